From an optimization exercise on the open Yosys and OpenROAD flow, aimed at a short achievable clock period and few clock cycles; shortcuts taken in it are not production practice.
RTL that was checked went through simulation tests only; none was proved equivalent to the original.
Runs are listed by start time; runs that overlapped did not see each other's results, and the first one shown may already differ from the original design.
The series may have gaps, and a smaller design here may also do less where the tests do not look.
Function not checked in run 2: the RTL went through the layout flow alone.
No activity file was given, so power comes from the tool's default toggle rates.

<file path="design/flow/config.mk">
export PLATFORM = sky130hd
export DESIGN_NAME = mips_core
export DESIGN_NICKNAME = mips_core
export VERILOG_FILES = /design/flow/design.v
export SDC_FILE = /design/flow/constraint.sdc
export NUM_CORES = 4
export LEC_CHECK = 0
export CAP_MARGIN = 20
export CELL_PAD_IN_SITES_DETAIL_PLACEMENT = 1
export CELL_PAD_IN_SITES_GLOBAL_PLACEMENT = 2
export CORE_MARGIN = 2
export CORE_UTILIZATION = 35
export SLEW_MARGIN = 20
</file>
<file path="design/flow/constraint.sdc">
create_clock -name core_clock -period 8.0 [get_ports {clk}]
set_input_delay 1.6000 -clock core_clock [delete_from_list [all_inputs] [get_ports {clk}]]
set_output_delay 1.6000 -clock core_clock [all_outputs]
set_load 0.01 [all_outputs]
</file>
<file path="design/flow/design.v">
`default_nettype none
`default_nettype wire
`default_nettype none
package mips_pkg;
	typedef enum logic [5:0] {
		OP_SPECIAL = 6'h00,
		OP_BEQ     = 6'h04,
		OP_BNE     = 6'h05,
		OP_ADDIU   = 6'h09,
		OP_ORI     = 6'h0d,
		OP_LUI     = 6'h0f,
		OP_LW      = 6'h23,
		OP_SW      = 6'h2b
	} opcode_t;
	typedef enum logic [5:0] {
		FN_SLL  = 6'h00,
		FN_SRL  = 6'h02,
		FN_ADDU = 6'h21,
		FN_SUBU = 6'h23,
		FN_AND  = 6'h24,
		FN_OR   = 6'h25,
		FN_SLT  = 6'h2a
	} funct_t;
	typedef enum logic [2:0] {
		ALU_ADD,
		ALU_SUB,
		ALU_AND,
		ALU_OR,
		ALU_SLT,
		ALU_SLL,
		ALU_SRL,
		ALU_PASS_B
	} alu_op_t;
	typedef enum logic [1:0] {
		IMM_SIGN,
		IMM_ZERO,
		IMM_UPPER
	} imm_kind_t;
	typedef enum logic [1:0] {
		FWD_REG,
		FWD_FROM_M,
		FWD_FROM_W
	} fwd_sel_t;
endpackage
`default_nettype wire
`timescale 1ns/100ps
 `default_nettype none
`default_nettype wire
`default_nettype none
module mips_decoder (
	input  wire [32-1:0]    instr,
	output mips_pkg::alu_op_t       alu_op,
	output mips_pkg::imm_kind_t     imm_kind,
	output logic                    alu_src_imm,
	output logic                    shift_by_shamt,
	output logic                    reg_write,
	output logic [5-1:0] dest,
	output logic                    mem_read,
	output logic                    mem_write,
	output logic                    branch_eq,
	output logic                    branch_ne,
	output logic                    uses_rs,
	output logic                    uses_rt
);
	mips_pkg::opcode_t       opcode;
	mips_pkg::funct_t        funct;
	logic [5-1:0] rt;
	logic [5-1:0] rd;
	logic                    writes;
	assign opcode = mips_pkg::opcode_t'(instr[31:26]);
	assign funct  = mips_pkg::funct_t'(instr[5:0]);
	assign rt     = instr[20:16];
	assign rd     = instr[15:11];
	always_comb begin
		alu_op         = mips_pkg::ALU_ADD;
		imm_kind       = mips_pkg::IMM_SIGN;
		alu_src_imm    = 1'b0;
		shift_by_shamt = 1'b0;
		writes         = 1'b0;
		dest           = rt;
		mem_read       = 1'b0;
		mem_write      = 1'b0;
		branch_eq      = 1'b0;
		branch_ne      = 1'b0;
		uses_rs        = 1'b0;
		uses_rt        = 1'b0;
		case (opcode)
			mips_pkg::OP_SPECIAL: begin
				dest    = rd;
				writes  = 1'b1;
				uses_rs = 1'b1;
				uses_rt = 1'b1;
				case (funct)
					mips_pkg::FN_ADDU: alu_op = mips_pkg::ALU_ADD;
					mips_pkg::FN_SUBU: alu_op = mips_pkg::ALU_SUB;
					mips_pkg::FN_AND:  alu_op = mips_pkg::ALU_AND;
					mips_pkg::FN_OR:   alu_op = mips_pkg::ALU_OR;
					mips_pkg::FN_SLT:  alu_op = mips_pkg::ALU_SLT;
					mips_pkg::FN_SLL,
					mips_pkg::FN_SRL: begin
						alu_op         = (funct == mips_pkg::FN_SLL) ?
						                 mips_pkg::ALU_SLL : mips_pkg::ALU_SRL;
						shift_by_shamt = 1'b1;
						uses_rs        = 1'b0;
					end
					default: begin
						writes  = 1'b0;
						uses_rs = 1'b0;
						uses_rt = 1'b0;
					end
				endcase
			end
			mips_pkg::OP_ADDIU: begin
				alu_src_imm = 1'b1;
				writes      = 1'b1;
				uses_rs     = 1'b1;
			end
			mips_pkg::OP_ORI: begin
				alu_op      = mips_pkg::ALU_OR;
				imm_kind    = mips_pkg::IMM_ZERO;
				alu_src_imm = 1'b1;
				writes      = 1'b1;
				uses_rs     = 1'b1;
			end
			mips_pkg::OP_LUI: begin
				alu_op      = mips_pkg::ALU_PASS_B;
				imm_kind    = mips_pkg::IMM_UPPER;
				alu_src_imm = 1'b1;
				writes      = 1'b1;
			end
			mips_pkg::OP_LW: begin
				alu_src_imm = 1'b1;
				writes      = 1'b1;
				mem_read    = 1'b1;
				uses_rs     = 1'b1;
			end
			mips_pkg::OP_SW: begin
				alu_src_imm = 1'b1;
				mem_write   = 1'b1;
				uses_rs     = 1'b1;
				uses_rt     = 1'b1;
			end
			mips_pkg::OP_BEQ,
			mips_pkg::OP_BNE: begin
				branch_eq = (opcode == mips_pkg::OP_BEQ);
				branch_ne = (opcode == mips_pkg::OP_BNE);
				uses_rs   = 1'b1;
				uses_rt   = 1'b1;
			end
			default: ;
		endcase
	end
	assign reg_write = writes && (dest != '0);
endmodule
`default_nettype wire
`timescale 1ns/100ps
 `default_nettype none
`default_nettype wire
`default_nettype none
module mips_regfile (
	input  wire                     clk,
	input  wire                     rst_n,
	input  wire                     we,
	input  wire [5-1:0]  waddr,
	input  wire [32-1:0]    wdata,
	input  wire [5-1:0]  raddr_a,
	input  wire [5-1:0]  raddr_b,
	output logic [32-1:0]   rdata_a,
	output logic [32-1:0]   rdata_b
);
	logic [32-1:0] regs [32];
	always_ff @(posedge clk or negedge rst_n) begin
		if (!rst_n) begin
			for (int i = 0; i < 32; i++) begin
				regs[i] <= '0;
			end
		end else if (we && waddr != '0) begin
			regs[waddr] <= wdata;
		end
	end
	assign rdata_a = (raddr_a == '0) ? '0 :
	                 (we && waddr == raddr_a) ? wdata : regs[raddr_a];
	assign rdata_b = (raddr_b == '0) ? '0 :
	                 (we && waddr == raddr_b) ? wdata : regs[raddr_b];
endmodule
`default_nettype wire
`timescale 1ns/100ps
 `default_nettype none
`default_nettype wire
`default_nettype none
module mips_alu (
	input  wire mips_pkg::alu_op_t  op,
	input  wire [32-1:0]    a,
	input  wire [32-1:0]    b,
	input  wire [4:0]               shamt,
	output logic [32-1:0]   result
);
	logic less;
	assign less = $signed(a) < $signed(b);
	always_comb begin
		case (op)
			mips_pkg::ALU_ADD:
				result = a + b;
			mips_pkg::ALU_SUB:
				result = a - b;
			mips_pkg::ALU_AND:
				result = a & b;
			mips_pkg::ALU_OR:
				result = a | b;
			mips_pkg::ALU_SLT:
				result = {{(32-1){1'b0}}, less};
			mips_pkg::ALU_SLL:
				result = b << shamt;
			mips_pkg::ALU_SRL:
				result = b >> shamt;
			default:
				result = b;
		endcase
	end
endmodule
`default_nettype wire
`timescale 1ns/100ps
 `default_nettype none
`default_nettype wire
`default_nettype none
module mips_hazard_unit (
	input  wire [5-1:0]  rs_d,
	input  wire [5-1:0]  rt_d,
	input  wire                     uses_rs_d,
	input  wire                     uses_rt_d,
	input  wire                     branch_d,
	input  wire [5-1:0]  rs_e,
	input  wire [5-1:0]  rt_e,
	input  wire [5-1:0]  dest_e,
	input  wire                     reg_write_e,
	input  wire                     mem_read_e,
	input  wire [5-1:0]  dest_m,
	input  wire                     reg_write_m,
	input  wire                     mem_read_m,
	input  wire [5-1:0]  dest_w,
	input  wire                     reg_write_w,
	output mips_pkg::fwd_sel_t      fwd_a_e,
	output mips_pkg::fwd_sel_t      fwd_b_e,
	output mips_pkg::fwd_sel_t      fwd_a_d,
	output mips_pkg::fwd_sel_t      fwd_b_d,
	output logic                    stall
);
	logic load_use;
	logic branch_wait;
	function automatic logic [1:0] pick_e(input logic [5-1:0] src);
		if (reg_write_m && dest_m == src)
			pick_e = mips_pkg::FWD_FROM_M;
		else if (reg_write_w && dest_w == src)
			pick_e = mips_pkg::FWD_FROM_W;
		else
			pick_e = mips_pkg::FWD_REG;
	endfunction
	function automatic logic [1:0] pick_d(input logic [5-1:0] src);
		if (reg_write_m && !mem_read_m && dest_m == src)
			pick_d = mips_pkg::FWD_FROM_M;
		else
			pick_d = mips_pkg::FWD_REG;
	endfunction
	function automatic logic reads_reg(input logic [5-1:0] dest);
		reads_reg = (uses_rs_d && rs_d == dest) || (uses_rt_d && rt_d == dest);
	endfunction
	always_comb begin
		fwd_a_e = mips_pkg::fwd_sel_t'(pick_e(rs_e));
		fwd_b_e = mips_pkg::fwd_sel_t'(pick_e(rt_e));
		fwd_a_d = mips_pkg::fwd_sel_t'(pick_d(rs_d));
		fwd_b_d = mips_pkg::fwd_sel_t'(pick_d(rt_d));
	end
	always_comb begin
		load_use    = mem_read_e && reg_write_e && reads_reg(dest_e);
		branch_wait = branch_d &&
		              ((reg_write_e && reads_reg(dest_e)) ||
		               (mem_read_m && reg_write_m && reads_reg(dest_m)));
		stall       = load_use || branch_wait;
	end
endmodule
`default_nettype wire
`timescale 1ns/100ps
 `default_nettype none
`default_nettype wire
`default_nettype none
module mips_core (
	input  wire                    clk,
	input  wire                    rst_n,
	input  wire [32-1:0]   imem_data,
	input  wire [32-1:0]   dmem_rdata,
	output logic [32-1:0]  imem_addr,
	output logic [32-1:0]  dmem_addr,
	output logic [32-1:0]  dmem_wdata,
	output logic                   dmem_we
);
	logic [32-1:0]   pc;
	logic [32-1:0]   pc_plus4;
	logic [32-1:0]   pc_next;
	logic [32-1:0]   instr_d;
	logic [32-1:0]   pc_plus4_d;
	logic [5-1:0] rs_d;
	logic [5-1:0] rt_d;
	logic [15:0]             imm16_d;
	logic [32-1:0]   imm_ext_d;
	logic [32-1:0]   branch_target_d;
	logic [32-1:0]   rdata_a_d;
	logic [32-1:0]   rdata_b_d;
	logic [32-1:0]   cmp_a_d;
	logic [32-1:0]   cmp_b_d;
	logic                    branch_d;
	logic                    branch_taken_d;
	mips_pkg::alu_op_t       alu_op_d;
	mips_pkg::imm_kind_t     imm_kind_d;
	logic                    alu_src_imm_d;
	logic                    shift_by_shamt_d;
	logic                    reg_write_d;
	logic [5-1:0] dest_d;
	logic                    mem_read_d;
	logic                    mem_write_d;
	logic                    branch_eq_d;
	logic                    branch_ne_d;
	logic                    uses_rs_d;
	logic                    uses_rt_d;
	logic [32-1:0]   instr_e;
	logic [32-1:0]   rdata_a_e;
	logic [32-1:0]   rdata_b_e;
	logic [32-1:0]   imm_e;
	mips_pkg::alu_op_t       alu_op_e;
	logic                    alu_src_imm_e;
	logic                    shift_by_shamt_e;
	logic                    reg_write_e;
	logic [5-1:0] dest_e;
	logic                    mem_read_e;
	logic                    mem_write_e;
	logic [5-1:0] rs_e;
	logic [5-1:0] rt_e;
	logic [32-1:0]   src_a_e;
	logic [32-1:0]   src_b_e;
	logic [32-1:0]   alu_b_e;
	logic [4:0]              alu_shamt_e;
	logic [32-1:0]   alu_result_e;
	logic [32-1:0]   alu_out_m;
	logic [32-1:0]   store_data_m;
	logic                    reg_write_m;
	logic [5-1:0] dest_m;
	logic                    mem_read_m;
	logic                    mem_write_m;
	logic [32-1:0]   alu_out_w;
	logic [32-1:0]   load_data_w;
	logic                    reg_write_w;
	logic [5-1:0] dest_w;
	logic                    mem_read_w;
	logic [32-1:0]   wb_data_w;
	mips_pkg::fwd_sel_t      fwd_a_e;
	mips_pkg::fwd_sel_t      fwd_b_e;
	mips_pkg::fwd_sel_t      fwd_a_d;
	mips_pkg::fwd_sel_t      fwd_b_d;
	logic                    stall;
	function automatic logic [32-1:0] fwd_pick(
		input mips_pkg::fwd_sel_t    sel,
		input logic [32-1:0] reg_val,
		input logic [32-1:0] from_m,
		input logic [32-1:0] from_w
	);
		case (sel)
			mips_pkg::FWD_FROM_M: fwd_pick = from_m;
			mips_pkg::FWD_FROM_W: fwd_pick = from_w;
			default:              fwd_pick = reg_val;
		endcase
	endfunction
	assign pc_plus4  = pc + 4;
	assign pc_next   = branch_taken_d ? branch_target_d : pc_plus4;
	assign imem_addr = pc;
	always_ff @(posedge clk or negedge rst_n) begin
		if (!rst_n) begin
			pc      <= 32'h0000_0000;
			instr_d <= 32'h0000_0000;
		end else if (!stall) begin
			pc      <= pc_next;
			instr_d <= imem_data;
		end
	end
	always_ff @(posedge clk) begin
		if (!stall) begin
			pc_plus4_d <= pc_plus4;
		end
	end
	assign rs_d    = instr_d[25:21];
	assign rt_d    = instr_d[20:16];
	assign imm16_d = instr_d[15:0];
	mips_decoder u_decoder (
		.instr          (instr_d),
		.alu_op         (alu_op_d),
		.imm_kind       (imm_kind_d),
		.alu_src_imm    (alu_src_imm_d),
		.shift_by_shamt (shift_by_shamt_d),
		.reg_write      (reg_write_d),
		.dest           (dest_d),
		.mem_read       (mem_read_d),
		.mem_write      (mem_write_d),
		.branch_eq      (branch_eq_d),
		.branch_ne      (branch_ne_d),
		.uses_rs        (uses_rs_d),
		.uses_rt        (uses_rt_d)
	);
	mips_regfile u_regfile (
		.clk     (clk),
		.rst_n   (rst_n),
		.we      (reg_write_w),
		.waddr   (dest_w),
		.wdata   (wb_data_w),
		.raddr_a (rs_d),
		.raddr_b (rt_d),
		.rdata_a (rdata_a_d),
		.rdata_b (rdata_b_d)
	);
	always_comb begin
		case (imm_kind_d)
			mips_pkg::IMM_ZERO:
				imm_ext_d = {{(32-16){1'b0}}, imm16_d};
			mips_pkg::IMM_UPPER:
				imm_ext_d = {imm16_d, {(32-16){1'b0}}};
			default:
				imm_ext_d = {{(32-16){imm16_d[15]}}, imm16_d};
		endcase
	end
	assign branch_target_d = pc_plus4_d + {{(32-18){imm16_d[15]}}, imm16_d, 2'b00};
	assign cmp_a_d        = (fwd_a_d == mips_pkg::FWD_FROM_M) ? alu_out_m : rdata_a_d;
	assign cmp_b_d        = (fwd_b_d == mips_pkg::FWD_FROM_M) ? alu_out_m : rdata_b_d;
	assign branch_d       = branch_eq_d || branch_ne_d;
	assign branch_taken_d = (branch_eq_d && cmp_a_d == cmp_b_d) ||
	                        (branch_ne_d && cmp_a_d != cmp_b_d);
	always_ff @(posedge clk or negedge rst_n) begin
		if (!rst_n) begin
			instr_e          <= 32'h0000_0000;
			alu_op_e         <= mips_pkg::ALU_ADD;
			alu_src_imm_e    <= 1'b0;
			shift_by_shamt_e <= 1'b0;
			reg_write_e      <= 1'b0;
			dest_e           <= '0;
			mem_read_e       <= 1'b0;
			mem_write_e      <= 1'b0;
		end else begin
			instr_e          <= stall ? 32'h0000_0000 : instr_d;
			alu_op_e         <= stall ? mips_pkg::ALU_ADD : alu_op_d;
			alu_src_imm_e    <= alu_src_imm_d && !stall;
			shift_by_shamt_e <= shift_by_shamt_d && !stall;
			reg_write_e      <= reg_write_d && !stall;
			dest_e           <= stall ? '0 : dest_d;
			mem_read_e       <= mem_read_d && !stall;
			mem_write_e      <= mem_write_d && !stall;
		end
	end
	always_ff @(posedge clk) begin
		rdata_a_e <= rdata_a_d;
		rdata_b_e <= rdata_b_d;
		imm_e     <= imm_ext_d;
	end
	assign rs_e        = instr_e[25:21];
	assign rt_e        = instr_e[20:16];
	assign src_a_e     = fwd_pick(fwd_a_e, rdata_a_e, alu_out_m, wb_data_w);
	assign src_b_e     = fwd_pick(fwd_b_e, rdata_b_e, alu_out_m, wb_data_w);
	assign alu_b_e     = alu_src_imm_e ? imm_e : src_b_e;
	assign alu_shamt_e = shift_by_shamt_e ? instr_e[10:6] : 5'd0;
	mips_alu u_alu (
		.op     (alu_op_e),
		.a      (src_a_e),
		.b      (alu_b_e),
		.shamt  (alu_shamt_e),
		.result (alu_result_e)
	);
	always_ff @(posedge clk or negedge rst_n) begin
		if (!rst_n) begin
			reg_write_m <= 1'b0;
			dest_m      <= '0;
			mem_read_m  <= 1'b0;
			mem_write_m <= 1'b0;
			reg_write_w <= 1'b0;
			dest_w      <= '0;
			mem_read_w  <= 1'b0;
		end else begin
			reg_write_m <= reg_write_e;
			dest_m      <= dest_e;
			mem_read_m  <= mem_read_e;
			mem_write_m <= mem_write_e;
			reg_write_w <= reg_write_m;
			dest_w      <= dest_m;
			mem_read_w  <= mem_read_m;
		end
	end
	always_ff @(posedge clk) begin
		alu_out_m    <= alu_result_e;
		store_data_m <= src_b_e;
		alu_out_w    <= alu_out_m;
		load_data_w  <= dmem_rdata;
	end
	assign dmem_addr  = alu_out_m;
	assign dmem_wdata = store_data_m;
	assign dmem_we    = mem_write_m;
	assign wb_data_w  = mem_read_w ? load_data_w : alu_out_w;
	mips_hazard_unit u_hazard (
		.rs_d        (rs_d),
		.rt_d        (rt_d),
		.uses_rs_d   (uses_rs_d),
		.uses_rt_d   (uses_rt_d),
		.branch_d    (branch_d),
		.rs_e        (rs_e),
		.rt_e        (rt_e),
		.dest_e      (dest_e),
		.reg_write_e (reg_write_e),
		.mem_read_e  (mem_read_e),
		.dest_m      (dest_m),
		.reg_write_m (reg_write_m),
		.mem_read_m  (mem_read_m),
		.dest_w      (dest_w),
		.reg_write_w (reg_write_w),
		.fwd_a_e     (fwd_a_e),
		.fwd_b_e     (fwd_b_e),
		.fwd_a_d     (fwd_a_d),
		.fwd_b_d     (fwd_b_d),
		.stall       (stall)
	);
endmodule
`default_nettype wire
</file>
<file path="design/flow/run.sh">
#!/bin/bash
# synth_recipe.tcl (not shown) runs the flow's synth.tcl, then flattens the netlist and writes it again
# the make line also repeats each setting of config.mk as NAME=value (left out here)
make -C /OpenROAD-flow-scripts/flow DESIGN_CONFIG=/design/flow/config.mk WORK_HOME=/design/flow/orfs CLKGATE_MAP_FILE= SYNTH_SCRIPT=/design/flow/synth_recipe.tcl finish
</file>
==> results.txt, run 1 <==
### Clock tree
• 0.06 ns — clock slew at the register clock pins of the worst setup and hold paths
• 164 — number of buffers created by CTS
• 0 — number of buffers inserted by post-CTS setup repair
• sky130_fd_sc_hd__clkbuf_16 — Clk Tree Root Cell
• 3 — buffers from clock root to sink, at most
• 1355 — number of sinks on the clock net
• 0.87 ns — clock latency reported for the late side of the worst-skew pair
• 0 — hold buffer count at cts
• 0 — # resized after CTS
• 4 — CTS HTree Levels
• built — CTS tree

### Worst setup path
• reg2reg — kind of critical path
• alu_out_m[30] — end of the worst register-to-register path
• 26 — number of cells traversed by the worst register-to-register path
• 11 — top fanout value on the critical path
• 0.82 ns — register-to-register path setup slack
• dest_w[2] — Critical R2R Launch
• flip-flop — nature of the critical path endpoint
• 7.83 ns — worst path arrival time
• flip-flop — launching element type of the critical path
• 8.65 ns — Data required, critical path

### STA
• 0 ns — setup tns final
• 89.79% — post-route clock period utilization
• 0.1392 GHz — highest achievable clock rate
• 11.63% — Max-slew headroom
• 0.3493 ns — smallest hold slack
• 0.05654 ns — Fin Clk Skew
• 7.183 ns — shortest clock period the worst path allows after layout
• 0 — final slew viol count
• 1.315 ns — transition time of the tightest slew-check pin
• 0 — setup-violating endpoint count in the final report
• 0 — Final Hold Fails
• false — RSZ-0062 raised after global routing

### Cells and area
• 11.72% — share of final-layout standard cells stronger than drive strength 1
• 16.14% — area added between synthesis and finish
• 8531 — number of nets in the final layout
• sky130_fd_sc_hd__dfrtp_1 — most common library cell in the layout ignoring fill and taps
• sky130_fd_sc_hd__dfrtp_1, sky130_fd_sc_hd__a21oi_1, sky130_fd_sc_hd__nor2_1 — commonest non-fill, non-tap cells in the layout

### Die
• 462.6 um — chip width
• 214000 um^2 — area of the die
• 209400 um^2 — Placeable Area
• 35.16% — initial cell density of the core
• 168 — number of placement rows
• 462.6 um — vertical extent of the die
• 163 — io pins

### Placement
• 0.9600 — routability congestion estimate from global placement
• 311.1 mm — Final HPWL DP
• 162 — Port Buf Inserts

### Yosys
• 32 — number of enable-type register cells in the synthesized netlist
• 116 — count of unique library cells instantiated by Yosys
• 1.820% — xor and xnor area share after synthesis
• 6 — Yosys warning total
• 44.75% — sequential share of the synthesized area
• 73620 um^2 — Cell Area, Synth
• 2.942% — mux share of post-synthesis cell area
• 8380 — Cells after Synth
• 81.11% — share of flip-flops with an asynchronous set or reset after synthesis
• 8.785 um^2 — average size of a mapped cell
• compound AO/OA/AOI/OAI gates — largest family of logic cells by synthesized area
• 18.27% — Simple-Gate Fraction of Synth Area
• sky130_fd_sc_hd__dfrtp_1 — Most used DFF post-synth
• 24.42% — share of the synthesized area in compound gates (AO/OA/AOI/OAI)
• 2.376% — adder-cell share of the synthesized area
• 1355 — flop and latch count out of synthesis

### Detailed routing
• 11130 — violation count after the first detailed-route iteration
• 40.56 um — drt wl/cell
• 0 — residual antenna-violating net count after detailed routing
• met5 — Top Layer Used
• 6 — first-pass iteration count of the detailed router
• 458.3 mm — final routed wirelength across all metal layers
• 6.703 — detail-routed via count per cell
• 0 — Post-route DRC
• 47.63 mm — routed wl met3
• 192.9 mm — post-route met1 wirelength
• 188.2 mm — WL met2
• 75740 — vias post-DR

### Power and ir drop
• 37.34 nW — leakage power summed over all cells
• 0.0002428 V — IR drop worst, VDD
• 242.0 nW/um^2 — Power Density

### Run
• 0 — max-cap violation count

### Global route
• 41.56% — gr usage total
• 0 — total grt overflow
• 626.1 mm — first-pass GRT wire length
• 42 — number of antenna violations at the first check in global routing
• 146 — largest net degree at the start of global routing
• 73560 — via count of the first global-routing pass

### Min path
• reg2reg — path category of the worst min-delay check
• mem_write_e — origin of the worst min-delay path
• mem_write_m — hold worst-path end
• 0 — number of stages on the worst hold path

### Run status
• finished clean — outcome

==> stage by stage <==
stage          total power [mW]  utilization (%)  setup slack, ns  area, um^2  cells
2_1_floorplan             10.25                -            2.304       73620   8380
3_3_place_gp              12.48            37.99            1.061       79540  10960
3_5_place_dp              12.53            38.05           0.9431       79650  10960
4_1_cts                   20.64            40.77           0.8994       85360  11270
5_1_grt                   21.32            40.80           0.2934       85430  11270
6_report                  20.69            40.84           0.8168       85500  11300
==> cell usage after synthesis, types with 23 or more instances <==
cell type | count | share of area, %
sky130_fd_sc_hd__mux2_2 | 40 | 0.61
sky130_fd_sc_hd__buf_2 | 124 | 0.84
sky130_fd_sc_hd__o21ai_0 | 680 | 4.6
sky130_fd_sc_hd__xnor2_1 | 98 | 1.2
sky130_fd_sc_hd__nand3_1 | 234 | 1.6
sky130_fd_sc_hd__and2_1 | 45 | 0.38
sky130_fd_sc_hd__a31oi_1 | 23 | 0.20
sky130_fd_sc_hd__a32oi_1 | 34 | 0.40
sky130_fd_sc_hd__nand2_1 | 808 | 4.1
sky130_fd_sc_hd__clkbuf_1 | 534 | 2.7
sky130_fd_sc_hd__dfrtp_1 | 1099 | 37
sky130_fd_sc_hd__a211oi_1 | 36 | 0.37
sky130_fd_sc_hd__nand2b_1 | 34 | 0.29
sky130_fd_sc_hd__buf_6 | 28 | 0.43
sky130_fd_sc_hd__inv_1 | 173 | 0.88
sky130_fd_sc_hd__o211ai_1 | 36 | 0.37
sky130_fd_sc_hd__buf_4 | 35 | 0.36
sky130_fd_sc_hd__ha_1 | 135 | 2.3
sky130_fd_sc_hd__edfxtp_1 | 32 | 1.3
sky130_fd_sc_hd__o22ai_1 | 48 | 0.41
sky130_fd_sc_hd__and3_1 | 363 | 3.1
sky130_fd_sc_hd__nor2b_1 | 27 | 0.23
sky130_fd_sc_hd__nand4_1 | 151 | 1.3
sky130_fd_sc_hd__a22oi_1 | 505 | 5.1
sky130_fd_sc_hd__dfxtp_1 | 224 | 6.1
sky130_fd_sc_hd__nor2_2 | 29 | 0.25
sky130_fd_sc_hd__a221oi_1 | 91 | 1.1
sky130_fd_sc_hd__nor4_1 | 62 | 0.53
sky130_fd_sc_hd__a22o_1 | 69 | 0.82
sky130_fd_sc_hd__buf_1 | 31 | 0.16
sky130_fd_sc_hd__mux2i_1 | 125 | 1.7
sky130_fd_sc_hd__a21o_1 | 54 | 0.55
sky130_fd_sc_hd__xor2_1 | 55 | 0.65
sky130_fd_sc_hd__a21oi_1 | 852 | 5.8
sky130_fd_sc_hd__a2111oi_0 | 101 | 1.2
sky130_fd_sc_hd__nor3_1 | 66 | 0.45
sky130_fd_sc_hd__nor2_1 | 864 | 4.4
==> registers in the layout (all words and copies together) (netlist names), 3 cells and up <==
name / count
u_regfile.regs: 992
load_data_w: 32
store_data_m: 32
rdata_a_e: 32
alu_out_w: 32
rdata_b_e: 32
dest_m: 5
dest_e: 5
dest_w: 5
pc_plus4_d: 32
imm_e: 32
alu_op_e: 3
pc: 32
instr_d: 32
instr_e: 15
alu_out_m: 32
==> power breakdown <==
group	switching, mW	total, mW	internal [mW]
clock	3.39	8.13	4.74
combinational	2.89	4.32	1.43
sequential	0.736	8.24	7.51
total	7.02	20.7	13.7
==> worst max-delay path, stage by stage (launching register included) <==
cell,delay (ns)
sky130_fd_sc_hd__dfrtp_1,0.54
sky130_fd_sc_hd__xor2_1,0.22
sky130_fd_sc_hd__nor4_1,0.41
sky130_fd_sc_hd__nand3_1,0.35
sky130_fd_sc_hd__or2_1,0.34
sky130_fd_sc_hd__o21ai_0,0.32
sky130_fd_sc_hd__mux2i_1,0.25
sky130_fd_sc_hd__inv_1,0.24
sky130_fd_sc_hd__ha_1,0.19
sky130_fd_sc_hd__inv_1,0.07
sky130_fd_sc_hd__fa_1,0.46
sky130_fd_sc_hd__a21o_1,0.19
sky130_fd_sc_hd__a21oi_1,0.29
sky130_fd_sc_hd__o21ai_0,0.22
sky130_fd_sc_hd__a31oi_1,0.38
sky130_fd_sc_hd__a2111oi_0,0.23
sky130_fd_sc_hd__buf_4,0.19
sky130_fd_sc_hd__o41ai_1,0.69
sky130_fd_sc_hd__o31a_1,0.25
sky130_fd_sc_hd__a21oi_1,0.15
sky130_fd_sc_hd__a31o_2,0.32
sky130_fd_sc_hd__a21o_1,0.20
sky130_fd_sc_hd__a21oi_1,0.14
sky130_fd_sc_hd__nor2_1,0.07
sky130_fd_sc_hd__nand4_1,0.11
sky130_fd_sc_hd__o21a_1,0.13
sky130_fd_sc_hd__a32oi_1,0.09
==> worst max path at each step <==
| stage | startpoint | end | depth (start not counted) |
|---|---|---|---|
| floorplan | dest_w[0] | alu_out_m[31] | 24 |
| global placement | mem_read_w | alu_out_m[30] | 22 |
| detailed placement | dest_w[2] | alu_out_m[30] | 26 |
| CTS | dest_w[2] | alu_out_m[30] | 26 |
| global route | dest_w[2] | alu_out_m[30] | 26 |
| finish | dest_w[2] | alu_out_m[30] | 26 |
==> cells by family after synthesis <==
group | after synthesis
AO/OA/AOI/OAI | 2793
flip-flops | 1355
adder cells (fa/ha/maj) | 138
buffers and inverters | 931
AND/OR/NAND/NOR | 2824
XOR/XNOR | 153
multiplexers | 186
==> metal layers <==
metal  track usage [%]  vias to the layer above
met3             10.52                     1294
met2             58.91                     4896
met4             22.83                       12
li1                  -                    30460
met1             57.51                    39080
met5                 0                        -
==> final cells by class <==
cell class / instances / area, um^2
flip-flops and latches: 1355 / 32960
repair buffers: 533 / 4688
fillers: 23800 / 123900
well taps: 2805 / 3510
inverters: 179 / 671.9
clock buffers: 239 / 4800
diodes: 31 / 77.57
multi-input cells: 6094 / 37880
clock inverters: 63 / 910.9
Testbench counts, summed over its fixed seeds: cycles 85,529.
==> inputs of run 2 (changes only) <==
--- a/design/flow/design.v
+++ b/design/flow/design.v
@@ -294,231 +294,228 @@
 	output logic                   dmem_we
 );
-	logic [32-1:0]   pc;
-	logic [32-1:0]   pc_plus4;
-	logic [32-1:0]   pc_next;
-	logic [32-1:0]   instr_d;
-	logic [32-1:0]   pc_plus4_d;
-	logic [5-1:0] rs_d;
-	logic [5-1:0] rt_d;
-	logic [15:0]             imm16_d;
-	logic [32-1:0]   imm_ext_d;
-	logic [32-1:0]   branch_target_d;
-	logic [32-1:0]   rdata_a_d;
-	logic [32-1:0]   rdata_b_d;
-	logic [32-1:0]   cmp_a_d;
-	logic [32-1:0]   cmp_b_d;
-	logic                    branch_d;
-	logic                    branch_taken_d;
-	mips_pkg::alu_op_t       alu_op_d;
-	mips_pkg::imm_kind_t     imm_kind_d;
-	logic                    alu_src_imm_d;
-	logic                    shift_by_shamt_d;
-	logic                    reg_write_d;
-	logic [5-1:0] dest_d;
-	logic                    mem_read_d;
-	logic                    mem_write_d;
-	logic                    branch_eq_d;
-	logic                    branch_ne_d;
-	logic                    uses_rs_d;
-	logic                    uses_rt_d;
-	logic [32-1:0]   instr_e;
-	logic [32-1:0]   rdata_a_e;
-	logic [32-1:0]   rdata_b_e;
-	logic [32-1:0]   imm_e;
-	mips_pkg::alu_op_t       alu_op_e;
-	logic                    alu_src_imm_e;
-	logic                    shift_by_shamt_e;
-	logic                    reg_write_e;
-	logic [5-1:0] dest_e;
-	logic                    mem_read_e;
-	logic                    mem_write_e;
-	logic [5-1:0] rs_e;
-	logic [5-1:0] rt_e;
-	logic [32-1:0]   src_a_e;
-	logic [32-1:0]   src_b_e;
-	logic [32-1:0]   alu_b_e;
-	logic [4:0]              alu_shamt_e;
-	logic [32-1:0]   alu_result_e;
-	logic [32-1:0]   alu_out_m;
-	logic [32-1:0]   store_data_m;
-	logic                    reg_write_m;
-	logic [5-1:0] dest_m;
-	logic                    mem_read_m;
-	logic                    mem_write_m;
-	logic [32-1:0]   alu_out_w;
-	logic [32-1:0]   load_data_w;
-	logic                    reg_write_w;
-	logic [5-1:0] dest_w;
-	logic                    mem_read_w;
-	logic [32-1:0]   wb_data_w;
-	mips_pkg::fwd_sel_t      fwd_a_e;
-	mips_pkg::fwd_sel_t      fwd_b_e;
-	mips_pkg::fwd_sel_t      fwd_a_d;
-	mips_pkg::fwd_sel_t      fwd_b_d;
-	logic                    stall;
-	function automatic logic [32-1:0] fwd_pick(
-		input mips_pkg::fwd_sel_t    sel,
-		input logic [32-1:0] reg_val,
-		input logic [32-1:0] from_m,
-		input logic [32-1:0] from_w
-	);
-		case (sel)
-			mips_pkg::FWD_FROM_M: fwd_pick = from_m;
-			mips_pkg::FWD_FROM_W: fwd_pick = from_w;
-			default:              fwd_pick = reg_val;
-		endcase
-	endfunction
-	assign pc_plus4  = pc + 4;
-	assign pc_next   = branch_taken_d ? branch_target_d : pc_plus4;
-	assign imem_addr = pc;
+	localparam int BHT_AW = 6;
+	localparam int BHT_N  = 1 << BHT_AW;
+	logic [31:2]  pc_f;
+	logic [31:0]  ir_d;
+	logic [31:2]  pc_d;
+	logic [31:0]  a_e;
+	logic [31:0]  b_e;
+	logic [31:0]  sd_e;
+	logic         fa_e, fb_e, fsd_e, fsdl_e;
+	logic [4:0]   sh_e;
+	logic         op_add_e, op_sub_e, op_slt_e, op_and_e, op_or_e, op_sll_e, op_srl_e;
+	logic         regw_e, ld_e, st_e, mem_e;
+	logic [4:0]   dest_e;
+	logic         br_e, beq_e, pred_e;
+	logic [31:2]  alt_e;
+	logic [BHT_AW-1:0] bidx_e;
+	logic         bv_e;
+	logic [1:0]   bc_e;
+	logic [31:0]  alu_m;
+	logic [31:0]  daddr_m;
+	logic [31:0]  wdata_m;
+	logic         we_m;
+	logic         regw_m, ld_m;
+	logic [4:0]   dest_m;
+	logic [31:0]  rf [32];
+	logic         bht_v [BHT_N];
+	logic [1:0]   bht_c [BHT_N];
+	logic [5:0]   op_d, fn_d;
+	logic [4:0]   rs_d, rt_d, rd_d;
+	logic [15:0]  imm_d;
+	logic         is_r;
+	logic         r_addu, r_subu, r_and, r_or, r_slt, r_sll, r_srl;
+	logic         i_addiu, i_ori, i_lui, i_lw, i_sw, i_beq, i_bne;
+	logic         writes_d, regw_d, uses_a, uses_b, use_imm;
+	logic [4:0]   dest_d;
+	logic [31:0]  imm_ext_d;
+	assign op_d  = ir_d[31:26];
+	assign fn_d  = ir_d[5:0];
+	assign rs_d  = ir_d[25:21];
+	assign rt_d  = ir_d[20:16];
+	assign rd_d  = ir_d[15:11];
+	assign imm_d = ir_d[15:0];
+	assign is_r    = (op_d == 6'h00);
+	assign r_addu  = is_r && (fn_d == 6'h21);
+	assign r_subu  = is_r && (fn_d == 6'h23);
+	assign r_and   = is_r && (fn_d == 6'h24);
+	assign r_or    = is_r && (fn_d == 6'h25);
+	assign r_slt   = is_r && (fn_d == 6'h2a);
+	assign r_sll   = is_r && (fn_d == 6'h00);
+	assign r_srl   = is_r && (fn_d == 6'h02);
+	assign i_addiu = (op_d == 6'h09);
+	assign i_ori   = (op_d == 6'h0d);
+	assign i_lui   = (op_d == 6'h0f);
+	assign i_lw    = (op_d == 6'h23);
+	assign i_sw    = (op_d == 6'h2b);
+	assign i_beq   = (op_d == 6'h04);
+	assign i_bne   = (op_d == 6'h05);
+	assign writes_d = r_addu | r_subu | r_and | r_or | r_slt | r_sll | r_srl |
+	                  i_addiu | i_ori | i_lui | i_lw;
+	assign dest_d   = is_r ? rd_d : rt_d;
+	assign regw_d   = writes_d && (dest_d != 5'd0);
+	assign uses_a   = r_addu | r_subu | r_and | r_or | r_slt |
+	                  i_addiu | i_ori | i_lw | i_sw | i_beq | i_bne;
+	assign uses_b   = r_addu | r_subu | r_and | r_or | r_slt | r_sll | r_srl |
+	                  i_beq | i_bne;
+	assign use_imm  = i_addiu | i_ori | i_lui | i_lw | i_sw;
+	always_comb begin
+		if (i_ori)
+			imm_ext_d = {16'h0000, imm_d};
+		else if (i_lui)
+			imm_ext_d = {imm_d, 16'h0000};
+		else
+			imm_ext_d = {{16{imm_d[15]}}, imm_d};
+	end
+	logic [31:0]  res_m;
+	logic [31:0]  rf_a, rf_b, val_a, val_b;
+	logic         m_a, m_b, e_a, e_b, e_sd;
+	logic         stall;
+	assign res_m = ld_m ? dmem_rdata : alu_m;
+	assign rf_a = rf[rs_d];
+	assign rf_b = rf[rt_d];
+	assign m_a  = regw_m && (dest_m == rs_d);
+	assign m_b  = regw_m && (dest_m == rt_d);
+	assign e_a  = regw_e && (dest_e == rs_d);
+	assign e_b  = regw_e && (dest_e == rt_d);
+	assign val_a = m_a ? res_m : rf_a;
+	assign val_b = m_b ? res_m : rf_b;
+	assign stall = ld_e && ((uses_a && e_a) || (uses_b && e_b));
+	logic         isbr_d, pred_d;
+	logic [31:2]  seq_d, target_d;
+	logic [BHT_AW-1:0] bidx_d;
+	logic         bv_d;
+	logic [1:0]   bc_d;
+	assign seq_d    = pc_f + 30'd1;
+	assign target_d = pc_f + {{14{imm_d[15]}}, imm_d};
+	assign bidx_d   = pc_d[BHT_AW+1:2];
+	assign bv_d     = bht_v[bidx_d];
+	assign bc_d     = bht_c[bidx_d];
+	assign isbr_d   = (i_beq | i_bne) && (imm_d != 16'd1);
+	assign pred_d   = isbr_d && (bv_d ? bc_d[1] : (imm_d[15] | i_bne));
+	logic [31:0]  a_x, b_x, sum_x, res_x, shl_x, shr_x;
+	logic         lt_x, eq_x, taken_x, mis_x;
+	assign a_x   = fa_e ? alu_m : a_e;
+	assign b_x   = fb_e ? alu_m : b_e;
+	assign sum_x = a_x + ((op_sub_e | op_slt_e) ? ~b_x : b_x) + {31'd0, (op_sub_e | op_slt_e)};
+	assign lt_x  = (a_x[31] ^ b_x[31]) ? a_x[31] : sum_x[31];
+	assign shl_x = b_x << sh_e;
+	assign shr_x = b_x >> sh_e;
+	assign res_x = ({32{op_add_e | op_sub_e}} & sum_x) |
+	               ({32{op_and_e}} & (a_x & b_x)) |
+	               ({32{op_or_e}}  & (a_x | b_x)) |
+	               ({32{op_sll_e}} & shl_x) |
+	               ({32{op_srl_e}} & shr_x) |
+	               {31'd0, op_slt_e & lt_x};
+	assign eq_x    = (a_x == b_x);
+	assign taken_x = beq_e ? eq_x : !eq_x;
+	assign mis_x   = br_e && (taken_x != pred_e);
+	assign imem_addr = {pc_f, 2'b00};
 	always_ff @(posedge clk or negedge rst_n) begin
 		if (!rst_n) begin
-			pc      <= 32'h0000_0000;
-			instr_d <= 32'h0000_0000;
+			pc_f <= '0;
+			ir_d <= 32'h0000_0000;
+		end else if (mis_x) begin
+			pc_f <= alt_e;
+			ir_d <= 32'h0000_0000;
 		end else if (!stall) begin
-			pc      <= pc_next;
-			instr_d <= imem_data;
+			pc_f <= pred_d ? target_d : seq_d;
+			ir_d <= imem_data;
 		end
 	end
 	always_ff @(posedge clk) begin
-		if (!stall) begin
-			pc_plus4_d <= pc_plus4;
-		end
+		if (!stall)
+			pc_d <= pc_f;
 	end
-	assign rs_d    = instr_d[25:21];
-	assign rt_d    = instr_d[20:16];
-	assign imm16_d = instr_d[15:0];
-	mips_decoder u_decoder (
-		.instr          (instr_d),
-		.alu_op         (alu_op_d),
-		.imm_kind       (imm_kind_d),
-		.alu_src_imm    (alu_src_imm_d),
-		.shift_by_shamt (shift_by_shamt_d),
-		.reg_write      (reg_write_d),
-		.dest           (dest_d),
-		.mem_read       (mem_read_d),
-		.mem_write      (mem_write_d),
-		.branch_eq      (branch_eq_d),
-		.branch_ne      (branch_ne_d),
-		.uses_rs        (uses_rs_d),
-		.uses_rt        (uses_rt_d)
-	);
-	mips_regfile u_regfile (
-		.clk     (clk),
-		.rst_n   (rst_n),
-		.we      (reg_write_w),
-		.waddr   (dest_w),
-		.wdata   (wb_data_w),
-		.raddr_a (rs_d),
-		.raddr_b (rt_d),
-		.rdata_a (rdata_a_d),
-		.rdata_b (rdata_b_d)
-	);
-	always_comb begin
-		case (imm_kind_d)
-			mips_pkg::IMM_ZERO:
-				imm_ext_d = {{(32-16){1'b0}}, imm16_d};
-			mips_pkg::IMM_UPPER:
-				imm_ext_d = {imm16_d, {(32-16){1'b0}}};
-			default:
-				imm_ext_d = {{(32-16){imm16_d[15]}}, imm16_d};
-		endcase
-	end
-	assign branch_target_d = pc_plus4_d + {{(32-18){imm16_d[15]}}, imm16_d, 2'b00};
-	assign cmp_a_d        = (fwd_a_d == mips_pkg::FWD_FROM_M) ? alu_out_m : rdata_a_d;
-	assign cmp_b_d        = (fwd_b_d == mips_pkg::FWD_FROM_M) ? alu_out_m : rdata_b_d;
-	assign branch_d       = branch_eq_d || branch_ne_d;
-	assign branch_taken_d = (branch_eq_d && cmp_a_d == cmp_b_d) ||
-	                        (branch_ne_d && cmp_a_d != cmp_b_d);
 	always_ff @(posedge clk or negedge rst_n) begin
 		if (!rst_n) begin
-			instr_e          <= 32'h0000_0000;
-			alu_op_e         <= mips_pkg::ALU_ADD;
-			alu_src_imm_e    <= 1'b0;
-			shift_by_shamt_e <= 1'b0;
-			reg_write_e      <= 1'b0;
-			dest_e           <= '0;
-			mem_read_e       <= 1'b0;
-			mem_write_e      <= 1'b0;
+			regw_e <= 1'b0;
+			ld_e   <= 1'b0;
+			st_e   <= 1'b0;
+			mem_e  <= 1'b0;
+			br_e   <= 1'b0;
+			dest_e <= '0;
 		end else begin
-			instr_e          <= stall ? 32'h0000_0000 : instr_d;
-			alu_op_e         <= stall ? mips_pkg::ALU_ADD : alu_op_d;
-			alu_src_imm_e    <= alu_src_imm_d && !stall;
-			shift_by_shamt_e <= shift_by_shamt_d && !stall;
-			reg_write_e      <= reg_write_d && !stall;
-			dest_e           <= stall ? '0 : dest_d;
-			mem_read_e       <= mem_read_d && !stall;
-			mem_write_e      <= mem_write_d && !stall;
+			regw_e <= regw_d && !stall;
+			ld_e   <= i_lw && !stall;
+			st_e   <= i_sw && !stall;
+			mem_e  <= (i_lw | i_sw) && !stall;
+			br_e   <= isbr_d && !stall;
+			dest_e <= stall ? 5'd0 : dest_d;
 		end
 	end
 	always_ff @(posedge clk) begin
-		rdata_a_e <= rdata_a_d;
-		rdata_b_e <= rdata_b_d;
-		imm_e     <= imm_ext_d;
-	end
-	assign rs_e        = instr_e[25:21];
-	assign rt_e        = instr_e[20:16];
-	assign src_a_e     = fwd_pick(fwd_a_e, rdata_a_e, alu_out_m, wb_data_w);
-	assign src_b_e     = fwd_pick(fwd_b_e, rdata_b_e, alu_out_m, wb_data_w);
-	assign alu_b_e     = alu_src_imm_e ? imm_e : src_b_e;
-	assign alu_shamt_e = shift_by_shamt_e ? instr_e[10:6] : 5'd0;
-	mips_alu u_alu (
-		.op     (alu_op_e),
-		.a      (src_a_e),
-		.b      (alu_b_e),
-		.shamt  (alu_shamt_e),
-		.result (alu_result_e)
-	);
+		a_e      <= uses_a ? val_a : 32'd0;
+		b_e      <= use_imm ? imm_ext_d : val_b;
+		sd_e     <= val_b;
+		fa_e     <= uses_a && e_a;
+		fb_e     <= uses_b && e_b;
+		fsd_e    <= i_sw && e_b && !ld_e;
+		fsdl_e   <= i_sw && e_b && ld_e;
+		sh_e     <= ir_d[10:6];
+		op_add_e <= r_addu | i_addiu | i_lw | i_sw;
+		op_sub_e <= r_subu;
+		op_slt_e <= r_slt;
+		op_and_e <= r_and;
+		op_or_e  <= r_or | i_ori | i_lui;
+		op_sll_e <= r_sll;
+		op_srl_e <= r_srl;
+		beq_e    <= i_beq;
+		pred_e   <= pred_d;
+		alt_e    <= pred_d ? seq_d : target_d;
+		bidx_e   <= bidx_d;
+		bv_e     <= bv_d;
+		bc_e     <= bc_d;
+	end
 	always_ff @(posedge clk or negedge rst_n) begin
 		if (!rst_n) begin
-			reg_write_m <= 1'b0;
-			dest_m      <= '0;
-			mem_read_m  <= 1'b0;
-			mem_write_m <= 1'b0;
-			reg_write_w <= 1'b0;
-			dest_w      <= '0;
-			mem_read_w  <= 1'b0;
+			regw_m <= 1'b0;
+			ld_m   <= 1'b0;
+			we_m   <= 1'b0;
+			dest_m <= '0;
 		end else begin
-			reg_write_m <= reg_write_e;
-			dest_m      <= dest_e;
-			mem_read_m  <= mem_read_e;
-			mem_write_m <= mem_write_e;
-			reg_write_w <= reg_write_m;
-			dest_w      <= dest_m;
-			mem_read_w  <= mem_read_m;
+			regw_m <= regw_e;
+			ld_m   <= ld_e;
+			we_m   <= st_e;
+			dest_m <= dest_e;
 		end
 	end
 	always_ff @(posedge clk) begin
-		alu_out_m    <= alu_result_e;
-		store_data_m <= src_b_e;
-		alu_out_w    <= alu_out_m;
-		load_data_w  <= dmem_rdata;
-	end
-	assign dmem_addr  = alu_out_m;
-	assign dmem_wdata = store_data_m;
-	assign dmem_we    = mem_write_m;
-	assign wb_data_w  = mem_read_w ? load_data_w : alu_out_w;
-	mips_hazard_unit u_hazard (
-		.rs_d        (rs_d),
-		.rt_d        (rt_d),
-		.uses_rs_d   (uses_rs_d),
-		.uses_rt_d   (uses_rt_d),
-		.branch_d    (branch_d),
-		.rs_e        (rs_e),
-		.rt_e        (rt_e),
-		.dest_e      (dest_e),
-		.reg_write_e (reg_write_e),
-		.mem_read_e  (mem_read_e),
-		.dest_m      (dest_m),
-		.reg_write_m (reg_write_m),
-		.mem_read_m  (mem_read_m),
-		.dest_w      (dest_w),
-		.reg_write_w (reg_write_w),
-		.fwd_a_e     (fwd_a_e),
-		.fwd_b_e     (fwd_b_e),
-		.fwd_a_d     (fwd_a_d),
-		.fwd_b_d     (fwd_b_d),
-		.stall       (stall)
-	);
+		alu_m <= res_x;
+		if (mem_e)
+			daddr_m <= sum_x;
+		if (st_e)
+			wdata_m <= fsdl_e ? dmem_rdata : (fsd_e ? alu_m : sd_e);
+	end
+	assign dmem_addr  = daddr_m;
+	assign dmem_wdata = wdata_m;
+	assign dmem_we    = we_m;
+	assign rf[0] = 32'd0;
+	for (genvar i = 1; i < 32; i++) begin : g_rf
+		always_ff @(posedge clk or negedge rst_n) begin
+			if (!rst_n)
+				rf[i] <= '0;
+			else if (regw_m && dest_m == i)
+				rf[i] <= res_m;
+		end
+	end
+	always_ff @(posedge clk or negedge rst_n) begin
+		if (!rst_n) begin
+			for (int i = 0; i < BHT_N; i++)
+				bht_v[i] <= 1'b0;
+		end else if (br_e) begin
+			bht_v[bidx_e] <= 1'b1;
+		end
+	end
+	always_ff @(posedge clk) begin
+		if (br_e) begin
+			if (!bv_e)
+				bht_c[bidx_e] <= taken_x ? 2'd2 : 2'd1;
+			else if (taken_x)
+				bht_c[bidx_e] <= (bc_e == 2'd3) ? 2'd3 : bc_e + 2'd1;
+			else
+				bht_c[bidx_e] <= (bc_e == 2'd0) ? 2'd0 : bc_e - 2'd1;
+		end
+	end
 endmodule
 `default_nettype wire
--- a/design/flow/config.mk
+++ b/design/flow/config.mk
@@ -6,4 +6,5 @@
 export NUM_CORES = 4
 export LEC_CHECK = 0
+export ABC_CLOCK_PERIOD_IN_PS = 2500
 export CAP_MARGIN = 20
 export CELL_PAD_IN_SITES_DETAIL_PLACEMENT = 1
@@ -11,3 +12,5 @@
 export CORE_MARGIN = 2
 export CORE_UTILIZATION = 35
+export SETUP_SLACK_MARGIN = 5
 export SLEW_MARGIN = 20
+export TNS_END_PERCENT = 100
==> results.txt, run 2 <==
### Run status
• finished clean — outcome

### Cells and area
• 992 — number of flip-flops under the largest register name, unchanged
• rf — register containing the most flip-flops in the final layout
• 8637 — number of nets in the final layout, +1.2%
• sky130_fd_sc_hd__dfrtp_1 — most common library cell in the layout ignoring fill and taps
• rf x992, bht_c x128, bht_v x64 — registers with the most flip-flops
• 29.24% — area added between synthesis and finish
• sky130_fd_sc_hd__dfrtp_1, sky130_fd_sc_hd__nor2_1, sky130_fd_sc_hd__a21oi_1 — commonest non-fill, non-tap cells in the layout
• 24.42% — share of final-layout standard cells stronger than drive strength 1, +13 points

### Global route
• 616.4 mm — first-pass GRT wire length, -1.6%
• 72750 — via count of the first global-routing pass, -1.1%
• 162 — largest net degree at the start of global routing, +11%
• 0 — total grt overflow, unchanged
• 39.68% — gr usage total, -1.9 points
• 33 — number of antenna violations at the first check in global routing, -21%

### STA
• true — RSZ-0062 raised after global routing
• 1.159 ns — transition time of the tightest slew-check pin, -0.1562 ns
• 0 — final slew viol count, unchanged
• 0.2578 GHz — highest achievable clock rate, +85%
• 0 ns — setup tns final, unchanged
• 0.4197 ns — smallest hold slack, +0.07038 ns
• 0.03985 ns — Fin Clk Skew, -0.01668 ns
• 0 — setup-violating endpoint count in the final report, unchanged
• 0 — Final Hold Fails, unchanged
• 3.879 ns — shortest clock period the worst path allows after layout, -3.305 ns
• 48.48% — post-route clock period utilization, -41 points
• 4.121 ns — final setup margin, +3.305 ns
• 22.72% — Max-slew headroom, +11 points

### Worst setup path
• 5 — CP bufs+invs, +2
• simple AND/OR/NAND/NOR gates — dominant delay contributor by cell family on the critical path
• fa_e — Critical Path Source
• reg2reg — kind of critical path
• 8.57 ns — Data required, critical path, -0.08 ns
• bht_c[3][0] — destination of the critical timing path
• flip-flop — nature of the critical path endpoint
• sky130_fd_sc_hd__buf_12 — Top cell by count, worst path
• 0.49 ns — maximum cell stage delay along the critical path, -0.20 ns
• sky130_fd_sc_hd__nand4_1 — library cell contributing the largest single delay on the critical path
• 14 — number of cells traversed by the worst register-to-register path, -46%
• 50 — top fanout value on the critical path, +39
• flip-flop — launching element type of the critical path
• 4.45 ns — worst path arrival time, -3.38 ns
• 4.12 ns — register-to-register path setup slack, +3.30 ns
• bht_c[3][0] — end of the worst register-to-register path
• buf_12 > buf_4 > mux2i_4 > ha_4 > nor4_4 > nand4_1 > nor2_4 > xnor2_4 > buf_12 > buf_6 > maj3_2 > nor2_4 > a21oi_4 > buf_12 — cell breakdown of the critical path
• 14 — logic depth of the worst path, buffers included, -46%
• fa_e — Critical R2R Launch

### Yosys
• 50.00% — sequential share of the synthesized area, +5.2 points
• 74.49% — share of flip-flops with an asynchronous set or reset after synthesis, -6.6 points
• 198 — number of enable-type register cells in the synthesized netlist, +520%
• 3 — Yosys warning total, -3
• 8008 — Cells after Synth, -4.4%
• 37.21% — post-synth top area share, -0.15 points
• sky130_fd_sc_hd__dfrtp_1 — cell type with the largest total area after synthesis
• sky130_fd_sc_hd__dfrtp_1 — most common cell in the netlist
• 1.697% — xor and xnor area share after synthesis, -0.12 points
• 1525 — flop and latch count out of synthesis, +13%
• 22.65% — share of the synthesized area in compound gates (AO/OA/AOI/OAI), -1.8 points
• sky130_fd_sc_hd__dfrtp_1, sky130_fd_sc_hd__edfxtp_1, sky130_fd_sc_hd__a21oi_1, sky130_fd_sc_hd__dfxtp_1, sky130_fd_sc_hd__nor2_1 — cells taking the most area after synthesis
• compound AO/OA/AOI/OAI gates — largest family of logic cells by synthesized area
• 2.105% — adder-cell share of the synthesized area, -0.27 points
• sky130_fd_sc_hd__dfrtp_1 — Most used DFF post-synth
• 9.540 um^2 — average size of a mapped cell, +8.6%
• 76400 um^2 — Cell Area, Synth, +3.8%
• 5.665% — mux share of post-synthesis cell area, +2.7 points
• 91 — count of unique library cells instantiated by Yosys, -22%
• sky130_fd_sc_hd__dfrtp_1, sky130_fd_sc_hd__nor2_1, sky130_fd_sc_hd__a21oi_1 — Post-synth top cells
• 13.63% — Simple-Gate Fraction of Synth Area, -4.6 points

### Detailed routing
• 0 — Post-route DRC, unchanged
• 40.34 um — drt wl/cell, -0.55%
• 74720 — vias post-DR, -1.3%
• 9 — first-pass iteration count of the detailed router, +3
• 10220 — violation count after the first detailed-route iteration, -8.2%
• 0 — residual antenna-violating net count after detailed routing, unchanged
• 462.5 mm — final routed wirelength across all metal layers, +0.91%
• 6.517 — detail-routed via count per cell, -2.8%

### Clock tree
• sky130_fd_sc_hd__clkbuf_16 — Clk Tree Root Cell
• 3 — buffers from clock root to sink, at most, unchanged
• 4 — CTS HTree Levels, unchanged
• 181 — number of buffers created by CTS, +10%
• built — CTS tree
• 1525 — number of sinks on the clock net, +13%
• 0.06 ns — clock slew at the register clock pins of the worst setup and hold paths, about the same
• 0.88 ns — clock latency reported for the late side of the worst-skew pair, about the same

### Placement
• 160 — Port Buf Inserts, -1.2%
• 2.522 ns — Placement Setup Slack, +1.579 ns
• 0.9280 — routability congestion estimate from global placement, -3.3%
• 270.2 mm — Final HPWL DP, -13%

### Run
• 0 — max-cap violation count, unchanged

### Min path
• reg2reg — path category of the worst min-delay check

### Die
• 35.18% — initial cell density of the core, about the same
• 471.2 um — chip width, +1.9%
• 217200 um^2 — Placeable Area, +3.7%
• 163 — io pins, unchanged
• 471.2 um — vertical extent of the die, +1.9%
• 222000 um^2 — area of the die, +3.7%
• 171 — number of placement rows, +1.8%

### Power and ir drop
• 0.0002426 V — IR drop worst, VDD, about the same
• 38.90 nW — leakage power summed over all cells, +4.2%
• 256.2 nW/um^2 — Power Density, +5.8%
• 25.30 mW — overall power, +22%

[run 2: cell types whose count changed in the layout (fill, tap and decap cells not counted), moves of 85 or more]
cell                              change
sky130_fd_sc_hd__buf_12              +98
sky130_fd_sc_hd__buf_4               +89
sky130_fd_sc_hd__o21ai_0            -117
sky130_fd_sc_hd__a2111oi_0          -100
sky130_fd_sc_hd__a21oi_1            -115
sky130_fd_sc_hd__edfxtp_1           +166
sky130_fd_sc_hd__buf_6              +168
sky130_fd_sc_hd__nand2_1            -108
sky130_fd_sc_hd__a22o_1             +168
sky130_fd_sc_hd__and3_1             -335
sky130_fd_sc_hd__clkdlybuf4s50_1     -97
sky130_fd_sc_hd__a221oi_1            +85
[run 2: worst min path at each step]
stage	startpoint	endpoint	slack (ns)	depth (start not counted)
2_1_floorplan	pc_d[2]	bidx_e[0]	0.34	0
3_3_place_gp	regw_e	regw_m	0.41	0
3_5_place_dp	regw_e	regw_m	0.40	0
4_1_cts	regw_e	regw_m	0.41	0
5_1_grt	regw_e	regw_m	0.44	0
6_report	regw_e	regw_m	0.42	0
[run 2: cell families after synthesis]
kind of cell / Yosys count
AO/OA/AOI/OAI: 2657
XOR/XNOR: 148
adder cells (fa/ha/maj): 128
buffers and inverters: 839
flip-flops: 1525
multiplexers: 354
other: 1
AND/OR/NAND/NOR: 2356
[run 2: report_power, final]
group / leakage [nW] / internal, mW / switching, mW / total, mW
clock: 2.94 / 4.75 / 3.75 / 8.50
sequential: 14.3 / 8.79 / 1.04 / 9.82
combinational: 21.6 / 2.83 / 4.14 / 6.97
total: 38.9 / 16.4 / 8.93 / 25.3
[run 2: layout make-up]
| type | count | area, um^2 |
|---|---|---|
| diodes | 12 | 30.03 |
| clock buffers | 265 | 5246 |
| clock inverters | 70 | 730.7 |
| fillers | 23370 | 118400 |
| inverters | 145 | 550.5 |
| multi-input cells | 5661 | 39870 |
| flip-flops and latches | 1525 | 38300 |
| well taps | 2854 | 3571 |
| repair buffers | 933 | 10440 |
[run 2: repair_timing]
| item | CTS | global route |
|---|---|---|
| setup endpoints to repair | 898 | 599 |
| setup buffers | 310 | 177 |
| gates cloned | 33 | 26 |
| hold buffers | 0 | 0 |
| pin swaps | 161 | 237 |
| resized for setup | 1154 | 475 |
[run 2: layer usage]
metal  GRT usage [%]  up-vias  share of wire [%]  wire length, um
li1                -    30320                  -                -
met1           53.13    38710                 41           187700
met2           58.62     4379                 43           198500
met3           10.12     1284                9.6            44560
met4           21.40       24                6.7            31190
met5          0.2812        -               0.10              483
[run 2: metrics by stage]
| step | area (um^2) | utilization, % | std cells |
|---|---|---|---|
| after floorplan | 76670 | - | 8009 |
| after global placement | 82100 | 37.80 | 10570 |
| after detailed placement | 82140 | 37.83 | 10570 |
| after CTS | 94390 | 43.47 | 11250 |
| after global routing | 98720 | 45.46 | 11460 |
| final | 98740 | 45.47 | 11470 |
==> inputs of run 3 (changes only) <==
--- a/design/flow/design.v
+++ b/design/flow/design.v
@@ -298,12 +298,16 @@
 	logic [31:2]  pc_f;
 	logic [31:0]  ir_d;
+	logic         valid_d;
 	logic [31:2]  pc_d;
-	logic [31:0]  a_e;
-	logic [31:0]  b_e;
-	logic [31:0]  sd_e;
-	logic         fa_e, fb_e, fsd_e, fsdl_e;
+	logic [31:0]  a_e;         
+	logic [31:0]  b_e;         
+	logic [31:0]  sb_e;        
+	logic [31:0]  ca_e, cb_e;  
+	logic [31:0]  sd_e;        
+	logic         sdl_e;       
 	logic [4:0]   sh_e;
+	logic         cin_e;
 	logic         op_add_e, op_sub_e, op_slt_e, op_and_e, op_or_e, op_sll_e, op_srl_e;
-	logic         regw_e, ld_e, st_e, mem_e;
+	logic         regw_e, ld_e, st_e;
 	logic [4:0]   dest_e;
 	logic         br_e, beq_e, pred_e;
@@ -327,5 +331,5 @@
 	logic         r_addu, r_subu, r_and, r_or, r_slt, r_sll, r_srl;
 	logic         i_addiu, i_ori, i_lui, i_lw, i_sw, i_beq, i_bne;
-	logic         writes_d, regw_d, uses_a, uses_b, use_imm;
+	logic         writes_d, regw_d, uses_a, uses_b, use_imm, ld_d, st_d, sh_d, bq_d;
 	logic [4:0]   dest_d;
 	logic [31:0]  imm_ext_d;
@@ -351,12 +355,16 @@
 	assign i_beq   = (op_d == 6'h04);
 	assign i_bne   = (op_d == 6'h05);
-	assign writes_d = r_addu | r_subu | r_and | r_or | r_slt | r_sll | r_srl |
-	                  i_addiu | i_ori | i_lui | i_lw;
+	assign writes_d = valid_d & (r_addu | r_subu | r_and | r_or | r_slt | r_sll | r_srl |
+	                  i_addiu | i_ori | i_lui | i_lw);
 	assign dest_d   = is_r ? rd_d : rt_d;
 	assign regw_d   = writes_d && (dest_d != 5'd0);
-	assign uses_a   = r_addu | r_subu | r_and | r_or | r_slt |
-	                  i_addiu | i_ori | i_lw | i_sw | i_beq | i_bne;
-	assign uses_b   = r_addu | r_subu | r_and | r_or | r_slt | r_sll | r_srl |
-	                  i_beq | i_bne;
+	assign uses_a   = valid_d & (r_addu | r_subu | r_and | r_or | r_slt |
+	                  i_addiu | i_ori | i_lw | i_sw | i_beq | i_bne);
+	assign uses_b   = valid_d & (r_addu | r_subu | r_and | r_or | r_slt | r_sll | r_srl |
+	                  i_beq | i_bne);
+	assign ld_d     = valid_d & i_lw;
+	assign st_d     = valid_d & i_sw;
+	assign sh_d     = r_sll | r_srl;
+	assign bq_d     = i_beq | i_bne;
 	assign use_imm  = i_addiu | i_ori | i_lui | i_lw | i_sw;
 	always_comb begin
@@ -368,7 +376,8 @@
 			imm_ext_d = {{16{imm_d[15]}}, imm_d};
 	end
+	logic [31:0]  res_x;
 	logic [31:0]  res_m;
-	logic [31:0]  rf_a, rf_b, val_a, val_b;
-	logic         m_a, m_b, e_a, e_b, e_sd;
+	logic [31:0]  rf_a, rf_b, val_a, val_b, opa_d, opb_d;
+	logic         m_a, m_b, e_a, e_b;
 	logic         stall;
 	assign res_m = ld_m ? dmem_rdata : alu_m;
@@ -381,32 +390,52 @@
 	assign val_a = m_a ? res_m : rf_a;
 	assign val_b = m_b ? res_m : rf_b;
+	assign opa_d = e_a ? res_x : val_a;
+	assign opb_d = e_b ? res_x : val_b;
 	assign stall = ld_e && ((uses_a && e_a) || (uses_b && e_b));
 	logic         isbr_d, pred_d;
 	logic [31:2]  seq_d, target_d;
 	logic [BHT_AW-1:0] bidx_d;
-	logic         bv_d;
+	logic         bv_d;      
 	logic [1:0]   bc_d;
 	assign seq_d    = pc_f + 30'd1;
 	assign target_d = pc_f + {{14{imm_d[15]}}, imm_d};
 	assign bidx_d   = pc_d[BHT_AW+1:2];
-	assign bv_d     = bht_v[bidx_d];
-	assign bc_d     = bht_c[bidx_d];
-	assign isbr_d   = (i_beq | i_bne) && (imm_d != 16'd1);
+	assign isbr_d   = valid_d && bq_d && (imm_d != 16'd1);
 	assign pred_d   = isbr_d && (bv_d ? bc_d[1] : (imm_d[15] | i_bne));
-	logic [31:0]  a_x, b_x, sum_x, res_x, shl_x, shr_x;
+	logic [31:0]  sum_x, shl_x, shr_x;
 	logic         lt_x, eq_x, taken_x, mis_x;
-	assign a_x   = fa_e ? alu_m : a_e;
-	assign b_x   = fb_e ? alu_m : b_e;
-	assign sum_x = a_x + ((op_sub_e | op_slt_e) ? ~b_x : b_x) + {31'd0, (op_sub_e | op_slt_e)};
-	assign lt_x  = (a_x[31] ^ b_x[31]) ? a_x[31] : sum_x[31];
-	assign shl_x = b_x << sh_e;
-	assign shr_x = b_x >> sh_e;
+	logic [31:0]  p_x, g_x, c_x;
+	assign p_x = a_e ^ b_e;
+	assign g_x = a_e & b_e;
+	always_comb begin
+		logic [31:0] gg, pp, gn, pn;
+		gg = {g_x[31:1], g_x[0] | (p_x[0] & cin_e)};
+		pp = p_x;
+		for (int d = 1; d < 32; d = d * 2) begin
+			for (int i = 0; i < 32; i++) begin
+				if (i >= d) begin
+					gn[i] = gg[i] | (pp[i] & gg[i-d]);
+					pn[i] = pp[i] & pp[i-d];
+				end else begin
+					gn[i] = gg[i];
+					pn[i] = pp[i];
+				end
+			end
+			gg = gn;
+			pp = pn;
+		end
+		c_x = {gg[30:0], cin_e};
+	end
+	assign sum_x = p_x ^ c_x;
+	assign lt_x  = (a_e[31] == b_e[31]) ? a_e[31] : sum_x[31];
+	assign shl_x = sb_e << sh_e;
+	assign shr_x = sb_e >> sh_e;
 	assign res_x = ({32{op_add_e | op_sub_e}} & sum_x) |
-	               ({32{op_and_e}} & (a_x & b_x)) |
-	               ({32{op_or_e}}  & (a_x | b_x)) |
+	               ({32{op_and_e}} & g_x) |
+	               ({32{op_or_e}}  & (g_x | p_x)) |
 	               ({32{op_sll_e}} & shl_x) |
 	               ({32{op_srl_e}} & shr_x) |
 	               {31'd0, op_slt_e & lt_x};
-	assign eq_x    = (a_x == b_x);
+	assign eq_x    = (ca_e == cb_e);
 	assign taken_x = beq_e ? eq_x : !eq_x;
 	assign mis_x   = br_e && (taken_x != pred_e);
@@ -414,17 +443,31 @@
 	always_ff @(posedge clk or negedge rst_n) begin
 		if (!rst_n) begin
-			pc_f <= '0;
-			ir_d <= 32'h0000_0000;
+			pc_f    <= '0;
+			valid_d <= 1'b0;
 		end else if (mis_x) begin
-			pc_f <= alt_e;
-			ir_d <= 32'h0000_0000;
+			pc_f    <= alt_e;
+			valid_d <= 1'b0;
 		end else if (!stall) begin
-			pc_f <= pred_d ? target_d : seq_d;
-			ir_d <= imem_data;
+			pc_f    <= pred_d ? target_d : seq_d;
+			valid_d <= 1'b1;
 		end
 	end
+	always_ff @(posedge clk or negedge rst_n) begin
+		if (!rst_n)
+			ir_d <= 32'h0000_0000;
+		else if (!stall)
+			ir_d <= imem_data;
+	end
 	always_ff @(posedge clk) begin
-		if (!stall)
+		if (!stall) begin
 			pc_d <= pc_f;
+			bc_d <= bht_c[pc_f[BHT_AW+1:2]];
+		end
+	end
+	always_ff @(posedge clk or negedge rst_n) begin
+		if (!rst_n)
+			bv_d <= 1'b0;
+		else if (!stall)
+			bv_d <= bht_v[pc_f[BHT_AW+1:2]];
 	end
 	always_ff @(posedge clk or negedge rst_n) begin
@@ -433,12 +476,10 @@
 			ld_e   <= 1'b0;
 			st_e   <= 1'b0;
-			mem_e  <= 1'b0;
 			br_e   <= 1'b0;
 			dest_e <= '0;
 		end else begin
 			regw_e <= regw_d && !stall;
-			ld_e   <= i_lw && !stall;
-			st_e   <= i_sw && !stall;
-			mem_e  <= (i_lw | i_sw) && !stall;
+			ld_e   <= ld_d && !stall;
+			st_e   <= st_d && !stall;
 			br_e   <= isbr_d && !stall;
 			dest_e <= stall ? 5'd0 : dest_d;
@@ -446,11 +487,9 @@
 	end
 	always_ff @(posedge clk) begin
-		a_e      <= uses_a ? val_a : 32'd0;
-		b_e      <= use_imm ? imm_ext_d : val_b;
-		sd_e     <= val_b;
-		fa_e     <= uses_a && e_a;
-		fb_e     <= uses_b && e_b;
-		fsd_e    <= i_sw && e_b && !ld_e;
-		fsdl_e   <= i_sw && e_b && ld_e;
+		a_e      <= uses_a ? opa_d : 32'd0;
+		b_e      <= use_imm ? imm_ext_d : ((r_subu | r_slt) ? ~opb_d : opb_d);
+		cin_e    <= r_subu | r_slt;
+		sd_e     <= opb_d;
+		sdl_e    <= ld_e && e_b;
 		sh_e     <= ir_d[10:6];
 		op_add_e <= r_addu | i_addiu | i_lw | i_sw;
@@ -467,4 +506,10 @@
 		bv_e     <= bv_d;
 		bc_e     <= bc_d;
+		if (sh_d)
+			sb_e <= opb_d;
+		if (bq_d) begin
+			ca_e <= opa_d;
+			cb_e <= opb_d;
+		end
 	end
 	always_ff @(posedge clk or negedge rst_n) begin
@@ -482,9 +527,7 @@
 	end
 	always_ff @(posedge clk) begin
-		alu_m <= res_x;
-		if (mem_e)
-			daddr_m <= sum_x;
-		if (st_e)
-			wdata_m <= fsdl_e ? dmem_rdata : (fsd_e ? alu_m : sd_e);
+		alu_m   <= res_x;
+		daddr_m <= sum_x;
+		wdata_m <= sdl_e ? dmem_rdata : sd_e;
 	end
 	assign dmem_addr  = daddr_m;
@@ -500,20 +543,35 @@
 		end
 	end
+	logic              br_u, taken_u, bv_u;
+	logic [1:0]        bc_u;
+	logic [BHT_AW-1:0] bidx_u;
+	always_ff @(posedge clk or negedge rst_n) begin
+		if (!rst_n)
+			br_u <= 1'b0;
+		else
+			br_u <= br_e;
+	end
+	always_ff @(posedge clk) begin
+		taken_u <= taken_x;
+		bv_u    <= bv_e;
+		bc_u    <= bc_e;
+		bidx_u  <= bidx_e;
+	end
 	always_ff @(posedge clk or negedge rst_n) begin
 		if (!rst_n) begin
 			for (int i = 0; i < BHT_N; i++)
 				bht_v[i] <= 1'b0;
-		end else if (br_e) begin
-			bht_v[bidx_e] <= 1'b1;
+		end else if (br_u) begin
+			bht_v[bidx_u] <= 1'b1;
 		end
 	end
 	always_ff @(posedge clk) begin
-		if (br_e) begin
-			if (!bv_e)
-				bht_c[bidx_e] <= taken_x ? 2'd2 : 2'd1;
-			else if (taken_x)
-				bht_c[bidx_e] <= (bc_e == 2'd3) ? 2'd3 : bc_e + 2'd1;
+		if (br_u) begin
+			if (!bv_u)
+				bht_c[bidx_u] <= taken_u ? 2'd2 : 2'd1;
+			else if (taken_u)
+				bht_c[bidx_u] <= (bc_u == 2'd3) ? 2'd3 : bc_u + 2'd1;
 			else
-				bht_c[bidx_e] <= (bc_e == 2'd0) ? 2'd0 : bc_e - 2'd1;
+				bht_c[bidx_u] <= (bc_u == 2'd0) ? 2'd0 : bc_u - 2'd1;
 		end
 	end
==> results.txt, run 3 <==
### Run status
• finished clean — outcome

### Placement
• 11200 — Post-Place Cells, +5.9%
• 294.6 mm — Final HPWL DP, +9.1%
• 2.961 ns — Placement Setup Slack, +0.4388 ns
• 86280 um^2 — area post-placement, +5.0%
• 160 — Port Buf Inserts, unchanged
• 0.9476 — routability congestion estimate from global placement, +2.1%

### Yosys
• 8471 — Cells after Synth, +5.8%
• sky130_fd_sc_hd__dfrtp_1, sky130_fd_sc_hd__edfxtp_1, sky130_fd_sc_hd__a22oi_1, sky130_fd_sc_hd__dfxtp_1, sky130_fd_sc_hd__nand2_1 — cells taking the most area after synthesis
• 9.510 um^2 — average size of a mapped cell, -0.32%
• sky130_fd_sc_hd__nand2_1 — most common cell in the netlist
• 35.35% — post-synth top area share, -1.9 points
• 3 — Yosys warning total, unchanged
• 50.39% — sequential share of the synthesized area, +0.39 points
• 80560 um^2 — Cell Area, Synth, +5.4%
• sky130_fd_sc_hd__nand2_1, sky130_fd_sc_hd__dfrtp_1, sky130_fd_sc_hd__nor2_1 — Post-synth top cells
• sky130_fd_sc_hd__dfrtp_1 — cell type with the largest total area after synthesis
• sky130_fd_sc_hd__dfrtp_1 — Most used DFF post-synth
• 108 — count of unique library cells instantiated by Yosys, +19%
• 232 — number of enable-type register cells in the synthesized netlist, +17%
• 69.94% — share of flip-flops with an asynchronous set or reset after synthesis, -4.5 points
• 1627 — flop and latch count out of synthesis, +6.7%

### Cells and area
• 12240 — Cell Count, Final, Fillers Out, +6.8%
• sky130_fd_sc_hd__nand2_1, sky130_fd_sc_hd__dfrtp_1, sky130_fd_sc_hd__nor2_1 — commonest non-fill, non-tap cells in the layout
• rf x992, bht_c x128, bht_v x64 — registers with the most flip-flops
• sky130_fd_sc_hd__nand2_1 — most common library cell in the layout ignoring fill and taps
• 24730 — fill cell total of the finished layout, +5.8%
• 26.80% — share of final-layout standard cells stronger than drive strength 1, +2.4 points
• rf — register containing the most flip-flops in the final layout
• 32.27% — area added between synthesis and finish
• 9200 — number of nets in the final layout, +6.5%
• 992 — number of flip-flops under the largest register name, unchanged
• 106600 um^2 — fin area, +7.9%

### STA
• 1.230 ns — transition time of the tightest slew-check pin, +0.07071 ns
• 18.00% — Max-slew headroom, -4.7 points
• 4.627 ns — final setup margin, +0.5051 ns
• 0 — final slew viol count, unchanged
• 0.2964 GHz — highest achievable clock rate, +15%
• true — RSZ-0062 raised after global routing
• 0.05915 ns — Fin Clk Skew, +0.01930 ns
• 42.17% — post-route clock period utilization, -6.3 points
• 0 ns — setup tns final, unchanged
• 3.373 ns — shortest clock period the worst path allows after layout, -0.5051 ns
• 0 — Final Hold Fails, unchanged
• 0 — setup-violating endpoint count in the final report, unchanged

### Global route
• 662.0 mm — first-pass GRT wire length, +7.4%
• 159 — largest net degree at the start of global routing, -1.9%
• 39 — number of antenna violations at the first check in global routing, +18%
• 0 — total grt overflow, unchanged
• 40.31% — gr usage total, +0.64 points
• 78000 — via count of the first global-routing pass, +7.2%

### Detailed routing
• 11180 — violation count after the first detailed-route iteration, +9.4%
• 0 — residual antenna-violating net count after detailed routing, unchanged
• 40.18 um — drt wl/cell, -0.38%
• 79450 — vias post-DR, +6.3%
• 6.489 — detail-routed via count per cell, -0.43%
• 0 — Post-route DRC, unchanged
• 12 — first-pass iteration count of the detailed router, +3
• 492.0 mm — final routed wirelength across all metal layers, +6.4%

### Worst setup path
• 4.63 ns — register-to-register path setup slack, +0.51 ns
• flip-flop — nature of the critical path endpoint
• 8.74 ns — Data required, critical path, +0.17 ns
• flip-flop — launching element type of the critical path
• 4.12 ns — worst path arrival time, -0.33 ns
• 6 — top fanout value on the critical path, -88%
• 11 — number of cells traversed by the worst register-to-register path, -3
• sh_e[1] — Critical R2R Launch
• reg2reg — kind of critical path
• b_e[12] — end of the worst register-to-register path

### Power and ir drop
• 26.52 mW — overall power, +4.8%
• 26.8% — Combinational Power Share, -0.8 points
• 34.5% — clock network power share, +0.9 points
• 248.9 nW/um^2 — Power Density, -2.9%
• 38.7% — relative contribution of sequential cells to total power, about the same
• 0.0002360 V — IR drop worst, VDD, -2.7%
• 8.887 mW — net switching power, -0.46%
• 17.63 mW — internal power, +7.7%
• 33.51% — switching power as a share of total power, -1.8 points
• 43.30 nW — leakage power summed over all cells, +11%

### Die
• 234000 um^2 — area of the die, +5.4%
• 229500 um^2 — Placeable Area, +5.7%
• 176 — number of placement rows, +2.9%
• 163 — io pins, unchanged
• 35.11% — initial cell density of the core, -0.073 points
• 483.8 um — vertical extent of the die, +2.7%
• 483.8 um — chip width, +2.7%

### Clock tree
• 1627 — number of sinks on the clock net, +6.7%
• 0.89 ns — clock latency reported for the late side of the worst-skew pair, about the same
• 0.06 ns — clock slew at the register clock pins of the worst setup and hold paths, about the same
• 4 — CTS HTree Levels, unchanged
• 189 — number of buffers created by CTS, +4.4%
• built — CTS tree
• 3 — buffers from clock root to sink, at most, unchanged
• 0 — hold buffer count at cts, unchanged
• sky130_fd_sc_hd__clkbuf_16 — Clk Tree Root Cell

### Run
• 0 — max-cap violation count, unchanged

### Min path
• 0 — number of stages on the worst hold path, unchanged
• reg2reg — path category of the worst min-delay check
• bc_e[0] — origin of the worst min-delay path
• bc_u[0] — hold worst-path end

==> run 3: power groups by stage <==
stage / registers (mW) / logic (mW) / clock network [mW]
detailed placement: 10.4 / 5.05 / 0
floorplan: 10.0 / 3.01 / 0
CTS: 10.2 / 6.48 / 9.24
global route: 10.3 / 7.55 / 9.56
finish: 10.3 / 7.11 / 9.15
global placement: 10.4 / 4.96 / 0
==> run 3: layout make-up <==
type,instances,area (um^2),area share (%)
inverters,139,574.3,0.5390
flip-flops and latches,1627,40790,38.28
diodes,21,52.55,0.04932
multi-input cells,5995,42180,39.59
repair inverters,2,12.51,0.01174
repair buffers,1080,12660,11.88
clock buffers,273,5529,5.189
clock inverters,81,970.9,0.9112
well taps,3026,3786,3.553
==> run 3: kinds of logic after synthesis <==
group,share of synthesized area (%)
xor+xnor,1.631
mux,5.161
other cells,0.004655
compound gates,22.27
flops,50.39
fa+ha+maj,1.581
buf+inv,4.427
simple gates,14.54
==> run 3: worst max path at each step <==
stage                     endpoint  slack (ns)     start  depth (start not counted)
after CTS                 cb_e[26]        4.67   a_e[21]                         12
after global placement    sb_e[26]        3.06  ir_d[20]                          9
after global routing       b_e[31]        4.56     cin_e                         13
after detailed placement  sb_e[26]        2.96  ir_d[20]                          9
final                      b_e[12]        4.63   sh_e[1]                         11
after floorplan               bv_d        5.00   pc_f[2]                         13
==> run 3: worst max-delay path, stage by stage, from the launching register on <==
cell and delay (ns):
sky130_fd_sc_hd__dfxtp_4 0.40, sky130_fd_sc_hd__buf_6 0.18, sky130_fd_sc_hd__buf_4 0.15, sky130_fd_sc_hd__mux4_2 0.37
sky130_fd_sc_hd__mux2i_1 0.19, sky130_fd_sc_hd__and2_1 0.24, sky130_fd_sc_hd__a211oi_1 0.75, sky130_fd_sc_hd__nor3_4 0.11
sky130_fd_sc_hd__buf_6 0.19, sky130_fd_sc_hd__a2bb2oi_4 0.27, sky130_fd_sc_hd__nor2_1 0.09, sky130_fd_sc_hd__a221o_1 0.29
==> run 3: metal layers <==
layer	global-route usage, %	vias up	share of wire (%)
li1	-	32040	-
met1	55.26	41130	41
met2	58.92	4832	42
met3	9.573	1427	10
met4	21.16	24	6.4
met5	0	-	0.030
==> run 3: through the flow <==
stage	hold slack, ns	util, %
floorplan	0.3096	-
global placement	0.3105	37.53
detailed placement	0.3132	37.60
CTS	0.3161	44.79
global route	0.3359	46.42
finish	0.3257	46.44
==> run 3: timing repair <==
item | 4_1_cts | 5_1_grt
resized for setup | 1559 | 378
pin swaps | 261 | 194
cloned | 45 | 15
endpoints found under the setup margin | 839 | 495
setup buffers | 440 | 171
Testbench counts for the RTL of run 3, summed over its fixed seeds: cycles 83,120.
==> inputs of run 4 (changes only) <==
--- a/design/flow/design.v
+++ b/design/flow/design.v
@@ -190,32 +190,45 @@
 `default_nettype none
 module mips_alu (
-	input  wire mips_pkg::alu_op_t  op,
-	input  wire [32-1:0]    a,
-	input  wire [32-1:0]    b,
-	input  wire [4:0]               shamt,
-	output logic [32-1:0]   result
+	input  wire [31:0]  a,
+	input  wire [31:0]  b,
+	input  wire [31:0]  sb,
+	input  wire [4:0]   sh,
+	input  wire         op_and,
+	input  wire         op_or,
+	input  wire         op_sll,
+	input  wire         op_srl,
+	output logic [31:0] p,       
+	output logic [31:0] c,       
+	output logic [31:0] oth,     
+	output logic        lt       
 );
-	logic less;
-	assign less = $signed(a) < $signed(b);
+	logic [31:0] g, sum;
+	assign p = a ^ b;
+	assign g = a & b;
 	always_comb begin
-		case (op)
-			mips_pkg::ALU_ADD:
-				result = a + b;
-			mips_pkg::ALU_SUB:
-				result = a - b;
-			mips_pkg::ALU_AND:
-				result = a & b;
-			mips_pkg::ALU_OR:
-				result = a | b;
-			mips_pkg::ALU_SLT:
-				result = {{(32-1){1'b0}}, less};
-			mips_pkg::ALU_SLL:
-				result = b << shamt;
-			mips_pkg::ALU_SRL:
-				result = b >> shamt;
-			default:
-				result = b;
-		endcase
+		logic [31:0] gg, pp, gn, pn;
+		gg = g;
+		pp = p;
+		for (int d = 1; d < 32; d = d * 2) begin
+			for (int i = 0; i < 32; i++) begin
+				if (i >= d) begin
+					gn[i] = gg[i] | (pp[i] & gg[i-d]);
+					pn[i] = pp[i] & pp[i-d];
+				end else begin
+					gn[i] = gg[i];
+					pn[i] = pp[i];
+				end
+			end
+			gg = gn;
+			pp = pn;
+		end
+		c = {gg[30:0], 1'b0};
 	end
+	assign sum = p ^ c;
+	assign lt  = (a[31] == b[31]) ? ~a[31] : ~sum[31];
+	assign oth = ({32{op_and}} & g) |
+	             ({32{op_or}}  & (g | p)) |
+	             ({32{op_sll}} & (sb << sh)) |
+	             ({32{op_srl}} & (sb >> sh));
 endmodule
 `default_nettype wire
@@ -298,4 +311,5 @@
 	logic [31:2]  pc_f;
 	logic [31:0]  ir_d;
+	logic [31:1]  rs_oh_d, rt_oh_d;    
 	logic         valid_d;
 	logic [31:2]  pc_d;
@@ -307,6 +321,5 @@
 	logic         sdl_e;       
 	logic [4:0]   sh_e;
-	logic         cin_e;
-	logic         op_add_e, op_sub_e, op_slt_e, op_and_e, op_or_e, op_sll_e, op_srl_e;
+	logic         arith_e, op_sub_e, op_slt_e, op_and_e, op_or_e, op_sll_e, op_srl_e;
 	logic         regw_e, ld_e, st_e;
 	logic [4:0]   dest_e;
@@ -322,5 +335,6 @@
 	logic         regw_m, ld_m;
 	logic [4:0]   dest_m;
-	logic [31:0]  rf [32];
+	logic [31:1]  wen_m;       
+	logic [31:0]  rf [1:31];
 	logic         bht_v [BHT_N];
 	logic [1:0]   bht_c [BHT_N];
@@ -382,6 +396,12 @@
 	logic         stall;
 	assign res_m = ld_m ? dmem_rdata : alu_m;
-	assign rf_a = rf[rs_d];
-	assign rf_b = rf[rt_d];
+	always_comb begin
+		rf_a = '0;
+		rf_b = '0;
+		for (int i = 1; i < 32; i++) begin
+			rf_a = rf_a | (rf[i] & {32{rs_oh_d[i]}});
+			rf_b = rf_b | (rf[i] & {32{rt_oh_d[i]}});
+		end
+	end
 	assign m_a  = regw_m && (dest_m == rs_d);
 	assign m_b  = regw_m && (dest_m == rt_d);
@@ -392,4 +412,9 @@
 	assign opa_d = e_a ? res_x : val_a;
 	assign opb_d = e_b ? res_x : val_b;
+	logic         inv_d;
+	logic [31:0]  a_oth_d, b_oth_d;
+	assign inv_d   = r_subu | r_slt;
+	assign a_oth_d = uses_a ? (val_a ^ {32{inv_d}}) : 32'd0;
+	assign b_oth_d = use_imm ? imm_ext_d : val_b;
 	assign stall = ld_e && ((uses_a && e_a) || (uses_b && e_b));
 	logic         isbr_d, pred_d;
@@ -399,58 +424,68 @@
 	logic [1:0]   bc_d;
 	assign seq_d    = pc_f + 30'd1;
-	assign target_d = pc_f + {{14{imm_d[15]}}, imm_d};
-	assign bidx_d   = pc_d[BHT_AW+1:2];
-	assign isbr_d   = valid_d && bq_d && (imm_d != 16'd1);
-	assign pred_d   = isbr_d && (bv_d ? bc_d[1] : (imm_d[15] | i_bne));
-	logic [31:0]  sum_x, shl_x, shr_x;
-	logic         lt_x, eq_x, taken_x, mis_x;
-	logic [31:0]  p_x, g_x, c_x;
-	assign p_x = a_e ^ b_e;
-	assign g_x = a_e & b_e;
 	always_comb begin
-		logic [31:0] gg, pp, gn, pn;
-		gg = {g_x[31:1], g_x[0] | (p_x[0] & cin_e)};
-		pp = p_x;
-		for (int d = 1; d < 32; d = d * 2) begin
-			for (int i = 0; i < 32; i++) begin
-				if (i >= d) begin
-					gn[i] = gg[i] | (pp[i] & gg[i-d]);
-					pn[i] = pp[i] & pp[i-d];
+		logic [31:2] ta, tb, tp, tg, gn, pn;
+		ta = pc_f;
+		tb = {{14{imm_d[15]}}, imm_d};
+		tp = ta ^ tb;
+		tg = ta & tb;
+		for (int d = 1; d < 30; d = d * 2) begin
+			for (int i = 2; i < 32; i++) begin
+				if (i - 2 >= d) begin
+					gn[i] = tg[i] | (tp[i] & tg[i-d]);
+					pn[i] = tp[i] & tp[i-d];
 				end else begin
-					gn[i] = gg[i];
-					pn[i] = pp[i];
+					gn[i] = tg[i];
+					pn[i] = tp[i];
 				end
 			end
-			gg = gn;
-			pp = pn;
+			tg = gn;
+			tp = pn;
 		end
-		c_x = {gg[30:0], cin_e};
+		target_d = (ta ^ tb) ^ {tg[30:2], 1'b0};
 	end
-	assign sum_x = p_x ^ c_x;
-	assign lt_x  = (a_e[31] == b_e[31]) ? a_e[31] : sum_x[31];
-	assign shl_x = sb_e << sh_e;
-	assign shr_x = sb_e >> sh_e;
-	assign res_x = ({32{op_add_e | op_sub_e}} & sum_x) |
-	               ({32{op_and_e}} & g_x) |
-	               ({32{op_or_e}}  & (g_x | p_x)) |
-	               ({32{op_sll_e}} & shl_x) |
-	               ({32{op_srl_e}} & shr_x) |
-	               {31'd0, op_slt_e & lt_x};
+	assign bidx_d   = pc_d[BHT_AW+1:2];
+	assign isbr_d   = valid_d && bq_d && (imm_d != 16'd1);
+	assign pred_d   = isbr_d && (bv_d ? bc_d[1] : (imm_d[15] | i_bne));
+	logic [31:0]  sum_x, p_x, c_x, oth_x, oth_slt_x, fwd_a_x;
+	logic         lt_x;
+	logic         eq_x, taken_x, mis_x;
+	mips_alu u_alu (
+		.a      (a_e),
+		.b      (b_e),
+		.sb     (sb_e),
+		.sh     (sh_e),
+		.op_and (op_and_e),
+		.op_or  (op_or_e),
+		.op_sll (op_sll_e),
+		.op_srl (op_srl_e),
+		.p      (p_x),
+		.c      (c_x),
+		.oth    (oth_x),
+		.lt     (lt_x)
+	);
+	assign sum_x     = p_x ^ c_x;
+	assign oth_slt_x = {oth_x[31:1], oth_x[0] | (op_slt_e & lt_x)};
+	assign res_x     = arith_e ? (p_x ^ c_x ^ {32{op_sub_e}}) : oth_slt_x;
+	assign fwd_a_x   = arith_e ? (p_x ^ {32{op_sub_e ^ inv_d}} ^ c_x) : (oth_slt_x ^ {32{inv_d}});
 	assign eq_x    = (ca_e == cb_e);
 	assign taken_x = beq_e ? eq_x : !eq_x;
 	assign mis_x   = br_e && (taken_x != pred_e);
-	assign imem_addr = {pc_f, 2'b00};
+	logic [31:2]  pc_next;
+	logic [31:2]  pc_out;      
+	assign pc_next   = mis_x ? alt_e : (stall ? pc_f : (pred_d ? target_d : seq_d));
+	assign imem_addr = {pc_out, 2'b00};
 	always_ff @(posedge clk or negedge rst_n) begin
 		if (!rst_n) begin
 			pc_f    <= '0;
 			valid_d <= 1'b0;
-		end else if (mis_x) begin
-			pc_f    <= alt_e;
-			valid_d <= 1'b0;
-		end else if (!stall) begin
-			pc_f    <= pred_d ? target_d : seq_d;
-			valid_d <= 1'b1;
+		end else begin
+			pc_f    <= pc_next;
+			valid_d <= mis_x ? 1'b0 : (stall ? valid_d : 1'b1);
 		end
 	end
+	always_ff @(posedge clk) begin
+		pc_out <= rst_n ? pc_next : 30'd0;
+	end
 	always_ff @(posedge clk or negedge rst_n) begin
 		if (!rst_n)
@@ -461,4 +496,12 @@
 	always_ff @(posedge clk) begin
 		if (!stall) begin
+			for (int i = 1; i < 32; i++) begin
+				rs_oh_d[i] <= (imem_data[25:21] == i);
+				rt_oh_d[i] <= (imem_data[20:16] == i);
+			end
+		end
+	end
+	always_ff @(posedge clk) begin
+		if (!stall) begin
 			pc_d <= pc_f;
 			bc_d <= bht_c[pc_f[BHT_AW+1:2]];
@@ -487,11 +530,10 @@
 	end
 	always_ff @(posedge clk) begin
-		a_e      <= uses_a ? opa_d : 32'd0;
-		b_e      <= use_imm ? imm_ext_d : ((r_subu | r_slt) ? ~opb_d : opb_d);
-		cin_e    <= r_subu | r_slt;
+		a_e      <= (uses_a && e_a) ? fwd_a_x : a_oth_d;
+		b_e      <= (!use_imm && e_b) ? res_x : b_oth_d;
 		sd_e     <= opb_d;
 		sdl_e    <= ld_e && e_b;
 		sh_e     <= ir_d[10:6];
-		op_add_e <= r_addu | i_addiu | i_lw | i_sw;
+		arith_e  <= r_addu | i_addiu | i_lw | i_sw | r_subu;
 		op_sub_e <= r_subu;
 		op_slt_e <= r_slt;
@@ -519,4 +561,5 @@
 			we_m   <= 1'b0;
 			dest_m <= '0;
+			wen_m  <= '0;
 		end else begin
 			regw_m <= regw_e;
@@ -524,4 +567,6 @@
 			we_m   <= st_e;
 			dest_m <= dest_e;
+			for (int i = 1; i < 32; i++)
+				wen_m[i] <= regw_e && (dest_e == i);
 		end
 	end
@@ -534,10 +579,9 @@
 	assign dmem_wdata = wdata_m;
 	assign dmem_we    = we_m;
-	assign rf[0] = 32'd0;
 	for (genvar i = 1; i < 32; i++) begin : g_rf
 		always_ff @(posedge clk or negedge rst_n) begin
 			if (!rst_n)
 				rf[i] <= '0;
-			else if (regw_m && dest_m == i)
+			else if (wen_m[i])
 				rf[i] <= res_m;
 		end
==> results.txt, run 4 <==
### Detailed routing
• 11010 — violation count after the first detailed-route iteration, -1.6%
• 0 — Post-route DRC, unchanged
• 477.3 mm — final routed wirelength across all metal layers, -3.0%
• 0 — residual antenna-violating net count after detailed routing, unchanged
• 9 — first-pass iteration count of the detailed router, -3
• 40.14 um — drt wl/cell, -0.10%
• 77750 — vias post-DR, -2.1%
• 6.539 — detail-routed via count per cell, +0.78%

### Cells and area
• 104300 um^2 — fin area, -2.1%
• 44.00% — Util after Layout, -2.4 points
• 40260 um^2 — area used by multi-input combinational logic, -4.5%
• 8699 — number of nets in the final layout, -5.4%
• sky130_fd_sc_hd__nor2_1 — most common library cell in the layout ignoring fill and taps
• 11890 — Cell Count, Final, Fillers Out, -2.9%
• rf x992, bht_c x128, bht_v x64 — registers with the most flip-flops
• rf — register containing the most flip-flops in the final layout
• sky130_fd_sc_hd__nor2_1, sky130_fd_sc_hd__dfrtp_1, sky130_fd_sc_hd__a21oi_1 — commonest non-fill, non-tap cells in the layout
• 25320 — fill cell total of the finished layout, +2.4%
• 992 — number of flip-flops under the largest register name, unchanged
• 25.40% — area added between synthesis and finish
• 23.32% — share of final-layout standard cells stronger than drive strength 1, -3.5 points
• 44080 um^2 — Storage cell area, +8.1%

### STA
• 0 — Final Hold Fails, unchanged
• 3.343 ns — shortest clock period the worst path allows after layout, -0.03067 ns
• 41.78% — post-route clock period utilization, -0.38 points
• 0.04688 ns — Fin Clk Skew, -0.01227 ns
• 0 — setup-violating endpoint count in the final report, unchanged
• 0.2992 GHz — highest achievable clock rate, +0.92%
• true — RSZ-0062 raised after global routing
• 1.252 ns — transition time of the tightest slew-check pin, +0.02207 ns
• 0 ns — setup tns final, unchanged
• 15.65% — Max-slew headroom, -2.4 points
• 0 — final slew viol count, unchanged
• 0.3288 ns — smallest hold slack, +0.003156 ns
• 4.657 ns — final setup margin, +0.03067 ns

### Worst setup path
• flip-flop — nature of the critical path endpoint
• 8.73 ns — Data required, critical path, about the same
• 4.08 ns — worst path arrival time, -0.04 ns
• reg2reg — kind of critical path
• flip-flop — launching element type of the critical path
• 3 — top fanout value on the critical path, -3

### Placement
• 285.9 mm — Final HPWL DP, -3.0%
• 88850 um^2 — area post-placement, +3.0%
• 3.302 ns — Placement Setup Slack, +0.3405 ns
• 160 — Port Buf Inserts, unchanged
• 0.9152 — routability congestion estimate from global placement, -3.4%
• 11080 — Post-Place Cells, -1.0%

### Global route
• 0 — total grt overflow, unchanged
• 36 — number of antenna violations at the first check in global routing, -7.7%
• 37.81% — gr usage total, -2.5 points
• 75670 — via count of the first global-routing pass, -3.0%
• 641.1 mm — first-pass GRT wire length, -3.2%
• 137 — largest net degree at the start of global routing, -14%

### Clock tree
• 0.06 ns — clock slew at the register clock pins of the worst setup and hold paths, about the same
• 0 — hold buffer count at cts, unchanged
• 4 — CTS HTree Levels, unchanged
• 1749 — number of sinks on the clock net, +7.5%
• sky130_fd_sc_hd__clkbuf_16 — Clk Tree Root Cell
• 3 — buffers from clock root to sink, at most, unchanged
• 203 — number of buffers created by CTS, +7.4%
• built — CTS tree
• 0.88 ns — clock latency reported for the late side of the worst-skew pair, about the same

### Yosys
• 35.15% — post-synth top area share, -0.20 points
• sky130_fd_sc_hd__dfrtp_1 — cell type with the largest total area after synthesis
• 1749 — flop and latch count out of synthesis, +7.5%
• 83210 um^2 — Cell Area, Synth, +3.3%
• 66.84% — share of flip-flops with an asynchronous set or reset after synthesis, -3.1 points
• 294 — number of enable-type register cells in the synthesized netlist, +27%
• sky130_fd_sc_hd__dfrtp_1 — Most used DFF post-synth
• 8228 — Cells after Synth, -2.9%
• sky130_fd_sc_hd__dfrtp_1, sky130_fd_sc_hd__edfxtp_1, sky130_fd_sc_hd__a21oi_1, sky130_fd_sc_hd__dfxtp_1, sky130_fd_sc_hd__nor2_1 — cells taking the most area after synthesis
• 112 — count of unique library cells instantiated by Yosys, +3.7%
• sky130_fd_sc_hd__nor2_1, sky130_fd_sc_hd__dfrtp_1, sky130_fd_sc_hd__a21oi_1 — Post-synth top cells
• 4 — Yosys warning total, +1
• sky130_fd_sc_hd__nor2_1 — most common cell in the netlist
• 10.11 um^2 — average size of a mapped cell, +6.4%
• 52.64% — sequential share of the synthesized area, +2.3 points

### Power and ir drop
• 260.0 nW/um^2 — Power Density, +4.5%
• 32.50% — switching power as a share of total power, -1.0 points
• 27.13 mW — overall power, +2.3%
• 39.77 nW — leakage power summed over all cells, -8.1%
• 8.817 mW — net switching power, -0.78%
• 35.8% — clock network power share, +1.3 points
• 24.0% — Combinational Power Share, -2.8 points
• 0.0002121 V — IR drop worst, VDD, -10%
• 40.2% — relative contribution of sequential cells to total power, +1.5 points
• 18.31 mW — internal power, +3.8%

### Die
• 491.6 um — vertical extent of the die, +1.6%
• 241700 um^2 — area of the die, +3.3%
• 163 — io pins, unchanged
• 237200 um^2 — Placeable Area, +3.4%
• 35.09% — initial cell density of the core, about the same
• 179 — number of placement rows, +1.7%
• 491.6 um — chip width, +1.6%

### Min path
• reg2reg — path category of the worst min-delay check

### Run
• 0 — max-cap violation count, unchanged

### Run status
• finished clean — outcome

run 4: cell types whose count changed after synthesis, moves of 208 or more:
cell and delta:
sky130_fd_sc_hd__a22o_1 +208, sky130_fd_sc_hd__nor2_1 +529, sky130_fd_sc_hd__nand2_1 -804, sky130_fd_sc_hd__a22oi_1 -487, sky130_fd_sc_hd__a21oi_1 +428, sky130_fd_sc_hd__o21ai_0 -536
sky130_fd_sc_hd__a221oi_1 +287
run 4: worst max-delay path, stage by stage (launching register included):
cell and delay, ns:
sky130_fd_sc_hd__dfxtp_2 0.34, sky130_fd_sc_hd__ha_4 0.17, sky130_fd_sc_hd__fa_2 0.39, sky130_fd_sc_hd__a21o_1 0.21
sky130_fd_sc_hd__o2bb2ai_4 0.16, sky130_fd_sc_hd__o21ai_4 0.19, sky130_fd_sc_hd__o211ai_1 0.17, sky130_fd_sc_hd__a211oi_2 0.31
sky130_fd_sc_hd__xnor3_2 0.37, sky130_fd_sc_hd__a21oi_4 0.29, sky130_fd_sc_hd__mux2_4 0.24, sky130_fd_sc_hd__mux2i_4 0.34
run 4: cell type report:
type                       count  share of cell area (%)
antenna                       12                 0.02878
clock buffer                 300                   5.682
clock inverter                81                  0.8717
inverter                     142                  0.5983
multi-input combinational   5610                   38.59
sequential                  1749                   42.25
tap                         3167                   3.797
timing repair buffer         821                   8.097
timing repair inverter         7                 0.09113
run 4: worst paths after layout:
kind	startpoint	to	slack (ns)	cells after the start
hold reg to reg	bidx_e[3]	bidx_u[3]	0.33	0
setup / recovery	b_e[0]	a_e[20]	4.66	11
setup reg to reg	b_e[0]	a_e[20]	4.66	11
hold / removal	bidx_e[3]	bidx_u[3]	0.33	0
max in group asynchronous	rst_n	rf[26][16]	5.23	3
min in group asynchronous	rst_n	rf[30][18]	0.68	1
run 4: kinds of logic after synthesis:
| group | share of synthesized area (%) |
|---|---|
| and+or+nand+nor | 12.40 |
| AOI/OAI and AO/OA | 21.70 |
| adders and majority gates | 1.507 |
| DFF | 52.64 |
| muxes | 5.456 |
| other | 0.004506 |
| xor gates and xnor gates | 2.183 |
| buffers and inverters | 4.108 |
run 4: power groups by stage:
stage	clock [mW]	combinational [mW]	sequential (mW)
final	9.71	6.51	10.9
after global routing	10.2	6.91	11.0
after CTS	9.81	5.77	10.8
after detailed placement	0	5.12	11.0
after global placement	0	5.05	11.0
after floorplan	0	3.15	10.7
run 4: per-layer routing:
metal  vias up  track usage (%)  share of wire (%)
met2      4523            55.67                 43
met5         -                0              0.036
met4        26            15.52                5.2
met1     41000            53.37                 42
li1      31040                -                  -
met3      1155            8.661                9.8
run 4: timing repair:
| item | CTS | global route |
|---|---|---|
| pin swaps | 118 | 205 |
| resized for setup | 1084 | 457 |
| gates cloned | 19 | 20 |
| setup buffers | 213 | 155 |
| endpoints found under the setup margin | 577 | 309 |
Testbench counts for the RTL of run 4, summed over its fixed seeds: cycles 83,120.
==> inputs of run 5 (changes only) <==
--- a/design/flow/design.v
+++ b/design/flow/design.v
@@ -193,9 +193,9 @@
 	input  wire [31:0]  b,
 	input  wire [31:0]  sb,
-	input  wire [4:0]   sh,
+	input  wire [3:0]   sh_lo,    
+	input  wire [7:0]   shl_hi,   
+	input  wire [7:0]   shr_hi,   
 	input  wire         op_and,
 	input  wire         op_or,
-	input  wire         op_sll,
-	input  wire         op_srl,
 	output logic [31:0] p,       
 	output logic [31:0] c,       
@@ -229,6 +229,20 @@
 	assign oth = ({32{op_and}} & g) |
 	             ({32{op_or}}  & (g | p)) |
-	             ({32{op_sll}} & (sb << sh)) |
-	             ({32{op_srl}} & (sb >> sh));
+	             shl | shr;
+	logic [31:0] l1, r1, shl, shr;
+	always_comb begin
+		l1  = '0;
+		r1  = '0;
+		shl = '0;
+		shr = '0;
+		for (int k = 0; k < 4; k++) begin
+			l1 = l1 | ((sb << k) & {32{sh_lo[k]}});
+			r1 = r1 | ((sb >> k) & {32{sh_lo[k]}});
+		end
+		for (int j = 0; j < 8; j++) begin
+			shl = shl | ((l1 << (4 * j)) & {32{shl_hi[j]}});
+			shr = shr | ((r1 >> (4 * j)) & {32{shr_hi[j]}});
+		end
+	end
 endmodule
 `default_nettype wire
@@ -311,5 +325,8 @@
 	logic [31:2]  pc_f;
 	logic [31:0]  ir_d;
-	logic [31:1]  rs_oh_d, rt_oh_d;    
+	logic [31:1]  rs_oh0_d, rt_oh0_d;    
+	logic [31:1]  rs_ohn1_d, rt_ohn1_d;  
+	logic [31:1]  rs_oh2_d, rt_oh2_d;    
+	logic [31:1]  rs_ohn3_d, rt_ohn3_d;  
 	logic         valid_d;
 	logic [31:2]  pc_d;
@@ -320,6 +337,7 @@
 	logic [31:0]  sd_e;        
 	logic         sdl_e;       
-	logic [4:0]   sh_e;
-	logic         arith_e, op_sub_e, op_slt_e, op_and_e, op_or_e, op_sll_e, op_srl_e;
+	logic [3:0]   sh_lo_e;
+	logic [7:0]   shl_hi_e, shr_hi_e;
+	logic         arith_e, op_sub_e, op_slt_e, op_and_e, op_or_e;
 	logic         regw_e, ld_e, st_e;
 	logic [4:0]   dest_e;
@@ -342,5 +360,4 @@
 	logic [4:0]   rs_d, rt_d, rd_d;
 	logic [15:0]  imm_d;
-	logic         is_r;
 	logic         r_addu, r_subu, r_and, r_or, r_slt, r_sll, r_srl;
 	logic         i_addiu, i_ori, i_lui, i_lw, i_sw, i_beq, i_bne;
@@ -354,32 +371,55 @@
 	assign rd_d  = ir_d[15:11];
 	assign imm_d = ir_d[15:0];
-	assign is_r    = (op_d == 6'h00);
-	assign r_addu  = is_r && (fn_d == 6'h21);
-	assign r_subu  = is_r && (fn_d == 6'h23);
-	assign r_and   = is_r && (fn_d == 6'h24);
-	assign r_or    = is_r && (fn_d == 6'h25);
-	assign r_slt   = is_r && (fn_d == 6'h2a);
-	assign r_sll   = is_r && (fn_d == 6'h00);
-	assign r_srl   = is_r && (fn_d == 6'h02);
-	assign i_addiu = (op_d == 6'h09);
-	assign i_ori   = (op_d == 6'h0d);
-	assign i_lui   = (op_d == 6'h0f);
-	assign i_lw    = (op_d == 6'h23);
-	assign i_sw    = (op_d == 6'h2b);
-	assign i_beq   = (op_d == 6'h04);
-	assign i_bne   = (op_d == 6'h05);
-	assign writes_d = valid_d & (r_addu | r_subu | r_and | r_or | r_slt | r_sll | r_srl |
-	                  i_addiu | i_ori | i_lui | i_lw);
-	assign dest_d   = is_r ? rd_d : rt_d;
-	assign regw_d   = writes_d && (dest_d != 5'd0);
-	assign uses_a   = valid_d & (r_addu | r_subu | r_and | r_or | r_slt |
-	                  i_addiu | i_ori | i_lw | i_sw | i_beq | i_bne);
-	assign uses_b   = valid_d & (r_addu | r_subu | r_and | r_or | r_slt | r_sll | r_srl |
-	                  i_beq | i_bne);
+	localparam int DEC_W = 19;
+	function automatic logic [DEC_W-1:0] predecode(input logic [31:0] w);
+		logic [5:0] op, fn;
+		logic       r, addu, subu, andr, orr, slt, sll, srl;
+		logic       addiu, ori, lui, lw, sw, beq, bne, wr;
+		logic [4:0] dst;
+		op    = w[31:26];
+		fn    = w[5:0];
+		r     = (op == 6'h00);
+		addu  = r && (fn == 6'h21);
+		subu  = r && (fn == 6'h23);
+		andr  = r && (fn == 6'h24);
+		orr   = r && (fn == 6'h25);
+		slt   = r && (fn == 6'h2a);
+		sll   = r && (fn == 6'h00);
+		srl   = r && (fn == 6'h02);
+		addiu = (op == 6'h09);
+		ori   = (op == 6'h0d);
+		lui   = (op == 6'h0f);
+		lw    = (op == 6'h23);
+		sw    = (op == 6'h2b);
+		beq   = (op == 6'h04);
+		bne   = (op == 6'h05);
+		wr    = addu | subu | andr | orr | slt | sll | srl | addiu | ori | lui | lw;
+		dst   = r ? w[15:11] : w[20:16];
+		predecode = {
+			wr && (dst != 5'd0),                                             
+			addiu | ori | lui | lw | sw,                                     
+			addu | subu | andr | orr | slt | sll | srl | beq | bne,          
+			addu | subu | andr | orr | slt | addiu | ori | lw | sw | beq | bne,  
+			wr,                                                              
+			bne, beq, sw, lw, lui, ori, addiu,                               
+			srl, sll, slt, orr, andr, subu, addu                             
+		};
+	endfunction
+	logic [DEC_W-1:0] dec_d;
+	logic [4:0]       dest_pre_d;
+	logic             wnz_d, imm_pre_d, ub_pre_d, ua_pre_d, wr_pre_d;
+	assign {wnz_d, imm_pre_d, ub_pre_d, ua_pre_d, wr_pre_d,
+	        i_bne, i_beq, i_sw, i_lw, i_lui, i_ori, i_addiu,
+	        r_srl, r_sll, r_slt, r_or, r_and, r_subu, r_addu} = dec_d;
+	assign writes_d = valid_d & wr_pre_d;
+	assign dest_d   = dest_pre_d;
+	assign regw_d   = valid_d & wnz_d;
+	assign uses_a   = valid_d & ua_pre_d;
+	assign uses_b   = valid_d & ub_pre_d;
 	assign ld_d     = valid_d & i_lw;
 	assign st_d     = valid_d & i_sw;
 	assign sh_d     = r_sll | r_srl;
 	assign bq_d     = i_beq | i_bne;
-	assign use_imm  = i_addiu | i_ori | i_lui | i_lw | i_sw;
+	assign use_imm  = imm_pre_d;
 	always_comb begin
 		if (i_ori)
@@ -400,12 +440,29 @@
 		rf_b = '0;
 		for (int i = 1; i < 32; i++) begin
-			rf_a = rf_a | (rf[i] & {32{rs_oh_d[i]}});
-			rf_b = rf_b | (rf[i] & {32{rt_oh_d[i]}});
+			rf_a = rf_a | (rf[i] & {{8{~rs_ohn3_d[i]}}, {8{rs_oh2_d[i]}}, {8{~rs_ohn1_d[i]}}, {8{rs_oh0_d[i]}}});
+			rf_b = rf_b | (rf[i] & {{8{~rt_ohn3_d[i]}}, {8{rt_oh2_d[i]}}, {8{~rt_ohn1_d[i]}}, {8{rt_oh0_d[i]}}});
+		end
+	end
+	logic [4:0]   rs_f, rt_f;
+	assign rs_f = imem_data[25:21];
+	assign rt_f = imem_data[20:16];
+	always_ff @(posedge clk or negedge rst_n) begin
+		if (!rst_n) begin
+			e_a <= 1'b0;
+			e_b <= 1'b0;
+			m_a <= 1'b0;
+			m_b <= 1'b0;
+		end else if (stall) begin
+			e_a <= 1'b0;
+			e_b <= 1'b0;
+			m_a <= regw_e && (dest_e == rs_d);
+			m_b <= regw_e && (dest_e == rt_d);
+		end else begin
+			e_a <= regw_d && (dest_d == rs_f);
+			e_b <= regw_d && (dest_d == rt_f);
+			m_a <= regw_e && (dest_e == rs_f);
+			m_b <= regw_e && (dest_e == rt_f);
 		end
 	end
-	assign m_a  = regw_m && (dest_m == rs_d);
-	assign m_b  = regw_m && (dest_m == rt_d);
-	assign e_a  = regw_e && (dest_e == rs_d);
-	assign e_b  = regw_e && (dest_e == rt_d);
 	assign val_a = m_a ? res_m : rf_a;
 	assign val_b = m_b ? res_m : rf_b;
@@ -455,9 +512,9 @@
 		.b      (b_e),
 		.sb     (sb_e),
-		.sh     (sh_e),
+		.sh_lo  (sh_lo_e),
+		.shl_hi (shl_hi_e),
+		.shr_hi (shr_hi_e),
 		.op_and (op_and_e),
 		.op_or  (op_or_e),
-		.op_sll (op_sll_e),
-		.op_srl (op_srl_e),
 		.p      (p_x),
 		.c      (c_x),
@@ -489,15 +546,40 @@
 	end
 	always_ff @(posedge clk or negedge rst_n) begin
-		if (!rst_n)
-			ir_d <= 32'h0000_0000;
-		else if (!stall)
-			ir_d <= imem_data;
+		if (!rst_n) begin
+			ir_d       <= 32'h0000_0000;
+			dec_d      <= predecode(32'h0000_0000);
+			dest_pre_d <= '0;
+		end else if (!stall) begin
+			ir_d       <= imem_data;
+			dec_d      <= predecode(imem_data);
+			dest_pre_d <= (imem_data[31:26] == 6'h00) ? imem_data[15:11] : imem_data[20:16];
+		end
+	end
+	logic [31:1]  rs_oh_f, rt_oh_f;
+	always_comb begin
+		for (int i = 1; i < 32; i++) begin
+			rs_oh_f[i] = (imem_data[25:21] == i);
+			rt_oh_f[i] = (imem_data[20:16] == i);
+		end
 	end
 	always_ff @(posedge clk) begin
 		if (!stall) begin
-			for (int i = 1; i < 32; i++) begin
-				rs_oh_d[i] <= (imem_data[25:21] == i);
-				rt_oh_d[i] <= (imem_data[20:16] == i);
-			end
+			rs_oh0_d  <= rs_oh_f;
+			rt_oh0_d  <= rt_oh_f;
+			rs_ohn1_d <= ~rs_oh_f;
+			rt_ohn1_d <= ~rt_oh_f;
+		end
+	end
+	always_ff @(posedge clk or negedge rst_n) begin
+		if (!rst_n) begin
+			rs_oh2_d  <= '0;
+			rt_oh2_d  <= '0;
+			rs_ohn3_d <= '1;
+			rt_ohn3_d <= '1;
+		end else if (!stall) begin
+			rs_oh2_d  <= rs_oh_f;
+			rt_oh2_d  <= rt_oh_f;
+			rs_ohn3_d <= ~rs_oh_f;
+			rt_ohn3_d <= ~rt_oh_f;
 		end
 	end
@@ -534,5 +616,10 @@
 		sd_e     <= opb_d;
 		sdl_e    <= ld_e && e_b;
-		sh_e     <= ir_d[10:6];
+		for (int k = 0; k < 4; k++)
+			sh_lo_e[k] <= (ir_d[7:6] == k);
+		for (int j = 0; j < 8; j++) begin
+			shl_hi_e[j] <= r_sll && (ir_d[10:8] == j);
+			shr_hi_e[j] <= r_srl && (ir_d[10:8] == j);
+		end
 		arith_e  <= r_addu | i_addiu | i_lw | i_sw | r_subu;
 		op_sub_e <= r_subu;
@@ -540,6 +627,4 @@
 		op_and_e <= r_and;
 		op_or_e  <= r_or | i_ori | i_lui;
-		op_sll_e <= r_sll;
-		op_srl_e <= r_srl;
 		beq_e    <= i_beq;
 		pred_e   <= pred_d;
@@ -613,5 +698,5 @@
 		if (br_u) begin
 			if (!bv_u)
-				bht_c[bidx_u] <= taken_u ? 2'd2 : 2'd1;
+				bht_c[bidx_u] <= taken_u ? 2'd3 : 2'd0;
 			else if (taken_u)
 				bht_c[bidx_u] <= (bc_u == 2'd3) ? 2'd3 : bc_u + 2'd1;
==> results.txt, run 5 <==
### Run status
• finished clean — outcome

### Die
• 513.7 um — vertical extent of the die, +4.5%
• 35.11% — initial cell density of the core, about the same
• 513.7 um — chip width, +4.5%
• 263900 um^2 — area of the die, +9.2%
• 187 — number of placement rows, +4.5%
• 163 — io pins, unchanged
• 259000 um^2 — Placeable Area, +9.2%

### Yosys
• 22.58% — share of the synthesized area in compound gates (AO/OA/AOI/OAI), +0.88 points
• 1.822% — xor and xnor area share after synthesis, -0.36 points
• 90940 um^2 — Cell Area, Synth, +9.3%
• 66.63% — share of flip-flops with an asynchronous set or reset after synthesis, -0.21 points
• 1963 — flop and latch count out of synthesis, +12%
• sky130_fd_sc_hd__nor2_1 — most common cell in the netlist
• 9126 — Cells after Synth, +11%
• 1.379% — adder-cell share of the synthesized area, -0.13 points
• 4 — Yosys warning total, unchanged
• 2.421% — mux share of post-synthesis cell area, -3.0 points
• 54.42% — sequential share of the synthesized area, +1.8 points
• 12.87% — Simple-Gate Fraction of Synth Area, +0.47 points
• sky130_fd_sc_hd__dfrtp_1, sky130_fd_sc_hd__edfxtp_1, sky130_fd_sc_hd__a21oi_1, sky130_fd_sc_hd__dfxtp_1, sky130_fd_sc_hd__nor2_1 — cells taking the most area after synthesis
• sky130_fd_sc_hd__nor2_1, sky130_fd_sc_hd__a21oi_1, sky130_fd_sc_hd__dfrtp_1 — Post-synth top cells
• sky130_fd_sc_hd__dfrtp_1 — Most used DFF post-synth
• sky130_fd_sc_hd__dfrtp_1 — cell type with the largest total area after synthesis
• compound AO/OA/AOI/OAI gates — largest family of logic cells by synthesized area
• 9.965 um^2 — average size of a mapped cell, -1.5%
• 356 — number of enable-type register cells in the synthesized netlist, +21%
• 34.23% — post-synth top area share, -0.92 points
• 110 — count of unique library cells instantiated by Yosys, -1.8%

### Clock tree
• 4 — buffers from clock root to sink, at most, +1
• sky130_fd_sc_hd__clkbuf_16 — Clk Tree Root Cell
• 0 — hold buffer count at cts, unchanged
• 4 — CTS HTree Levels, unchanged
• 0.99 ns — clock latency reported for the late side of the worst-skew pair, +0.11 ns
• 227 — number of buffers created by CTS, +12%
• 1963 — number of sinks on the clock net, +12%
• 0.06 ns — clock slew at the register clock pins of the worst setup and hold paths, about the same
• built — CTS tree

### STA
• 0 — final slew viol count, unchanged
• 0.3240 ns — smallest hold slack, -0.004824 ns
• 0.3106 GHz — highest achievable clock rate, +3.8%
• true — RSZ-0062 raised after global routing
• 3.220 ns — shortest clock period the worst path allows after layout, -0.1232 ns
• 0.09433 ns — Fin Clk Skew, +0.04745 ns
• 17.82% — Max-slew headroom, +2.2 points
• 40.24% — post-route clock period utilization, -1.5 points
• 4.780 ns — final setup margin, +0.1232 ns
• 0 — Final Hold Fails, unchanged
• 0 ns — setup tns final, unchanged
• 0 — setup-violating endpoint count in the final report, unchanged
• 1.233 ns — transition time of the tightest slew-check pin, -0.01924 ns

### Cells and area
• rf x992, bht_c x128, bht_v x64 — registers with the most flip-flops
• 28110 — fill cell total of the finished layout, +11%
• 41.99% — Util after Layout, -2.0 points
• 40080 um^2 — area used by multi-input combinational logic, -0.47%
• 9377 — number of nets in the final layout, +7.8%
• 12820 — Cell Count, Final, Fillers Out, +7.8%
• sky130_fd_sc_hd__nor2_1, sky130_fd_sc_hd__a21oi_1, sky130_fd_sc_hd__dfrtp_1 — commonest non-fill, non-tap cells in the layout
• 108800 um^2 — fin area, +4.2%
• 992 — number of flip-flops under the largest register name, unchanged
• rf — register containing the most flip-flops in the final layout
• sky130_fd_sc_hd__nor2_1 — most common library cell in the layout ignoring fill and taps
• 49800 um^2 — Storage cell area, +13%
• 17.48% — share of final-layout standard cells stronger than drive strength 1, -5.8 points
• 19.59% — area added between synthesis and finish

### Placement
• 3.414 ns — Placement Setup Slack, +0.1123 ns
• 96380 um^2 — area post-placement, +8.5%
• 0.9470 — routability congestion estimate from global placement, +3.5%
• 160 — Port Buf Inserts, unchanged
• 334.6 mm — Final HPWL DP, +17%
• 12170 — Post-Place Cells, +9.8%

### Global route
• 33 — number of antenna violations at the first check in global routing, -8.3%
• 37.87% — gr usage total, +0.057 points
• 153 — largest net degree at the start of global routing, +12%
• 695.9 mm — first-pass GRT wire length, +8.6%
• 80710 — via count of the first global-routing pass, +6.7%
• 0 — total grt overflow, unchanged

### Power and ir drop
• 272.2 nW/um^2 — Power Density, +4.7%
• 0.0002229 V — IR drop worst, VDD, +5.1%
• 41.3% — relative contribution of sequential cells to total power, +1.1 points
• 21.2% — Combinational Power Share, -2.8 points
• 31.85% — switching power as a share of total power, -0.65 points
• 20.18 mW — internal power, +10%
• 9.431 mW — net switching power, +7.0%
• 37.5% — clock network power share, +1.7 points
• 29.61 mW — overall power, +9.1%
• 42.72 nW — leakage power summed over all cells, +7.4%

### Worst setup path
• sky130_fd_sc_hd__a2111o_1 — library cell contributing the largest single delay on the critical path
• compound AO/OA/AOI/OAI gates — dominant delay contributor by cell family on the critical path
• flip-flop — launching element type of the critical path
• sky130_fd_sc_hd__o21ai_4 — Top cell by count, worst path
• 0.47 ns — maximum cell stage delay along the critical path, +0.08 ns
• 0 — CP bufs+invs, unchanged
• flip-flop — nature of the critical path endpoint
• ha_4 > fa_2 > a211oi_4 > o21ai_4 > a32o_2 > a2111o_1 > o2111a_1 > or3_4 > o21ai_4 — cell breakdown of the critical path
• 5 — top fanout value on the critical path, +2
• reg2reg — kind of critical path
• 3.93 ns — worst path arrival time, -0.15 ns
• 8.71 ns — Data required, critical path, -0.02 ns

### Min path
• reg2reg — path category of the worst min-delay check

### Detailed routing
• 10780 — violation count after the first detailed-route iteration, -2.1%
• 39.98 um — drt wl/cell, -0.40%
• 83000 — vias post-DR, +6.8%
• 512.5 mm — final routed wirelength across all metal layers, +7.4%
• 6.475 — detail-routed via count per cell, -0.99%
• 0 — residual antenna-violating net count after detailed routing, unchanged
• 6 — first-pass iteration count of the detailed router, -3
• 0 — Post-route DRC, unchanged

### Run
• 0 — max-cap violation count, unchanged

==> run 5: power by group through the flow <==
stage          sequential (mW)  clock, mW  combinational, mW
2_1_floorplan             11.9          0               3.23
3_3_place_gp              12.3          0               5.29
3_5_place_dp              12.3          0               5.36
4_1_cts                   12.2       11.2               5.89
5_1_grt                   12.3       11.6               6.72
6_report                  12.2       11.1               6.29
==> run 5: cell families (layout without fill, tap and decap cells) <==
logic type | after synthesis | count (layout)
xor+xnor | 175 | 175
buf+inv | 1050 | 1323
mux | 160 | 163
fa+ha+maj | 99 | 99
other cells | 1 | 14
simple gates | 2631 | 2633
compound gates | 3047 | 3047
flops | 1963 | 1963
==> run 5: path summary, 6_finish.rpt <==
check | start | slack, ns | cells after the start | endpoint
hold reg to reg | bidx_e[3] | 0.32 | 0 | bidx_u[3]
setup / recovery | a_e[0] | 4.78 | 9 | sb_e[24]
setup reg to reg | a_e[0] | 4.78 | 9 | sb_e[24]
min in group asynchronous | rst_n | 0.58 | 1 | we_m
hold / removal | bidx_e[3] | 0.32 | 0 | bidx_u[3]
max in group asynchronous | rst_n | 4.96 | 3 | rs_oh2_d[20]
==> run 5: what timing repair did <==
item	in CTS	in global routing
resized for setup	879	242
gates cloned	11	2
setup buffers	109	90
pin swaps	62	96
endpoints found under the hold margin	0	0
endpoints found under the setup margin	625	389
==> run 5: layer usage <==
metal  part of all wire [%]  track usage, %
met1                     43           53.14
met2                     42           54.59
met3                    9.2           8.982
met4                    5.7           18.22
met5                  0.018               0
==> run 5: worst register-to-register path, cell delays in order (launching register included) <==
cell and delay (ns):
sky130_fd_sc_hd__dfxtp_2 0.34, sky130_fd_sc_hd__ha_4 0.19, sky130_fd_sc_hd__fa_2 0.38, sky130_fd_sc_hd__a211oi_4 0.31, sky130_fd_sc_hd__o21ai_4 0.10, sky130_fd_sc_hd__a32o_2 0.37
sky130_fd_sc_hd__a2111o_1 0.48, sky130_fd_sc_hd__o2111a_1 0.18, sky130_fd_sc_hd__or3_4 0.42, sky130_fd_sc_hd__o21ai_4 0.24
==> run 5: cell type report <==
class                      instances  share of cell area (%)
tap                             3402                   3.914
clock inverter                    99                   1.091
multi-input combinational       6119                   36.85
inverter                         324                   1.209
timing repair buffer             577                   5.015
clock buffer                     323                   6.108
antenna                           12                 0.02761
sequential                      1963                   45.79
Testbench counts for the RTL of run 5, summed over its fixed seeds: cycles 83,102.
==> inputs of run 6 (changes only) <==
--- a/design/flow/config.mk
+++ b/design/flow/config.mk
@@ -6,4 +6,5 @@
 export NUM_CORES = 4
 export LEC_CHECK = 0
+export ABC_AREA = 1
 export ABC_CLOCK_PERIOD_IN_PS = 2500
 export CAP_MARGIN = 20
==> results.txt, run 6 <==
### Run status
• finished clean — outcome

### Clock tree
• 4 — buffers from clock root to sink, at most, unchanged
• 1963 — number of sinks on the clock net, unchanged
• sky130_fd_sc_hd__clkbuf_16 — Clk Tree Root Cell
• 231 — number of buffers created by CTS, +1.8%
• built — CTS tree
• 4 — CTS HTree Levels, unchanged
• 0.06 ns — clock slew at the register clock pins of the worst setup and hold paths, about the same
• 0.95 ns — clock latency reported for the late side of the worst-skew pair, -0.04 ns

### Global route
• 38.73% — gr usage total, +0.87 points
• 167 — largest net degree at the start of global routing, +9.2%
• 0 — total grt overflow, unchanged
• 91680 — via count of the first global-routing pass, +14%
• 59 — number of antenna violations at the first check in global routing, +79%
• 752.1 mm — first-pass GRT wire length, +8.1%

### Cells and area
• sky130_fd_sc_hd__nand2_1 — most common library cell in the layout ignoring fill and taps
• 992 — number of flip-flops under the largest register name, unchanged
• 11.13% — share of final-layout standard cells stronger than drive strength 1, -6.4 points
• 32000 — fill cell total of the finished layout, +14%
• sky130_fd_sc_hd__nand2_1, sky130_fd_sc_hd__o21ai_0, sky130_fd_sc_hd__dfrtp_1 — commonest non-fill, non-tap cells in the layout
• 12240 — number of nets in the final layout, +31%
• rf x992, bht_c x128, bht_v x64 — registers with the most flip-flops
• 17.48% — area added between synthesis and finish
• rf — register containing the most flip-flops in the final layout

### Detailed routing
• 0 — Post-route DRC, unchanged
• 5.943 — detail-routed via count per cell, -8.2%
• 6 — first-pass iteration count of the detailed router, unchanged
• 552.8 mm — final routed wirelength across all metal layers, +7.9%
• 0 — residual antenna-violating net count after detailed routing, unchanged
• 34.86 um — drt wl/cell, -13%
• 94240 — vias post-DR, +14%
• 11690 — violation count after the first detailed-route iteration, +8.5%

### Yosys
• sky130_fd_sc_hd__dfrtp_1 — cell type with the largest total area after synthesis
• 11950 — Cells after Synth, +31%
• 356 — number of enable-type register cells in the synthesized netlist, unchanged
• 7.989 um^2 — average size of a mapped cell, -20%
• sky130_fd_sc_hd__nand2_1, sky130_fd_sc_hd__o21ai_0, sky130_fd_sc_hd__dfrtp_1 — Post-synth top cells
• 4 — Yosys warning total, unchanged
• 76 — count of unique library cells instantiated by Yosys, -31%
• 66.63% — share of flip-flops with an asynchronous set or reset after synthesis, unchanged
• 51.83% — sequential share of the synthesized area, -2.6 points
• sky130_fd_sc_hd__dfrtp_1, sky130_fd_sc_hd__nand2_1, sky130_fd_sc_hd__edfxtp_1, sky130_fd_sc_hd__o21ai_0, sky130_fd_sc_hd__dfxtp_1 — cells taking the most area after synthesis
• 95470 um^2 — Cell Area, Synth, +5.0%
• sky130_fd_sc_hd__dfrtp_1 — Most used DFF post-synth
• 32.61% — post-synth top area share, -1.6 points
• 1963 — flop and latch count out of synthesis, unchanged
• sky130_fd_sc_hd__nand2_1 — most common cell in the netlist

### STA
• 0 — Final Hold Fails, unchanged
• true — RSZ-0062 raised after global routing
• 3.139 ns — shortest clock period the worst path allows after layout, -0.08076 ns
• 0 — setup-violating endpoint count in the final report, unchanged
• 0 ns — setup tns final, unchanged
• 14.93% — Max-slew headroom, -2.9 points
• 1.263 ns — transition time of the tightest slew-check pin, +0.02993 ns
• 0.3186 GHz — highest achievable clock rate, +2.6%
• 0 — final slew viol count, unchanged
• 39.23% — post-route clock period utilization, -1.0 points
• 0.3254 ns — smallest hold slack, +0.001369 ns
• 0.04992 ns — Fin Clk Skew, -0.04441 ns
• 4.861 ns — final setup margin, +0.08076 ns

### Min path
• bidx_e[2] — origin of the worst min-delay path
• bidx_u[2] — hold worst-path end
• reg2reg — path category of the worst min-delay check
• 0 — number of stages on the worst hold path, unchanged

### Die
• 526.3 um — chip width, +2.4%
• 277000 um^2 — area of the die, +4.9%
• 35.23% — initial cell density of the core, +0.12 points
• 191 — number of placement rows, +2.1%
• 526.3 um — vertical extent of the die, +2.4%
• 163 — io pins, unchanged
• 271000 um^2 — Placeable Area, +4.6%

### Worst setup path
• rt_oh0_d[24] — Critical R2R Launch
• 8.58 ns — Data required, critical path, -0.13 ns
• 1 — CP bufs+invs, +1
• reg2reg — kind of critical path
• flip-flop — nature of the critical path endpoint
• nand2_1 > nand3_1 > nor4_2 > nand4_1 > nand2_2 > buf_4 > o21ai_0 — cell breakdown of the critical path
• sky130_fd_sc_hd__edfxtp_1 — library cell contributing the largest single delay on the critical path
• flip-flop — launching element type of the critical path
• 4.86 ns — register-to-register path setup slack, +0.08 ns
• 3.72 ns — worst path arrival time, -0.21 ns
• 8 — top fanout value on the critical path, +3
• cb_e[2] — end of the worst register-to-register path
• simple AND/OR/NAND/NOR gates — dominant delay contributor by cell family on the critical path
• 0.71 ns — maximum cell stage delay along the critical path, +0.24 ns
• 7 — number of cells traversed by the worst register-to-register path, -2

### Placement
• 3.062 ns — Placement Setup Slack, -0.3515 ns
• 0.9895 — routability congestion estimate from global placement, +4.5%
• 160 — Port Buf Inserts, unchanged
• 387.1 mm — Final HPWL DP, +16%

### Power and ir drop
• 265.4 nW/um^2 — Power Density, -2.5%
• 0.0002086 V — IR drop worst, VDD, -6.4%
• 52.08 nW — leakage power summed over all cells, +22%

### Run
• 0 — max-cap violation count, unchanged

run 6: changes by cell type in the layout (fill, tap and decap cells not counted), sizes merged, moves of 67 or more:
cell    delta
inv      +690
a22oi    -275
mux2i     -67
nand2   +3394
o21ai   +1352
a221oi   -310
a22o     -250
nor2     -598
a21o     -119
a21oi   -1025
nand4    +153
nor2b     -69
o22ai    +139
nand3    +305
run 6: logic make-up (layout without fill, tap and decap cells):
logic type / count (synthesis) / in the layout / share of synthesized area (%)
AND/OR/NAND/NOR: 5643 / 5648 / 24.38
AO/OA/AOI/OAI: 2445 / 2445 / 14.65
flip-flops: 1963 / 1963 / 51.83
buffers and inverters: 1692 / 2004 / 6.792
XOR/XNOR: 105 / 105 / 0.9947
adder cells (fa/ha/maj): 99 / 99 / 1.313
multiplexers: 3 / 3 / 0.03145
other: 1 / 21 / 0.003928
run 6: worst max path at each step:
| stage | slack, ns | cells past startpoint | start | endpoint |
|---|---|---|---|---|
| after floorplan | 5.24 | 9 | imem_data[31] | dec_d[18] |
| after global placement | 2.81 | 9 | e_b | e_a |
| after detailed placement | 3.06 | 9 | e_b | rt_oh2_d[30] |
| after CTS | 4.89 | 1 | we_m | dmem_we |
| after global routing | 4.89 | 16 | a_e[6] | cb_e[25] |
| final | 4.86 | 7 | rt_oh0_d[24] | cb_e[2] |
run 6: area by class of cell:
type                       count  area, um^2  share of cell area [%]
multi-input combinational   8302       40810                   36.38
tap                         3570        4467                   3.982
sequential                  1963       49620                   44.24
inverter                    1039        4058                   3.618
timing repair buffer         537        5066                   4.517
clock inverter                89        1297                   1.157
antenna                       19       47.55                 0.04239
clock buffer                 339        6803                   6.065
run 6: worst register-to-register path, delay by kind of cell, from the launching register on:
kind / cells / cell delay (ns)
and+or+nand+nor: 5 / 1.67
DFF: 1 / 0.71
AOI/OAI and AO/OA: 1 / 0.24
buffers and inverters: 1 / 0.18
run 6: repair_timing:
item / in CTS / in global routing
setup buffers: 76 / 85
pin swaps: 20 / 21
cloned: 10 / 3
hold buffers: 0 / 0
resized for setup: 676 / 181
endpoints found under the setup margin: 666 / 300
run 6: where the power goes:
| group | leakage [nW] | total (mW) | switching (mW) | internal [mW] |
|---|---|---|---|---|
| sequential | 19.0 | 12.2 | 0.996 | 11.2 |
| combinational | 29.2 | 6.09 | 4.24 | 1.85 |
| clock | 3.95 | 11.5 | 4.73 | 6.73 |
| total | 52.1 | 29.8 | 9.97 | 19.8 |
run 6: metrics by stage:
| stage | total power [mW] | utilization (%) | instances | cell area, um^2 |
|---|---|---|---|---|
| after floorplan | 15.16 | - | 11950 | 95490 |
| after global placement | 17.91 | 37.20 | 15230 | 100800 |
| after detailed placement | 18.05 | 37.23 | 15240 | 100900 |
| after CTS | 29.61 | 40.78 | 15750 | 110500 |
| after global routing | 30.89 | 41.37 | 15840 | 112100 |
| final | 29.77 | 41.39 | 15860 | 112200 |
run 6: routing by layer:
layer | up-vias | wire length, um | global-route usage [%]
met4 | 22 | 26900 | 16.26
li1 | 39920 | - | -
met1 | 48280 | 237800 | 54.65
met3 | 1050 | 55840 | 9.053
met5 | - | 384 | 0
met2 | 4975 | 231800 | 56.57
==> inputs of run 7 (changes only) <==
--- a/design/flow/design.v
+++ b/design/flow/design.v
@@ -633,10 +633,7 @@
 		bv_e     <= bv_d;
 		bc_e     <= bc_d;
-		if (sh_d)
-			sb_e <= opb_d;
-		if (bq_d) begin
-			ca_e <= opa_d;
-			cb_e <= opb_d;
-		end
+		sb_e     <= opb_d;
+		ca_e     <= opa_d;
+		cb_e     <= opb_d;
 	end
 	always_ff @(posedge clk or negedge rst_n) begin
--- a/design/flow/config.mk
+++ b/design/flow/config.mk
@@ -6,5 +6,4 @@
 export NUM_CORES = 4
 export LEC_CHECK = 0
-export ABC_AREA = 1
 export ABC_CLOCK_PERIOD_IN_PS = 2500
 export CAP_MARGIN = 20
==> results.txt, run 7 <==
### STA
• 0 — Final Hold Fails, unchanged
• 0 ns — setup tns final, unchanged
• true — RSZ-0062 raised after global routing
• 0.3189 GHz — highest achievable clock rate, about the same
• 0 — setup-violating endpoint count in the final report, unchanged
• 39.20% — post-route clock period utilization, about the same
• 3.136 ns — shortest clock period the worst path allows after layout, -0.003000 ns
• 1.232 ns — transition time of the tightest slew-check pin, -0.03117 ns
• 17.90% — Max-slew headroom, +3.0 points
• 0.04890 ns — Fin Clk Skew, -0.001015 ns
• 0 — final slew viol count, unchanged

### Cells and area
• rf x992, bht_c x128, bht_v x64 — registers with the most flip-flops
• rf — register containing the most flip-flops in the final layout
• 105000 um^2 — fin area, -6.4%
• 19.54% — area added between synthesis and finish
• 27350 — fill cell total of the finished layout, -15%
• sky130_fd_sc_hd__nor2_1 — most common library cell in the layout ignoring fill and taps
• sky130_fd_sc_hd__nor2_1, sky130_fd_sc_hd__a21oi_1, sky130_fd_sc_hd__dfrtp_1 — commonest non-fill, non-tap cells in the layout
• 17.80% — share of final-layout standard cells stronger than drive strength 1, +6.7 points
• 9199 — number of nets in the final layout, -25%
• 992 — number of flip-flops under the largest register name, unchanged
• 12570 — Cell Count, Final, Fillers Out, -21%

### Yosys
• 68.88% — share of flip-flops with an asynchronous set or reset after synthesis, +2.2 points
• 8957 — Cells after Synth, -25%
• sky130_fd_sc_hd__nor2_1 — most common cell in the netlist
• 260 — number of enable-type register cells in the synthesized netlist, -27%
• 4 — Yosys warning total, unchanged
• 35.44% — post-synth top area share, +2.8 points
• 1899 — flop and latch count out of synthesis, -3.3%
• 53.79% — sequential share of the synthesized area, +2.0 points
• sky130_fd_sc_hd__dfrtp_1 — cell type with the largest total area after synthesis
• 87840 um^2 — Cell Area, Synth, -8.0%
• sky130_fd_sc_hd__nor2_1, sky130_fd_sc_hd__a21oi_1, sky130_fd_sc_hd__dfrtp_1 — Post-synth top cells
• sky130_fd_sc_hd__dfrtp_1 — Most used DFF post-synth
• 104 — count of unique library cells instantiated by Yosys, +37%
• sky130_fd_sc_hd__dfrtp_1, sky130_fd_sc_hd__edfxtp_1, sky130_fd_sc_hd__dfxtp_1, sky130_fd_sc_hd__a21oi_1, sky130_fd_sc_hd__nor2_1 — cells taking the most area after synthesis
• 9.807 um^2 — average size of a mapped cell, +23%

### Die
• 249100 um^2 — Placeable Area, -8.1%
• 255000 um^2 — area of the die, -7.9%
• 183 — number of placement rows, -4.2%
• 35.26% — initial cell density of the core, about the same
• 163 — io pins, unchanged
• 505.0 um — chip width, -4.1%
• 505.0 um — vertical extent of the die, -4.1%

### Clock tree
• 0 — hold buffer count at cts, unchanged
• 3 — buffers from clock root to sink, at most, -1
• 1899 — number of sinks on the clock net, -3.3%
• sky130_fd_sc_hd__clkbuf_16 — Clk Tree Root Cell
• built — CTS tree
• 4 — CTS HTree Levels, unchanged
• 0.06 ns — clock slew at the register clock pins of the worst setup and hold paths, about the same
• 0.91 ns — clock latency reported for the late side of the worst-skew pair, -0.04 ns
• 219 — number of buffers created by CTS, -5.2%

### Worst setup path
• 3.91 ns — worst path arrival time, +0.19 ns
• sky130_fd_sc_hd__dfstp_2 — library cell contributing the largest single delay on the critical path
• sky130_fd_sc_hd__nor2_1 — Top cell by count, worst path
• rs_ohn3_d[25] — Critical Path Source
• 8.77 ns — Data required, critical path, +0.19 ns
• 1 — CP bufs+invs, unchanged
• 4.86 ns — register-to-register path setup slack, about the same
• 9 — logic depth of the worst path, buffers included, +2
• 0.53 ns — maximum cell stage delay along the critical path, -0.18 ns
• flip-flop — launching element type of the critical path
• a_e[24] — destination of the critical timing path
• a_e[24] — end of the worst register-to-register path
• clkinv_2 > a22o_1 > a221oi_1 > nand4_1 > o21ai_2 > nor2_1 > a41o_1 > xnor2_1 > nor2_1 — cell breakdown of the critical path
• rs_ohn3_d[25] — Critical R2R Launch
• reg2reg — kind of critical path
• flip-flop — nature of the critical path endpoint
• compound AO/OA/AOI/OAI gates — dominant delay contributor by cell family on the critical path
• 9 — top fanout value on the critical path, +1
• 9 — number of cells traversed by the worst register-to-register path, +2

### Detailed routing
• 493.7 mm — final routed wirelength across all metal layers, -11%
• 80590 — vias post-DR, -14%
• 0 — Post-route DRC, unchanged
• 39.29 um — drt wl/cell, +13%
• 9 — first-pass iteration count of the detailed router, +3
• 0 — residual antenna-violating net count after detailed routing, unchanged
• 10650 — violation count after the first detailed-route iteration, -8.9%
• 6.413 — detail-routed via count per cell, +7.9%

### Global route
• 78510 — via count of the first global-routing pass, -14%
• 37.52% — gr usage total, -1.2 points
• 670.7 mm — first-pass GRT wire length, -11%
• met2 — global routing's busiest layer
• 8.702% — met3 usage, -0.35 points
• 23 — number of antenna violations at the first check in global routing, -61%
• 0 — total grt overflow, unchanged
• 51.73% — met1 track demand over resource in global routing, -2.9 points
• 55.74% — met2 demand-to-capacity share in global routing, -0.83 points
• 160 — largest net degree at the start of global routing, -4.2%

### Power and ir drop
• 41.3% — relative contribution of sequential cells to total power, +0.3 points
• 274.2 nW/um^2 — Power Density, +3.3%
• 0.0002140 V — IR drop worst, VDD, +2.6%
• 41.64 nW — leakage power summed over all cells, -20%
• 36.7% — clock network power share, -1.8 points
• 32.67% — switching power as a share of total power, -0.82 points
• 9.406 mW — net switching power, -5.6%
• 19.39 mW — internal power, -2.1%
• 21.9% — Combinational Power Share, +1.5 points

### Min path
• reg2reg — path category of the worst min-delay check

### Placement
• 93100 um^2 — area post-placement, -7.7%
• 320.4 mm — Final HPWL DP, -17%
• 0.9472 — routability congestion estimate from global placement, -4.3%
• 11930 — Post-Place Cells, -22%
• 160 — Port Buf Inserts, unchanged

### Run status
• finished clean — outcome

### Run
• 0 — max-cap violation count, unchanged

==> run 7: how the worst min path moves through the flow <==
stage | cells after the start | slack, ns | start | end
6_report | 0 | 0.33 | bc_e[1] | bc_u[1]
4_1_cts | 0 | 0.33 | bc_e[1] | bc_u[1]
3_5_place_dp | 0 | 0.31 | bc_e[1] | bc_u[1]
2_1_floorplan | 0 | 0.31 | bc_e[0] | bc_u[0]
5_1_grt | 0 | 0.34 | bidx_e[0] | bidx_u[0]
3_3_place_gp | 0 | 0.31 | bv_e | bv_u
==> run 7: logic make-up (layout without fill, tap and decap cells) <==
family	Yosys count	in the layout	share of synthesized area, %
flip-flops	1899	1899	53.79
buffers and inverters	1044	1310	4.571
multiplexers	154	158	2.432
AO/OA/AOI/OAI	3006	3007	22.95
XOR/XNOR	181	181	2.001
adder cells (fa/ha/maj)	99	99	1.427
other	1	8	0.004269
AND/OR/NAND/NOR	2573	2574	12.83
==> run 7: repair_timing <==
action | 4_1_cts | 5_1_grt
endpoints found under the setup margin | 589 | 421
pin swaps | 101 | 101
hold endpoints to repair | 0 | 0
setup buffers | 112 | 87
resized for setup | 864 | 225
cloned | 8 | 6
==> run 7: metrics by stage <==
stage / total power, mW / util (%) / setup WS, ns / hold WS, ns
2_1_floorplan: 14.79 / - / 3.957 / 0.3096
5_1_grt: 29.83 / 42.15 / 4.820 / 0.3377
4_1_cts: 28.45 / 41.40 / 4.823 / 0.3282
3_5_place_dp: 17.35 / 37.37 / 3.334 / 0.3138
3_3_place_gp: 17.28 / 37.37 / 3.365 / 0.3099
6_report: 28.79 / 42.15 / 4.864 / 0.3255
==> run 7: layout make-up <==
type	instances	area, um^2	share of cell area (%)
inverters	326	1336	1.273
flip-flops and latches	1899	47570	45.30
multi-input cells	6021	39250	37.38
diodes	6	15.01	0.01430
well taps	3330	4167	3.968
clock inverters	101	1209	1.151
repair buffers	567	5142	4.897
clock buffers	316	6317	6.016
==> run 7: metal layers <==
layer | up-vias | share of wire, %
met2 | 4405 | 43
met4 | 16 | 5.4
li1 | 32870 | -
met3 | 1120 | 9.0
met5 | - | 0.031
met1 | 42180 | 42
==> run 7: power by group through the flow <==
| stage | logic, mW | registers, mW | clock network [mW] |
|---|---|---|---|
| after floorplan | 3.26 | 11.5 | 0 |
| after global placement | 5.25 | 12.0 | 0 |
| after detailed placement | 5.31 | 12.0 | 0 |
| after CTS | 5.85 | 11.9 | 10.7 |
| after global routing | 6.74 | 12.0 | 11.1 |
| final | 6.31 | 11.9 | 10.6 |
Testbench counts for the RTL of run 7, summed over its fixed seeds: cycles 83,102.
==> inputs of run 8 (changes only) <==
==> design/flow/flow/run.sh (new file) <==
#!/bin/bash
set -euo pipefail
bash standard.sh SETUP_SLACK_MARGIN=5.4 finish > make_finish.log 2>&1
==> design/flow/standard.sh (new file) <==
#!/bin/bash
# synth_recipe.tcl (not shown) runs the flow's synth.tcl, then flattens the netlist and writes it again
# the make line also repeats each setting of config.mk as NAME=value (left out here)
make -C /OpenROAD-flow-scripts/flow DESIGN_CONFIG=/design/flow/config.mk WORK_HOME=/design/flow/orfs CLKGATE_MAP_FILE= SYNTH_SCRIPT=/design/flow/synth_recipe.tcl "${@:-finish}"
--- a/design/flow/config.mk
+++ b/design/flow/config.mk
@@ -12,5 +12,4 @@
 export CORE_MARGIN = 2
 export CORE_UTILIZATION = 35
-export SETUP_SLACK_MARGIN = 5
 export SLEW_MARGIN = 20
 export TNS_END_PERCENT = 100
removed: design/flow/run.sh
==> results.txt, run 8 <==
### Run status
• finished clean — outcome

### Yosys
• 8957 — Cells after Synth, unchanged
• sky130_fd_sc_hd__dfrtp_1 — cell type with the largest total area after synthesis
• 260 — number of enable-type register cells in the synthesized netlist, unchanged
• 68.88% — share of flip-flops with an asynchronous set or reset after synthesis, unchanged
• 1.427% — adder-cell share of the synthesized area, unchanged
• sky130_fd_sc_hd__nor2_1 — most common cell in the netlist
• 2.001% — xor and xnor area share after synthesis, unchanged
• 104 — count of unique library cells instantiated by Yosys, unchanged
• sky130_fd_sc_hd__dfrtp_1 — Most used DFF post-synth
• 2.432% — mux share of post-synthesis cell area, unchanged
• sky130_fd_sc_hd__dfrtp_1, sky130_fd_sc_hd__edfxtp_1, sky130_fd_sc_hd__dfxtp_1, sky130_fd_sc_hd__a21oi_1, sky130_fd_sc_hd__nor2_1 — cells taking the most area after synthesis
• compound AO/OA/AOI/OAI gates — largest family of logic cells by synthesized area
• 12.83% — Simple-Gate Fraction of Synth Area, unchanged
• 22.95% — share of the synthesized area in compound gates (AO/OA/AOI/OAI), unchanged
• 35.44% — post-synth top area share, unchanged
• 9.807 um^2 — average size of a mapped cell, unchanged
• sky130_fd_sc_hd__nor2_1, sky130_fd_sc_hd__a21oi_1, sky130_fd_sc_hd__dfrtp_1 — Post-synth top cells
• 53.79% — sequential share of the synthesized area, unchanged
• 87840 um^2 — Cell Area, Synth, unchanged
• 1899 — flop and latch count out of synthesis, unchanged
• 4 — Yosys warning total, unchanged

### Die
• 163 — io pins, unchanged
• 255000 um^2 — area of the die, unchanged
• 35.26% — initial cell density of the core, unchanged
• 505.0 um — chip width, unchanged
• 505.0 um — vertical extent of the die, unchanged
• 183 — number of placement rows, unchanged
• 249100 um^2 — Placeable Area, unchanged

### Global route
• 80270 — via count of the first global-routing pass, +2.2%
• 38.72% — gr usage total, +1.2 points
• 0 — total grt overflow, unchanged
• 20 — number of antenna violations at the first check in global routing, -13%
• 143 — largest net degree at the start of global routing, -11%
• 689.6 mm — first-pass GRT wire length, +2.8%

### Worst setup path
• 4.87 ns — register-to-register path setup slack, about the same
• 3.91 ns — worst path arrival time, about the same
• flip-flop — nature of the critical path endpoint
• 11 — number of cells traversed by the worst register-to-register path, +2
• 8.78 ns — Data required, critical path, about the same
• 1 — CP bufs+invs, unchanged
• compound AO/OA/AOI/OAI gates — dominant delay contributor by cell family on the critical path
• sd_e[20] — end of the worst register-to-register path
• 4 — top fanout value on the critical path, -5
• a_e[0] — Critical R2R Launch
• 11 — logic depth of the worst path, buffers included, +2
• flip-flop — launching element type of the critical path
• 0.37 ns — maximum cell stage delay along the critical path, -0.16 ns
• sky130_fd_sc_hd__fa_2 — library cell contributing the largest single delay on the critical path
• reg2reg — kind of critical path
• sky130_fd_sc_hd__a21o_1 — Top cell by count, worst path
• ha_4 > fa_2 > a21o_1 > and4_4 > buf_6 > o2111ai_4 > nand3_4 > o21ai_4 > xnor3_2 > a21oi_4 > a21o_1 — cell breakdown of the critical path

### Clock tree
• 0 — hold buffer count at cts, unchanged
• 3 — buffers from clock root to sink, at most, unchanged
• sky130_fd_sc_hd__clkbuf_16 — Clk Tree Root Cell
• 4 — CTS HTree Levels, unchanged
• 0.90 ns — clock latency reported for the late side of the worst-skew pair, about the same
• 216 — number of buffers created by CTS, -1.4%
• 1899 — number of sinks on the clock net, unchanged
• 0.06 ns — clock slew at the register clock pins of the worst setup and hold paths, about the same
• built — CTS tree

### Min path
• bidx_e[4] — origin of the worst min-delay path
• 0 — number of stages on the worst hold path, unchanged
• reg2reg — path category of the worst min-delay check
• bidx_u[4] — hold worst-path end

### STA
• 0 — Final Hold Fails, unchanged
• 21.21% — Max-slew headroom, +3.3 points
• 0 ns — setup tns final, unchanged
• 0 — setup-violating endpoint count in the final report, unchanged
• 0.3193 GHz — highest achievable clock rate, +0.13%
• 4.868 ns — final setup margin, +0.004210 ns
• 39.14% — post-route clock period utilization, -0.053 points
• 3.132 ns — shortest clock period the worst path allows after layout, -0.004210 ns
• true — RSZ-0062 raised after global routing
• 0 — final slew viol count, unchanged
• 1.182 ns — transition time of the tightest slew-check pin, -0.04968 ns
• 0.04734 ns — Fin Clk Skew, -0.001564 ns

### Detailed routing
• 82890 — vias post-DR, +2.8%
• 0 — residual antenna-violating net count after detailed routing, unchanged
• 39.92 um — drt wl/cell, +1.6%
• 6.466 — detail-routed via count per cell, +0.82%
• 511.8 mm — final routed wirelength across all metal layers, +3.7%
• 0 — Post-route DRC, unchanged
• 10 — first-pass iteration count of the detailed router, +1
• 10960 — violation count after the first detailed-route iteration, +2.9%

### Placement
• 319.0 mm — Final HPWL DP, -0.43%
• 11920 — Post-Place Cells, -0.11%
• 3.344 ns — Placement Setup Slack, +0.01025 ns
• 160 — Port Buf Inserts, unchanged
• 93250 um^2 — area post-placement, +0.16%
• 0.9365 — routability congestion estimate from global placement, -1.1%

### Cells and area
• 44.31% — Util after Layout, +2.2 points
• 110400 um^2 — fin area, +5.1%
• 25.67% — area added between synthesis and finish
• sky130_fd_sc_hd__nor2_1 — most common library cell in the layout ignoring fill and taps
• rf — register containing the most flip-flops in the final layout
• sky130_fd_sc_hd__nor2_1, sky130_fd_sc_hd__a21oi_1, sky130_fd_sc_hd__dfrtp_1 — commonest non-fill, non-tap cells in the layout
• rf x992, bht_c x128, bht_v x64 — registers with the most flip-flops
• 12820 — Cell Count, Final, Fillers Out, +2.0%
• 9453 — number of nets in the final layout, +2.8%
• 23.10% — share of final-layout standard cells stronger than drive strength 1, +5.3 points
• 992 — number of flip-flops under the largest register name, unchanged

### Run
• 0 — max-cap violation count, unchanged

### Power and ir drop
• 43.93 nW — leakage power summed over all cells, +5.5%
• 0.0002299 V — IR drop worst, VDD, +7.4%
• 271.7 nW/um^2 — Power Density, -0.91%

[run 8: worst register-to-register path, delay by kind of cell, from the launching register on]
kind	cells	cell delay, ns
DFF	1	0.36
buffers and inverters	1	0.13
and+or+nand+nor	2	0.36
xor gates and xnor gates	1	0.37
adders and majority gates	2	0.57
AOI/OAI and AO/OA	5	1.23
[run 8: final cells by class]
type                            instances  area (um^2)
Clock buffer                          306         6187
Clock inverter                        107         1236
Timing Repair inverter                  9        120.1
Multi-Input combinational cell       6020        41270
Fill cell                           27010       138700
Inverter                              326         1379
Antenna cell                            6        15.01
Sequential cell                      1899        47690
Tap cell                             3330         4167
Timing Repair Buffer                  816         8320
[run 8: cells by family after synthesis]
family          count (synthesis)
compound gates               3006
simple gates                 2573
flops                        1899
buf+inv                      1044
xor+xnor                      181
mux                           154
fa+ha+maj                      99
other cells                     1
[run 8: worst max path at each step]
stage / from / slack (ns) / endpoint
after floorplan: br_u / 5.04 / bht_c[0][0]
after global placement: dmem_rdata[17] / 3.29 / b_e[17]
after detailed placement: dmem_rdata[17] / 3.34 / b_e[17]
after CTS: a_e[0] / 4.89 / b_e[8]
after global routing: a_e[0] / 4.84 / b_e[8]
final: a_e[0] / 4.87 / sd_e[20]
[run 8: per-stage QoR]
step	total power, mW	hold WS, ns
2_1_floorplan	14.85	0.3096
3_3_place_gp	17.30	0.3117
3_5_place_dp	17.40	0.3143
4_1_cts	29.31	0.3289
5_1_grt	30.98	0.3320
6_report	29.99	0.3251
[run 8: routing by layer]
layer	vias to the layer above	wire length, um	part of all wire, %	GRT usage, %
met5	-	51	0.010	0
met1	43400	215100	42	53.88
met3	1230	49390	9.7	9.224
li1	33360	-	-	-
met4	8	29330	5.7	18.35
met2	4894	217900	43	56.49
[run 8: timing repair]
| item | in CTS | in global routing |
|---|---|---|
| gates cloned | 29 | 6 |
| resized for setup | 1333 | 378 |
| endpoints found under the setup margin | 1320 | 1107 |
| pin swaps | 190 | 190 |
| setup buffers | 309 | 140 |
[run 8: where the power goes]
| part | internal, mW | switching (mW) |
|---|---|---|
| clock network | 6.02 | 4.52 |
| registers | 10.8 | 1.16 |
| logic | 3.23 | 4.24 |
==> inputs of run 9 (changes only) <==
--- a/design/flow/design.v
+++ b/design/flow/design.v
@@ -334,5 +334,4 @@
 	logic [31:0]  b_e;         
 	logic [31:0]  sb_e;        
-	logic [31:0]  ca_e, cb_e;  
 	logic [31:0]  sd_e;        
 	logic         sdl_e;       
@@ -526,5 +525,5 @@
 	assign res_x     = arith_e ? (p_x ^ c_x ^ {32{op_sub_e}}) : oth_slt_x;
 	assign fwd_a_x   = arith_e ? (p_x ^ {32{op_sub_e ^ inv_d}} ^ c_x) : (oth_slt_x ^ {32{inv_d}});
-	assign eq_x    = (ca_e == cb_e);
+	assign eq_x    = (a_e == b_e);
 	assign taken_x = beq_e ? eq_x : !eq_x;
 	assign mis_x   = br_e && (taken_x != pred_e);
@@ -634,6 +633,4 @@
 		bc_e     <= bc_d;
 		sb_e     <= opb_d;
-		ca_e     <= opa_d;
-		cb_e     <= opb_d;
 	end
 	always_ff @(posedge clk or negedge rst_n) begin
==> design/flow/run.sh (new file) <==
#!/bin/bash
# synth_recipe.tcl (not shown) runs the flow's synth.tcl, then flattens the netlist and writes it again
# the make line also repeats each setting of config.mk as NAME=value (left out here)
make -C /OpenROAD-flow-scripts/flow DESIGN_CONFIG=/design/flow/config.mk WORK_HOME=/design/flow/orfs CLKGATE_MAP_FILE= SYNTH_SCRIPT=/design/flow/synth_recipe.tcl finish
--- a/design/flow/config.mk
+++ b/design/flow/config.mk
@@ -12,4 +12,5 @@
 export CORE_MARGIN = 2
 export CORE_UTILIZATION = 35
+export SETUP_SLACK_MARGIN = 5
 export SLEW_MARGIN = 20
 export TNS_END_PERCENT = 100
removed: design/flow/flow/run.sh
removed: design/flow/standard.sh
==> results.txt, run 9 <==
### Detailed routing
• 0 — Post-route DRC, unchanged
• 0 — residual antenna-violating net count after detailed routing, unchanged
• 495.5 mm — final routed wirelength across all metal layers, -3.2%
• 80370 — vias post-DR, -3.0%
• 6.530 — detail-routed via count per cell, +0.99%
• 9 — first-pass iteration count of the detailed router, -1
• 10720 — violation count after the first detailed-route iteration, -2.3%
• 40.26 um — drt wl/cell, +0.84%

### Die
• 500.7 um — chip width, -0.84%
• 35.15% — initial cell density of the core, -0.11 points
• 245700 um^2 — Placeable Area, -1.4%
• 163 — io pins, unchanged
• 250700 um^2 — area of the die, -1.7%
• 500.7 um — vertical extent of the die, -0.84%
• 182 — number of placement rows, -0.55%

### STA
• 0.3098 GHz — highest achievable clock rate, -3.0%
• 0 — setup-violating endpoint count in the final report, unchanged
• 1.348 ns — transition time of the tightest slew-check pin, +0.1666 ns
• 0 — Final Hold Fails, unchanged
• 10.11% — Max-slew headroom, -11 points
• true — RSZ-0062 raised after global routing
• 3.228 ns — shortest clock period the worst path allows after layout, +0.09655 ns
• 0.05622 ns — Fin Clk Skew, +0.008880 ns
• 0 ns — setup tns final, unchanged
• 40.35% — post-route clock period utilization, +1.2 points
• 0 — final slew viol count, unchanged

### Yosys
• 86360 um^2 — Cell Area, Synth, -1.7%
• 36.05% — post-synth top area share, +0.61 points
• 53.97% — sequential share of the synthesized area, +0.18 points
• 8828 — Cells after Synth, -1.4%
• 1867 — flop and latch count out of synthesis, -1.7%
• sky130_fd_sc_hd__dfrtp_1, sky130_fd_sc_hd__edfxtp_1, sky130_fd_sc_hd__a21oi_1, sky130_fd_sc_hd__dfxtp_1, sky130_fd_sc_hd__nor2_1 — cells taking the most area after synthesis
• sky130_fd_sc_hd__nor2_1 — most common cell in the netlist
• sky130_fd_sc_hd__nor2_1, sky130_fd_sc_hd__a21oi_1, sky130_fd_sc_hd__dfrtp_1 — Post-synth top cells
• 4 — Yosys warning total, unchanged
• 260 — number of enable-type register cells in the synthesized netlist, unchanged
• 70.06% — share of flip-flops with an asynchronous set or reset after synthesis, +1.2 points
• 106 — count of unique library cells instantiated by Yosys, +1.9%
• sky130_fd_sc_hd__dfrtp_1 — cell type with the largest total area after synthesis
• 9.782 um^2 — average size of a mapped cell, -0.25%
• sky130_fd_sc_hd__dfrtp_1 — Most used DFF post-synth

### Worst setup path
• flip-flop — nature of the critical path endpoint
• a_e[0] — Critical Path Source
• 12 — number of cells traversed by the worst register-to-register path, +1
• 8.78 ns — Data required, critical path, about the same
• 4.77 ns — register-to-register path setup slack, -0.10 ns
• a_e[0] — Critical R2R Launch
• 4.01 ns — worst path arrival time, +0.10 ns
• 6 — top fanout value on the critical path, +2
• reg2reg — kind of critical path
• a_e[16] — end of the worst register-to-register path
• flip-flop — launching element type of the critical path

### Cells and area
• 9046 — number of nets in the final layout, -4.3%
• sky130_fd_sc_hd__nor2_1 — most common library cell in the layout ignoring fill and taps
• 38460 um^2 — area used by multi-input combinational logic, -6.8%
• 26780 — fill cell total of the finished layout, -0.84%
• 16.64% — share of final-layout standard cells stronger than drive strength 1, -6.5 points
• rf x992, bht_c x128, bht_v x64 — registers with the most flip-flops
• 41.99% — Util after Layout, -2.3 points
• 46820 um^2 — Storage cell area, -1.8%
• sky130_fd_sc_hd__nor2_1, sky130_fd_sc_hd__a21oi_1, sky130_fd_sc_hd__dfrtp_1 — commonest non-fill, non-tap cells in the layout
• rf — register containing the most flip-flops in the final layout
• 19.47% — area added between synthesis and finish
• 992 — number of flip-flops under the largest register name, unchanged

### Global route
• 0 — total grt overflow, unchanged
• 78160 — via count of the first global-routing pass, -2.6%
• 671.3 mm — first-pass GRT wire length, -2.7%
• 186 — largest net degree at the start of global routing, +30%
• 39 — number of antenna violations at the first check in global routing, +95%
• 38.51% — gr usage total, -0.21 points

### Placement
• 0.9423 — routability congestion estimate from global placement, +0.62%
• 160 — Port Buf Inserts, unchanged
• 319.7 mm — Final HPWL DP, +0.21%

### Clock tree
• 0 — hold buffer count at cts, unchanged
• 213 — number of buffers created by CTS, -1.4%
• 0.89 ns — clock latency reported for the late side of the worst-skew pair, about the same
• 1867 — number of sinks on the clock net, -1.7%
• built — CTS tree
• 0.06 ns — clock slew at the register clock pins of the worst setup and hold paths, about the same
• 3 — buffers from clock root to sink, at most, unchanged
• 4 — CTS HTree Levels, unchanged
• sky130_fd_sc_hd__clkbuf_16 — Clk Tree Root Cell

### Run
• 0 — max-cap violation count, unchanged

### Power and ir drop
• 41.01 nW — leakage power summed over all cells, -6.7%
• 0.0002275 V — IR drop worst, VDD, -1.1%
• 28.42 mW — overall power, -5.2%
• 275.5 nW/um^2 — Power Density, +1.4%

### Min path
• bidx_u[4] — hold worst-path end
• reg2reg — path category of the worst min-delay check
• bidx_e[4] — origin of the worst min-delay path
• 0 — number of stages on the worst hold path, unchanged

### Run status
• finished clean — outcome

==> run 9: changes by cell type after synthesis, moves of 15 or more <==
| cell | delta |
|---|---|
| sky130_fd_sc_hd__inv_1 | +24 |
| sky130_fd_sc_hd__xor2_1 | -33 |
| sky130_fd_sc_hd__a22oi_1 | +32 |
| sky130_fd_sc_hd__dfxtp_1 | -32 |
| sky130_fd_sc_hd__nand2_1 | -38 |
| sky130_fd_sc_hd__a22o_1 | -15 |
| sky130_fd_sc_hd__a221oi_1 | -23 |
==> run 9: layout make-up <==
cell class	count	area share, %
Multi-Input combinational cell	5923	37.28
Tap cell	3220	3.905
Clock inverter	116	1.505
Inverter	346	1.339
Timing Repair Buffer	530	4.698
Clock buffer	291	5.861
Sequential cell	1867	45.38
Antenna cell	15	0.03638
==> run 9: critical path, stage by stage, from the launching register on <==
cell	delay, ns
sky130_fd_sc_hd__dfxtp_4	0.38
sky130_fd_sc_hd__ha_4	0.20
sky130_fd_sc_hd__fa_2	0.39
sky130_fd_sc_hd__a211oi_4	0.27
sky130_fd_sc_hd__nor2_4	0.09
sky130_fd_sc_hd__o2111ai_4	0.30
sky130_fd_sc_hd__o211ai_4	0.20
sky130_fd_sc_hd__buf_4	0.20
sky130_fd_sc_hd__a31o_4	0.22
sky130_fd_sc_hd__xnor3_2	0.27
sky130_fd_sc_hd__o21ai_4	0.26
sky130_fd_sc_hd__o21ai_2	0.09
sky130_fd_sc_hd__mux2i_1	0.24
==> run 9: logic make-up after synthesis <==
group	Yosys count	synth area share [%]
AOI/OAI and AO/OA	2990	23.08
xor gates and xnor gates	144	1.668
adders and majority gates	99	1.452
other	1	0.004342
buffers and inverters	1044	4.607
and+or+nand+nor	2538	12.88
DFF	1867	53.97
muxes	145	2.343
==> run 9: per-stage QoR <==
stage / area (um^2) / std cells / hold WS, ns / setup slack (ns)
floorplan: 86380 / 8829 / 0.3096 / 4.008
global placement: 91620 / 11710 / 0.3105 / 3.304
detailed placement: 91700 / 11710 / 0.3135 / 3.551
CTS: 101200 / 12200 / 0.3272 / 4.796
global route: 103100 / 12300 / 0.3351 / 4.729
finish: 103200 / 12310 / 0.3268 / 4.772
==> run 9: per-layer routing <==
layer	track usage, %	vias up	part of all wire, %
met2	57.05	4674	43
met5	0	-	0.020
met1	53.21	42170	42
li1	-	32380	-
met4	17.70	16	5.6
met3	9.013	1128	9.4
==> run 9: where the power goes <==
part	switching, mW	internal [mW]
clock	4.46	6.23
combinational	3.66	2.40
sequential	1.08	10.6
total	9.21	19.2
==> run 9: how the worst max path moves through the flow <==
stage / endpoint / cells after the start
after global placement: a_e[16] / 7
final: a_e[16] / 12
after CTS: a_e[12] / 13
after detailed placement: a_e[12] / 8
after global routing: b_e[28] / 12
after floorplan: bht_c[0][1] / 3
==> run 9: what timing repair did <==
action / 4_1_cts / 5_1_grt
setup buffers: 76 / 81
gates resized for setup: 774 / 227
setup endpoints to repair: 594 / 371
gates cloned: 9 / 4
pin swaps: 82 / 110
Testbench counts for the RTL of run 9, summed over its fixed seeds: cycles 83,102.
==> inputs of run 10 (changes only) <==
==> design/flow/flow/run.sh (new file) <==
#!/bin/bash
set -euo pipefail
bash standard.sh SETUP_SLACK_MARGIN=5.4 finish > make_finish.log 2>&1
==> design/flow/standard.sh (new file) <==
#!/bin/bash
# synth_recipe.tcl (not shown) runs the flow's synth.tcl, then flattens the netlist and writes it again
# the make line also repeats each setting of config.mk as NAME=value (left out here)
make -C /OpenROAD-flow-scripts/flow DESIGN_CONFIG=/design/flow/config.mk WORK_HOME=/design/flow/orfs CLKGATE_MAP_FILE= SYNTH_SCRIPT=/design/flow/synth_recipe.tcl "${@:-finish}"
--- a/design/flow/config.mk
+++ b/design/flow/config.mk
@@ -12,5 +12,4 @@
 export CORE_MARGIN = 2
 export CORE_UTILIZATION = 35
-export SETUP_SLACK_MARGIN = 5
 export SLEW_MARGIN = 20
 export TNS_END_PERCENT = 100
removed: design/flow/run.sh
==> results.txt, run 10 <==
### Run status
• finished clean — outcome

### Die
• 245700 um^2 — Placeable Area, unchanged
• 250700 um^2 — area of the die, unchanged
• 500.7 um — vertical extent of the die, unchanged
• 163 — io pins, unchanged
• 35.15% — initial cell density of the core, unchanged
• 182 — number of placement rows, unchanged
• 500.7 um — chip width, unchanged

### Yosys
• 23.08% — share of the synthesized area in compound gates (AO/OA/AOI/OAI), unchanged
• 8828 — Cells after Synth, unchanged
• compound AO/OA/AOI/OAI gates — largest family of logic cells by synthesized area
• 1867 — flop and latch count out of synthesis, unchanged
• 9.782 um^2 — average size of a mapped cell, unchanged
• 4 — Yosys warning total, unchanged
• sky130_fd_sc_hd__dfrtp_1 — cell type with the largest total area after synthesis
• 70.06% — share of flip-flops with an asynchronous set or reset after synthesis, unchanged
• sky130_fd_sc_hd__nor2_1, sky130_fd_sc_hd__a21oi_1, sky130_fd_sc_hd__dfrtp_1 — Post-synth top cells
• 86360 um^2 — Cell Area, Synth, unchanged
• sky130_fd_sc_hd__dfrtp_1, sky130_fd_sc_hd__edfxtp_1, sky130_fd_sc_hd__a21oi_1, sky130_fd_sc_hd__dfxtp_1, sky130_fd_sc_hd__nor2_1 — cells taking the most area after synthesis
• 106 — count of unique library cells instantiated by Yosys, unchanged
• 36.05% — post-synth top area share, unchanged
• 260 — number of enable-type register cells in the synthesized netlist, unchanged
• 1.452% — adder-cell share of the synthesized area, unchanged
• 2.343% — mux share of post-synthesis cell area, unchanged
• 12.88% — Simple-Gate Fraction of Synth Area, unchanged
• sky130_fd_sc_hd__nor2_1 — most common cell in the netlist
• 1.668% — xor and xnor area share after synthesis, unchanged
• sky130_fd_sc_hd__dfrtp_1 — Most used DFF post-synth
• 53.97% — sequential share of the synthesized area, unchanged

### Cells and area
• 25.31% — area added between synthesis and finish
• 992 — number of flip-flops under the largest register name, unchanged
• 108200 um^2 — fin area, +4.9%
• sky130_fd_sc_hd__nor2_1 — most common library cell in the layout ignoring fill and taps
• 12580 — Cell Count, Final, Fillers Out, +2.2%
• rf — register containing the most flip-flops in the final layout
• sky130_fd_sc_hd__nor2_1, sky130_fd_sc_hd__a21oi_1, sky130_fd_sc_hd__dfrtp_1 — commonest non-fill, non-tap cells in the layout
• 21.58% — share of final-layout standard cells stronger than drive strength 1, +4.9 points
• rf x992, bht_c x128, bht_v x64 — registers with the most flip-flops
• 9319 — number of nets in the final layout, +3.0%

### STA
• 18.28% — Max-slew headroom, +8.2 points
• 39.83% — post-route clock period utilization, -0.52 points
• true — RSZ-0062 raised after global routing
• 0 — final slew viol count, unchanged
• 0 ns — setup tns final, unchanged
• 4.813 ns — final setup margin, +0.04143 ns
• 0 — Final Hold Fails, unchanged
• 0.3138 GHz — highest achievable clock rate, +1.3%
• 3.187 ns — shortest clock period the worst path allows after layout, -0.04143 ns
• 0 — setup-violating endpoint count in the final report, unchanged
• 1.226 ns — transition time of the tightest slew-check pin, -0.1227 ns
• 0.04373 ns — Fin Clk Skew, -0.01249 ns

### Clock tree
• 0 — hold buffer count at cts, unchanged
• 214 — number of buffers created by CTS, +0.47%
• sky130_fd_sc_hd__clkbuf_16 — Clk Tree Root Cell
• 0.06 ns — clock slew at the register clock pins of the worst setup and hold paths, about the same
• 1867 — number of sinks on the clock net, unchanged
• built — CTS tree
• 0.89 ns — clock latency reported for the late side of the worst-skew pair, about the same
• 4 — CTS HTree Levels, unchanged
• 3 — buffers from clock root to sink, at most, unchanged

### Detailed routing
• 0 — residual antenna-violating net count after detailed routing, unchanged
• 6.494 — detail-routed via count per cell, -0.55%
• 81660 — vias post-DR, +1.6%
• 39.91 um — drt wl/cell, -0.87%
• 501.9 mm — final routed wirelength across all metal layers, +1.3%
• 11370 — violation count after the first detailed-route iteration, +6.1%
• 10 — first-pass iteration count of the detailed router, +1
• 0 — Post-route DRC, unchanged

### Worst setup path
• sky130_fd_sc_hd__o21ai_2 — library cell contributing the largest single delay on the critical path
• 7 — number of cells traversed by the worst register-to-register path, -5
• flip-flop — launching element type of the critical path
• flip-flop — nature of the critical path endpoint
• 1 — CP bufs+invs, unchanged
• 0.58 ns — maximum cell stage delay along the critical path, +0.19 ns
• 7 — logic depth of the worst path, buffers included, -5
• reg2reg — kind of critical path
• 8.72 ns — Data required, critical path, -0.06 ns
• inv_1 > a22o_1 > a221oi_1 > nand4_1 > o21ai_2 > nor2b_1 > o22ai_2 — cell breakdown of the critical path
• 3.90 ns — worst path arrival time, -0.11 ns
• compound AO/OA/AOI/OAI gates — dominant delay contributor by cell family on the critical path
• 8 — top fanout value on the critical path, +2

### Power and ir drop
• 43.29 nW — leakage power summed over all cells, +5.6%
• 0.0001957 V — IR drop worst, VDD, -14%
• 272.3 nW/um^2 — Power Density, -1.1%

### Placement
• 92050 um^2 — area post-placement, +0.38%
• 3.341 ns — Placement Setup Slack, -0.2106 ns
• 160 — Port Buf Inserts, unchanged
• 318.0 mm — Final HPWL DP, -0.52%
• 0.9441 — routability congestion estimate from global placement, +0.19%
• 11730 — Post-Place Cells, +0.13%

### Global route
• 152 — largest net degree at the start of global routing, -18%
• 32 — number of antenna violations at the first check in global routing, -18%
• 79700 — via count of the first global-routing pass, +2.0%
• 0 — total grt overflow, unchanged
• 38.85% — gr usage total, +0.33 points
• 677.6 mm — first-pass GRT wire length, +0.94%

### Run
• 0 — max-cap violation count, unchanged

### Min path
• reg2reg — path category of the worst min-delay check
• 0 — number of stages on the worst hold path, unchanged

run 10: cell counts after synthesis:
No cell type changed its count.
run 10: layer usage:
layer,track usage (%),wire length [um],up-vias
met1,52.67,209000,42690
met3,9.113,45220,1281
li1,-,-,32930
met5,0,239,-
met4,18.39,28890,29
met2,58.45,218500,4731
run 10: path summary, 6_finish.rpt:
path | from | to | slack [ns]
hold reg to reg | bc_e[0] | bc_u[0] | 0.33
max in group asynchronous | rst_n | rf[5][11] | 5.49
setup / recovery | rt_ohn3_d[29] | b_e[30] | 4.81
min in group asynchronous | rst_n | rf[2][10] | 0.68
setup reg to reg | rt_ohn3_d[29] | b_e[30] | 4.81
hold / removal | bc_e[0] | bc_u[0] | 0.33
run 10: power by group:
part           switching [mW]  internal (mW)
Sequential               1.06           10.6
Combinational            4.12           3.12
Clock                    4.43           6.15
run 10: kinds of logic (layout without fill, tap and decap cells):
group	count (synthesis)	after routing
flops	1867	1867
xor+xnor	144	144
fa+ha+maj	99	99
simple gates	2538	2539
mux	145	149
compound gates	2990	2990
other cells	1	15
buf+inv	1044	1552
run 10: area by class of cell:
type / count / area, um^2
Fill cell: 26500 / 137500
Timing Repair Buffer: 799 / 8159
Timing Repair inverter: 3 / 38.79
Antenna cell: 13 / 32.53
Multi-Input combinational cell: 5923 / 40230
Clock buffer: 305 / 6161
Tap cell: 3220 / 4029
Clock inverter: 99 / 1284
Sequential cell: 1867 / 46870
Inverter: 346 / 1409
run 10: worst register-to-register path, cell delays in order, from the launching register on:
cell	delay, ns
sky130_fd_sc_hd__dfstp_2	0.53
sky130_fd_sc_hd__inv_1	0.50
sky130_fd_sc_hd__a22o_1	0.43
sky130_fd_sc_hd__a221oi_1	0.29
sky130_fd_sc_hd__nand4_1	0.32
sky130_fd_sc_hd__o21ai_2	0.58
sky130_fd_sc_hd__nor2b_1	0.24
sky130_fd_sc_hd__o22ai_2	0.12
run 10: timing repair:
action | CTS | global route
pin swaps | 180 | 166
endpoints found under the setup margin | 1605 | 755
resized for setup | 1185 | 316
setup buffers | 298 | 107
cloned | 19 | 7
run 10: per-stage QoR:
stage / total power, mW / utilization [%] / hold slack, ns
final: 29.47 / 44.04 / 0.3273
after global routing: 30.44 / 44.03 / 0.3336
after CTS: 28.92 / 43.02 / 0.3287
after detailed placement: 17.04 / 37.46 / 0.3132
after global placement: 16.95 / 37.43 / 0.3125
after floorplan: 14.50 / - / 0.3096

==> separate check: timing with driven ports <==
In the flow no input, the clock included, has a driving cell. The finished layouts below were timed again as built, in two steps. Step 1 (the two cells are an assumption about what drives the block):
set clk [get_ports {clk}]
set_driving_cell -lib_cell sky130_fd_sc_hd__clkbuf_16 $clk
set_driving_cell -lib_cell sky130_fd_sc_hd__buf_2 [delete_from_list [all_inputs] $clk]
Step 2 also shifts input and output timing later by t, the mid clock arrival at the registers, as if the neighbouring blocks saw the same clock. Three values: ideal ports, drivers, drivers and shift; two values: the first two.
run	t, ns	setup WS [ns]	worst slew at a driven data input, ns
run 1	0.943	0.817 / 0.817 / 0.817	0.09
run 2	0.962	4.121 / 4.121 / 4.121	0.08
run 3	0.950	4.627 / 4.627 / 4.149	0.13
run 4	0.956	4.657 / 4.657 / 4.094	0.16
run 5	1.048	4.780 / 4.780 / 3.806	0.23
run 6	1.018	4.861 / 4.861 / 4.050	0.17
run 7	0.988	4.864 / 4.864 / 4.043	0.09
run 8	0.994	4.868 / 4.868 / 4.143	0.32
run 9	0.971	4.772 / 4.772 / 3.928	0.12
run 10	0.968	4.813 / 4.813 / 4.078	0.15
After both steps setup and hold are still met in every run listed. For run 5, which loses most, drivers alone change the setup slack by 0.000 ns; drivers and shift together by -0.974 ns. The worst setup slack also covers recovery checks on asynchronous resets.
